What follows belongs to an exercise in optimizing a design on an open flow for small area, a short achievable clock period and few clock cycles per item; a production flow would make more cautious choices. Where RTL was checked, it was by simulation tests only, not by an equivalence proof against the original. The runs stand in the order in which they began. Some may have run side by side, so a run need not build on the results above it, and the first need not be the original design. Not every run is shown, and edits may drop behaviour that the tests do not exercise. No functional check of the RTL was part of runs 3 and 4.

File: flow/design.v
`default_nettype none
package alu_types_pkg;
	typedef logic [32-1:0] word_t;
	typedef logic [2*32-1:0] dword_t;
	typedef enum logic [3:0] {
		OP_AND  = 4'd0,
		OP_OR   = 4'd1,
		OP_NEG  = 4'd2,
		OP_NOT  = 4'd3,
		OP_ADD  = 4'd4,
		OP_SUB  = 4'd5,
		OP_MUL  = 4'd6,
		OP_DIV  = 4'd7,
		OP_SHR  = 4'd8,
		OP_SHRA = 4'd9,
		OP_SHL  = 4'd10,
		OP_ROR  = 4'd11,
		OP_ROL  = 4'd12
	} alu_op_t;
	typedef struct packed {
		alu_op_t op;
		word_t   y;
		word_t   b;
	} operand_s;
endpackage
`default_nettype wire
`default_nettype none
package alu_ctrl_pkg;
	typedef enum logic [1:0] {
		DIV_IDLE,
		DIV_PREP,
		DIV_ITER,
		DIV_FIX
	} div_state_t;
	typedef struct packed {
		logic [32-1:0] hi;
		logic [32-1:0] lo;
	} result_s;
endpackage
`default_nettype wire
`timescale 1ns/1ps
`default_nettype none
module operand_stage (
	input  wire                          clock,
	input  wire                          rst_n,
	input  wire alu_types_pkg::word_t    bus,
	input  wire                          y_in,
	input  wire                          start,
	input  wire alu_types_pkg::alu_op_t  op,
	input  wire                          busy,
	output alu_types_pkg::operand_s      opnd,
	output logic                         opnd_valid
);
	alu_types_pkg::word_t y_q;
	logic take;
	assign take = start && !busy;
	always_ff @(posedge clock or negedge rst_n) begin
		if (!rst_n) begin
			y_q <= '0;
		end else if (y_in) begin
			y_q <= bus;
		end
	end
	always_ff @(posedge clock or negedge rst_n) begin
		if (!rst_n) begin
			opnd_valid <= 1'b0;
		end else begin
			opnd_valid <= take;
		end
	end
	always_ff @(posedge clock) begin
		if (take) begin
			opnd.op <= op;
			opnd.y  <= y_q;
			opnd.b  <= bus;
		end
	end
endmodule
`default_nettype wire
`timescale 1ns/1ps
`default_nettype none
module bit_pair_multiplier (
	input  wire alu_types_pkg::word_t  y,
	input  wire alu_types_pkg::word_t  b,
	output alu_types_pkg::dword_t      product
);
	localparam int DIGITS = 32 / 2;
	logic [32:0] b_ext;
	alu_types_pkg::dword_t y_ext;
	alu_types_pkg::dword_t y_ext2;
	logic [2:0] group [DIGITS];
	alu_types_pkg::dword_t pp [DIGITS];
	assign b_ext = {b, 1'b0};
	assign y_ext  = {{32{y[32-1]}}, y};
	assign y_ext2 = y_ext << 1;
	for (genvar g = 0; g < DIGITS; g++) begin : g_recode
		assign group[g] = b_ext[2*g+2 -: 3];
	end
	always_comb begin
		for (int i = 0; i < DIGITS; i++) begin
			case (group[i])
				3'b001, 3'b010: pp[i] = y_ext;
				3'b011:         pp[i] = y_ext2;
				3'b100:         pp[i] = -y_ext2;
				3'b101, 3'b110: pp[i] = -y_ext;
				default:        pp[i] = '0;
			endcase
		end
	end
	always_comb begin
		product = '0;
		for (int i = 0; i < DIGITS; i++) begin
			product = product + (pp[i] << (2 * i));
		end
	end
endmodule
`default_nettype wire
`timescale 1ns/1ps
`default_nettype none
module nonrestoring_divider (
	input  wire                        clock,
	input  wire                        rst_n,
	input  wire                        go,
	input  wire alu_types_pkg::word_t  dividend,
	input  wire alu_types_pkg::word_t  divisor,
	output alu_types_pkg::word_t       quotient,
	output alu_types_pkg::word_t       remainder,
	output logic                       fin
);
	localparam int W = 32;
	localparam int CNT_W = $clog2(32);
	alu_ctrl_pkg::div_state_t state;
	logic [CNT_W-1:0] count;
	alu_types_pkg::word_t a_q;
	alu_types_pkg::word_t b_q;
	alu_types_pkg::word_t a_mag;
	alu_types_pkg::word_t b_mag;
	alu_types_pkg::word_t q_q;
	logic [W:0] d_q;
	logic [W:0] r_q;
	logic [W:0] r_shift;
	logic [W:0] r_step;
	logic [W:0] r_fix;
	logic neg_q;
	logic neg_r;
	logic by_zero;
	assign a_mag = a_q[W-1] ? -a_q : a_q;
	assign b_mag = b_q[W-1] ? -b_q : b_q;
	assign r_shift = {r_q[W-1:0], q_q[W-1]};
	assign r_step  = r_q[W] ? r_shift + d_q : r_shift - d_q;
	assign r_fix = r_q[W] ? r_q + d_q : r_q;
	always_ff @(posedge clock or negedge rst_n) begin
		if (!rst_n) begin
			state <= alu_ctrl_pkg::DIV_IDLE;
			count <= '0;
		end else begin
			case (state)
				alu_ctrl_pkg::DIV_IDLE: begin
					if (go) begin
						state <= alu_ctrl_pkg::DIV_PREP;
					end
				end
				alu_ctrl_pkg::DIV_PREP: begin
					state <= alu_ctrl_pkg::DIV_ITER;
					count <= '0;
				end
				alu_ctrl_pkg::DIV_ITER: begin
					count <= count + 1'b1;
					if (count == CNT_W'(32 - 1)) begin
						state <= alu_ctrl_pkg::DIV_FIX;
					end
				end
				default: state <= alu_ctrl_pkg::DIV_IDLE;
			endcase
		end
	end
	always_ff @(posedge clock) begin
		case (state)
			alu_ctrl_pkg::DIV_IDLE: begin
				if (go) begin
					a_q <= dividend;
					b_q <= divisor;
				end
			end
			alu_ctrl_pkg::DIV_PREP: begin
				q_q     <= a_mag;
				d_q     <= {1'b0, b_mag};
				r_q     <= '0;
				neg_q   <= a_q[W-1] ^ b_q[W-1];
				neg_r   <= a_q[W-1];
				by_zero <= (b_q == '0);
			end
			alu_ctrl_pkg::DIV_ITER: begin
				r_q <= r_step;
				q_q <= {q_q[W-2:0], ~r_step[W]};
			end
			default: begin
			end
		endcase
	end
	assign quotient  = by_zero ? '1 : (neg_q ? -q_q : q_q);
	assign remainder = by_zero ? a_q : (neg_r ? -r_fix[W-1:0] : r_fix[W-1:0]);
	assign fin = (state == alu_ctrl_pkg::DIV_FIX);
endmodule
`default_nettype wire
`timescale 1ns/1ps
`default_nettype none
module alu (
	input  wire                            clock,
	input  wire                            rst_n,
	input  wire alu_types_pkg::operand_s   opnd,
	input  wire                            opnd_valid,
	output alu_ctrl_pkg::result_s          res,
	output logic                           res_valid,
	output logic                           busy
);
	logic [5-1:0] shamt;
	alu_types_pkg::dword_t product;
	alu_types_pkg::word_t quotient;
	alu_types_pkg::word_t remainder;
	logic is_div;
	logic div_go;
	logic div_fin;
	logic div_pending;
	function automatic alu_types_pkg::word_t logic_unit(
		input alu_types_pkg::alu_op_t op,
		input alu_types_pkg::word_t   y,
		input alu_types_pkg::word_t   b
	);
		case (op)
			alu_types_pkg::OP_AND: logic_unit = y & b;
			alu_types_pkg::OP_OR:  logic_unit = y | b;
			alu_types_pkg::OP_NEG: logic_unit = -y;
			alu_types_pkg::OP_NOT: logic_unit = ~y;
			default:               logic_unit = '0;
		endcase
	endfunction
	function automatic alu_types_pkg::word_t add_sub(
		input alu_types_pkg::word_t a,
		input alu_types_pkg::word_t b,
		input logic                 sub
	);
		alu_types_pkg::word_t bx;
		bx = sub ? ~b : b;
		add_sub = a + bx + {{(32-1){1'b0}}, sub};
	endfunction
	function automatic alu_types_pkg::word_t shift_rot(
		input alu_types_pkg::alu_op_t op,
		input alu_types_pkg::word_t   y,
		input logic [5-1:0]    sh
	);
		alu_types_pkg::dword_t dbl;
		alu_types_pkg::dword_t right;
		alu_types_pkg::dword_t left;
		dbl   = {y, y};
		right = dbl >> sh;
		left  = dbl << sh;
		case (op)
			alu_types_pkg::OP_SHR:  shift_rot = y >> sh;
			alu_types_pkg::OP_SHRA: shift_rot = $signed(y) >>> sh;
			alu_types_pkg::OP_SHL:  shift_rot = y << sh;
			alu_types_pkg::OP_ROR:  shift_rot = right[32-1:0];
			alu_types_pkg::OP_ROL:  shift_rot = left[2*32-1:32];
			default:                shift_rot = '0;
		endcase
	endfunction
	assign shamt = opnd.b[5-1:0];
	bit_pair_multiplier u_mul (
		.y       (opnd.y),
		.b       (opnd.b),
		.product (product)
	);
	nonrestoring_divider u_div (
		.clock     (clock),
		.rst_n     (rst_n),
		.go        (div_go),
		.dividend  (opnd.y),
		.divisor   (opnd.b),
		.quotient  (quotient),
		.remainder (remainder),
		.fin       (div_fin)
	);
	always_comb begin
		res = '0;
		if (div_fin) begin
			res.hi = remainder;
			res.lo = quotient;
		end else begin
			case (opnd.op)
				alu_types_pkg::OP_AND, alu_types_pkg::OP_OR,
				alu_types_pkg::OP_NEG, alu_types_pkg::OP_NOT:
					res.lo = logic_unit(opnd.op, opnd.y, opnd.b);
				alu_types_pkg::OP_ADD: res.lo = add_sub(opnd.y, opnd.b, 1'b0);
				alu_types_pkg::OP_SUB: res.lo = add_sub(opnd.y, opnd.b, 1'b1);
				alu_types_pkg::OP_MUL: res = alu_ctrl_pkg::result_s'(product);
				alu_types_pkg::OP_SHR, alu_types_pkg::OP_SHRA, alu_types_pkg::OP_SHL,
				alu_types_pkg::OP_ROR, alu_types_pkg::OP_ROL:
					res.lo = shift_rot(opnd.op, opnd.y, shamt);
				default: res = '0;
			endcase
		end
	end
	assign is_div    = (opnd.op == alu_types_pkg::OP_DIV);
	assign div_go    = opnd_valid && is_div;
	assign res_valid = (opnd_valid && !is_div) || div_fin;
	assign busy      = opnd_valid || div_pending;
	always_ff @(posedge clock or negedge rst_n) begin
		if (!rst_n) begin
			div_pending <= 1'b0;
		end else if (div_go) begin
			div_pending <= 1'b1;
		end else if (div_fin) begin
			div_pending <= 1'b0;
		end
	end
endmodule
`default_nettype wire
`timescale 1ns/1ps
`default_nettype none
module z_register (
	input  wire                          clock,
	input  wire                          rst_n,
	input  wire alu_ctrl_pkg::result_s   res,
	input  wire                          res_valid,
	output alu_types_pkg::word_t         z_hi,
	output alu_types_pkg::word_t         z_lo,
	output logic                         done
);
	alu_ctrl_pkg::result_s z_q;
	always_ff @(posedge clock or negedge rst_n) begin
		if (!rst_n) begin
			z_q  <= '0;
			done <= 1'b0;
		end else begin
			done <= res_valid;
			if (res_valid) begin
				z_q <= res;
			end
		end
	end
	assign z_hi = z_q.hi;
	assign z_lo = z_q.lo;
endmodule
`default_nettype wire
`timescale 1ns/1ps
`default_nettype none
module alu_datapath (
	input  wire                          clock,
	input  wire                          rst_n,
	input  wire alu_types_pkg::word_t    bus,
	input  wire                          y_in,
	input  wire                          start,
	input  wire alu_types_pkg::alu_op_t  op,
	output alu_types_pkg::word_t         z_hi,
	output alu_types_pkg::word_t         z_lo,
	output logic                         done,
	output logic                         busy
);
	alu_types_pkg::operand_s opnd;
	logic opnd_valid;
	alu_ctrl_pkg::result_s res;
	logic res_valid;
	operand_stage u_opnd (
		.clock      (clock),
		.rst_n      (rst_n),
		.bus        (bus),
		.y_in       (y_in),
		.start      (start),
		.op         (op),
		.busy       (busy),
		.opnd       (opnd),
		.opnd_valid (opnd_valid)
	);
	alu u_alu (
		.clock      (clock),
		.rst_n      (rst_n),
		.opnd       (opnd),
		.opnd_valid (opnd_valid),
		.res        (res),
		.res_valid  (res_valid),
		.busy       (busy)
	);
	z_register u_z (
		.clock     (clock),
		.rst_n     (rst_n),
		.res       (res),
		.res_valid (res_valid),
		.z_hi      (z_hi),
		.z_lo      (z_lo),
		.done      (done)
	);
endmodule
`default_nettype wire
File: flow/run.sh
#!/bin/bash
# synth_recipe.tcl (not shown) runs the flow's synth.tcl, then flattens the netlist and writes it again
# the make line also repeats each setting of config.mk as NAME=value (left out here)
make -C /OpenROAD-flow-scripts/flow DESIGN_CONFIG=/design/flow/config.mk WORK_HOME=/design/flow/orfs CLKGATE_MAP_FILE= SYNTH_SCRIPT=/design/flow/synth_recipe.tcl finish
File: flow/constraint.sdc
create_clock -name core_clock -period 13.0 [get_ports {clock}]
set_input_delay 2.6000 -clock core_clock [delete_from_list [all_inputs] [get_ports {clock}]]
set_output_delay 2.6000 -clock core_clock [all_outputs]
set_load 0.01 [all_outputs]
File: flow/config.mk
export PLATFORM = sky130hd
export DESIGN_NAME = alu_datapath
export DESIGN_NICKNAME = alu_datapath
export VERILOG_FILES = /design/flow/design.v
export SDC_FILE = /design/flow/constraint.sdc
export NUM_CORES = 4
export LEC_CHECK = 0
export CAP_MARGIN = 20
export CORE_MARGIN = 2
export CORE_UTILIZATION = 40
export SLEW_MARGIN = 20
==> metrics.yaml, run 1 <==
critical_path:
  crit_path_max_incr_delay_ns: 0.79
  cp_max_fo: 21
  rrSetupSlack_ns: 0.71
  endpoint_kind: "register"
  critPathLaunchType: "register"
  cp.required_ns: 13.47
  crit_top_cell: "fa_1"
  crit_arrival_ns: 12.77
  crit_type: "reg2reg"
  crit_slowest_cell: "nor2_1"
routing:
  via_per_inst: 7.05
  first_pass_iters: 11
  drt_iter0_markers: 13500
  postRouteAntennaNets: 0
  wl_um: 445000
  vias: 81300
  drc: 0
  wl_per_cell_um: 38.6
sta:
  timing.final.ws_setup_ns: 0.707
  tightest_slew_ns: 1.39
  period_minus_slack_ns: 12.29
  fin_crit_sh_pct: 94.6
  hold_viol: 0
  fin_skew_ns: 0.0251
  slew_headroom_pct: 7.27
  rsz0062_at_grt: "false"
  setup_tns_ns: 0
  finalSetupViolations: 0
  fmax_mhz: 81.3
  slew_violations: 0
flow_run:
  drv_cap: 0
global_route:
  antenna_found_initial: 33
  grt_pass1_wl_um: 607000
  grt_usage_pct: 47.3
  grt_pass1_vias: 75400
  globalRoute.totalOverflow: 0
  grt_max_degree: 108
logic_synthesis:
  synth_common_cells: "nand2_1, nor2_1, o21ai_0, inv_1, a21oi_1"
  syn_area_per_cell_um2: 7.58
  synth_area_um2: 71500
  synth_area_leaders: "fa_1, edfxtp_1, o21ai_0"
  netlist.top_cell.by_area: "fa_1"
  ys_types: 105
  async_flop_share_pct: 31.4
  synth_nets: 10400
  synth_edf_count: 232
  yosysMostFrequentCell: "nand2_1"
  ys_ff_latch: 338
  netlist_instances: 9439
  synthFlopType: "edfxtp_1"
  yosys_warnings: 7
  yosysSeqAreaShare_pct: 13.5
  synth_top_area_share_pct: 17.9
cts:
  clkTransAtPathRegs_ns: 0.08
  cts_hold_buf: 0
  cts_tree: "done"
  cts_sinks: 338
  clk_path_buf_depth: 3
  postCtsSetupBuffers: 0
  cts_buffers: 39
  cts_max_level: 2
  clk_latency_ns: 0.62
  cts_resized: 0
  cts_root_buf: "clkbuf_16"
floorplanning:
  die_x_um: 427
  core_um2: 178000
  dieArea_um2: 182000
  io_pins: 106
  floorplan.initialDensity_pct: 40.2
  rows: 155
  die_h_um: 427
layout:
  fill_cells: 18000
  multi_input_area_um2: 56200
  syn2layout_area_growth_pct: 8.57
  layout.nets: 10100
  register_area_um2: 9620
  drive_gt1_share_pct: 8.42
placement:
  dp_hpwl_um: 327000
  place_ws_ns: 0.765
  port_buffers: 105
  gp_congestion: 1.11
min_path:
  min_path_type: "reg2reg"
outcome:
  status: "finished clean"
cells in the final DEF (no fill, tap or decap), types with 47 or more instances in the layout:
| cell type | n |
|---|---|
| nand2_1 | 968 |
| buf_4 | 396 |
| a211oi_1 | 59 |
| ha_1 | 296 |
| a21oi_1 | 749 |
| clkdlybuf4s50_1 | 103 |
| fa_1 | 641 |
| o221ai_1 | 60 |
| nand3_1 | 127 |
| o22ai_1 | 191 |
| a221oi_1 | 235 |
| nand2b_1 | 74 |
| xnor2_1 | 438 |
| dfrtp_1 | 106 |
| a22oi_1 | 69 |
| a31oi_1 | 189 |
| nor3_1 | 72 |
| a221o_1 | 103 |
| mux2i_1 | 211 |
| or2_2 | 57 |
| xor2_1 | 117 |
| inv_1 | 783 |
| o31ai_1 | 52 |
| and2_1 | 53 |
| o211ai_1 | 144 |
| edfxtp_1 | 232 |
| mux2_2 | 47 |
| o21ai_0 | 865 |
| a21o_1 | 98 |
| nor2_1 | 843 |
worst max-delay path, delay by kind of cell, from the launching register on:
| kind | cells | cell delay (ns) |
|---|---|---|
| AOI/OAI and AO/OA | 14 | 3.65 |
| adders and majority gates | 7 | 3.42 |
| and+or+nand+nor | 5 | 3.13 |
| DFF | 1 | 0.40 |
| buffers and inverters | 6 | 1.21 |
| xor gates and xnor gates | 1 | 0.26 |
area by class of cell:
cell class	instances	area share [%]
Multi-Input combinational cell	7416	72.4
Antenna cell	21	0.0677
Clock inverter	26	0.580
Sequential cell	338	12.4
Tap cell	2355	3.80
Timing Repair Buffer	515	5.51
Clock buffer	46	1.32
Inverter	821	3.97
routing by layer:
metal / wire [um] / track usage, % / share of wire (%)
met1: 163000 / 58.8 / 37
met2: 172000 / 64.2 / 39
met3: 71300 / 22.0 / 16
met4: 38600 / 32.0 / 8.7
met5: 564 / 1.24 / 0.13
kinds of logic after synthesis:
family	after synthesis	synth area share [%]
AOI/OAI and AO/OA	3158	28.3
xor gates and xnor gates	582	7.13
adders and majority gates	942	23.2
buffers and inverters	1685	8.87
DFF	338	13.5
muxes	266	3.95
and+or+nand+nor	2468	15.1
registers in the layout, indices dropped and copies added (netlist names), 2 cells and up:
register / flops
u_alu.u_div.q_q: 32
u_alu.u_div.a_q: 32
u_z.z_q: 64
u_alu.u_div.d_q: 32
u_alu.u_div.b_q: 32
u_alu.u_div.state: 2
u_opnd.opnd: 68
u_alu.u_div.r_q: 33
u_alu.u_div.count: 5
u_opnd.y_q: 32
worst paths after layout:
kind,startpoint,to,cells past startpoint
setup / recovery,u_opnd.opnd[34],u_z.z_q[60],33
hold / removal,u_opnd.y_q[29],u_opnd.opnd[61],0
setup reg to reg,u_opnd.opnd[34],u_z.z_q[60],33
hold reg to reg,u_opnd.y_q[29],u_opnd.opnd[61],0
max in group asynchronous,rst_n,u_opnd.y_q[22],2
min in group asynchronous,rst_n,u_z.z_q[9],1
per-stage QoR:
stage	area, um2	hold WS (ns)	utilization [%]	cells
2_1_floorplan	71500	0.421	-	9439
3_3_place_gp	75900	0.426	42.7	11400
3_5_place_dp	76000	0.435	42.7	11400
4_1_cts	77500	0.444	43.5	11500
5_1_grt	77600	0.465	43.6	11500
6_report	77600	0.444	43.6	11500
Testbench counts, summed over its fixed seeds: cycles 11,302, ops 2,400.
Power of run 1 is not shown: default switching activity piles up to over one toggle a cycle in this logic, so the estimate is an artifact.
==> run 2: changes to the inputs <==
==> flow/design.v (replaced) <==
`default_nettype none
package alu_types_pkg;
	typedef logic [32-1:0] word_t;
	typedef logic [2*32-1:0] dword_t;
	typedef enum logic [3:0] {
		OP_AND  = 4'd0,
		OP_OR   = 4'd1,
		OP_NEG  = 4'd2,
		OP_NOT  = 4'd3,
		OP_ADD  = 4'd4,
		OP_SUB  = 4'd5,
		OP_MUL  = 4'd6,
		OP_DIV  = 4'd7,
		OP_SHR  = 4'd8,
		OP_SHRA = 4'd9,
		OP_SHL  = 4'd10,
		OP_ROR  = 4'd11,
		OP_ROL  = 4'd12
	} alu_op_t;
	typedef struct packed {
		alu_op_t op;
		word_t   y;
		word_t   b;
	} operand_s;
endpackage
`default_nettype wire
`default_nettype none
package alu_ctrl_pkg;
	typedef enum logic [1:0] {
		DIV_IDLE,
		DIV_PREP,
		DIV_ITER,
		DIV_FIX
	} div_state_t;
	typedef struct packed {
		logic [32-1:0] hi;
		logic [32-1:0] lo;
	} result_s;
endpackage
`default_nettype wire
`timescale 1ns/1ps
`default_nettype none
module alu_datapath (
	input  wire        clock,
	input  wire        rst_n,
	input  wire [31:0] bus,
	input  wire        y_in,
	input  wire        start,
	input  wire [3:0]  op,
	output wire [31:0] z_hi,
	output wire [31:0] z_lo,
	output logic       done,
	output logic       busy
);
	localparam int MR  = 2;           
	localparam int BPI = 2 * MR;      
	localparam int NIT = 32 / BPI;    
	localparam int SW  = 34 + BPI;    
	localparam logic [3:0] OP_AND = 4'd0, OP_OR = 4'd1, OP_NEG = 4'd2, OP_NOT = 4'd3,
		OP_ADD = 4'd4, OP_SUB = 4'd5, OP_MUL = 4'd6, OP_DIV = 4'd7,
		OP_SHR = 4'd8, OP_SHRA = 4'd9, OP_SHL = 4'd10, OP_ROR = 4'd11, OP_ROL = 4'd12;
	logic [31:0] y_q;       
	logic        ypend;     
	logic [31:0] b_q;       
	logic [3:0]  op_q;
	logic        v_q;       
	logic        st_mul, st_p2, st_dit, st_fin;
	logic [4:0]  cnt;
	logic [31:0] a_q;       
	logic [31:0] q_q;       
	logic        qm1;       
	logic        neg_q, neg_r;
	logic [63:0] z_q;
	wire take   = start & ~busy;
	wire is_mul = (op_q == OP_MUL);
	wire is_div = (op_q == OP_DIV);
	wire p_mul  = v_q & is_mul;
	wire p_div  = v_q & is_div;
	wire ex_simple = v_q & ~is_mul & ~is_div;
	wire mul_last = st_mul & (cnt == 5'(NIT - 1));
	wire mul_prel = st_mul & (cnt == 5'(NIT - 2));
	wire div_last = st_dit & (cnt == 5'd31);
	wire [31:0] ax_src = st_fin ? q_q : y_q;
	wire        ax_inv = st_fin ? neg_q : ((op_q == OP_NEG) | (is_div & y_q[31]));
	wire [31:0] ax = ax_src ^ {32{ax_inv}};
	wire [31:0] aw = (op_q == OP_ADD) ? b_q : ((op_q == OP_SUB) ? ~b_q : 32'd0);
	wire        acin = (op_q == OP_SUB) | ax_inv;
	wire [31:0] addr = ax + aw + {31'd0, acin};
	wire        sh_left = st_p2 | (op_q == OP_SHL) | (op_q == OP_ROL);
	wire [31:0] sh_src = st_p2 ? q_q : y_q;
	wire [4:0]  sh_amt = st_p2 ? cnt : b_q[4:0];
	wire [31:0] sh_x = sh_left ? {sh_src[0], sh_src[31:1]} : sh_src;
	wire [4:0]  sh_r = sh_amt ^ {5{sh_left}};
	logic [31:0] rot;
	always_comb begin
		rot = sh_x;
		for (int i = 0; i < 5; i++) begin
			if (sh_r[i]) rot = (rot >> (1 << i)) | (rot << (32 - (1 << i)));
		end
	end
	logic [31:0] lomask, himask;
	always_comb begin
		for (int i = 0; i < 32; i++) begin
			lomask[i] = (5'(i) < sh_amt);
			himask[i] = (5'(31 - i) < sh_amt);
		end
	end
	wire [31:0] sh_lo = rot & lomask;
	wire [31:0] sh_shl = rot & ~lomask;
	wire [31:0] sh_shr = rot & ~himask;
	wire [31:0] sh_shra = sh_shr | (himask & {32{y_q[31]}});
	logic [31:0] sres;
	always_comb begin
		case (op_q)
			OP_AND:  sres = y_q & b_q;
			OP_OR:   sres = y_q | b_q;
			OP_NOT:  sres = ~y_q;
			OP_NEG, OP_ADD, OP_SUB, OP_DIV: sres = addr;
			OP_SHR:  sres = sh_shr;
			OP_SHRA: sres = sh_shra;
			OP_SHL:  sres = sh_shl;
			OP_ROR, OP_ROL: sres = rot;
			default: sres = 32'd0;
		endcase
	end
	logic [MR-1:0] d_one, d_two, d_neg;
	always_comb begin
		for (int j = 0; j < MR; j++) begin
			logic [2:0] g;
			g = (j == 0) ? {q_q[1], q_q[0], qm1} : {q_q[2*j+1], q_q[2*j], q_q[2*j-1]};
			d_one[j] = st_mul & (g[1] ^ g[0]);
			d_two[j] = st_mul & ((g == 3'b011) | (g == 3'b100));
			d_neg[j] = st_mul & g[2] & ~(g[1] & g[0]);
		end
		if (st_dit | p_div) begin
			d_one[0] = 1'b1;
			d_neg[0] = st_dit | b_q[31];
		end
	end
	wire [33:0] m34 = {{2{b_q[31] & ~st_dit}}, b_q};
	logic [SW-1:0] ain;
	always_comb begin
		if (st_mul)      ain = {{(SW-32){a_q[31]}}, a_q};
		else if (st_dit) ain = {{(SW-32){1'b0}}, a_q[30:0], q_q[31]};
		else if (st_fin) ain = {{(SW-32){1'b0}}, a_q} ^ {SW{neg_r}};
		else             ain = '0;
	end
	logic [SW-1:0] sum;
	always_comb begin
		logic [SW-1:0] acc;
		logic [SW-1:0] cin;
		acc = ain;
		cin = '0;
		for (int j = 0; j < MR; j++) begin
			logic [33:0] mag;
			logic [SW-1:0] pp;
			mag = d_one[j] ? m34 : (d_two[j] ? {m34[32:0], 1'b0} : 34'd0);
			mag = mag ^ {34{d_neg[j]}};
			pp = {{(SW-34){mag[33]}}, mag};
			acc = acc + (pp << (2 * j));
			cin[2 * j] = d_neg[j];
		end
		cin[0] = cin[0] | (st_fin & neg_r);
		sum = acc + cin;
	end
	wire t_neg = sum[SW-1];
	function automatic [5:0] clz32(input [31:0] x);
		clz32 = 6'd32;
		for (int i = 0; i < 32; i++) begin
			if (x[i]) clz32 = 6'(31 - i);
		end
	endfunction
	wire [5:0] clz_a = clz32(y_q ^ {32{y_q[31]}}) - {5'd0, y_q[31]};
	wire [5:0] clz_d = clz32(b_q ^ {32{b_q[31]}});
	wire [6:0] kval = 7'd31 + {1'b0, clz_a} - {1'b0, clz_d};    
	wire bz   = (b_q == 32'd0);
	wire triv = bz | (~kval[6] & (kval[5] | kval[6]));
	wire [4:0] kcl = kval[6] ? 5'd0 : kval[4:0];
	always_ff @(posedge clock or negedge rst_n) begin
		if (!rst_n) begin
			y_q   <= '0;
			ypend <= 1'b0;
		end else begin
			if (y_in & ~take) y_q <= bus;
			else if (ypend)   y_q <= b_q;
			ypend <= y_in & take;
		end
	end
	always_ff @(posedge clock) begin
		if (take) begin
			b_q  <= bus;
			op_q <= op;
		end else if (p_div) begin
			b_q <= sum[31:0];
		end
	end
	always_ff @(posedge clock or negedge rst_n) begin
		if (!rst_n) begin
			v_q    <= 1'b0;
			st_mul <= 1'b0;
			st_p2  <= 1'b0;
			st_dit <= 1'b0;
			st_fin <= 1'b0;
			busy   <= 1'b0;
			done   <= 1'b0;
		end else begin
			v_q    <= take;
			st_mul <= p_mul | (st_mul & ~mul_last);
			st_p2  <= p_div & ~triv;
			st_dit <= st_p2 | (st_dit & ~div_last);
			st_fin <= div_last;
			if (take) busy <= (op == OP_MUL) | (op == OP_DIV);
			else if ((p_div & triv) | mul_prel | div_last) busy <= 1'b0;
			done   <= ex_simple | (p_div & triv) | mul_last | st_fin;
		end
	end
	always_ff @(posedge clock) begin
		if (p_mul) cnt <= 5'd0;
		else if (p_div) cnt <= kcl;
		else if (st_mul | st_dit) cnt <= cnt + 5'd1;
		if (p_div) begin
			neg_q <= y_q[31] ^ b_q[31];
			neg_r <= y_q[31];
		end
		if (p_mul) qm1 <= 1'b0;
		else if (st_mul) qm1 <= q_q[BPI-1];
		if (p_mul) a_q <= '0;
		else if (st_mul) a_q <= sum[BPI+31:BPI];
		else if (st_p2) a_q <= sh_lo;
		else if (st_dit) a_q <= t_neg ? {a_q[30:0], q_q[31]} : sum[31:0];
		if (v_q & (is_mul | is_div)) q_q <= addr;
		else if (st_mul) q_q <= {sum[BPI-1:0], q_q[31:BPI]};
		else if (st_p2) q_q <= sh_shl;
		else if (st_dit) q_q <= {q_q[30:0], ~t_neg};
	end
	logic [31:0] zh_d, zl_d;
	always_comb begin
		if (mul_last) begin
			zh_d = sum[BPI+31:BPI];
			zl_d = {sum[BPI-1:0], q_q[31:BPI]};
		end else if (st_fin) begin
			zh_d = sum[31:0];
			zl_d = addr;
		end else if (p_div) begin
			zh_d = y_q;
			zl_d = {32{bz}};
		end else begin
			zh_d = 32'd0;
			zl_d = sres;
		end
	end
	wire zload = ex_simple | (p_div & triv) | mul_last | st_fin;
	always_ff @(posedge clock or negedge rst_n) begin
		if (!rst_n) z_q <= '0;
		else if (zload) z_q <= {zh_d, zl_d};
	end
	assign z_hi = z_q[63:32];
	assign z_lo = z_q[31:0];
endmodule
`default_nettype wire
==> run 2 against run 1 <==
  * Still clean on timing, DRC and antenna
  * Non-clock buffer count down 317
  * Synthesized area shrank 64%
  * Highest routed layer unchanged
  * Synthesized cell count decreased by 64%
  * Core utilization increased by 1.1 points
  * Wire length fell by 70%
  * Count of clock-buffer cells in the layout fell by 10
  * Register-to-register slack better by 4.0 ns
  * Critical path depth down 6
  * Fmax grew 49%
  * Sequential share of layout area up 7.1 points
  * Via count fell by 65%
==> metrics.yaml, run 2 <==
outcome:
  status: "finished clean"
logic_synthesis:
  syn_area_per_cell_um2: 7.47  # -1.3%
  synth_edf_count: 70  # -70%
  synthFlopType: "dfrtp_1"
  yosysSeqAreaShare_pct: 21.5  # +8.0 points
  synth_xor_area_share_pct: 6.52  # -0.61 points
  synth_compound_area_share_pct: 28.7  # +0.48 points
  yosysMostFrequentCell: "nand2_1"
  async_flop_share_pct: 49.1  # +18 points
  synth_top_area_share_pct: 10.2  # -7.7 points
  ys_types: 85  # -19%
  netlist.top_cell.by_area: "dfrtp_1"
  synth_area_leaders: "dfrtp_1, edfxtp_1, nand2_1"
  yosys_warnings: 1  # -6
  synth_comb_area_leader: "compound AO/OA/AOI/OAI gates"
  synth_nets: 3611  # -65%
  yosys.area_share.simple_pct: 18.5  # +3.3 points
  netlist_instances: 3408  # -64%
  ys_ff_latch: 212  # -37%
  synth_area_um2: 25500  # -64%
  synth_common_cells: "nand2_1, o21ai_0, a21oi_1, nor2_1, clkbuf_1"
  yosys.area_share.adder_pct: 9.22  # -14 points
  muxShareOfSynthArea_pct: 9.59  # +5.6 points
cts:
  cts_hold_buf: 0  # unchanged
  postCtsSetupBuffers: 0  # unchanged
  cts_sinks: 212  # -37%
  clk_path_buf_depth: 3  # unchanged
  clkTransAtPathRegs_ns: 0.06  # -0.02 ns
  cts_resized: 0  # unchanged
  cts_buffers: 28  # -28%
  clk_latency_ns: 0.61  # about the same
  cts_max_level: 1  # -1
  cts_tree: "done"
  cts_root_buf: "clkbuf_16"
floorplanning:
  die_x_um: 256  # -40%
  io_pins: 106  # unchanged
  dieArea_um2: 65700  # -64%
  floorplan.initialDensity_pct: 40.5  # +0.29 points
  rows: 92  # -41%
  die_h_um: 256  # -40%
  core_um2: 63000  # -65%
global_route:
  grt_usage_pct: 39.5  # -7.8 points
  grt_pass1_wl_um: 190000  # -69%
  antenna_found_initial: 11  # -67%
  globalRoute.totalOverflow: 0  # unchanged
  grt_max_degree: 76  # -30%
  grt_pass1_vias: 25600  # -66%
sta:
  tightest_slew_ns: 1.31  # -0.0736 ns
  finalSetupViolations: 0  # unchanged
  rsz0062_at_grt: "false"
  fmax_mhz: 121  # +49%
  hold_viol: 0  # unchanged
  setup_tns_ns: 0  # unchanged
  period_minus_slack_ns: 8.26  # -4.03 ns
  fin_crit_sh_pct: 63.6  # -31 points
  slew_headroom_pct: 12.3  # +5.0 points
  slew_violations: 0  # unchanged
  fin_skew_ns: 0.0346  # +0.00959 ns
routing:
  first_pass_iters: 8  # -3
  drt_iter0_markers: 4571  # -66%
  wl_um: 134000  # -70%
  vias: 28400  # -65%
  wl_per_cell_um: 31.8  # -18%
  postRouteAntennaNets: 0  # unchanged
  drc: 0  # unchanged
  via_per_inst: 6.73  # -4.5%
critical_path:
  r2r_end: "a_q[28]"
  cp.required_ns: 13.52  # +0.05 ns
  crit_arrival_ns: 8.79  # -3.98 ns
  critPathLaunch: "op_q[1]"
  crit_type: "reg2reg"
  cp_max_fo: 36  # +71%
  critPathLaunchType: "register"
  ff2ff_path_depth: 27  # -18%
  rrSetupSlack_ns: 4.74  # +4.03 ns
  timing.rr.start: "op_q[1]"
  crit_end: "a_q[28]"
  endpoint_kind: "register"
layout:
  layout.nets: 3541  # -65%
  drive_gt1_share_pct: 7.17  # -1.2 points
  regMostFlops: "z_q"
  final_cell_mix: "nand2_1, o21ai_0, a21oi_1"
  final_common_cell: "nand2_1"
  syn2layout_area_growth_pct: 10.5
  largest_register_ffs: 64  # -5.9%
flow_run:
  drv_cap: 0  # unchanged
placement:
  gp_congestion: 1.10  # -0.60%
  dp_hpwl_um: 99300  # -70%
  port_buffers: 105  # unchanged
min_path:
  min_path_type: "reg2reg"
  hold_depth: 2  # +2
-- run 2: logic make-up after synthesis --
| kind of cell | count (synthesis) |
|---|---|
| adder cells (fa/ha/maj) | 164 |
| AND/OR/NAND/NOR | 1089 |
| XOR/XNOR | 184 |
| AO/OA/AOI/OAI | 1171 |
| multiplexers | 210 |
| flip-flops | 212 |
| buffers and inverters | 378 |
-- run 2: metal layers --
metal / up-vias / track usage [%] / wire length [um]
met5: - / 0 / 51
met4: 8 / 24.4 / 10400
met3: 495 / 12.3 / 19100
met2: 2174 / 55.2 / 53000
met1: 13400 / 52.6 / 51500
li1: 12300 / - / -
-- run 2: worst min-delay path by stage --
stage,start,endpoint,slack (ns)
3_5_place_dp,z_q[24],z_q[24],0.47
2_1_floorplan,a_q[7],a_q[8],0.48
5_1_grt,z_q[53],z_q[53],0.51
3_3_place_gp,z_q[53],z_q[53],0.46
4_1_cts,z_q[24],z_q[24],0.48
6_report,z_q[53],z_q[53],0.48
-- run 2: metrics by stage --
| step | util, % | setup slack [ns] | cell area (um2) | hold WS [ns] | instances |
|---|---|---|---|---|---|
| after floorplan | - | 6.22 | 25500 | 0.484 | 3408 |
| after global placement | 43.2 | 5.15 | 27200 | 0.462 | 4154 |
| after detailed placement | 43.2 | 5.08 | 27200 | 0.470 | 4154 |
| after CTS | 44.7 | 5.06 | 28100 | 0.482 | 4206 |
| after global routing | 44.7 | 4.27 | 28100 | 0.508 | 4206 |
| final | 44.7 | 4.74 | 28200 | 0.475 | 4210 |
-- run 2: worst max-delay path, stage by stage (launching register included) --
cell      delay [ns]
edfxtp_1        0.65
nor2b_1         0.30
and3_1          0.18
buf_4           0.40
nand2_1         0.47
and2_1          0.62
and3_1          0.34
a21oi_1         0.14
xnor2_1         0.12
fa_1            0.54
inv_1           0.05
fa_1            0.47
ha_1            0.16
inv_1           0.06
fa_1            0.48
nor2b_1         0.14
o21ai_0         0.14
a21boi_0        0.29
o21ai_0         0.15
a21boi_0        0.34
o221ai_1        0.21
a211oi_1        0.59
or3_1           0.23
a21o_1          0.12
a21oi_1         0.07
xnor2_1         0.56
a31oi_1         0.17
a31oi_1         0.18
-- run 2: cell type report --
cell class / instances / area (um2)
antenna: 4 / 10.0
multi-input combinational: 2818 / 18600
sequential: 212 / 5480
clock inverter: 16 / 164
inverter: 80 / 300
timing repair buffer: 198 / 1750
fill: 6449 / 34800
tap: 846 / 1060
clock buffer: 36 / 782
Testbench counts for the RTL of run 2, summed over its fixed seeds: cycles 9,302, ops 2,400.
Power of run 2 is not shown: the default activity estimate is doubtful for this run.
==> run 3: changes to the inputs <==
==> flow/design.v (replaced) <==
`default_nettype none
package alu_types_pkg;
	typedef logic [32-1:0] word_t;
	typedef logic [2*32-1:0] dword_t;
	typedef enum logic [3:0] {
		OP_AND  = 4'd0,
		OP_OR   = 4'd1,
		OP_NEG  = 4'd2,
		OP_NOT  = 4'd3,
		OP_ADD  = 4'd4,
		OP_SUB  = 4'd5,
		OP_MUL  = 4'd6,
		OP_DIV  = 4'd7,
		OP_SHR  = 4'd8,
		OP_SHRA = 4'd9,
		OP_SHL  = 4'd10,
		OP_ROR  = 4'd11,
		OP_ROL  = 4'd12
	} alu_op_t;
	typedef struct packed {
		alu_op_t op;
		word_t   y;
		word_t   b;
	} operand_s;
endpackage
`default_nettype wire
`default_nettype none
package alu_ctrl_pkg;
	typedef enum logic [1:0] {
		DIV_IDLE,
		DIV_PREP,
		DIV_ITER,
		DIV_FIX
	} div_state_t;
	typedef struct packed {
		logic [32-1:0] hi;
		logic [32-1:0] lo;
	} result_s;
endpackage
`default_nettype wire
`timescale 1ns/1ps
`default_nettype none
module alu_datapath (
	input  wire        clock,
	input  wire        rst_n,
	input  wire [31:0] bus,
	input  wire        y_in,
	input  wire        start,
	input  wire [3:0]  op,
	output wire [31:0] z_hi,
	output wire [31:0] z_lo,
	output logic       done,
	output logic       busy
);
	localparam int SW = 36;    
	localparam logic [3:0] OP_AND = 4'd0, OP_OR = 4'd1, OP_NEG = 4'd2, OP_NOT = 4'd3,
		OP_ADD = 4'd4, OP_SUB = 4'd5, OP_MUL = 4'd6, OP_DIV = 4'd7,
		OP_SHR = 4'd8, OP_SHRA = 4'd9, OP_SHL = 4'd10, OP_ROR = 4'd11, OP_ROL = 4'd12;
	logic [31:0] y_q;       
	logic        ypend;     
	logic [31:0] b_q;       
	logic [3:0]  op_q;
	logic        v_s;       
	logic        p_div;     
	logic        st_mul, st_p2, st_dit, st_fin;
	logic [4:0]  cnt;
	logic [31:0] a_q;       
	logic [31:0] q_q;       
	logic [1:0]  dg_one, dg_two, dg_neg;    
	logic        neg_q, neg_r;
	logic        triv_q;    
	logic        bz_q;      
	logic [63:0] z_q;
	wire take     = start & ~busy;
	wire mul_last = st_mul & (cnt == 5'd7);
	wire mul_prel = st_mul & (cnt == 5'd6);
	wire div_last = st_dit & (cnt == 5'd31);
	wire [31:0] ax_src = st_fin ? q_q : y_q;
	wire        ax_inv = st_fin ? neg_q : ((op_q == OP_NEG) | (p_div & y_q[31]));
	wire [31:0] ax = ax_src ^ {32{ax_inv}};
	wire [31:0] aw = (op_q == OP_ADD) ? b_q : ((op_q == OP_SUB) ? ~b_q : 32'd0);
	wire        acin = (op_q == OP_SUB) | ax_inv;
	wire [32:0] addr_w = {ax, 1'b1} + {aw, acin};
	wire [31:0] addr = addr_w[32:1];
	wire        sh_left = st_p2 | (op_q == OP_SHL) | (op_q == OP_ROL);
	wire [31:0] sh_src = st_p2 ? q_q : y_q;
	wire [4:0]  sh_amt = st_p2 ? cnt : b_q[4:0];
	wire [5:0]  mk_amt = {st_p2 & triv_q, sh_amt};    
	wire [31:0] sh_x = sh_left ? {sh_src[0], sh_src[31:1]} : sh_src;
	wire [4:0]  sh_r = sh_amt ^ {5{sh_left}};
	logic [31:0] rot;
	always_comb begin
		rot = sh_x;
		for (int i = 0; i < 5; i++) begin
			if (sh_r[i]) rot = (rot >> (1 << i)) | (rot << (32 - (1 << i)));
		end
	end
	wire [31:0] lomask = mk_amt[5] ? 32'hffffffff : ~(32'hffffffff << mk_amt[4:0]);
	wire [31:0] himask = ~(32'hffffffff >> sh_amt);
	wire [31:0] sh_lo = rot & lomask;
	wire [31:0] sh_shl = rot & ~lomask;
	wire [31:0] sh_shr = rot & ~himask;
	wire [31:0] sh_shra = sh_shr | (himask & {32{y_q[31]}});
	logic [31:0] sres;
	always_comb begin
		case (op_q)
			OP_AND:  sres = y_q & b_q;
			OP_OR:   sres = y_q | b_q;
			OP_NOT:  sres = ~y_q;
			OP_NEG, OP_ADD, OP_SUB, OP_DIV: sres = addr;
			OP_SHR:  sres = sh_shr;
			OP_SHRA: sres = sh_shra;
			OP_SHL:  sres = sh_shl;
			OP_ROR, OP_ROL: sres = rot;
			default: sres = 32'd0;
		endcase
	end
	wire fin_add = st_fin & a_q[31];
	wire one0 = (dg_one[0] & st_mul) | st_dit | p_div | fin_add;
	wire two0 = dg_two[0] & st_mul;
	wire neg0 = (dg_neg[0] & st_mul) | (st_dit & ~a_q[31]) | (p_div & b_q[31]) | (fin_add & neg_r);
	wire one1 = dg_one[1] & st_mul;
	wire two1 = dg_two[1] & st_mul;
	wire neg1 = dg_neg[1] & st_mul;
	wire [33:0] m34 = {{2{b_q[31] & ~(st_dit | st_fin)}}, b_q};
	logic [SW-1:0] ain;
	always_comb begin
		if (st_mul)      ain = (cnt == 5'd0) ? '0 : {{(SW-32){a_q[31]}}, a_q};
		else if (st_dit) ain = {{(SW-33){a_q[31]}}, a_q, q_q[31]};
		else if (st_fin) ain = {{(SW-32){a_q[31]}}, a_q} ^ {SW{neg_r}};
		else             ain = '0;
	end
	wire [33:0] mag0 = (one0 ? m34 : (two0 ? {m34[32:0], 1'b0} : 34'd0)) ^ {34{neg0}};
	wire [33:0] mag1 = (one1 ? m34 : (two1 ? {m34[32:0], 1'b0} : 34'd0)) ^ {34{neg1}};
	wire [SW-1:0] r1 = {{(SW-34){mag0[33]}}, mag0};
	wire [SW-1:0] r2 = {mag1, {2{neg1}}};
	wire [SW-1:0] cs_s = ain ^ r1 ^ r2;
	wire [SW-1:0] cs_c = (ain & r1) | (ain & r2) | (r1 & r2);
	wire          cin = neg1 | (st_fin & neg_r);
	wire [SW:0]   sum_w = {cs_s, 1'b1} + {cs_c[SW-2:0], neg0, cin};
	wire [SW-1:0] sum = sum_w[SW:1];
	wire t_neg = sum[SW-1];
	function automatic [2:0] booth(input [2:0] g);    
		booth = {g[1] ^ g[0], (g == 3'b011) | (g == 3'b100), g[2] & ~(g[1] & g[0])};
	endfunction
	wire [31:0] mq = (cnt == 5'd0) ? y_q : q_q;
	wire [3:0]  y_nx = ypend ? b_q[3:0] : y_q[3:0];
	wire [4:0] dsrc = busy ? mq[7:3] : {y_nx, 1'b0};
	wire [2:0] dn0 = booth(dsrc[2:0]);
	wire [2:0] dn1 = booth(dsrc[4:2]);
	function automatic [4:0] lsb31(input [31:0] x);
		logic [30:0] t;
		t = x[30:0] ^ x[31:1];
		lsb31 = 5'd31;
		for (int i = 0; i < 31; i++) begin
			if (t[i]) lsb31 = 5'(30 - i);
		end
	endfunction
	wire [4:0] ls_a = lsb31(y_q);
	wire [4:0] ls_d = lsb31(b_q);
	wire [6:0] kval = 7'd31 + {2'b0, ls_a} - {2'b0, ls_d} - {6'd0, y_q[31]};    
	wire bz   = (b_q == 32'd0);
	wire triv = bz | (~kval[6] & kval[5]);
	wire [4:0] kcl = kval[6] ? 5'd0 : kval[4:0];
	always_ff @(posedge clock or negedge rst_n) begin
		if (!rst_n) begin
			y_q   <= '0;
			ypend <= 1'b0;
		end else begin
			if (y_in & ~take) y_q <= bus;
			else if (ypend)   y_q <= b_q;
			ypend <= y_in & take;
		end
	end
	always_ff @(posedge clock) begin
		if (!busy) begin
			b_q  <= bus;
			op_q <= op;
		end else if (p_div) begin
			b_q <= sum[31:0];
		end
	end
	always_ff @(posedge clock or negedge rst_n) begin
		if (!rst_n) begin
			v_s    <= 1'b0;
			p_div  <= 1'b0;
			st_mul <= 1'b0;
			st_p2  <= 1'b0;
			st_dit <= 1'b0;
			st_fin <= 1'b0;
			busy   <= 1'b0;
			done   <= 1'b0;
		end else begin
			v_s    <= take & (op != OP_MUL) & (op != OP_DIV);
			p_div  <= take & (op == OP_DIV);
			st_mul <= (take & (op == OP_MUL)) | (st_mul & ~mul_last);
			st_p2  <= p_div;
			st_dit <= (st_p2 & ~triv_q) | (st_dit & ~div_last);
			st_fin <= div_last | (st_p2 & triv_q);
			if (take) busy <= (op == OP_MUL) | (op == OP_DIV);
			else if ((st_p2 & triv_q) | mul_prel | div_last) busy <= 1'b0;
			done   <= v_s | mul_last | st_fin;
		end
	end
	always_ff @(posedge clock) begin
		if (!busy) cnt <= 5'd0;
		else if (p_div) cnt <= triv ? 5'd0 : kcl;
		else if (st_mul | st_dit) cnt <= cnt + 5'd1;
		if (p_div) begin
			neg_q  <= (y_q[31] ^ b_q[31]) | bz;
			neg_r  <= y_q[31];
			triv_q <= triv;
			bz_q   <= bz;
		end
		if (!busy | st_mul) begin
			dg_one <= {dn1[2], dn0[2]};
			dg_two <= {dn1[1], dn0[1]};
			dg_neg <= {dn1[0], dn0[0]};
		end
		if (st_mul | st_dit) a_q <= st_mul ? sum[35:4] : sum[31:0];
		else if (st_p2) a_q <= sh_lo;
		if (p_div) q_q <= addr;
		else if (st_mul) q_q <= {sum[3:0], mq[31:4]};
		else if (st_p2) q_q <= {sh_shl[31:1], sh_shl[0] | bz_q};
		else if (st_dit) q_q <= {q_q[30:0], ~t_neg};
	end
	wire [31:0] zh_d = mul_last ? sum[35:4] : (st_fin ? sum[31:0] : 32'd0);
	wire [31:0] zl_d = mul_last ? {sum[3:0], q_q[31:4]} : sres;
	wire zload = v_s | mul_last | st_fin;
	always_ff @(posedge clock or negedge rst_n) begin
		if (!rst_n) z_q <= '0;
		else if (zload) z_q <= {zh_d, zl_d};
	end
	assign z_hi = z_q[63:32];
	assign z_lo = z_q[31:0];
endmodule
`default_nettype wire
==> flow/flow/run.sh (new file) <==
#!/bin/bash
set -euo pipefail
bash standard.sh SETUP_SLACK_MARGIN=8.5 finish > standard_flow.log 2>&1
==> flow/standard.sh (new file) <==
#!/bin/bash
# synth_recipe.tcl (not shown) runs the flow's synth.tcl, then flattens the netlist and writes it again
# the make line also repeats each setting of config.mk as NAME=value (left out here)
make -C /OpenROAD-flow-scripts/flow DESIGN_CONFIG=/design/flow/config.mk WORK_HOME=/design/flow/orfs CLKGATE_MAP_FILE= SYNTH_SCRIPT=/design/flow/synth_recipe.tcl "${@:-finish}"
--- a/flow/config.mk
+++ b/flow/config.mk
@@ -8,4 +8,4 @@
 export CAP_MARGIN = 20
 export CORE_MARGIN = 2
-export CORE_UTILIZATION = 40
+export CORE_UTILIZATION = 60
 export SLEW_MARGIN = 20
removed: flow/run.sh
==> run 3 against run 2 <==
  * The run now fails in global routing (5_1_grt)
  * Synthesized cell count down 6.5%
  * Synthesized area down 1.3%
==> metrics.yaml, run 3 <==
logic_synthesis:
  yosysSeqAreaShare_pct: 24.0  # +2.5 points
  synth_common_cells: "nand2_1, a21oi_1, nor2_1, clkbuf_1, o21ai_0"
  netlist_instances: 3187  # -6.5%
  yosysMostFrequentCell: "nand2_1"
  async_flop_share_pct: 47.7  # -1.3 points
  synth_nets: 3368  # -6.7%
  yosys_warnings: 1  # unchanged
  syn_area_per_cell_um2: 7.89  # +5.5%
  synth_top_area_share_pct: 13.1  # +2.9 points
  synth_edf_count: 110  # +57%
  netlist.top_cell.by_area: "edfxtp_1"
  ys_types: 90  # +5.9%
  ys_ff_latch: 220  # +3.8%
  synth_area_um2: 25100  # -1.3%
  synthFlopType: "edfxtp_1"
  synth_area_leaders: "edfxtp_1, dfrtp_1, mux2i_1"
outcome:
  status: "stopped before the end"
  stop_stage: "global routing (5_1_grt)"
  stop_error: "[ERROR GRT-0232] Routing congestion too high. Check the congestion heatmap in the GUI."
floorplanning:
  die_h_um: 209  # -19%
  die_x_um: 209  # -19%
  io_pins: 106  # unchanged
  rows: 74  # -20%
  floorplan.initialDensity_pct: 61.1  # +21 points
global_route:
  grt_usage_pct: 87.2
  grt_max_degree: 84
  globalRoute.totalOverflow: 885
cts:
  cts_root_buf: "clkbuf_16"
  cts_buffers: 29  # +3.6%
  cts_sinks: 220  # +3.8%
  cts_hold_buf: 0  # unchanged
  clk_path_buf_depth: 3  # unchanged
  cts_max_level: 1  # unchanged
placement:
  gp_congestion: 1.16  # +4.9%
  place_area_um2: 26600  # -2.1%
  port_buffers: 105  # unchanged
  place_ws_ns: 6.56  # +1.48 ns
  dp_hpwl_um: 95900  # -3.4%
run 3: cells by family after synthesis:
family                     synth area share [%]
xor gates and xnor gates                   6.74
buffers and inverters                      5.99
AOI/OAI and AO/OA                          27.3
adders and majority gates                  8.15
DFF                                        24.0
and+or+nand+nor                            16.6
muxes                                      11.2
run 3: repair_timing:
action,CTS
setup endpoints to repair,158
gates cloned,16
setup buffers,152
resized for setup,382
pin swaps,112
run 3: metal layers:
metal	global-route usage, %	GRT overflow
met2	98.2	441
met3	78.4	97
met1	88.7	66
met5	54.2	10
met4	81.9	271
run 3: metrics by stage:
stage | instances | utilization [%]
4_1_cts | 3853 | 75.8
3_5_place_dp | 3631 | 64.8
3_3_place_gp | 3630 | 64.7
2_1_floorplan | 3187 | -
run 3: worst max-delay path by stage:
stage	from	end
global placement	st_fin	a_q[29]
floorplan	st_dit	q_q[0]
CTS	st_mul	a_q[30]
detailed placement	st_mul	a_q[30]
==> run 4: changes to the inputs <==
--- a/flow/config.mk
+++ b/flow/config.mk
@@ -8,4 +8,4 @@
 export CAP_MARGIN = 20
 export CORE_MARGIN = 2
-export CORE_UTILIZATION = 60
+export CORE_UTILIZATION = 45
 export SLEW_MARGIN = 20
==> run 4 against run 3 <==
  * The run now finishes clean
  * Synthesized area unchanged
  * Synthesized cell count unchanged
==> metrics.yaml, run 4 <==
routing:
  drt_iter0_markers: 4690
  via_per_inst: 7.23
  drc: 0
  postRouteAntennaNets: 0
  wl_per_cell_um: 36.2
  wl_um: 148000
  vias: 29600
  first_pass_iters: 6
logic_synthesis:
  yosysMostFrequentCell: "nand2_1"
  synthFlopType: "edfxtp_1"
  synth_edf_count: 110  # unchanged
  synth_area_leaders: "edfxtp_1, dfrtp_1, mux2i_1"
  async_flop_share_pct: 47.7  # unchanged
  synth_area_um2: 25100  # unchanged
  synth_top_area_share_pct: 13.1  # unchanged
  yosys_warnings: 1  # unchanged
  syn_area_per_cell_um2: 7.89  # unchanged
  ys_ff_latch: 220  # unchanged
  netlist.top_cell.by_area: "edfxtp_1"
  synth_nets: 3368  # unchanged
  synth_common_cells: "nand2_1, a21oi_1, nor2_1, clkbuf_1, o21ai_0"
  ys_types: 90  # unchanged
  netlist_instances: 3187  # unchanged
  yosysSeqAreaShare_pct: 24.0  # unchanged
layout:
  final_common_cell: "nand2_1"
  syn2layout_area_growth_pct: 30.9
  largest_register_ffs: 64
  drive_gt1_share_pct: 24.8
  register_area_um2: 6060
  final_cell_mix: "nand2_1, a21oi_1, nor2_1"
  regMostFlops: "z_q"
  layout.nets: 3502
  multi_input_area_um2: 20500
  fill_cells: 4789
critical_path:
  cp_max_fo: 8
  crit_slowest_cell: "edfxtp_1"
  crit_path_max_incr_delay_ns: 0.53
  timing.rr.start: "a_q[31]"
  endpoint_kind: "register"
  critPathLaunchType: "register"
  cp.required_ns: 13.37
  crit_top_cell: "buf_4"
  critPathLaunch: "a_q[31]"
  crit_buf_inv: 4
  path_cells: "buf_4, nand2_2, nand3_4, buf_6, clkbuf_16, a21oi_2, xnor2_2, fa_1, ha_4, a21oi_4, nor2_1, a211oi_2, buf_4, o211ai_1, a221oi_2, a21boi_2, a31oi_4, a21o_1, mux2i_1, a22oi_1"
  crit_arrival_ns: 5.33
  crit_type: "reg2reg"
  critPathTopFamily: "compound AO/OA/AOI/OAI gates"
sta:
  fin_skew_ns: 0.0238
  period_minus_slack_ns: 4.96
  fin_crit_sh_pct: 38.1
  setup_tns_ns: 0
  hold_viol: 0
  slew_headroom_pct: 13.9
  slew_violations: 0
  finalSetupViolations: 0
  rsz0062_at_grt: "true"
  tightest_slew_ns: 1.29
  fmax_mhz: 202
floorplanning:
  dieArea_um2: 57800
  die_h_um: 240  # +15%
  rows: 86  # +16%
  die_x_um: 240  # +15%
  io_pins: 106  # unchanged
  floorplan.initialDensity_pct: 45.5  # -16 points
  core_um2: 55200
outcome:
  status: "finished clean"
cts:
  cts_sinks: 220  # unchanged
  cts_root_buf: "clkbuf_16"
  clk_path_buf_depth: 3  # unchanged
  cts_tree: "done"
  clkTransAtPathRegs_ns: 0.07
  cts_buffers: 31  # +6.9%
  cts_hold_buf: 0  # unchanged
  clk_latency_ns: 0.63
  cts_max_level: 1  # unchanged
global_route:
  grt_usage_pct: 49.0
  grt_pass1_wl_um: 203000
  grt_pass1_vias: 27500
  antenna_found_initial: 12
  globalRoute.totalOverflow: 0
  grt_max_degree: 66
min_path:
  min_from: "z_q[0]"
  min_path_type: "reg2reg"
placement:
  port_buffers: 105  # unchanged
  dp_hpwl_um: 97100  # +1.2%
  gp_congestion: 1.06  # -8.6%
flow_run:
  drv_cap: 0
run 4: cell counts after synthesis:
No cell type changed its count.
run 4: cell type report:
type / instances / area share [%]
multi-input cells: 2580 / 62.4
repair buffers: 380 / 11.7
clock inverters: 15 / 0.445
diodes: 4 / 0.0304
inverters: 108 / 1.32
well taps: 748 / 2.84
flip-flops and latches: 220 / 18.4
clock buffers: 43 / 2.84
run 4: path summary, 6_finish.rpt:
check	endpoint	cells after the start	slack, ns
max	a_q[30]	20	8.04
min	z_q[0]	2	0.50
max reg2reg	a_q[30]	20	8.04
min reg2reg	z_q[0]	2	0.50
max in group asynchronous	st_mul	2	9.40
min in group asynchronous	z_q[56]	1	2.06
run 4: metrics by stage:
stage | hold WS [ns] | setup slack, ns | cells | cell area, um2 | util (%)
floorplan | 0.485 | 8.45 | 3187 | 25300 | -
global route | 0.531 | 7.94 | 4095 | 32900 | 59.6
CTS | 0.498 | 8.21 | 4022 | 30900 | 56.0
finish | 0.505 | 8.04 | 4098 | 32900 | 59.6
detailed placement | 0.485 | 6.40 | 3830 | 26800 | 48.5
global placement | 0.469 | 6.41 | 3830 | 26800 | 48.5
run 4: repair_timing:
item / CTS / global route
setup buffers: 122 / 65
gates cloned: 12 / 7
pin swaps: 133 / 159
resized for setup: 375 / 246
setup endpoints to repair: 164 / 117
run 4: worst register-to-register path: stages, from the launching register on:
cell and delay, ns:
edfxtp_1 0.53, buf_4 0.20, nand2_2 0.09, nand3_4 0.20
buf_6 0.21, clkbuf_16 0.18, a21oi_2 0.19, xnor2_2 0.17
fa_1 0.51, ha_4 0.30, a21oi_4 0.14, nor2_1 0.08
a211oi_2 0.15, buf_4 0.16, o211ai_1 0.14, a221oi_2 0.41
a21boi_2 0.16, a31oi_4 0.24, a21o_1 0.27, mux2i_1 0.26
a22oi_1 0.11
run 4: kinds of logic after synthesis:
logic type	count (synthesis)	synth area share (%)
compound gates	1036	27.3
xor+xnor	189	6.74
fa+ha+maj	141	8.15
buf+inv	389	5.99
flops	220	24.0
mux	261	11.2
simple gates	951	16.6
run 4: layer usage:
metal / vias to the layer above / track usage, % / part of all wire [%]
met4: 16 / 31.2 / 9.1
li1: 12000 / - / -
met3: 756 / 16.4 / 14
met1: 14300 / 60.7 / 35
met5: - / 0 / 0.076
met2: 2560 / 73.1 / 41
Power of run 4 is not shown: the default activity estimate is doubtful for this run.
==> run 5: changes to the inputs <==
--- a/flow/design.v
+++ b/flow/design.v
@@ -53,5 +53,5 @@
 	output logic       busy
 );
-	localparam int SW = 36;    
+	localparam int W = 37;    
 	localparam logic [3:0] OP_AND = 4'd0, OP_OR = 4'd1, OP_NEG = 4'd2, OP_NOT = 4'd3,
 		OP_ADD = 4'd4, OP_SUB = 4'd5, OP_MUL = 4'd6, OP_DIV = 4'd7,
@@ -63,7 +63,13 @@
 	logic        v_s;       
 	logic        p_div;     
-	logic        st_mul, st_p2, st_dit, st_fin;
+	logic        st_mul;    
+	logic        st_p2;     
+	logic        st_dit;    
+	logic        st_fin;    
+	logic        st_last;   
 	logic [4:0]  cnt;
 	logic [31:0] a_q;       
+	logic [32:0] c_q;       
+	logic        lc;        
 	logic [31:0] q_q;       
 	logic [1:0]  dg_one, dg_two, dg_neg;    
@@ -73,12 +79,30 @@
 	logic [63:0] z_q;
 	wire take     = start & ~busy;
-	wire mul_last = st_mul & (cnt == 5'd7);
-	wire mul_prel = st_mul & (cnt == 5'd6);
-	wire div_last = st_dit & (cnt == 5'd31);
-	wire [31:0] ax_src = st_fin ? q_q : y_q;
-	wire        ax_inv = st_fin ? neg_q : ((op_q == OP_NEG) | (p_div & y_q[31]));
+	wire mul_end  = st_mul & (cnt == 5'd7);
+	wire div_end  = st_dit & (cnt == 5'd31);
+	logic [31:0] ax_src;
+	always_comb begin
+		if (st_dit)       ax_src = {a_q[30:0], q_q[31]};
+		else if (st_fin)  ax_src = q_q;
+		else if (st_last) ax_src = a_q;
+		else              ax_src = y_q;
+	end
+	wire        div_inv = ~a_q[31] ^ b_q[31];    
+	wire        ax_inv = st_fin ? neg_q : (~st_dit & ~st_last & ((op_q == OP_NEG) | (p_div & y_q[31])));
 	wire [31:0] ax = ax_src ^ {32{ax_inv}};
-	wire [31:0] aw = (op_q == OP_ADD) ? b_q : ((op_q == OP_SUB) ? ~b_q : 32'd0);
-	wire        acin = (op_q == OP_SUB) | ax_inv;
+	logic [31:0] aw;
+	logic        acin;
+	always_comb begin
+		if (st_last) begin
+			aw = c_q[31:0];
+			acin = lc;
+		end else if (st_dit) begin
+			aw = b_q ^ {32{div_inv}};
+			acin = div_inv;
+		end else begin
+			aw = (op_q == OP_ADD) ? b_q : ((op_q == OP_SUB) ? ~b_q : 32'd0);
+			acin = (op_q == OP_SUB) | ax_inv;
+		end
+	end
 	wire [32:0] addr_w = {ax, 1'b1} + {aw, acin};
 	wire [31:0] addr = addr_w[32:1];
@@ -87,9 +111,8 @@
 	wire [4:0]  sh_amt = st_p2 ? cnt : b_q[4:0];
 	wire [5:0]  mk_amt = {st_p2 & triv_q, sh_amt};    
-	wire [31:0] sh_x = sh_left ? {sh_src[0], sh_src[31:1]} : sh_src;
-	wire [4:0]  sh_r = sh_amt ^ {5{sh_left}};
+	wire [4:0]  sh_r = sh_left ? 5'd0 - sh_amt : sh_amt;
 	logic [31:0] rot;
 	always_comb begin
-		rot = sh_x;
+		rot = sh_src;
 		for (int i = 0; i < 5; i++) begin
 			if (sh_r[i]) rot = (rot >> (1 << i)) | (rot << (32 - (1 << i)));
@@ -108,5 +131,5 @@
 			OP_OR:   sres = y_q | b_q;
 			OP_NOT:  sres = ~y_q;
-			OP_NEG, OP_ADD, OP_SUB, OP_DIV: sres = addr;
+			OP_NEG, OP_ADD, OP_SUB: sres = addr;
 			OP_SHR:  sres = sh_shr;
 			OP_SHRA: sres = sh_shra;
@@ -117,28 +140,26 @@
 	end
 	wire fin_add = st_fin & a_q[31];
-	wire one0 = (dg_one[0] & st_mul) | st_dit | p_div | fin_add;
+	wire one0 = (dg_one[0] & st_mul) | fin_add;
 	wire two0 = dg_two[0] & st_mul;
-	wire neg0 = (dg_neg[0] & st_mul) | (st_dit & ~a_q[31]) | (p_div & b_q[31]) | (fin_add & neg_r);
+	wire neg0 = (dg_neg[0] & st_mul) | (fin_add & (neg_r ^ b_q[31]));
 	wire one1 = dg_one[1] & st_mul;
 	wire two1 = dg_two[1] & st_mul;
 	wire neg1 = dg_neg[1] & st_mul;
-	wire [33:0] m34 = {{2{b_q[31] & ~(st_dit | st_fin)}}, b_q};
-	logic [SW-1:0] ain;
-	always_comb begin
-		if (st_mul)      ain = (cnt == 5'd0) ? '0 : {{(SW-32){a_q[31]}}, a_q};
-		else if (st_dit) ain = {{(SW-33){a_q[31]}}, a_q, q_q[31]};
-		else if (st_fin) ain = {{(SW-32){a_q[31]}}, a_q} ^ {SW{neg_r}};
-		else             ain = '0;
-	end
+	wire [33:0] m34 = {{2{b_q[31]}}, b_q};
 	wire [33:0] mag0 = (one0 ? m34 : (two0 ? {m34[32:0], 1'b0} : 34'd0)) ^ {34{neg0}};
 	wire [33:0] mag1 = (one1 ? m34 : (two1 ? {m34[32:0], 1'b0} : 34'd0)) ^ {34{neg1}};
-	wire [SW-1:0] r1 = {{(SW-34){mag0[33]}}, mag0};
-	wire [SW-1:0] r2 = {mag1, {2{neg1}}};
-	wire [SW-1:0] cs_s = ain ^ r1 ^ r2;
-	wire [SW-1:0] cs_c = (ain & r1) | (ain & r2) | (r1 & r2);
-	wire          cin = neg1 | (st_fin & neg_r);
-	wire [SW:0]   sum_w = {cs_s, 1'b1} + {cs_c[SW-2:0], neg0, cin};
-	wire [SW-1:0] sum = sum_w[SW:1];
-	wire t_neg = sum[SW-1];
+	wire          acc_on = st_mul & (cnt != 5'd0);
+	wire [W-1:0]  sx = acc_on ? {{(W-32){a_q[31]}}, a_q} :
+	                   (st_fin ? {{(W-32){a_q[31]}}, a_q} ^ {W{neg_r}} : '0);
+	wire [W-1:0]  cx = acc_on ? {{(W-33){c_q[32]}}, c_q} : '0;
+	wire [W-1:0]  r1 = {{(W-34){mag0[33]}}, mag0};
+	wire [W-1:0]  r2 = {{(W-36){mag1[33]}}, mag1, {2{neg1}}};
+	wire [W-1:0]  s1 = sx ^ cx ^ r1;
+	wire [W-1:0]  m1 = (sx & cx) | (sx & r1) | (cx & r1);
+	wire [W-1:0]  c1 = {m1[W-2:0], neg0};
+	wire [W-1:0]  s2 = s1 ^ c1 ^ r2;
+	wire [W-1:0]  m2 = (s1 & c1) | (s1 & r2) | (c1 & r2);
+	wire [W-1:0]  c2 = {m2[W-2:0], neg1};
+	wire [4:0]    low = {1'b0, s2[3:0]} + {1'b0, c2[3:0]} + {4'd0, lc};
 	function automatic [2:0] booth(input [2:0] g);    
 		booth = {g[1] ^ g[0], (g == 3'b011) | (g == 3'b100), g[2] & ~(g[1] & g[0])};
@@ -146,7 +167,7 @@
 	wire [31:0] mq = (cnt == 5'd0) ? y_q : q_q;
 	wire [3:0]  y_nx = ypend ? b_q[3:0] : y_q[3:0];
-	wire [4:0] dsrc = busy ? mq[7:3] : {y_nx, 1'b0};
-	wire [2:0] dn0 = booth(dsrc[2:0]);
-	wire [2:0] dn1 = booth(dsrc[4:2]);
+	wire [4:0]  dsrc = busy ? mq[7:3] : {y_nx, 1'b0};
+	wire [2:0]  dn0 = booth(dsrc[2:0]);
+	wire [2:0]  dn1 = booth(dsrc[4:2]);
 	function automatic [4:0] lsb31(input [31:0] x);
 		logic [30:0] t;
@@ -177,28 +198,28 @@
 			b_q  <= bus;
 			op_q <= op;
-		end else if (p_div) begin
-			b_q <= sum[31:0];
 		end
 	end
 	always_ff @(posedge clock or negedge rst_n) begin
 		if (!rst_n) begin
-			v_s    <= 1'b0;
-			p_div  <= 1'b0;
-			st_mul <= 1'b0;
-			st_p2  <= 1'b0;
-			st_dit <= 1'b0;
-			st_fin <= 1'b0;
-			busy   <= 1'b0;
-			done   <= 1'b0;
+			v_s     <= 1'b0;
+			p_div   <= 1'b0;
+			st_mul  <= 1'b0;
+			st_p2   <= 1'b0;
+			st_dit  <= 1'b0;
+			st_fin  <= 1'b0;
+			st_last <= 1'b0;
+			busy    <= 1'b0;
+			done    <= 1'b0;
 		end else begin
-			v_s    <= take & (op != OP_MUL) & (op != OP_DIV);
-			p_div  <= take & (op == OP_DIV);
-			st_mul <= (take & (op == OP_MUL)) | (st_mul & ~mul_last);
-			st_p2  <= p_div;
-			st_dit <= (st_p2 & ~triv_q) | (st_dit & ~div_last);
-			st_fin <= div_last | (st_p2 & triv_q);
+			v_s     <= take & (op != OP_MUL) & (op != OP_DIV);
+			p_div   <= take & (op == OP_DIV);
+			st_mul  <= (take & (op == OP_MUL)) | (st_mul & ~mul_end);
+			st_p2   <= p_div;
+			st_dit  <= (st_p2 & ~triv_q) | (st_dit & ~div_end);
+			st_fin  <= div_end | (st_p2 & triv_q);
+			st_last <= mul_end | st_fin;
 			if (take) busy <= (op == OP_MUL) | (op == OP_DIV);
-			else if ((st_p2 & triv_q) | mul_prel | div_last) busy <= 1'b0;
-			done   <= v_s | mul_last | st_fin;
+			else if (mul_end | st_fin) busy <= 1'b0;
+			done    <= v_s | st_last;
 		end
 	end
@@ -218,14 +239,21 @@
 			dg_neg <= {dn1[0], dn0[0]};
 		end
-		if (st_mul | st_dit) a_q <= st_mul ? sum[35:4] : sum[31:0];
+		if (!busy) lc <= 1'b0;
+		else if (st_mul) lc <= low[4];
+		else if (st_fin) lc <= neg_r;
+		if (st_mul) a_q <= s2[35:4];
+		else if (st_fin) a_q <= s2[31:0];
 		else if (st_p2) a_q <= sh_lo;
-		if (p_div) q_q <= addr;
-		else if (st_mul) q_q <= {sum[3:0], mq[31:4]};
+		else if (st_dit) a_q <= addr;
+		if (st_mul) c_q <= c2[36:4];
+		else if (st_fin) c_q <= {1'b0, c2[31:0]};
+		if (p_div | st_fin) q_q <= addr;
+		else if (st_mul) q_q <= {low[3:0], mq[31:4]};
 		else if (st_p2) q_q <= {sh_shl[31:1], sh_shl[0] | bz_q};
-		else if (st_dit) q_q <= {q_q[30:0], ~t_neg};
-	end
-	wire [31:0] zh_d = mul_last ? sum[35:4] : (st_fin ? sum[31:0] : 32'd0);
-	wire [31:0] zl_d = mul_last ? {sum[3:0], q_q[31:4]} : sres;
-	wire zload = v_s | mul_last | st_fin;
+		else if (st_dit) q_q <= {q_q[30:0], ~addr[31]};
+	end
+	wire [31:0] zh_d = st_last ? addr : 32'd0;
+	wire [31:0] zl_d = st_last ? q_q : sres;
+	wire zload = v_s | st_last;
 	always_ff @(posedge clock or negedge rst_n) begin
 		if (!rst_n) z_q <= '0;
==> run 5 against run 4 <==
  * Synthesized cell count grew 2.2%
  * Clock skew shrank 0.00076 ns
  * Global-route usage shrank 0.74 points
  * Synthesized area grew 5.6%
  * Non-clock buffer count shrank 50
  * Worst hold slack lost 0.023 ns
  * Die area grew 5.5%
  * Cell count grew 0.76%
  * Count of clock-buffer cells in the layout shrank 1
  * Fmax grew 6.0%
  * Highest routed layer unchanged
==> metrics.yaml, run 5 <==
layout:
  instances_no_fill: 4129  # +0.76%
  register_area_um2: 7090  # +17%
  layout.nets: 3511  # +0.26%
  largest_register_ffs: 64  # unchanged
  regMostFlops: "z_q"
  drive_gt1_share_pct: 18.6  # -6.2 points
  reg_top3: "z_q x64, c_q x33"
  final_util_pct: 54.7  # -4.9 points
  final_cell_mix: "nand2_1, nor2_1, o21ai_0"
  final_common_cell: "nand2_1"
  fill_cells: 5380  # +12%
  multi_input_area_um2: 19100  # -7.0%
  syn2layout_area_growth_pct: 20.8
logic_synthesis:
  yosysMostFrequentCell: "nand2_1"
  synthFlopType: "edfxtp_1"
  netlist.top_cell.by_area: "edfxtp_1"
  yosysSeqAreaShare_pct: 26.6  # +2.6 points
  synth_common_cells: "nand2_1, o21ai_0, a21oi_1, nor2_1, clkbuf_1"
  synth_top_area_share_pct: 16.2  # +3.0 points
  async_flop_share_pct: 41.6  # -6.2 points
  ys_types: 88  # -2.2%
  ys_ff_latch: 255  # +16%
  netlist_instances: 3256  # +2.2%
  synth_area_leaders: "edfxtp_1, dfrtp_1, mux2i_1"
  synth_area_um2: 26600  # +5.6%
  synth_edf_count: 143  # +30%
  yosys_warnings: 1  # unchanged
  synth_nets: 3441  # +2.2%
  syn_area_per_cell_um2: 8.16  # +3.4%
cts:
  cts_sinks: 255  # +16%
  clk_path_buf_depth: 3  # unchanged
  clkTransAtPathRegs_ns: 0.06  # about the same
  cts_max_level: 2  # +1
  cts_buffers: 35  # +13%
  cts_root_buf: "clkbuf_16"
  clk_latency_ns: 0.58  # -0.05 ns
  cts_tree: "done"
  cts_hold_buf: 0  # unchanged
critical_path:
  crit_path_max_incr_delay_ns: 0.65  # +0.12 ns
  path_cells: "buf_6, or4bb_4, buf_12, clkbuf_16, o21ai_2, o21ai_1, o21ai_1, ha_1, nand2_2, nor2_2, o41ai_2, o31a_4, a2111oi_4, or3_4, mux2i_4, or4_4, a211o_1"
  cp_max_fo: 7  # -1
  crit_top_cell: "o21ai_1"
  crit_type: "reg2reg"
  crit_arrival_ns: 5.00  # -0.33 ns
  endpoint_kind: "register"
  critPathLaunch: "op_q[1]"
  crit_slowest_cell: "or4bb_4"
  rrSetupSlack_ns: 8.32  # +0.28 ns
  timing.rr.start: "op_q[1]"
  cp.required_ns: 13.32  # -0.05 ns
  critPathLaunchType: "register"
min_path:
  min_from: "z_q[57]"
  min_path_type: "reg2reg"
sta:
  rsz0062_at_grt: "true"
  fmax_mhz: 214  # +6.0%
  hold_viol: 0  # unchanged
  tightest_slew_ns: 1.38  # +0.0847 ns
  fin_skew_ns: 0.0231  # -0.000759 ns
  setup_tns_ns: 0  # unchanged
  slew_headroom_pct: 7.63  # -6.3 points
  period_minus_slack_ns: 4.68  # -0.279 ns
  finalSetupViolations: 0  # unchanged
  fin_crit_sh_pct: 36.0  # -2.1 points
  slew_violations: 0  # unchanged
global_route:
  grt_pass1_wl_um: 206000  # +1.4%
  grt_usage_pct: 48.3  # -0.74 points
  antenna_found_initial: 10  # -2
  grt_pass1_vias: 26400  # -4.1%
  grt_max_degree: 81  # +23%
  globalRoute.totalOverflow: 0  # unchanged
floorplanning:
  io_pins: 106  # unchanged
  rows: 89  # +3.5%
  core_um2: 58700  # +6.3%
  floorplan.initialDensity_pct: 45.2  # -0.29 points
  dieArea_um2: 61000  # +5.5%
  die_x_um: 247  # +2.7%
  die_h_um: 247  # +2.7%
flow_run:
  drv_cap: 0  # unchanged
outcome:
  status: "finished clean"
placement:
  gp_congestion: 1.08  # +1.6%
  post-place-cells: 3934  # +2.7%
  dp_hpwl_um: 105000  # +8.0%
  port_buffers: 105  # unchanged
routing:
  first_pass_iters: 6  # unchanged
  postRouteAntennaNets: 0  # unchanged
  vias: 29000  # -2.2%
  wl_per_cell_um: 36.9  # +2.1%
  via_per_inst: 7.02  # -2.9%
  drc: 0  # unchanged
  drt_iter0_markers: 4281  # -8.7%
  wl_um: 153000  # +2.9%
==> run 5: cell types whose count changed after synthesis, moves of 33 or more <==
cell	change
mux2_2	+33
xnor2_1	+70
fa_1	+33
a221oi_1	-57
xor2_1	-45
nor2_1	+36
a21oi_1	-45
o21ai_0	+106
nor3_1	-57
edfxtp_1	+33
==> run 5: stage by stage <==
step / instance area, um2 / setup slack, ns / hold slack (ns)
CTS: 30700 / 8.35 / 0.486
global route: 32100 / 8.20 / 0.524
detailed placement: 28300 / 7.03 / 0.474
floorplan: 26600 / 8.50 / 0.451
finish: 32100 / 8.32 / 0.482
global placement: 28300 / 7.05 / 0.464
==> run 5: logic make-up (layout without fill, tap and decap cells) <==
family          after synthesis  after routing  share of synthesized area, %
compound gates             1019           1020                          23.3
simple gates                925            925                          15.3
buf+inv                     404            498                          5.87
mux                         294            294                          13.0
flops                       255            255                          26.6
xor+xnor                    214            214                          7.12
fa+ha+maj                   145            145                          8.84
other cells                   0              5                             0
==> run 5: final timing paths <==
path | to | depth (start not counted)
min reg2reg | z_q[57] | 2
max in group asynchronous | st_dit | 2
max reg2reg | a_q[30] | 17
max | a_q[30] | 17
min | z_q[57] | 2
min in group asynchronous | z_q[41] | 1
==> run 5: timing repair <==
item,in CTS,in global routing
pin swaps,34,64
gates resized for setup,136,192
setup buffers,63,51
gates cloned,5,9
setup endpoints to repair,149,88
==> run 5: cell type report <==
| cell class | instances | share of cell area, % |
|---|---|---|
| multi-input cells | 2598 | 59.5 |
| flip-flops and latches | 255 | 22.1 |
| repair buffers | 330 | 10.5 |
| well taps | 773 | 3.01 |
| clock buffers | 42 | 2.94 |
| inverters | 106 | 1.29 |
| clock inverters | 20 | 0.608 |
| diodes | 5 | 0.0390 |
==> run 5: layer usage <==
layer | up-vias | track usage (%) | routed length, um
met5 | - | 0 | 137
met4 | 12 | 37.1 | 15000
met3 | 632 | 21.5 | 23700
met2 | 2498 | 65.5 | 59500
met1 | 13900 | 59.3 | 54200
li1 | 11900 | - | -
==> run 5: critical path: cells and delay by family, from the launching register on <==
| family | cells | cell delay, ns |
|---|---|---|
| adder cells (fa/ha/maj) | 1 | 0.28 |
| AO/OA/AOI/OAI | 7 | 1.32 |
| AND/OR/NAND/NOR | 5 | 1.70 |
| multiplexers | 1 | 0.21 |
| flip-flops | 1 | 0.40 |
| buffers and inverters | 3 | 0.51 |
Testbench counts for the RTL of run 5, summed over its fixed seeds: cycles 9,521, ops 2,400.
Power of run 5 is not shown: the default activity estimate is doubtful for this run.
==> run 6: changes to the inputs <==
--- a/flow/design.v
+++ b/flow/design.v
@@ -60,5 +60,8 @@
 	logic        ypend;     
 	logic [31:0] b_q;       
-	logic [3:0]  op_q;
+	logic        f_and, f_or, f_not, f_ar, f_shr, f_shra, f_shl, f_rot;
+	logic [4:0]  rsh_q;     
+	logic [4:0]  lsa_q, lsd_q;    
+	logic        x_inv_q, w_b_q, w_inv_q;
 	logic        v_s;       
 	logic        p_div;     
@@ -88,33 +91,17 @@
 		else              ax_src = y_q;
 	end
-	wire        div_inv = ~a_q[31] ^ b_q[31];    
-	wire        ax_inv = st_fin ? neg_q : (~st_dit & ~st_last & ((op_q == OP_NEG) | (p_div & y_q[31])));
-	wire [31:0] ax = ax_src ^ {32{ax_inv}};
-	logic [31:0] aw;
-	logic        acin;
-	always_comb begin
-		if (st_last) begin
-			aw = c_q[31:0];
-			acin = lc;
-		end else if (st_dit) begin
-			aw = b_q ^ {32{div_inv}};
-			acin = div_inv;
-		end else begin
-			aw = (op_q == OP_ADD) ? b_q : ((op_q == OP_SUB) ? ~b_q : 32'd0);
-			acin = (op_q == OP_SUB) | ax_inv;
-		end
-	end
+	wire [31:0] ax = ax_src ^ {32{x_inv_q}};
+	wire [31:0] aw = st_last ? c_q[31:0] : ({32{w_b_q}} & (b_q ^ {32{w_inv_q}}));
+	wire        acin = x_inv_q | (w_b_q & w_inv_q) | (st_last & lc);
 	wire [32:0] addr_w = {ax, 1'b1} + {aw, acin};
 	wire [31:0] addr = addr_w[32:1];
-	wire        sh_left = st_p2 | (op_q == OP_SHL) | (op_q == OP_ROL);
 	wire [31:0] sh_src = st_p2 ? q_q : y_q;
 	wire [4:0]  sh_amt = st_p2 ? cnt : b_q[4:0];
 	wire [5:0]  mk_amt = {st_p2 & triv_q, sh_amt};    
-	wire [4:0]  sh_r = sh_left ? 5'd0 - sh_amt : sh_amt;
 	logic [31:0] rot;
 	always_comb begin
 		rot = sh_src;
 		for (int i = 0; i < 5; i++) begin
-			if (sh_r[i]) rot = (rot >> (1 << i)) | (rot << (32 - (1 << i)));
+			if (rsh_q[i]) rot = (rot >> (1 << i)) | (rot << (32 - (1 << i)));
 		end
 	end
@@ -125,18 +112,8 @@
 	wire [31:0] sh_shr = rot & ~himask;
 	wire [31:0] sh_shra = sh_shr | (himask & {32{y_q[31]}});
-	logic [31:0] sres;
-	always_comb begin
-		case (op_q)
-			OP_AND:  sres = y_q & b_q;
-			OP_OR:   sres = y_q | b_q;
-			OP_NOT:  sres = ~y_q;
-			OP_NEG, OP_ADD, OP_SUB: sres = addr;
-			OP_SHR:  sres = sh_shr;
-			OP_SHRA: sres = sh_shra;
-			OP_SHL:  sres = sh_shl;
-			OP_ROR, OP_ROL: sres = rot;
-			default: sres = 32'd0;
-		endcase
-	end
+	wire [31:0] sres = ({32{f_and}} & (y_q & b_q)) | ({32{f_or}} & (y_q | b_q)) |
+	                   ({32{f_not}} & ~y_q) | ({32{f_ar}} & addr) |
+	                   ({32{f_shr}} & sh_shr) | ({32{f_shra}} & sh_shra) |
+	                   ({32{f_shl}} & sh_shl) | ({32{f_rot}} & rot);
 	wire fin_add = st_fin & a_q[31];
 	wire one0 = (dg_one[0] & st_mul) | fin_add;
@@ -178,10 +155,11 @@
 		end
 	endfunction
-	wire [4:0] ls_a = lsb31(y_q);
-	wire [4:0] ls_d = lsb31(b_q);
-	wire [6:0] kval = 7'd31 + {2'b0, ls_a} - {2'b0, ls_d} - {6'd0, y_q[31]};    
+	wire [4:0] ls_y = ypend ? lsd_q : lsb31(y_q);
+	wire [6:0] kval = 7'd31 + {2'b0, lsa_q} - {2'b0, lsd_q} - {6'd0, y_q[31]};    
+	wire [4:0] kneg = 5'd1 + lsd_q - lsa_q + {4'd0, y_q[31]};    
 	wire bz   = (b_q == 32'd0);
 	wire triv = bz | (~kval[6] & kval[5]);
 	wire [4:0] kcl = kval[6] ? 5'd0 : kval[4:0];
+	wire [4:0] kclneg = (triv | kval[6]) ? 5'd0 : kneg;
 	always_ff @(posedge clock or negedge rst_n) begin
 		if (!rst_n) begin
@@ -196,7 +174,23 @@
 	always_ff @(posedge clock) begin
 		if (!busy) begin
-			b_q  <= bus;
-			op_q <= op;
-		end
+			b_q    <= bus;
+			f_and  <= (op == OP_AND);
+			f_or   <= (op == OP_OR);
+			f_not  <= (op == OP_NOT);
+			f_ar   <= (op == OP_NEG) | (op == OP_ADD) | (op == OP_SUB);
+			f_shr  <= (op == OP_SHR);
+			f_shra <= (op == OP_SHRA);
+			f_shl  <= (op == OP_SHL);
+			f_rot  <= (op == OP_ROR) | (op == OP_ROL);
+			rsh_q  <= ((op == OP_SHL) | (op == OP_ROL)) ? 5'd0 - bus[4:0] : bus[4:0];
+			lsa_q  <= ls_y;
+			lsd_q  <= lsb31(bus);
+		end else if (p_div) begin
+			rsh_q  <= kclneg;    
+		end
+		x_inv_q <= (take & ((op == OP_NEG) | ((op == OP_DIV) & (ypend ? b_q[31] : y_q[31])))) |
+		           ((div_end | (st_p2 & triv_q)) & neg_q);
+		w_b_q   <= (take & ((op == OP_ADD) | (op == OP_SUB))) | (st_p2 & ~triv_q) | (st_dit & ~div_end);
+		w_inv_q <= (take & (op == OP_SUB)) | (st_p2 & ~b_q[31]) | (st_dit & (~addr[31] ^ b_q[31]));
 	end
 	always_ff @(posedge clock or negedge rst_n) begin
==> run 6 against run 5 <==
  * Still clean on timing, DRC and antenna
  * Critical path type unchanged
  * Synthesized cell count grew 0.18%
  * Register-to-register slack gained 0.20 ns
  * First-iteration DRC count up 18%
  * Sequential share of layout area increased by 1.7 points
  * Critical path depth is 2 lower
  * Critical endpoint is now a_q[28]
==> metrics.yaml, run 6 <==
logic_synthesis:
  synth_common_cells: "nand2_1, o21ai_0, a21oi_1, nor2_1, clkbuf_1"
  syn_area_per_cell_um2: 8.73  # +7.1%
  netlist.top_cell.by_area: "edfxtp_1"
  synthFlopType: "edfxtp_1"
  async_flop_share_pct: 38.3  # -3.3 points
  synth_nets: 3437  # -0.12%
  ys_types: 83  # -5.7%
  netlist_instances: 3262  # +0.18%
  synth_area_um2: 28500  # +7.3%
  yosysSeqAreaShare_pct: 27.0  # +0.41 points
  yosys_warnings: 1  # unchanged
  yosysMostFrequentCell: "nand2_1"
  synth_edf_count: 162  # +13%
  ys_ff_latch: 277  # +8.6%
  synth_area_leaders: "edfxtp_1, dfrtp_1, mux4_2"
  synth_top_area_share_pct: 17.1  # +0.91 points
routing:
  vias: 29600  # +2.0%
  wl_um: 157000  # +3.1%
  postRouteAntennaNets: 0  # unchanged
  via_per_inst: 7.17  # +2.2%
  wl_per_cell_um: 38.2  # +3.3%
  first_pass_iters: 6  # unchanged
  drt_iter0_markers: 5035  # +18%
  drc: 0  # unchanged
layout:
  multi_input_area_um2: 19500  # +2.2%
  fin_area_um2: 32400  # +0.94%
  final_common_cell: "nand2_1"
  largest_register_ffs: 64  # unchanged
  fill_cells: 5905  # +9.8%
  layout.nets: 3416  # -2.7%
  drive_gt1_share_pct: 14.9  # -3.7 points
  final_cell_mix: "nand2_1, a21oi_1, o21ai_0"
  regMostFlops: "z_q"
  reg_top3: "z_q x64, c_q x33"
  register_area_um2: 7730  # +8.9%
  syn2layout_area_growth_pct: 13.7
critical_path:
  crit_top_cell: "buf_12"
  crit_path_max_incr_delay_ns: 0.65  # about the same
  critPathTopFamily: "adder cells"
  crit_type: "reg2reg"
  path_cells: "inv_1, ha_1, and3_4, buf_12, nor2_4, buf_12, nor2b_4, buf_12, buf_4, xnor2_1, nor2_1, fa_1, fa_1, a22oi_1, nand4_1"
  rrSetupSlack_ns: 8.52  # +0.20 ns
  cp_max_fo: 19  # +12
  crit_buf_inv: 5  # +2
  cp.required_ns: 13.29  # -0.03 ns
  crit_arrival_ns: 4.77  # -0.23 ns
  crit_slowest_cell: "a22oi_1"
  critPathLaunchType: "register"
  endpoint_kind: "register"
cts:
  cts_max_level: 2  # unchanged
  cts_tree: "done"
  cts_buffers: 38  # +8.6%
  cts_sinks: 277  # +8.6%
  clk_latency_ns: 0.61  # +0.03 ns
  clk_path_buf_depth: 3  # unchanged
  clkTransAtPathRegs_ns: 0.06  # about the same
  cts_root_buf: "clkbuf_16"
  cts_hold_buf: 0  # unchanged
sta:
  fin_crit_sh_pct: 34.5  # -1.5 points
  rsz0062_at_grt: "true"
  period_minus_slack_ns: 4.48  # -0.198 ns
  hold_viol: 0  # unchanged
  tightest_slew_ns: 1.30  # -0.0764 ns
  slew_violations: 0  # unchanged
  timing.final.ws_setup_ns: 8.52  # +0.198 ns
  setup_tns_ns: 0  # unchanged
  finalSetupViolations: 0  # unchanged
  fin_skew_ns: 0.0471  # +0.0240 ns
  slew_headroom_pct: 12.5  # +4.8 points
  fmax_mhz: 223  # +4.4%
global_route:
  grt_pass1_vias: 27700  # +5.2%
  grt_usage_pct: 46.9  # -1.4 points
  globalRoute.totalOverflow: 0  # unchanged
  grt_pass1_wl_um: 218000  # +6.0%
  antenna_found_initial: 15  # +5
  grt_max_degree: 85  # +4.9%
floorplanning:
  io_pins: 106  # unchanged
  die_x_um: 256  # +3.5%
  dieArea_um2: 65300  # +7.1%
  die_h_um: 256  # +3.5%
  core_um2: 62900  # +7.1%
  rows: 92  # +3.4%
  floorplan.initialDensity_pct: 45.3  # +0.065 points
placement:
  place_area_um2: 30400  # +7.2%
  port_buffers: 105  # unchanged
  gp_congestion: 1.10  # +2.3%
  place_ws_ns: 6.81  # -0.216 ns
  dp_hpwl_um: 113000  # +7.8%
flow_run:
  drv_cap: 0  # unchanged
min_path:
  min_path_type: "reg2reg"
outcome:
  status: "finished clean"
## run 6: cell types whose count changed after synthesis, sizes merged, moves of 25 or more
cell and delta:
buf +27, a22oi -31, xnor2 -29, o21ai -25, a31oi -34, and2 +30, nor2 -40, mux4 +84
## run 6: area by class of cell
class / instances / area share [%]
multi-input cells: 2578 / 60.2
flip-flops and latches: 277 / 23.9
repair buffers: 257 / 7.50
clock buffers: 53 / 3.49
well taps: 846 / 3.27
inverters: 89 / 1.05
clock inverters: 17 / 0.560
diodes: 5 / 0.0386
## run 6: worst min-delay path, stage by stage (launching register included)
cell	delay, ns
dfrtp_1	0.34
nand2_1	0.04
o21ai_0	0.06
## run 6: kinds of logic after synthesis
| group | count (synthesis) | share of synthesized area (%) |
|---|---|---|
| AO/OA/AOI/OAI | 993 | 21.4 |
| XOR/XNOR | 208 | 6.40 |
| adder cells (fa/ha/maj) | 135 | 7.86 |
| buffers and inverters | 407 | 5.81 |
| flip-flops | 277 | 27.0 |
| multiplexers | 337 | 17.4 |
| AND/OR/NAND/NOR | 905 | 14.2 |
## run 6: timing repair
action / CTS / global route
gates cloned: 3 / 2
setup endpoints to repair: 123 / 72
setup buffers: 10 / 4
pin swaps: 4 / 7
endpoints found under the hold margin: 0 / 0
gates resized for setup: 56 / 56
## run 6: path summary, 6_finish.rpt
path                            startpoint  endpoint  cells after the start
worst max-delay path                cnt[0]   a_q[28]                     15
worst min-delay path               z_q[59]   z_q[59]                      2
worst max register to register      cnt[0]   a_q[28]                     15
worst min register to register     z_q[59]   z_q[59]                      2
max in group asynchronous            rst_n   st_last                      3
min in group asynchronous            rst_n    z_q[2]                      1
## run 6: metal layers
metal | routed length (um) | global-route usage (%)
met1 | 57500 | 59.8
met2 | 63300 | 65.6
met3 | 24000 | 19.1
met4 | 12500 | 29.6
met5 | 93 | 0.292
## run 6: through the flow
step           util [%]  hold slack, ns  std cells
3_5_place_dp       48.3           0.474       4028
5_1_grt            51.5           0.503       4118
4_1_cts            51.1           0.485       4111
2_1_floorplan         -           0.431       3262
3_3_place_gp       48.3           0.466       4028
6_report           51.5           0.478       4122
Testbench counts for the RTL of run 6, summed over its fixed seeds: cycles 9,521, ops 2,400.
Power of run 6 is not shown: the default activity estimate is doubtful for this run.
==> run 7: changes to the inputs <==
--- a/flow/design.v
+++ b/flow/design.v
@@ -53,5 +53,5 @@
 	output logic       busy
 );
-	localparam int W = 37;    
+	localparam int W = 43;    
 	localparam logic [3:0] OP_AND = 4'd0, OP_OR = 4'd1, OP_NEG = 4'd2, OP_NOT = 4'd3,
 		OP_ADD = 4'd4, OP_SUB = 4'd5, OP_MUL = 4'd6, OP_DIV = 4'd7,
@@ -72,9 +72,9 @@
 	logic        st_last;   
 	logic [4:0]  cnt;
-	logic [31:0] a_q;       
-	logic [32:0] c_q;       
+	logic [33:0] a_q;       
+	logic [34:0] c_q;       
 	logic        lc;        
 	logic [31:0] q_q;       
-	logic [1:0]  dg_one, dg_two, dg_neg;    
+	logic [3:0]  dg_one, dg_two, dg_neg;    
 	logic        neg_q, neg_r;
 	logic        triv_q;    
@@ -82,5 +82,5 @@
 	logic [63:0] z_q;
 	wire take     = start & ~busy;
-	wire mul_end  = st_mul & (cnt == 5'd7);
+	wire mul_end  = st_mul & (cnt == 5'd3);
 	wire div_end  = st_dit & (cnt == 5'd31);
 	logic [31:0] ax_src;
@@ -88,5 +88,5 @@
 		if (st_dit)       ax_src = {a_q[30:0], q_q[31]};
 		else if (st_fin)  ax_src = q_q;
-		else if (st_last) ax_src = a_q;
+		else if (st_last) ax_src = a_q[31:0];
 		else              ax_src = y_q;
 	end
@@ -117,34 +117,46 @@
 	                   ({32{f_shl}} & sh_shl) | ({32{f_rot}} & rot);
 	wire fin_add = st_fin & a_q[31];
-	wire one0 = (dg_one[0] & st_mul) | fin_add;
-	wire two0 = dg_two[0] & st_mul;
-	wire neg0 = (dg_neg[0] & st_mul) | (fin_add & (neg_r ^ b_q[31]));
-	wire one1 = dg_one[1] & st_mul;
-	wire two1 = dg_two[1] & st_mul;
-	wire neg1 = dg_neg[1] & st_mul;
+	wire [3:0] one = dg_one | {3'b0, fin_add};
+	wire [3:0] two = dg_two;
+	wire [3:0] neg = dg_neg | {3'b0, fin_add & (neg_r ^ b_q[31])};
 	wire [33:0] m34 = {{2{b_q[31]}}, b_q};
-	wire [33:0] mag0 = (one0 ? m34 : (two0 ? {m34[32:0], 1'b0} : 34'd0)) ^ {34{neg0}};
-	wire [33:0] mag1 = (one1 ? m34 : (two1 ? {m34[32:0], 1'b0} : 34'd0)) ^ {34{neg1}};
-	wire          acc_on = st_mul & (cnt != 5'd0);
-	wire [W-1:0]  sx = acc_on ? {{(W-32){a_q[31]}}, a_q} :
-	                   (st_fin ? {{(W-32){a_q[31]}}, a_q} ^ {W{neg_r}} : '0);
-	wire [W-1:0]  cx = acc_on ? {{(W-33){c_q[32]}}, c_q} : '0;
-	wire [W-1:0]  r1 = {{(W-34){mag0[33]}}, mag0};
-	wire [W-1:0]  r2 = {{(W-36){mag1[33]}}, mag1, {2{neg1}}};
-	wire [W-1:0]  s1 = sx ^ cx ^ r1;
-	wire [W-1:0]  m1 = (sx & cx) | (sx & r1) | (cx & r1);
-	wire [W-1:0]  c1 = {m1[W-2:0], neg0};
-	wire [W-1:0]  s2 = s1 ^ c1 ^ r2;
-	wire [W-1:0]  m2 = (s1 & c1) | (s1 & r2) | (c1 & r2);
-	wire [W-1:0]  c2 = {m2[W-2:0], neg1};
-	wire [4:0]    low = {1'b0, s2[3:0]} + {1'b0, c2[3:0]} + {4'd0, lc};
+	logic [33:0] mag [4];
+	always_comb begin
+		for (int j = 0; j < 4; j++) begin
+			mag[j] = (one[j] ? m34 : (two[j] ? {m34[32:0], 1'b0} : 34'd0)) ^ {34{neg[j]}};
+		end
+	end
+	logic         acc_on;    
+	wire [W-1:0]  sx = acc_on ? {{(W-34){a_q[33]}}, a_q} :
+	                   (st_fin ? {{(W-32){a_q[31]}}, a_q[31:0]} ^ {W{neg_r}} : '0);
+	wire [W-1:0]  cx = acc_on ? {{(W-35){c_q[34]}}, c_q} : '0;
+	wire [W-1:0]  r1 = {{(W-34){mag[0][33]}}, mag[0]};
+	wire [W-1:0]  r2 = {{(W-36){mag[1][33]}}, mag[1], {2{neg[1]}}};
+	wire [W-1:0]  r3 = {{(W-38){mag[2][33]}}, mag[2], {4{neg[2]}}};
+	wire [W-1:0]  r4 = {{(W-40){mag[3][33]}}, mag[3], {6{neg[3]}}};
+	function automatic [2*W-1:0] csa(input [W-1:0] x, input [W-1:0] y, input [W-1:0] z, input cin);
+		logic [W-1:0] m;
+		m = (x & y) | (x & z) | (y & z);
+		csa = {x ^ y ^ z, m[W-2:0], cin};    
+	endfunction
+	wire [W-1:0]  s1a, c1a, s1b, c1b, s2, c2, s3, c3;
+	assign {s1a, c1a} = csa(sx, cx, r1, neg[0]);
+	assign {s1b, c1b} = csa(r2, r3, r4, neg[1]);
+	assign {s2, c2}   = csa(s1a, c1a, s1b, neg[2]);
+	assign {s3, c3}   = csa(s2, c2, c1b, neg[3]);
+	wire [9:0]    low_w = {1'b0, s3[7:0], 1'b1} + {1'b0, c3[7:0], lc};
+	wire [8:0]    low = low_w[9:1];
 	function automatic [2:0] booth(input [2:0] g);    
 		booth = {g[1] ^ g[0], (g == 3'b011) | (g == 3'b100), g[2] & ~(g[1] & g[0])};
 	endfunction
 	wire [31:0] mq = (cnt == 5'd0) ? y_q : q_q;
-	wire [3:0]  y_nx = ypend ? b_q[3:0] : y_q[3:0];
-	wire [4:0]  dsrc = busy ? mq[7:3] : {y_nx, 1'b0};
-	wire [2:0]  dn0 = booth(dsrc[2:0]);
-	wire [2:0]  dn1 = booth(dsrc[4:2]);
+	wire [7:0]  y_nx = ypend ? b_q[7:0] : y_q[7:0];
+	wire [8:0]  dsrc = busy ? mq[15:7] : {y_nx, 1'b0};
+	logic [3:0] dn_one, dn_two, dn_neg;
+	always_comb begin
+		for (int j = 0; j < 4; j++) begin
+			{dn_one[j], dn_two[j], dn_neg[j]} = booth(dsrc[2*j +: 3]);
+		end
+	end
 	function automatic [4:0] lsb31(input [31:0] x);
 		logic [30:0] t;
@@ -228,20 +240,25 @@
 			bz_q   <= bz;
 		end
-		if (!busy | st_mul) begin
-			dg_one <= {dn1[2], dn0[2]};
-			dg_two <= {dn1[1], dn0[1]};
-			dg_neg <= {dn1[0], dn0[0]};
-		end
+		if ((take & (op == OP_MUL)) | (st_mul & ~mul_end)) begin
+			dg_one <= dn_one;
+			dg_two <= dn_two;
+			dg_neg <= dn_neg;
+		end else begin
+			dg_one <= '0;
+			dg_two <= '0;
+			dg_neg <= '0;
+		end
+		acc_on <= st_mul & ~mul_end;
 		if (!busy) lc <= 1'b0;
-		else if (st_mul) lc <= low[4];
+		else if (st_mul) lc <= low[8];
 		else if (st_fin) lc <= neg_r;
-		if (st_mul) a_q <= s2[35:4];
-		else if (st_fin) a_q <= s2[31:0];
-		else if (st_p2) a_q <= sh_lo;
-		else if (st_dit) a_q <= addr;
-		if (st_mul) c_q <= c2[36:4];
-		else if (st_fin) c_q <= {1'b0, c2[31:0]};
+		if (st_mul) a_q <= s3[41:8];
+		else if (st_fin) a_q <= {2'b0, s3[31:0]};
+		else if (st_p2) a_q <= {2'b0, sh_lo};
+		else if (st_dit) a_q <= {2'b0, addr};
+		if (st_mul) c_q <= c3[42:8];
+		else if (st_fin) c_q <= {3'b0, c3[31:0]};
 		if (p_div | st_fin) q_q <= addr;
-		else if (st_mul) q_q <= {low[3:0], mq[31:4]};
+		else if (st_mul) q_q <= {low[7:0], mq[31:8]};
 		else if (st_p2) q_q <= {sh_shl[31:1], sh_shl[0] | bz_q};
 		else if (st_dit) q_q <= {q_q[30:0], ~addr[31]};
==> run 7 against run 6 <==
  * Still clean
  * Synthesized cell count increased by 16%
  * Setup slack got worse by 0.36 ns
  * Cell area increased by 14%
  * Wire length increased by 8.3%
  * Clock skew decreased by 0.0047 ns
  * Register-to-register slack got worse by 0.36 ns
  * Sequential share of layout area decreased by 2.7 points
  * Global-route usage decreased by 1.6 points
  * Flip-flop and latch count increased by 8
==> metrics.yaml, run 7 <==
placement:
  place_area_um2: 34500  # +14%
  port_buffers: 105  # unchanged
  dp_hpwl_um: 123000  # +8.4%
  gp_congestion: 1.08  # -1.8%
  post-place-cells: 4640  # +15%
floorplanning:
  die_x_um: 272  # +6.6%
  rows: 98  # +6.5%
  core_um2: 71400  # +14%
  floorplan.initialDensity_pct: 45.4  # +0.13 points
  die_h_um: 272  # +6.6%
  dieArea_um2: 74200  # +14%
  io_pins: 106  # unchanged
logic_synthesis:
  synth_top_area_share_pct: 14.5  # -2.5 points
  yosys_warnings: 2  # +1
  synth_nets: 4060  # +18%
  synth_common_cells: "nand2_1, o21ai_0, clkbuf_1, a21oi_1, inv_1"
  synth_area_um2: 32400  # +14%
  synth_xor_area_share_pct: 7.45  # +1.1 points
  muxShareOfSynthArea_pct: 13.7  # -3.7 points
  netlist.top_cell.by_area: "edfxtp_1"
  synth_area_leaders: "edfxtp_1, fa_1, dfrtp_1"
  yosysMostFrequentCell: "nand2_1"
  yosysSeqAreaShare_pct: 24.1  # -3.0 points
  async_flop_share_pct: 37.2  # -1.1 points
  netlist_instances: 3795  # +16%
  synthFlopType: "edfxtp_1"
  ys_ff_latch: 285  # +2.9%
  synth_comb_area_leader: "compound AO/OA/AOI/OAI gates"
  ys_types: 81  # -2.4%
  synth_edf_count: 157  # -3.1%
  synth_compound_area_share_pct: 21.1  # -0.21 points
  yosys.area_share.simple_pct: 13.6  # -0.52 points
  yosys.area_share.adder_pct: 12.3  # +4.4 points
  syn_area_per_cell_um2: 8.54  # -2.1%
layout:
  reg_top3: "z_q x64, a_q x33, c_q x33"
  fin_area_um2: 36900  # +14%
  final_common_cell: "nand2_1"
  final_util_pct: 51.8  # +0.23 points
  final_cell_mix: "nand2_1, o21ai_0, a21oi_1"
  regMostFlops: "z_q"
  fill_cells: 6777  # +15%
  layout.nets: 4041  # +18%
  largest_register_ffs: 64  # unchanged
  syn2layout_area_growth_pct: 13.9
  instances_no_fill: 4768  # +16%
  drive_gt1_share_pct: 14.0  # -0.89 points
routing:
  via_per_inst: 6.90  # -3.8%
  postRouteAntennaNets: 0  # unchanged
  drt_iter0_markers: 5633  # +12%
  wl_um: 170000  # +8.3%
  drc: 0  # unchanged
  vias: 32900  # +11%
  first_pass_iters: 6  # unchanged
  wl_per_cell_um: 35.8  # -6.3%
sta:
  setup_tns_ns: 0  # unchanged
  slew_headroom_pct: 17.9  # +5.5 points
  fin_skew_ns: 0.0424  # -0.00473 ns
  fmax_mhz: 207  # -7.5%
  finalSetupViolations: 0  # unchanged
  hold_viol: 0  # unchanged
  tightest_slew_ns: 1.23  # -0.0711 ns
  slew_violations: 0  # unchanged
  fin_crit_sh_pct: 37.2  # +2.8 points
  rsz0062_at_grt: "true"
  period_minus_slack_ns: 4.84  # +0.362 ns
outcome:
  status: "finished clean"
global_route:
  antenna_found_initial: 15  # unchanged
  grt_pass1_vias: 30200  # +8.9%
  globalRoute.totalOverflow: 0  # unchanged
  grt_pass1_wl_um: 239000  # +9.5%
  grt_max_degree: 69  # -19%
  grt_usage_pct: 45.3  # -1.6 points
critical_path:
  crit_buf_inv: 5  # unchanged
  crit_arrival_ns: 5.14  # +0.37 ns
  crit_type: "reg2reg"
  cp_max_fo: 4  # -15
  path_cells: "buf_16, a21oi_4, buf_8, buf_4, and3_1, a21oi_2, xor2_2, fa_1, inv_1, fa_1, fa_1, inv_2, ha_4, a21oi_4, o21ai_2, o41ai_2, xor2_1, nand2_2, a21oi_2, a21oi_1"
  crit_path_max_incr_delay_ns: 0.57  # -0.08 ns
  critPathTopFamily: "adder cells"
  endpoint_kind: "register"
  cp.required_ns: 13.30  # about the same
  crit_slowest_cell: "fa_1"
  crit_top_cell: "fa_1"
  critPathLaunchType: "register"
min_path:
  min_path_type: "reg2reg"
cts:
  cts_max_level: 2  # unchanged
  clk_path_buf_depth: 3  # unchanged
  clkTransAtPathRegs_ns: 0.06  # about the same
  cts_hold_buf: 0  # unchanged
  cts_tree: "done"
  cts_buffers: 39  # +2.6%
  clk_latency_ns: 0.60  # about the same
  cts_sinks: 285  # +2.9%
  cts_root_buf: "clkbuf_16"
flow_run:
  drv_cap: 0  # unchanged
run 7: tightest hold or removal path: cells and delay by family (launching register included):
kind | cells | cell delay (ns)
flip-flops | 1 | 0.34
AND/OR/NAND/NOR | 1 | 0.05
AO/OA/AOI/OAI | 1 | 0.06
run 7: final cells by class:
cell class | instances | area, um2 | area share, %
multi-input cells | 2873 | 22600 | 61.1
flip-flops and latches | 285 | 7830 | 21.2
repair buffers | 301 | 2860 | 7.73
clock buffers | 58 | 1260 | 3.40
well taps | 950 | 1190 | 3.22
inverters | 276 | 1040 | 2.80
clock inverters | 14 | 171 | 0.464
diodes | 11 | 27.5 | 0.0745
run 7: final timing paths:
kind,from,endpoint,slack [ns],cells past startpoint
worst min-delay path,z_q[54],z_q[54],0.48,2
worst min register to register,z_q[54],z_q[54],0.48,2
min in group asynchronous,rst_n,z_q[1],2.08,1
worst max-delay path,st_fin,q_q[31],8.16,20
worst max register to register,st_fin,q_q[31],8.16,20
max in group asynchronous,rst_n,z_q[44],9.67,2
run 7: repair_timing:
action                                  CTS  global route
pin swaps                                12            14
endpoints found under the setup margin  118            35
setup buffers                            30             7
resized for setup                        64            48
hold endpoints to repair                  0             0
gates cloned                              8             0
run 7: routing by layer:
layer | vias up | global-route usage, % | share of wire, %
li1 | 13500 | - | -
met5 | - | 0.963 | 0.11
met2 | 2815 | 60.3 | 39
met1 | 16000 | 61.6 | 39
met4 | 18 | 25.3 | 7.0
met3 | 577 | 18.4 | 16
run 7: through the flow:
step	hold slack, ns	setup slack [ns]
floorplan	0.431	8.50
global placement	0.469	7.28
detailed placement	0.474	7.26
CTS	0.484	8.29
global route	0.516	8.11
finish	0.479	8.16
run 7: logic make-up after synthesis:
family | count (synthesis)
multiplexers | 297
XOR/XNOR | 276
adder cells (fa/ha/maj) | 225
AND/OR/NAND/NOR | 983
buffers and inverters | 637
AO/OA/AOI/OAI | 1092
flip-flops | 285
Testbench counts for the RTL of run 7, summed over its fixed seeds: cycles 8,185, ops 2,400.
Power of run 7 is not shown: the default activity estimate is doubtful for this run.
==> run 8: changes to the inputs <==
--- a/flow/design.v
+++ b/flow/design.v
@@ -75,4 +75,6 @@
 	logic [34:0] c_q;       
 	logic        lc;        
+	logic [7:0]  sl, cl;    
+	logic        lm_q;      
 	logic [31:0] q_q;       
 	logic [3:0]  dg_one, dg_two, dg_neg;    
@@ -93,5 +95,5 @@
 	wire [31:0] ax = ax_src ^ {32{x_inv_q}};
 	wire [31:0] aw = st_last ? c_q[31:0] : ({32{w_b_q}} & (b_q ^ {32{w_inv_q}}));
-	wire        acin = x_inv_q | (w_b_q & w_inv_q) | (st_last & lc);
+	wire        acin = x_inv_q | (w_b_q & w_inv_q) | (st_last & low[8]);
 	wire [32:0] addr_w = {ax, 1'b1} + {aw, acin};
 	wire [31:0] addr = addr_w[32:1];
@@ -145,5 +147,5 @@
 	assign {s2, c2}   = csa(s1a, c1a, s1b, neg[2]);
 	assign {s3, c3}   = csa(s2, c2, c1b, neg[3]);
-	wire [9:0]    low_w = {1'b0, s3[7:0], 1'b1} + {1'b0, c3[7:0], lc};
+	wire [9:0]    low_w = {1'b0, sl, 1'b1} + {1'b0, cl, lc};
 	wire [8:0]    low = low_w[9:1];
 	function automatic [2:0] booth(input [2:0] g);    
@@ -250,7 +252,18 @@
 		end
 		acc_on <= st_mul & ~mul_end;
-		if (!busy) lc <= 1'b0;
-		else if (st_mul) lc <= low[8];
-		else if (st_fin) lc <= neg_r;
+		if (!busy) begin
+			lc <= 1'b0;
+			sl <= 8'd0;
+			cl <= 8'd0;
+		end else if (st_mul) begin
+			lc <= low[8];
+			sl <= s3[7:0];
+			cl <= c3[7:0];
+		end else if (st_fin) begin
+			lc <= neg_r;
+			sl <= 8'hff;
+			cl <= 8'd0;
+		end
+		lm_q <= mul_end;
 		if (st_mul) a_q <= s3[41:8];
 		else if (st_fin) a_q <= {2'b0, s3[31:0]};
@@ -265,5 +278,5 @@
 	end
 	wire [31:0] zh_d = st_last ? addr : 32'd0;
-	wire [31:0] zl_d = st_last ? q_q : sres;
+	wire [31:0] zl_d = st_last ? (lm_q ? {low[7:0], q_q[31:8]} : q_q) : sres;
 	wire zload = v_s | st_last;
 	always_ff @(posedge clock or negedge rst_n) begin
==> flow/flow/run.sh (replaced) <==
#!/bin/bash
set -euo pipefail
bash standard.sh SETUP_SLACK_MARGIN=9 finish > standard_flow.log 2>&1
==> run 8 against run 7 <==
  * The layout now fails its checks (capacitance limit, slew limit)
  * Wire length down 4.8%
  * Critical path depth up 11
  * Cell count up 0.42%
  * Synthesized cell count down 1.5%
  * Cell area up 1.1%
  * Critical endpoint is now lc
==> metrics.yaml, run 8 <==
outcome:
  so_faults: "capacitance limit, slew limit"
  status: "complete, but fails checks"
routing:
  postRouteAntennaNets: 0  # unchanged
  first_pass_iters: 6  # unchanged
  drc: 0  # unchanged
  vias: 31800  # -3.3%
  wl_um: 162000  # -4.8%
  via_per_inst: 6.65  # -3.7%
  wl_per_cell_um: 33.9  # -5.2%
  drt_iter0_markers: 5151  # -8.6%
critical_path:
  crit_type: "reg2reg"
  cp_max_fo: 3  # -1
  crit_arrival_ns: 5.07  # -0.07 ns
  critPathLaunchType: "register"
  cp.required_ns: 13.50  # +0.20 ns
  endpoint_kind: "register"
  crit_top_cell: "buf_4"
  crit_path_max_incr_delay_ns: 0.36  # -0.21 ns
  crit_slowest_cell: "dfxtp_4"
logic_synthesis:
  yosys.area_share.simple_pct: 14.2  # +0.53 points
  synth_nets: 4003  # -1.4%
  yosys.area_share.adder_pct: 12.7  # +0.46 points
  synthFlopType: "edfxtp_1"
  syn_area_per_cell_um2: 8.36  # -2.2%
  synth_compound_area_share_pct: 21.3  # +0.12 points
  yosysMostFrequentCell: "nand2_1"
  netlist.top_cell.by_area: "edfxtp_1"
  muxShareOfSynthArea_pct: 10.8  # -2.9 points
  synth_common_cells: "nand2_1, o21ai_0, a21oi_1, clkbuf_1, nor2_1"
  synth_edf_count: 157  # unchanged
  synth_area_leaders: "edfxtp_1, fa_1, dfrtp_1"
  ys_types: 75  # -7.4%
  yosysSeqAreaShare_pct: 26.1  # +2.0 points
  synth_xor_area_share_pct: 7.85  # +0.39 points
  synth_comb_area_leader: "compound AO/OA/AOI/OAI gates"
  synth_top_area_share_pct: 15.1  # +0.55 points
  async_flop_share_pct: 35.1  # -2.1 points
  yosys_warnings: 2  # unchanged
  netlist_instances: 3738  # -1.5%
  ys_ff_latch: 302  # +6.0%
  synth_area_um2: 31200  # -3.6%
sta:
  timing.final.ws_setup_ns: 8.43  # +0.266 ns
  fin_skew_ns: 0.0235  # -0.0189 ns
  slew_headroom_pct: -4.16  # -22 points
  slew_violations: 2  # +2
  period_minus_slack_ns: 4.57  # -0.266 ns
  finalSetupViolations: 0  # unchanged
  tightest_slew_ns: 1.52  # +0.295 ns
  fin_crit_sh_pct: 35.2  # -2.0 points
  fmax_mhz: 219  # +5.8%
  hold_viol: 0  # unchanged
  setup_tns_ns: 0  # unchanged
  rsz0062_at_grt: "true"
layout:
  reg_top3: "z_q x64, a_q x33, c_q x33"
  fill_cells: 6415  # -5.3%
  largest_register_ffs: 64  # unchanged
  regMostFlops: "z_q"
  instances_no_fill: 4788  # +0.42%
  drive_gt1_share_pct: 17.5  # +3.5 points
  final_common_cell: "nand2_1"
  layout.nets: 4081  # +0.99%
  syn2layout_area_growth_pct: 19.6
  final_cell_mix: "nand2_1, a21oi_1, o21ai_0"
floorplanning:
  die_x_um: 268  # -1.8%
  core_um2: 68700  # -3.7%
  floorplan.initialDensity_pct: 45.5  # about the same
  rows: 96  # -2.0%
  io_pins: 106  # unchanged
  dieArea_um2: 71600  # -3.6%
  die_h_um: 268  # -1.8%
global_route:
  globalRoute.totalOverflow: 0  # unchanged
  grt_usage_pct: 45.0  # -0.31 points
  grt_max_degree: 74  # +7.2%
  grt_pass1_wl_um: 226000  # -5.2%
  antenna_found_initial: 19  # +4
  grt_pass1_vias: 29100  # -3.8%
cts:
  cts_max_level: 2  # unchanged
  cts_root_buf: "clkbuf_16"
  clk_path_buf_depth: 3  # unchanged
  cts_hold_buf: 0  # unchanged
  clk_latency_ns: 0.61  # about the same
  cts_sinks: 302  # +6.0%
  clkTransAtPathRegs_ns: 0.07  # about the same
  cts_buffers: 39  # unchanged
  cts_tree: "done"
flow_run:
  drv_cap: 1  # +1
placement:
  gp_congestion: 1.06  # -2.0%
  port_buffers: 105  # unchanged
  dp_hpwl_um: 115000  # -6.5%
  post-place-cells: 4572  # -1.5%
  place_ws_ns: 7.52  # +0.263 ns
min_path:
  min_path_type: "reg2reg"
-- run 8: final timing paths --
kind                              start       to  slack [ns]  cells past startpoint
worst min-delay path            z_q[37]  z_q[37]        0.47                      2
worst max register to register    sl[0]       lc        8.43                     31
worst min register to register  z_q[37]  z_q[37]        0.47                      2
worst max-delay path              sl[0]       lc        8.43                     31
max in group asynchronous         rst_n  z_q[58]        9.68                      2
min in group asynchronous         rst_n   z_q[4]        2.06                      1
-- run 8: per-stage QoR --
step                utilization (%)  area (um2)  hold slack (ns)
floorplan                         -       31300            0.431
global placement               48.4       33200            0.463
detailed placement             48.4       33300            0.470
CTS                            52.9       36300            0.480
global route                   54.3       37300            0.499
finish                         54.4       37400            0.470
-- run 8: routing by layer --
metal  track usage, %  share of wire [%]  up-vias
met2             62.5                 40     2571
li1                 -                  -    13300
met1             59.4                 38    15300
met5            0.624               0.10        -
met4             28.7                8.1       18
met3             15.3                 14      645
-- run 8: cells by family after synthesis --
| kind of cell | count (synthesis) |
|---|---|
| muxes | 268 |
| buffers and inverters | 579 |
| xor gates and xnor gates | 280 |
| AOI/OAI and AO/OA | 1081 |
| and+or+nand+nor | 1003 |
| adders and majority gates | 225 |
| DFF | 302 |
-- run 8: timing repair --
action,CTS,global route
pin swaps,76,96
resized for setup,310,187
endpoints found under the setup margin,256,109
setup buffers,95,32
cloned,7,0
-- run 8: worst max-delay path: cells and delay by family (launching register included) --
kind                       cells  cell delay [ns]
and+or+nand+nor                2             0.19
AOI/OAI and AO/OA              5             0.94
adders and majority gates      1             0.25
buffers and inverters         23             2.71
DFF                            1             0.36
-- run 8: final cells by class --
cell class / instances / area [um2] / share of cell area (%)
clock inverters: 16 / 124 / 0.332
inverters: 251 / 965 / 2.58
multi-input cells: 2858 / 22400 / 60.0
well taps: 931 / 1160 / 3.12
flip-flops and latches: 302 / 8180 / 21.9
repair buffers: 364 / 3360 / 8.99
diodes: 10 / 25.0 / 0.0670
clock buffers: 56 / 1110 / 2.97
Testbench counts for the RTL of run 8, summed over its fixed seeds: cycles 8,185, ops 2,400.
Power of run 8 is not shown: the default activity estimate is doubtful for this run.
==> run 9: changes to the inputs <==
==> flow/design.v: back to that of run 6 <==
==> run 9 against run 8 <==
  * The run now finishes clean
  * Wire length is 0.51% lower
  * Synthesized area is 8.9% lower
  * Count of clock-buffer cells in the layout is 5 lower
  * Critical endpoint is now z_q[24]
==> metrics.yaml, run 9 <==
critical_path:
  cp.required_ns: 13.45  # -0.05 ns
  endpoint_kind: "register"
  cp_max_fo: 21  # +18
  crit_type: "reg2reg"
  critPathLaunchType: "register"
  crit_arrival_ns: 4.53  # -0.54 ns
cts:
  clk_path_buf_depth: 3  # unchanged
  clk_latency_ns: 0.59  # -0.02 ns
  cts_root_buf: "clkbuf_16"
  cts_max_level: 2  # unchanged
  cts_hold_buf: 0  # unchanged
  cts_buffers: 39  # unchanged
  cts_tree: "done"
  clkTransAtPathRegs_ns: 0.06  # about the same
  cts_sinks: 277  # -8.3%
sta:
  fin_crit_sh_pct: 31.4  # -3.8 points
  setup_tns_ns: 0  # unchanged
  hold_viol: 0  # unchanged
  rsz0062_at_grt: "true"
  slew_violations: 0  # -2
  tightest_slew_ns: 1.14  # -0.382 ns
  slew_headroom_pct: 23.1  # +27 points
  finalSetupViolations: 0  # unchanged
  period_minus_slack_ns: 4.09  # -0.489 ns
  fin_skew_ns: 0.0207  # -0.00285 ns
  whs_ns: 0.472  # +0.00136 ns
  fmax_mhz: 245  # +12%
logic_synthesis:
  ys_ff_latch: 277  # -8.3%
  yosysMostFrequentCell: "nand2_1"
  synth_common_cells: "nand2_1, o21ai_0, a21oi_1, nor2_1, clkbuf_1"
  synth_edf_count: 162  # +3.2%
  yosysSeqAreaShare_pct: 27.0  # +0.95 points
  synth_top_area_share_pct: 17.1  # +2.0 points
  yosys_warnings: 1  # -1
  synth_nets: 3437  # -14%
  synthFlopType: "edfxtp_1"
  netlist.top_cell.by_area: "edfxtp_1"
  synth_area_um2: 28500  # -8.9%
  synth_area_leaders: "edfxtp_1, dfrtp_1, mux4_2"
  syn_area_per_cell_um2: 8.73  # +4.4%
  async_flop_share_pct: 38.3  # +3.2 points
  ys_types: 83  # +11%
  netlist_instances: 3262  # -13%
routing:
  vias: 30300  # -4.7%
  first_pass_iters: 7  # +1
  wl_um: 161000  # -0.51%
  postRouteAntennaNets: 0  # unchanged
  via_per_inst: 7.21  # +8.6%
  drc: 0  # unchanged
  drt_iter0_markers: 5112  # -0.76%
  wl_per_cell_um: 38.4  # +13%
floorplanning:
  rows: 92  # -4.2%
  die_h_um: 256  # -4.5%
  core_um2: 62900  # -8.5%
  io_pins: 106  # unchanged
  dieArea_um2: 65300  # -8.7%
  floorplan.initialDensity_pct: 45.3  # -0.17 points
  die_x_um: 256  # -4.5%
layout:
  regMostFlops: "z_q"
  reg_top3: "z_q x64, c_q x33"
  final_common_cell: "nand2_1"
  largest_register_ffs: 64  # unchanged
  final_cell_mix: "nand2_1, a21oi_1, o21ai_0"
  fin_area_um2: 33600  # -10%
  fill_cells: 5837  # -9.0%
  layout.nets: 3495  # -14%
  syn2layout_area_growth_pct: 18.0
  drive_gt1_share_pct: 19.5  # +2.0 points
placement:
  place_area_um2: 30400  # -8.6%
  dp_hpwl_um: 114000  # -0.67%
  port_buffers: 105  # unchanged
  gp_congestion: 1.10  # +3.7%
global_route:
  grt_usage_pct: 47.6  # +2.6 points
  grt_max_degree: 85  # +15%
  globalRoute.totalOverflow: 0  # unchanged
  grt_pass1_wl_um: 221000  # -2.6%
  antenna_found_initial: 16  # -3
  grt_pass1_vias: 27600  # -4.9%
flow_run:
  drv_cap: 0  # -1
outcome:
  status: "finished clean"
min_path:
  min_path_type: "reg2reg"
## run 9: final timing paths
check                      startpoint  endpoint  slack (ns)  cells past startpoint
max                           st_last   z_q[24]        8.91                     10
min                           z_q[59]   z_q[59]        0.47                      2
max reg2reg                   st_last   z_q[24]        8.91                     10
min reg2reg                   z_q[59]   z_q[59]        0.47                      2
max in group asynchronous       rst_n   z_q[33]        9.61                      2
min in group asynchronous       rst_n    z_q[3]        2.08                      1
## run 9: critical path, cell delays in order (launching register included)
cell and delay [ns]:
dfrtp_4 0.53, buf_12 0.16, bufbuf_16 0.31, buf_4 0.23
inv_1 0.27, buf_4 0.36, nand2_1 0.46, a211oi_1 0.87
o21ai_0 0.27, a21oi_1 0.30, a21oi_1 0.12
## run 9: metrics by stage
stage / instances / worst slack, ns / utilization, %
after floorplan: 3262 / 8.96 / -
after global placement: 4032 / 7.56 / 48.4
after detailed placement: 4032 / 7.51 / 48.4
after CTS: 4155 / 9.00 / 51.9
after global routing: 4196 / 8.80 / 53.4
final: 4204 / 8.91 / 53.5
## run 9: timing repair
| item | CTS | global route |
|---|---|---|
| pin swaps | 23 | 45 |
| resized for setup | 213 | 161 |
| setup buffers | 47 | 35 |
| gates cloned | 7 | 4 |
| endpoints found under the setup margin | 224 | 83 |
## run 9: kinds of logic after synthesis
family | synth area share (%)
compound gates | 21.4
simple gates | 14.2
buf+inv | 5.81
mux | 17.4
flops | 27.0
xor+xnor | 6.40
fa+ha+maj | 7.86
## run 9: layout make-up
class,count,area [um2],area share [%]
Multi-Input combinational cell,2578,20100,59.7
Sequential cell,277,7740,23.0
Timing Repair Buffer,335,3120,9.28
Clock buffer,51,1080,3.23
Tap cell,846,1060,3.15
Inverter,89,344,1.02
Clock inverter,18,170,0.507
Antenna cell,10,25.0,0.0745
## run 9: routing by layer
layer	GRT usage (%)	vias to the layer above	share of wire [%]
li1	-	12100	-
met1	62.6	14700	36
met2	65.7	2874	40
met3	18.0	655	16
met4	29.8	14	8.1
met5	0	-	0.053
Testbench counts for the RTL of run 9, summed over its fixed seeds: cycles 9,521, ops 2,400.
Power of run 9 is not shown: the default activity estimate is doubtful for this run.
==> run 10: changes to the inputs <==
--- a/flow/design.v
+++ b/flow/design.v
@@ -71,4 +71,5 @@
 	logic        st_fin;    
 	logic        st_last;   
+	logic        xs_a;      
 	logic [4:0]  cnt;
 	logic [31:0] a_q;       
@@ -88,10 +89,10 @@
 		if (st_dit)       ax_src = {a_q[30:0], q_q[31]};
 		else if (st_fin)  ax_src = q_q;
-		else if (st_last) ax_src = a_q;
+		else if (xs_a)    ax_src = a_q;
 		else              ax_src = y_q;
 	end
 	wire [31:0] ax = ax_src ^ {32{x_inv_q}};
-	wire [31:0] aw = st_last ? c_q[31:0] : ({32{w_b_q}} & (b_q ^ {32{w_inv_q}}));
-	wire        acin = x_inv_q | (w_b_q & w_inv_q) | (st_last & lc);
+	wire [31:0] aw = xs_a ? c_q[31:0] : ({32{w_b_q}} & (b_q ^ {32{w_inv_q}}));
+	wire        acin = x_inv_q | (w_b_q & w_inv_q) | (xs_a & lc);
 	wire [32:0] addr_w = {ax, 1'b1} + {aw, acin};
 	wire [31:0] addr = addr_w[32:1];
@@ -189,4 +190,5 @@
 			rsh_q  <= kclneg;    
 		end
+		xs_a    <= (take & (op == OP_MUL)) | st_mul | st_fin;
 		x_inv_q <= (take & ((op == OP_NEG) | ((op == OP_DIV) & (ypend ? b_q[31] : y_q[31])))) |
 		           ((div_end | (st_p2 & triv_q)) & neg_q);
@@ -247,10 +249,8 @@
 		else if (st_dit) q_q <= {q_q[30:0], ~addr[31]};
 	end
-	wire [31:0] zh_d = st_last ? addr : 32'd0;
-	wire [31:0] zl_d = st_last ? q_q : sres;
-	wire zload = v_s | st_last;
 	always_ff @(posedge clock or negedge rst_n) begin
 		if (!rst_n) z_q <= '0;
-		else if (zload) z_q <= {zh_d, zl_d};
+		else if (v_s) z_q <= {32'd0, sres};
+		else if (st_last) z_q <= {addr, q_q};
 	end
 	assign z_hi = z_q[63:32];
==> flow/flow/run.sh (replaced) <==
#!/bin/bash
set -euo pipefail
bash standard.sh "BUFFER_PORTS_ARGS=-buffer_cell sky130_fd_sc_hd__buf_1" SETUP_SLACK_MARGIN=9 finish > standard_flow.log 2>&1
==> run 10 against run 9 <==
  * Via count is 5.0% lower
  * Wire length is 7.2% lower
  * Critical path depth is 1 lower
  * First-iteration DRC count is 6.7% lower
  * Synthesized cell count is 0.89% higher
  * Cell count is 1.4% lower
  * Critical path type unchanged
  * Sequential share of layout area is 1.6 points higher
==> metrics.yaml, run 10 <==
cts:
  cts_sinks: 278  # +0.36%
  cts_hold_buf: 0  # unchanged
  cts_max_level: 2  # unchanged
  clkTransAtPathRegs_ns: 0.06  # about the same
  cts_tree: "done"
  cts_root_buf: "clkbuf_16"
  clk_latency_ns: 0.62  # +0.03 ns
  clk_path_buf_depth: 3  # unchanged
  cts_buffers: 38  # -2.6%
logic_synthesis:
  yosys_warnings: 1  # unchanged
  synth_area_um2: 27100  # -4.7%
  synth_edf_count: 162  # unchanged
  netlist_instances: 3291  # +0.89%
  synth_nets: 3466  # +0.84%
  yosysMostFrequentCell: "nand2_1"
  async_flop_share_pct: 38.1  # -0.14 points
  syn_area_per_cell_um2: 8.24  # -5.6%
  synth_area_leaders: "edfxtp_1, dfrtp_1, a21oi_1"
  synthFlopType: "edfxtp_1"
  synth_top_area_share_pct: 17.9  # +0.85 points
  netlist.top_cell.by_area: "edfxtp_1"
  ys_types: 71  # -14%
  ys_ff_latch: 278  # +0.36%
  synth_common_cells: "nand2_1, a21oi_1, nor2_1, o21ai_0, clkbuf_1"
  yosysSeqAreaShare_pct: 28.4  # +1.4 points
layout:
  drive_gt1_share_pct: 16.6  # -2.9 points
  fin_area_um2: 31600  # -6.1%
  layout.nets: 3501  # +0.17%
  regMostFlops: "z_q"
  reg_top3: "z_q x64, c_q x33"
  final_common_cell: "nand2_1"
  final_cell_mix: "nand2_1, nor2_1, a21oi_1"
  largest_register_ffs: 64  # unchanged
  instances_no_fill: 4144  # -1.4%
  final_util_pct: 52.6  # -0.88 points
  syn2layout_area_growth_pct: 16.3
critical_path:
  crit_buf_inv: 1  # -4
  cp_max_fo: 54  # +160%
  crit_slowest_cell: "mux4_2"
  critPathTopFamily: "multiplexers"
  crit_type: "reg2reg"
  cp.required_ns: 13.34  # -0.11 ns
  critPathLaunchType: "register"
  crit_arrival_ns: 4.40  # -0.13 ns
  crit_path_max_incr_delay_ns: 0.53  # -0.34 ns
  path_cells: "buf_4, mux2_2, mux4_2, mux4_2, mux2i_2, nor3_1, a21oi_2, o21ai_1, mux2_2"
  endpoint_kind: "register"
sta:
  slew_headroom_pct: 20.7  # -2.5 points
  period_minus_slack_ns: 4.06  # -0.0258 ns
  fin_crit_sh_pct: 31.2  # -0.20 points
  setup_tns_ns: 0  # unchanged
  fin_skew_ns: 0.0507  # +0.0300 ns
  finalSetupViolations: 0  # unchanged
  hold_viol: 0  # unchanged
  rsz0062_at_grt: "true"
  tightest_slew_ns: 1.19  # +0.0444 ns
  fmax_mhz: 246  # +0.63%
  slew_violations: 0  # unchanged
placement:
  place_area_um2: 28400  # -6.8%
  dp_hpwl_um: 104000  # -8.3%
  post-place-cells: 3990  # -1.0%
  port_buffers: 105  # unchanged
  gp_congestion: 1.05  # -4.7%
routing:
  wl_per_cell_um: 36.2  # -5.8%
  vias: 28800  # -5.0%
  postRouteAntennaNets: 0  # unchanged
  drt_iter0_markers: 4767  # -6.7%
  via_per_inst: 6.95  # -3.6%
  drc: 0  # unchanged
  first_pass_iters: 6  # -1
  wl_um: 150000  # -7.2%
flow_run:
  drv_cap: 0  # unchanged
global_route:
  antenna_found_initial: 9  # -7
  grt_usage_pct: 46.3  # -1.3 points
  grt_pass1_vias: 26300  # -5.0%
  globalRoute.totalOverflow: 0  # unchanged
  grt_pass1_wl_um: 205000  # -6.9%
  grt_max_degree: 71  # -16%
outcome:
  status: "finished clean"
floorplanning:
  rows: 90  # -2.2%
  io_pins: 106  # unchanged
  die_x_um: 250  # -2.4%
  floorplan.initialDensity_pct: 45.2  # -0.11 points
  core_um2: 60000  # -4.5%
  dieArea_um2: 62300  # -4.7%
  die_h_um: 250  # -2.4%
min_path:
  min_path_type: "reg2reg"
run 10: cell types whose count changed after synthesis, moves of 14 or more:
cell      previous run  this run
a21oi_1            297       320
and2_1              45        14
mux4_2             101        55
nand2_1            365       405
nor2_1             252       315
a22o_1              37        14
mux2_1               0        14
and3_1              45        82
a221oi_1            36        22
run 10: final timing paths:
check	depth (start not counted)	start	end	slack, ns
max in group asynchronous	2	rst_n	st_last	9.33
worst min-delay path	2	z_q[0]	z_q[0]	0.48
min in group asynchronous	1	rst_n	z_q[18]	2.09
worst min register to register	2	z_q[0]	z_q[0]	0.48
worst max register to register	9	rsh_q[0]	a_q[17]	8.94
worst max-delay path	9	rsh_q[0]	a_q[17]	8.94
run 10: cell type report:
| cell class | count | area [um2] |
|---|---|---|
| tap | 782 | 978 |
| multi-input combinational | 2611 | 18600 |
| inverter | 96 | 383 |
| antenna | 6 | 15.0 |
| timing repair buffer | 301 | 2430 |
| fill | 5707 | 28500 |
| sequential | 278 | 7780 |
| clock inverter | 22 | 265 |
| clock buffer | 48 | 1070 |
run 10: timing repair:
action                                  in CTS  in global routing
resized for setup                          114                126
pin swaps                                   16                 41
endpoints found under the setup margin     113                 69
setup buffers                               30                 34
hold endpoints to repair                     0                  0
gates cloned                                 7                  7
run 10: metrics by stage:
step	hold WS [ns]	setup slack (ns)
detailed placement	0.473	8.06
finish	0.480	8.94
floorplan	0.431	8.74
global placement	0.465	8.08
CTS	0.485	8.91
global route	0.499	8.86
run 10: cell families after synthesis:
family,synth area share (%)
AND/OR/NAND/NOR,16.4
AO/OA/AOI/OAI,21.0
buffers and inverters,5.78
multiplexers,13.3
flip-flops,28.4
XOR/XNOR,6.78
adder cells (fa/ha/maj),8.25
run 10: metal layers:
layer / part of all wire [%] / global-route usage [%] / vias up / wire length (um)
li1: - / - / 11900 / -
met1: 37 / 61.6 / 14000 / 55600
met2: 40 / 64.8 / 2398 / 60500
met3: 14 / 14.0 / 571 / 20700
met4: 8.7 / 30.8 / 10 / 13000
met5: 0.046 / 0 / - / 69
run 10: tightest hold or removal path: cells and delay by family (launching register included):
kind | cells | cell delay, ns
flip-flops | 1 | 0.34
AO/OA/AOI/OAI | 1 | 0.06
AND/OR/NAND/NOR | 1 | 0.05
Testbench counts for the RTL of run 10, summed over its fixed seeds: cycles 9,521, ops 2,400.
Power of run 10 is left out: the tool's default activity adds up to more than one toggle a clock period on the data nets, which glitch-free logic cannot reach.
==> run 11: changes to the inputs <==
--- a/flow/design.v
+++ b/flow/design.v
@@ -176,18 +176,17 @@
 		if (!busy) begin
 			b_q    <= bus;
-			f_and  <= (op == OP_AND);
-			f_or   <= (op == OP_OR);
-			f_not  <= (op == OP_NOT);
-			f_ar   <= (op == OP_NEG) | (op == OP_ADD) | (op == OP_SUB);
-			f_shr  <= (op == OP_SHR);
-			f_shra <= (op == OP_SHRA);
-			f_shl  <= (op == OP_SHL);
-			f_rot  <= (op == OP_ROR) | (op == OP_ROL);
-			rsh_q  <= ((op == OP_SHL) | (op == OP_ROL)) ? 5'd0 - bus[4:0] : bus[4:0];
-			lsa_q  <= ls_y;
-			lsd_q  <= lsb31(bus);
-		end else if (p_div) begin
-			rsh_q  <= kclneg;    
-		end
+		end
+		f_and  <= (op == OP_AND);
+		f_or   <= (op == OP_OR);
+		f_not  <= (op == OP_NOT);
+		f_ar   <= (op == OP_NEG) | (op == OP_ADD) | (op == OP_SUB);
+		f_shr  <= (op == OP_SHR);
+		f_shra <= (op == OP_SHRA);
+		f_shl  <= (op == OP_SHL);
+		f_rot  <= (op == OP_ROR) | (op == OP_ROL);
+		if (p_div) rsh_q <= kclneg;    
+		else rsh_q <= ((op == OP_SHL) | (op == OP_ROL)) ? 5'd0 - bus[4:0] : bus[4:0];
+		lsa_q  <= ls_y;
+		lsd_q  <= lsb31(bus);
 		xs_a    <= (take & (op == OP_MUL)) | st_mul | st_fin;
 		x_inv_q <= (take & ((op == OP_NEG) | ((op == OP_DIV) & (ypend ? b_q[31] : y_q[31])))) |
==> run 11 against run 10 <==
  * Worst hold slack better by 0.0069 ns
  * Non-clock buffer count is 17 lower
  * Critical path depth is 8 higher
  * Critical endpoint is now q_q[30]
==> metrics.yaml, run 11 <==
sta:
  slew_headroom_pct: 23.9  # +3.2 points
  fin_skew_ns: 0.0368  # -0.0139 ns
  slew_violations: 0  # unchanged
  fin_crit_sh_pct: 30.8  # -0.47 points
  timing.final.ws_setup_ns: 9.00  # +0.0617 ns
  rsz0062_at_grt: "true"
  fmax_mhz: 250  # +1.5%
  period_minus_slack_ns: 4.00  # -0.0617 ns
  hold_viol: 0  # unchanged
  whs_ns: 0.487  # +0.00687 ns
  finalSetupViolations: 0  # unchanged
  tightest_slew_ns: 1.14  # -0.0447 ns
  setup_tns_ns: 0  # unchanged
layout:
  final_cell_mix: "nand2_1, a21oi_1, nor2_1"
  reg_top3: "z_q x64, c_q x33"
  multi_input_area_um2: 18700  # +0.14%
  layout.nets: 3454  # -1.3%
  register_area_um2: 7530  # -3.2%
  fill_cells: 5616  # -1.6%
  syn2layout_area_growth_pct: 15.1
  regMostFlops: "z_q"
  final_common_cell: "nand2_1"
  drive_gt1_share_pct: 15.1  # -1.6 points
  final_util_pct: 52.3  # -0.23 points
  largest_register_ffs: 64  # unchanged
critical_path:
  crit_type: "reg2reg"
  cp_max_fo: 5  # -91%
  endpoint_kind: "register"
  critPathLaunchType: "register"
  cp.required_ns: 13.44  # +0.10 ns
  crit_arrival_ns: 4.44  # +0.04 ns
flow_run:
  drv_cap: 0  # unchanged
routing:
  first_pass_iters: 6  # unchanged
  via_per_inst: 7.00  # +0.76%
  wl_um: 145000  # -3.1%
  vias: 28600  # -0.60%
  drc: 0  # unchanged
  drt_iter0_markers: 4592  # -3.7%
  postRouteAntennaNets: 0  # unchanged
  wl_per_cell_um: 35.5  # -1.8%
logic_synthesis:
  yosysMostFrequentCell: "nand2_1"
  syn_area_per_cell_um2: 8.25  # +0.13%
  synth_nets: 3426  # -1.2%
  synth_area_leaders: "edfxtp_1, dfrtp_1, nand2_1"
  synth_common_cells: "nand2_1, a21oi_1, nor2_1, clkbuf_1, o21ai_0"
  ys_ff_latch: 278  # unchanged
  synth_top_area_share_pct: 15.6  # -2.4 points
  netlist_instances: 3251  # -1.2%
  synth_edf_count: 139  # -14%
  yosys_warnings: 1  # unchanged
  ys_types: 89  # +25%
  synth_area_um2: 26800  # -1.1%
  synthFlopType: "edfxtp_1"
  async_flop_share_pct: 38.1  # unchanged
  netlist.top_cell.by_area: "edfxtp_1"
  yosysSeqAreaShare_pct: 27.9  # -0.55 points
placement:
  dp_hpwl_um: 105000  # +0.73%
  place_ws_ns: 7.62  # -0.444 ns
  gp_congestion: 1.09  # +4.3%
  port_buffers: 105  # unchanged
global_route:
  globalRoute.totalOverflow: 0  # unchanged
  grt_usage_pct: 46.2  # -0.14 points
  grt_pass1_vias: 26000  # -1.0%
  grt_pass1_wl_um: 200000  # -2.6%
  grt_max_degree: 69  # -2.8%
  antenna_found_initial: 10  # +1
cts:
  clkTransAtPathRegs_ns: 0.06  # about the same
  cts_buffers: 36  # -5.3%
  cts_sinks: 278  # unchanged
  cts_root_buf: "clkbuf_16"
  clk_latency_ns: 0.60  # -0.02 ns
  cts_max_level: 2  # unchanged
  clk_path_buf_depth: 3  # unchanged
  cts_tree: "done"
floorplanning:
  floorplan.initialDensity_pct: 45.5  # +0.27 points
  rows: 89  # -1.1%
  io_pins: 106  # unchanged
  dieArea_um2: 61600  # -1.1%
  die_x_um: 248  # -0.53%
  die_h_um: 248  # -0.53%
  core_um2: 59000  # -1.7%
outcome:
  status: "finished clean"
min_path:
  min_path_type: "reg2reg"
-- run 11: cell count changes in the layout (fill, tap and decap cells not counted), sizes merged, moves of 19 or more --
cell / delta
and2: +37
and3: -28
dfxtp: +23
edfxtp: -23
mux2: -19
nand2: +41
nor2: -69
o22ai: -22
xnor2: -29
xor2: +21
-- run 11: through the flow --
step,instances,cell area (um2)
after floorplan,3251,26800
after global placement,3947,28000
after detailed placement,3949,28000
after CTS,4045,29900
after global routing,4080,30900
final,4088,30900
-- run 11: cells by family (layout without fill, tap and decap cells) --
family	Yosys count	count (layout)	share of synthesized area, %
AND/OR/NAND/NOR	1022	1023	17.1
AO/OA/AOI/OAI	961	962	21.8
buffers and inverters	384	438	5.57
flip-flops	278	278	27.9
multiplexers	269	269	12.8
XOR/XNOR	202	202	6.59
adder cells (fa/ha/maj)	135	135	8.34
other	0	8	0
-- run 11: area by class of cell --
| cell class | instances | area share, % |
|---|---|---|
| Inverter | 88 | 1.09 |
| Tap cell | 773 | 3.13 |
| Sequential cell | 278 | 24.4 |
| Clock buffer | 51 | 3.36 |
| Clock inverter | 15 | 0.514 |
| Antenna cell | 8 | 0.0648 |
| Timing Repair Buffer | 284 | 7.06 |
| Multi-Input combinational cell | 2591 | 60.4 |
-- run 11: critical path, cell delays in order, from the launching register on --
cell and delay (ns):
dfxtp_4 0.36, inv_4 0.06, ha_4 0.12, nor4b_4 0.28
buf_12 0.16, o21ai_4 0.06, buf_12 0.14, buf_12 0.12
xnor2_4 0.18, o21ai_4 0.09, fa_1 0.49, fa_2 0.52
fa_2 0.41, nor2b_1 0.15, nor3_2 0.32, a31oi_1 0.08
o211a_1 0.18, a21oi_2 0.10
-- run 11: worst paths after layout --
path,startpoint,endpoint,slack [ns],depth (start not counted)
worst max-delay path,cnt[0],q_q[30],9.00,17
worst min-delay path,z_q[54],z_q[54],0.49,2
worst max register to register,cnt[0],q_q[30],9.00,17
worst min register to register,z_q[54],z_q[54],0.49,2
max in group asynchronous,rst_n,st_fin,9.49,2
min in group asynchronous,rst_n,st_p2,2.19,1
-- run 11: metal layers --
layer / vias up / routed length, um / track usage (%)
li1: 11800 / - / -
met1: 13700 / 54100 / 61.0
met2: 2552 / 57800 / 64.4
met3: 596 / 21600 / 15.3
met4: 4 / 11700 / 29.6
met5: - / 27 / 0.159
-- run 11: timing repair --
action / 4_1_cts / 5_1_grt
setup buffers: 23 / 30
cloned: 7 / 4
hold buffers: 0 / 0
pin swaps: 13 / 33
resized for setup: 82 / 126
setup endpoints to repair: 160 / 72
Testbench counts for the RTL of run 11, summed over its fixed seeds: cycles 9,521, ops 2,400.
Power of run 11 is not shown: the default activity estimate is doubtful for this run.
==> run 12: changes to the inputs <==
--- a/flow/design.v
+++ b/flow/design.v
@@ -79,6 +79,4 @@
 	logic [1:0]  dg_one, dg_two, dg_neg;    
 	logic        neg_q, neg_r;
-	logic        triv_q;    
-	logic        bz_q;      
 	logic [63:0] z_q;
 	wire take     = start & ~busy;
@@ -99,5 +97,4 @@
 	wire [31:0] sh_src = st_p2 ? q_q : y_q;
 	wire [4:0]  sh_amt = st_p2 ? cnt : b_q[4:0];
-	wire [5:0]  mk_amt = {st_p2 & triv_q, sh_amt};    
 	logic [31:0] rot;
 	always_comb begin
@@ -107,5 +104,5 @@
 		end
 	end
-	wire [31:0] lomask = mk_amt[5] ? 32'hffffffff : ~(32'hffffffff << mk_amt[4:0]);
+	wire [31:0] lomask = ~(32'hffffffff << sh_amt);
 	wire [31:0] himask = ~(32'hffffffff >> sh_amt);
 	wire [31:0] sh_lo = rot & lomask;
@@ -191,6 +188,6 @@
 		xs_a    <= (take & (op == OP_MUL)) | st_mul | st_fin;
 		x_inv_q <= (take & ((op == OP_NEG) | ((op == OP_DIV) & (ypend ? b_q[31] : y_q[31])))) |
-		           ((div_end | (st_p2 & triv_q)) & neg_q);
-		w_b_q   <= (take & ((op == OP_ADD) | (op == OP_SUB))) | (st_p2 & ~triv_q) | (st_dit & ~div_end);
+		           (div_end & neg_q) | (p_div & triv & ((y_q[31] ^ b_q[31]) | bz));
+		w_b_q   <= (take & ((op == OP_ADD) | (op == OP_SUB))) | st_p2 | (st_dit & ~div_end);
 		w_inv_q <= (take & (op == OP_SUB)) | (st_p2 & ~b_q[31]) | (st_dit & (~addr[31] ^ b_q[31]));
 	end
@@ -210,7 +207,7 @@
 			p_div   <= take & (op == OP_DIV);
 			st_mul  <= (take & (op == OP_MUL)) | (st_mul & ~mul_end);
-			st_p2   <= p_div;
-			st_dit  <= (st_p2 & ~triv_q) | (st_dit & ~div_end);
-			st_fin  <= div_end | (st_p2 & triv_q);
+			st_p2   <= p_div & ~triv;
+			st_dit  <= st_p2 | (st_dit & ~div_end);
+			st_fin  <= div_end | (p_div & triv);
 			st_last <= mul_end | st_fin;
 			if (take) busy <= (op == OP_MUL) | (op == OP_DIV);
@@ -226,6 +223,4 @@
 			neg_q  <= (y_q[31] ^ b_q[31]) | bz;
 			neg_r  <= y_q[31];
-			triv_q <= triv;
-			bz_q   <= bz;
 		end
 		if (!busy | st_mul) begin
@@ -240,10 +235,11 @@
 		else if (st_fin) a_q <= s2[31:0];
 		else if (st_p2) a_q <= sh_lo;
-		else if (st_dit) a_q <= addr;
+		else if (st_dit | (p_div & triv)) a_q <= addr;    
 		if (st_mul) c_q <= c2[36:4];
 		else if (st_fin) c_q <= {1'b0, c2[31:0]};
-		if (p_div | st_fin) q_q <= addr;
+		if (p_div) q_q <= triv ? {31'd0, bz} : addr;    
+		else if (st_fin) q_q <= addr;
 		else if (st_mul) q_q <= {low[3:0], mq[31:4]};
-		else if (st_p2) q_q <= {sh_shl[31:1], sh_shl[0] | bz_q};
+		else if (st_p2) q_q <= sh_shl;
 		else if (st_dit) q_q <= {q_q[30:0], ~addr[31]};
 	end
--- a/flow/config.mk
+++ b/flow/config.mk
@@ -9,3 +9,5 @@
 export CORE_MARGIN = 2
 export CORE_UTILIZATION = 45
+export CTS_CLUSTER_DIAMETER = 100
+export CTS_CLUSTER_SIZE = 20
 export SLEW_MARGIN = 20
==> run 12 against run 11 <==
  * Clock skew increased by 0.011 ns
  * Still clean on timing, DRC and antenna
  * Synthesized cell count increased by 0.22%
  * Global-route usage increased by 2.0 points
  * Critical path depth decreased by 5
  * First-iteration DRC count increased by 0.22%
  * Register-to-register slack got worse by 0.19 ns
  * Via count increased by 4.0%
  * Cell count about the same
  * Critical endpoint is now q_q[29]
  * Non-clock buffer count increased by 32
==> metrics.yaml, run 12 <==
layout:
  fill_cells: 5583  # -0.59%
  final_util_pct: 52.3  # about the same
  drive_gt1_share_pct: 18.6  # +3.5 points
  instances_no_fill: 4089  # +0.024%
  final_common_cell: "nand2_1"
  largest_register_ffs: 64  # unchanged
  regMostFlops: "z_q"
  reg_top3: "z_q x64, c_q x33"
  syn2layout_area_growth_pct: 14.7
  final_cell_mix: "nand2_1, a21oi_1, nor2_1"
  fin_area_um2: 31600  # +2.4%
  layout.nets: 3461  # +0.20%
global_route:
  antenna_found_initial: 10  # unchanged
  grt_pass1_wl_um: 215000  # +7.6%
  grt_usage_pct: 48.2  # +2.0 points
  grt_max_degree: 67  # -2.9%
  grt_pass1_vias: 27100  # +4.3%
  globalRoute.totalOverflow: 0  # unchanged
floorplanning:
  floorplan.initialDensity_pct: 45.6  # +0.16 points
  core_um2: 60500  # +2.5%
  io_pins: 106  # unchanged
  dieArea_um2: 63300  # +2.8%
  die_h_um: 252  # +1.4%
  die_x_um: 252  # +1.4%
  rows: 90  # +1.1%
critical_path:
  timing.rr.start: "st_fin"
  rrSetupSlack_ns: 8.81  # -0.19 ns
  critPathLaunch: "st_fin"
  r2r_end: "q_q[29]"
  critPathLaunchType: "register"
  cp.required_ns: 13.33  # -0.11 ns
  ff2ff_path_depth: 12  # -5
  cp_max_fo: 66  # +61
  crit_arrival_ns: 4.52  # +0.08 ns
  crit_type: "reg2reg"
  endpoint_kind: "register"
logic_synthesis:
  synth_common_cells: "nand2_1, a21oi_1, nor2_1, clkbuf_1, o21ai_0"
  netlist_instances: 3258  # +0.22%
  synth_top_area_share_pct: 14.9  # -0.64 points
  synthFlopType: "edfxtp_1"
  synth_nets: 3433  # +0.20%
  yosys_warnings: 1  # unchanged
  synth_area_leaders: "edfxtp_1, dfrtp_1, mux4_2"
  async_flop_share_pct: 38.4  # +0.28 points
  yosysMostFrequentCell: "nand2_1"
  synth_area_um2: 27600  # +2.8%
  ys_ff_latch: 276  # -0.72%
  syn_area_per_cell_um2: 8.47  # +2.6%
  netlist.top_cell.by_area: "edfxtp_1"
  synth_edf_count: 137  # -1.4%
  yosysSeqAreaShare_pct: 26.9  # -0.98 points
  ys_types: 81  # -9.0%
cts:
  cts_buffers: 21  # -42%
  clkTransAtPathRegs_ns: 0.10  # +0.04 ns
  cts_root_buf: "clkbuf_16"
  clk_latency_ns: 0.61  # about the same
  clk_path_buf_depth: 3  # unchanged
  cts_sinks: 276  # -0.72%
  cts_max_level: 1  # -1
  cts_hold_buf: 0  # unchanged
  cts_tree: "done"
min_path:
  min_path_type: "reg2reg"
  worst_hold_path.endpoint: "z_q[10]"
  min_from: "z_q[10]"
  hold_depth: 1  # -1
placement:
  dp_hpwl_um: 112000  # +6.3%
  port_buffers: 105  # unchanged
  place_area_um2: 28700  # +2.5%
  gp_congestion: 1.10  # +0.58%
  post-place-cells: 3956  # +0.18%
sta:
  tightest_slew_ns: 1.26  # +0.124 ns
  fmax_mhz: 239  # -4.6%
  fin_skew_ns: 0.0473  # +0.0105 ns
  slew_violations: 0  # unchanged
  hold_viol: 0  # unchanged
  setup_tns_ns: 0  # unchanged
  slew_headroom_pct: 14.8  # -9.1 points
  rsz0062_at_grt: "true"
  period_minus_slack_ns: 4.19  # +0.193 ns
  fin_crit_sh_pct: 32.2  # +1.5 points
  finalSetupViolations: 0  # unchanged
routing:
  drc: 0  # unchanged
  first_pass_iters: 9  # +3
  postRouteAntennaNets: 0  # unchanged
  wl_um: 156000  # +7.7%
  wl_per_cell_um: 38.2  # +7.6%
  drt_iter0_markers: 4602  # +0.22%
  vias: 29800  # +4.0%
  via_per_inst: 7.28  # +4.0%
outcome:
  status: "finished clean"
flow_run:
  drv_cap: 0  # unchanged
[run 12: cell count changes after synthesis, moves of 11 or more]
cell / change
nand2_1: -13
a21oi_1: -18
mux2_2: -18
o21a_1: -15
nor2_1: +12
mux4_2: +64
xnor2_1: +29
a32o_1: +11
a221o_1: +14
xor2_1: -25
mux4_1: -11
o21ai_0: -21
mux2i_1: -17
a2bb2oi_1: +11
[run 12: area by class of cell]
cell class              instances  area [um2]  area share (%)
clock buffers                  28         593            1.87
flip-flops and latches        276        7470            23.6
inverters                      98         375            1.19
diodes                          6        15.0          0.0475
multi-input cells            2573       19700            62.4
clock inverters                10         106           0.336
well taps                     782         978            3.09
repair buffers                316        2360            7.45
[run 12: cells by family (layout without fill, tap and decap cells)]
| logic type | after synthesis | after routing | share of synthesized area (%) |
|---|---|---|---|
| fa+ha+maj | 135 | 135 | 8.11 |
| buf+inv | 409 | 452 | 5.86 |
| mux | 282 | 282 | 15.1 |
| simple gates | 1013 | 1013 | 16.4 |
| compound gates | 936 | 936 | 21.1 |
| flops | 276 | 276 | 26.9 |
| xor+xnor | 207 | 207 | 6.62 |
| other cells | 0 | 6 | 0 |
[run 12: worst max path at each step]
stage | endpoint | cells after the start
6_report | q_q[29] | 12
5_1_grt | q_q[31] | 19
4_1_cts | q_q[31] | 19
3_3_place_gp | q_q[24] | 13
3_5_place_dp | z_q[28] | 16
2_1_floorplan | lsd_q[1] | 9
[run 12: stage by stage]
| stage | setup slack, ns | hold slack [ns] |
|---|---|---|
| after floorplan | 8.87 | 0.460 |
| after global placement | 7.63 | 0.459 |
| after detailed placement | 7.76 | 0.476 |
| after CTS | 8.81 | 0.497 |
| after global routing | 8.74 | 0.520 |
| final | 8.81 | 0.493 |
[run 12: worst max-delay path, cell delays in order, from the launching register on]
cell and delay (ns):
dfrtp_4 0.50, buf_16 0.30, a22o_1 0.21, buf_6 0.31, a21oi_2 0.11, xor2_1 0.17, fa_1 0.59, fa_1 0.46
buf_4 0.16, fa_2 0.60, a2bb2oi_2 0.17, o21ai_2 0.09, a32o_1 0.21
[run 12: layer usage]
layer / global-route usage (%) / vias to the layer above / part of all wire, %
li1: - / 11900 / -
met1: 63.6 / 14600 / 37
met2: 65.6 / 2686 / 39
met3: 20.0 / 586 / 16
met4: 27.7 / 8 / 7.3
met5: 1.47 / - / 0.13
[run 12: repair_timing]
item / CTS / global route
setup buffers: 34 / 46
gates cloned: 7 / 1
gates resized for setup: 157 / 164
pin swaps: 36 / 41
setup endpoints to repair: 185 / 126
Testbench counts for the RTL of run 12, summed over its fixed seeds: cycles 9,493, ops 2,400.
Power of run 12 is not shown: the default activity estimate is doubtful for this run.
==> run 13: changes to the inputs <==
--- a/flow/config.mk
+++ b/flow/config.mk
@@ -9,5 +9,3 @@
 export CORE_MARGIN = 2
 export CORE_UTILIZATION = 45
-export CTS_CLUSTER_DIAMETER = 100
-export CTS_CLUSTER_SIZE = 20
 export SLEW_MARGIN = 20
==> run 13 against run 12 <==
  * Synthesized area did not move
  * Worst hold slack lost 0.012 ns
  * Die area is the same
  * Wire length increased by 0.40%
  * Fmax down 0.59%
  * Via count about the same
  * Highest routed layer unchanged
==> metrics.yaml, run 13 <==
outcome:
  status: "finished clean"
floorplanning:
  floorplan.initialDensity_pct: 45.6  # unchanged
  core_um2: 60500  # unchanged
  dieArea_um2: 63300  # unchanged
  rows: 90  # unchanged
  die_h_um: 252  # unchanged
  io_pins: 106  # unchanged
  die_x_um: 252  # unchanged
routing:
  wl_um: 157000  # +0.40%
  first_pass_iters: 10  # +1
  via_per_inst: 7.23  # -0.71%
  postRouteAntennaNets: 0  # unchanged
  vias: 29800  # -0.074%
  drc: 0  # unchanged
  drt_iter0_markers: 4959  # +7.8%
  wl_per_cell_um: 38.1  # -0.24%
logic_synthesis:
  netlist.top_cell.by_area: "edfxtp_1"
  synth_top_area_share_pct: 14.9  # unchanged
  netlist_instances: 3258  # unchanged
  yosys.area_share.adder_pct: 8.11  # unchanged
  ys_ff_latch: 276  # unchanged
  synth_edf_count: 137  # unchanged
  synth_area_leaders: "edfxtp_1, dfrtp_1, mux4_2"
  muxShareOfSynthArea_pct: 15.1  # unchanged
  synthFlopType: "edfxtp_1"
  synth_compound_area_share_pct: 21.1  # unchanged
  yosysSeqAreaShare_pct: 26.9  # unchanged
  synth_common_cells: "nand2_1, a21oi_1, nor2_1, clkbuf_1, o21ai_0"
  synth_comb_area_leader: "compound AO/OA/AOI/OAI gates"
  async_flop_share_pct: 38.4  # unchanged
  yosysMostFrequentCell: "nand2_1"
  synth_area_um2: 27600  # unchanged
  syn_area_per_cell_um2: 8.47  # unchanged
  yosys_warnings: 1  # unchanged
  yosys.area_share.simple_pct: 16.4  # unchanged
  synth_nets: 3433  # unchanged
  synth_xor_area_share_pct: 6.62  # unchanged
  ys_types: 81  # unchanged
flow_run:
  drv_cap: 0  # unchanged
global_route:
  globalRoute.totalOverflow: 0  # unchanged
  antenna_found_initial: 10  # unchanged
  grt_usage_pct: 48.4  # +0.21 points
  grt_pass1_vias: 27300  # +0.67%
  grt_max_degree: 67  # unchanged
  grt_pass1_wl_um: 216000  # +0.20%
cts:
  cts_sinks: 276  # unchanged
  clk_latency_ns: 0.60  # about the same
  cts_root_buf: "clkbuf_16"
  cts_max_level: 2  # +1
  cts_buffers: 36  # +71%
  clk_path_buf_depth: 3  # unchanged
  cts_hold_buf: 0  # unchanged
  cts_tree: "done"
  clkTransAtPathRegs_ns: 0.06  # -0.04 ns
sta:
  setup_tns_ns: 0  # unchanged
  finalSetupViolations: 0  # unchanged
  period_minus_slack_ns: 4.22  # +0.0250 ns
  rsz0062_at_grt: "true"
  fmax_mhz: 237  # -0.59%
  fin_crit_sh_pct: 32.4  # +0.19 points
  slew_headroom_pct: 12.0  # -2.8 points
  whs_ns: 0.481  # -0.0119 ns
  slew_violations: 0  # unchanged
  fin_skew_ns: 0.0291  # -0.0182 ns
  hold_viol: 0  # unchanged
  tightest_slew_ns: 1.31  # +0.0415 ns
min_path:
  hold_depth: 1  # unchanged
  min_path_type: "reg2reg"
layout:
  layout.nets: 3477  # +0.46%
  final_common_cell: "nand2_1"
  regMostFlops: "z_q"
  drive_gt1_share_pct: 18.9  # +0.29 points
  largest_register_ffs: 64  # unchanged
  fill_cells: 5520  # -1.1%
  reg_top3: "z_q x64, c_q x33"
  final_cell_mix: "nand2_1, a21oi_1, nor2_1"
  syn2layout_area_growth_pct: 15.8
critical_path:
  critPathLaunchType: "register"
  ff2ff_path_depth: 16  # +4
  crit_type: "reg2reg"
  cp.required_ns: 13.34  # about the same
  cp_max_fo: 7  # -89%
  crit_arrival_ns: 4.56  # +0.04 ns
  endpoint_kind: "register"
placement:
  gp_congestion: 1.10  # unchanged
  dp_hpwl_um: 112000  # unchanged
  port_buffers: 105  # unchanged
[run 13: cell counts after synthesis]
No cell type changed its count.
[run 13: kinds of logic after synthesis]
logic type                 count (synthesis)
xor gates and xnor gates                 207
muxes                                    282
adders and majority gates                135
DFF                                      276
and+or+nand+nor                         1013
AOI/OAI and AO/OA                        936
buffers and inverters                    409
[run 13: metal layers]
layer / global-route usage [%] / vias up / wire [um] / share of wire [%]
met1: 63.3 / 14400 / 58700 / 37
met2: 64.8 / 2693 / 60200 / 38
li1: - / 11900 / - / -
met3: 21.1 / 675 / 24900 / 16
met4: 30.1 / 10 / 13000 / 8.3
met5: 0 / - / 153 / 0.097
[run 13: worst paths after layout]
kind	from	end	slack, ns
max in group asynchronous	rst_n	st_p2	9.38
setup reg to reg	cnt[1]	a_q[19]	8.78
hold reg to reg	z_q[10]	z_q[10]	0.48
min in group asynchronous	rst_n	y_q[2]	2.10
setup / recovery	cnt[1]	a_q[19]	8.78
hold / removal	z_q[10]	z_q[10]	0.48
[run 13: layout make-up]
type	instances	area [um2]	area share, %
multi-input combinational	2573	19600	61.4
inverter	98	375	1.17
timing repair buffer	317	2360	7.37
clock buffer	55	1040	3.26
antenna	3	7.51	0.0235
sequential	276	7480	23.4
tap	782	978	3.06
clock inverter	11	115	0.360
[run 13: what timing repair did]
action                     CTS  global route
gates resized for setup    145           161
setup endpoints to repair  185           124
cloned                       7             2
setup buffers               30            51
pin swaps                   22            59
[run 13: stage by stage]
| step | setup WS (ns) | util, % | std cells | instance area (um2) |
|---|---|---|---|---|
| floorplan | 8.87 | - | 3258 | 27600 |
| global placement | 7.63 | 47.5 | 3954 | 28700 |
| detailed placement | 7.76 | 47.5 | 3956 | 28700 |
| CTS | 8.80 | 51.0 | 4059 | 30900 |
| global route | 8.72 | 52.8 | 4112 | 32000 |
| finish | 8.78 | 52.9 | 4115 | 32000 |
[run 13: critical path, stage by stage (launching register included)]
cell and delay [ns]:
dfxtp_4 0.36, inv_4 0.06, ha_4 0.13, nor4b_4 0.25, clkbuf_16 0.20, nor2_4 0.04, buf_12 0.15, nor2b_4 0.21
buf_12 0.15, buf_12 0.12, buf_2 0.21, xnor2_1 0.14, nor2_1 0.09, fa_1 0.52, fa_2 0.53, a222oi_1 0.52
a21bo_1 0.26
Power of run 13 is not shown: the default activity estimate is doubtful for this run.
==> run 14: changes to the inputs <==
--- a/flow/design.v
+++ b/flow/design.v
@@ -79,4 +79,6 @@
 	logic [1:0]  dg_one, dg_two, dg_neg;    
 	logic        neg_q, neg_r;
+	logic        triv_q;    
+	logic        bz_q;      
 	logic [63:0] z_q;
 	wire take     = start & ~busy;
@@ -97,4 +99,5 @@
 	wire [31:0] sh_src = st_p2 ? q_q : y_q;
 	wire [4:0]  sh_amt = st_p2 ? cnt : b_q[4:0];
+	wire [5:0]  mk_amt = {st_p2 & triv_q, sh_amt};    
 	logic [31:0] rot;
 	always_comb begin
@@ -104,5 +107,5 @@
 		end
 	end
-	wire [31:0] lomask = ~(32'hffffffff << sh_amt);
+	wire [31:0] lomask = mk_amt[5] ? 32'hffffffff : ~(32'hffffffff << mk_amt[4:0]);
 	wire [31:0] himask = ~(32'hffffffff >> sh_amt);
 	wire [31:0] sh_lo = rot & lomask;
@@ -188,6 +191,6 @@
 		xs_a    <= (take & (op == OP_MUL)) | st_mul | st_fin;
 		x_inv_q <= (take & ((op == OP_NEG) | ((op == OP_DIV) & (ypend ? b_q[31] : y_q[31])))) |
-		           (div_end & neg_q) | (p_div & triv & ((y_q[31] ^ b_q[31]) | bz));
-		w_b_q   <= (take & ((op == OP_ADD) | (op == OP_SUB))) | st_p2 | (st_dit & ~div_end);
+		           ((div_end | (st_p2 & triv_q)) & neg_q);
+		w_b_q   <= (take & ((op == OP_ADD) | (op == OP_SUB))) | (st_p2 & ~triv_q) | (st_dit & ~div_end);
 		w_inv_q <= (take & (op == OP_SUB)) | (st_p2 & ~b_q[31]) | (st_dit & (~addr[31] ^ b_q[31]));
 	end
@@ -207,7 +210,7 @@
 			p_div   <= take & (op == OP_DIV);
 			st_mul  <= (take & (op == OP_MUL)) | (st_mul & ~mul_end);
-			st_p2   <= p_div & ~triv;
-			st_dit  <= st_p2 | (st_dit & ~div_end);
-			st_fin  <= div_end | (p_div & triv);
+			st_p2   <= p_div;
+			st_dit  <= (st_p2 & ~triv_q) | (st_dit & ~div_end);
+			st_fin  <= div_end | (st_p2 & triv_q);
 			st_last <= mul_end | st_fin;
 			if (take) busy <= (op == OP_MUL) | (op == OP_DIV);
@@ -223,4 +226,6 @@
 			neg_q  <= (y_q[31] ^ b_q[31]) | bz;
 			neg_r  <= y_q[31];
+			triv_q <= triv;
+			bz_q   <= bz;
 		end
 		if (!busy | st_mul) begin
@@ -235,11 +240,10 @@
 		else if (st_fin) a_q <= s2[31:0];
 		else if (st_p2) a_q <= sh_lo;
-		else if (st_dit | (p_div & triv)) a_q <= addr;    
+		else if (st_dit) a_q <= addr;
 		if (st_mul) c_q <= c2[36:4];
 		else if (st_fin) c_q <= {1'b0, c2[31:0]};
-		if (p_div) q_q <= triv ? {31'd0, bz} : addr;    
-		else if (st_fin) q_q <= addr;
+		if (p_div | st_fin) q_q <= addr;
 		else if (st_mul) q_q <= {low[3:0], mq[31:4]};
-		else if (st_p2) q_q <= sh_shl;
+		else if (st_p2) q_q <= {sh_shl[31:1], sh_shl[0] | bz_q};
 		else if (st_dit) q_q <= {q_q[30:0], ~addr[31]};
 	end
==> flow/flow/run.sh (replaced) <==
#!/bin/bash
set -euo pipefail
bash standard.sh "BUFFER_PORTS_ARGS=-buffer_cell sky130_fd_sc_hd__buf_1" SETUP_SLACK_MARGIN=9.2 finish > standard_flow.log 2>&1
==> run 14 against run 13 <==
  * Sequential share of layout area up 0.40 points
  * Cell count up 0.34%
  * Clock skew up 0.010 ns
  * First-iteration DRC count down 1.2%
  * Critical path type unchanged
  * Highest routed layer unchanged
==> metrics.yaml, run 14 <==
placement:
  gp_congestion: 1.12  # +2.1%
  dp_hpwl_um: 105000  # -6.4%
  port_buffers: 105  # unchanged
  place_area_um2: 28100  # -2.1%
min_path:
  min_path_type: "reg2reg"
cts:
  clkTransAtPathRegs_ns: 0.07  # about the same
  cts_sinks: 278  # +0.72%
  cts_max_level: 2  # unchanged
  cts_root_buf: "clkbuf_16"
  clk_latency_ns: 0.60  # about the same
  clk_path_buf_depth: 3  # unchanged
  cts_tree: "done"
  cts_buffers: 37  # +2.8%
logic_synthesis:
  synth_area_um2: 26800  # -2.7%
  synthFlopType: "edfxtp_1"
  netlist_instances: 3251  # -0.21%
  ys_ff_latch: 278  # +0.72%
  synth_top_area_share_pct: 15.6  # +0.64 points
  ys_types: 89  # +9.9%
  synth_edf_count: 139  # +1.5%
  yosys_warnings: 1  # unchanged
  syn_area_per_cell_um2: 8.25  # -2.5%
  netlist.top_cell.by_area: "edfxtp_1"
  yosysMostFrequentCell: "nand2_1"
  synth_area_leaders: "edfxtp_1, dfrtp_1, nand2_1"
  yosysSeqAreaShare_pct: 27.9  # +0.98 points
  synth_common_cells: "nand2_1, a21oi_1, nor2_1, clkbuf_1, o21ai_0"
  synth_nets: 3426  # -0.20%
  async_flop_share_pct: 38.1  # -0.28 points
layout:
  final_common_cell: "nand2_1"
  drive_gt1_share_pct: 17.7  # -1.1 points
  fill_cells: 5517  # -0.054%
  final_cell_mix: "nand2_1, a21oi_1, nor2_1"
  syn2layout_area_growth_pct: 17.8
  regMostFlops: "z_q"
  layout.nets: 3498  # +0.60%
  reg_top3: "z_q x64, c_q x33"
  largest_register_ffs: 64  # unchanged
  fin_area_um2: 31600  # -1.1%
global_route:
  antenna_found_initial: 7  # -3
  grt_max_degree: 69  # +3.0%
  grt_pass1_wl_um: 203000  # -5.9%
  grt_pass1_vias: 26200  # -3.9%
  grt_usage_pct: 46.8  # -1.6 points
  globalRoute.totalOverflow: 0  # unchanged
sta:
  slew_headroom_pct: 23.1  # +11 points
  hold_viol: 0  # unchanged
  fmax_mhz: 253  # +6.6%
  rsz0062_at_grt: "true"
  tightest_slew_ns: 1.12  # -0.181 ns
  fin_skew_ns: 0.0394  # +0.0103 ns
  fin_crit_sh_pct: 30.4  # -2.0 points
  period_minus_slack_ns: 3.96  # -0.260 ns
  whs_ns: 0.481  # +0.000437 ns
  slew_violations: 0  # unchanged
  finalSetupViolations: 0  # unchanged
  setup_tns_ns: 0  # unchanged
floorplanning:
  dieArea_um2: 61600  # -2.7%
  rows: 89  # -1.1%
  die_x_um: 248  # -1.4%
  core_um2: 59000  # -2.4%
  die_h_um: 248  # -1.4%
  floorplan.initialDensity_pct: 45.5  # -0.16 points
  io_pins: 106  # unchanged
routing:
  first_pass_iters: 7  # -3
  drt_iter0_markers: 4900  # -1.2%
  drc: 0  # unchanged
  wl_um: 146000  # -6.7%
  via_per_inst: 6.94  # -4.0%
  wl_per_cell_um: 35.5  # -7.0%
  postRouteAntennaNets: 0  # unchanged
  vias: 28700  # -3.7%
critical_path:
  crit_type: "reg2reg"
  cp_max_fo: 23  # +16
  rrSetupSlack_ns: 9.04  # +0.26 ns
  critPathLaunchType: "register"
  crit_arrival_ns: 4.30  # -0.26 ns
  cp.required_ns: 13.34  # about the same
  endpoint_kind: "register"
outcome:
  status: "finished clean"
flow_run:
  drv_cap: 0  # unchanged
==> run 14: cell type report <==
| cell class | instances | area (um2) | area share, % |
|---|---|---|---|
| antenna | 4 | 10.0 | 0.0317 |
| timing repair inverter | 1 | 7.51 | 0.0237 |
| tap | 773 | 967 | 3.06 |
| clock buffer | 54 | 1050 | 3.32 |
| multi-input combinational | 2592 | 19000 | 60.0 |
| clock inverter | 14 | 191 | 0.605 |
| inverter | 88 | 357 | 1.13 |
| sequential | 278 | 7520 | 23.8 |
| timing repair buffer | 325 | 2540 | 8.04 |
==> run 14: timing repair <==
item / in CTS / in global routing
resized for setup: 174 / 127
pin swaps: 26 / 57
gates cloned: 17 / 0
setup buffers: 56 / 23
hold buffers: 0 / 0
setup endpoints to repair: 165 / 90
==> run 14: logic make-up after synthesis <==
family	share of synthesized area, %
flops	27.9
xor+xnor	6.59
mux	12.8
compound gates	21.8
fa+ha+maj	8.34
simple gates	17.1
buf+inv	5.57
==> run 14: per-layer routing <==
metal  up-vias  track usage [%]  share of wire, %
met2      2407             64.1                39
li1      11900                -                 -
met5         -                0            0.0089
met3       582             14.5                14
met1     13800             62.3                38
met4         2             33.1               9.2
==> run 14: final timing paths <==
kind,from,end,depth (start not counted)
max reg2reg,st_fin,q_q[20],15
max in group asynchronous,rst_n,ypend,2
max,st_fin,q_q[20],15
min reg2reg,z_q[54],z_q[54],2
min in group asynchronous,rst_n,z_q[18],1
min,z_q[54],z_q[54],2
==> run 14: metrics by stage <==
| step | setup WS, ns | util, % | std cells |
|---|---|---|---|
| finish | 9.04 | 53.6 | 4129 |
| CTS | 9.09 | 52.3 | 4102 |
| global placement | 7.76 | 47.6 | 3960 |
| floorplan | 9.17 | - | 3251 |
| global route | 8.96 | 53.6 | 4125 |
| detailed placement | 7.65 | 47.7 | 3961 |
==> run 14: worst max-delay path: stages, from the launching register on <==
cell	delay (ns)
dfrtp_2	0.46
buf_12	0.16
buf_16	0.17
nor2_2	0.12
a21oi_1	0.06
o21ai_2	0.24
xor2_1	0.19
ha_1	0.27
a21o_1	0.19
a21o_1	0.19
a221oi_4	0.41
o21ai_4	0.15
a2111o_1	0.45
a31o_1	0.24
and2_4	0.20
o21a_1	0.19
Testbench counts for the RTL of run 14, summed over its fixed seeds: cycles 9,521, ops 2,400.
Power of run 14 is not shown: the default activity estimate is doubtful for this run.
==> run 15: changes to the inputs <==
==> flow/flow/run.sh (replaced) <==
#!/bin/bash
set -euo pipefail
bash standard.sh "BUFFER_PORTS_ARGS=-buffer_cell sky130_fd_sc_hd__buf_1" SETUP_SLACK_MARGIN=9 finish > standard_flow.log 2>&1
--- a/flow/config.mk
+++ b/flow/config.mk
@@ -8,4 +8,4 @@
 export CAP_MARGIN = 20
 export CORE_MARGIN = 2
-export CORE_UTILIZATION = 45
+export CORE_UTILIZATION = 50
 export SLEW_MARGIN = 20
==> run 15 against run 14 <==
  * Synthesized area unchanged
  * Highest routed layer unchanged
  * Clock skew decreased by 0.0026 ns
  * Setup slack worse by 0.11 ns
  * Die area down 9.8%
  * Worst hold slack worse by 0.0012 ns
  * Critical endpoint is now a_q[18]
  * Non-clock buffer count down 39
  * Flip-flop and latch count stayed put
  * Core utilization grew 4.8 points
  * Fmax fell by 2.7%
==> metrics.yaml, run 15 <==
outcome:
  status: "finished clean"
logic_synthesis:
  ys_ff_latch: 278  # unchanged
  yosys_warnings: 1  # unchanged
  synth_common_cells: "nand2_1, a21oi_1, nor2_1, clkbuf_1, o21ai_0"
  synth_nets: 3426  # unchanged
  synth_edf_count: 139  # unchanged
  yosysSeqAreaShare_pct: 27.9  # unchanged
  ys_types: 89  # unchanged
  synth_area_leaders: "edfxtp_1, dfrtp_1, nand2_1"
  synth_area_um2: 26800  # unchanged
  synthFlopType: "edfxtp_1"
  netlist_instances: 3251  # unchanged
  syn_area_per_cell_um2: 8.25  # unchanged
  synth_top_area_share_pct: 15.6  # unchanged
  async_flop_share_pct: 38.1  # unchanged
  netlist.top_cell.by_area: "edfxtp_1"
  yosysMostFrequentCell: "nand2_1"
cts:
  clkTransAtPathRegs_ns: 0.06  # about the same
  cts_root_buf: "clkbuf_16"
  cts_sinks: 278  # unchanged
  cts_hold_buf: 0  # unchanged
  clk_latency_ns: 0.60  # about the same
  clk_path_buf_depth: 3  # unchanged
  cts_max_level: 2  # unchanged
  cts_tree: "done"
  cts_buffers: 36  # -2.7%
sta:
  timing.final.ws_setup_ns: 8.93  # -0.110 ns
  period_minus_slack_ns: 4.07  # +0.110 ns
  slew_headroom_pct: 16.6  # -6.4 points
  hold_viol: 0  # unchanged
  tightest_slew_ns: 1.22  # +0.0908 ns
  fin_skew_ns: 0.0368  # -0.00258 ns
  slew_violations: 0  # unchanged
  setup_tns_ns: 0  # unchanged
  whs_ns: 0.480  # -0.00116 ns
  finalSetupViolations: 0  # unchanged
  rsz0062_at_grt: "true"
  fin_crit_sh_pct: 31.3  # +0.84 points
  fmax_mhz: 246  # -2.7%
critical_path:
  crit_path_max_incr_delay_ns: 0.75  # +0.29 ns
  cp_num_cells: 9  # -6
  ff2ff_path_depth: 9  # -6
  crit_arrival_ns: 4.38  # +0.08 ns
  cp_max_fo: 28  # +22%
  crit_slowest_cell: "mux2i_1"
  critPathLaunchType: "register"
  cp.required_ns: 13.31  # -0.03 ns
  crit_type: "reg2reg"
  endpoint_kind: "register"
  critPathTopFamily: "multiplexers"
  crit_buf_inv: 1  # -1
  crit_top_cell: "mux2i_1"
  path_cells: "buf_12, mux4_2, mux2_2, mux2i_1, mux2i_1, mux2i_1, o21ai_1, o21ai_0, a21oi_1"
layout:
  final_common_cell: "nand2_1"
  layout.nets: 3457  # -1.2%
  fill_cells: 4690  # -15%
  final_cell_mix: "nand2_1, a21oi_1, nor2_1"
  instances_no_fill: 4008  # -2.9%
  register_area_um2: 7540  # +0.23%
  regMostFlops: "z_q"
  multi_input_area_um2: 18700  # -1.4%
  reg_top3: "z_q x64, c_q x33"
  drive_gt1_share_pct: 15.6  # -2.2 points
  largest_register_ffs: 64  # unchanged
  syn2layout_area_growth_pct: 14.8
routing:
  postRouteAntennaNets: 0  # unchanged
  wl_um: 146000  # -0.39%
  drt_iter0_markers: 5632  # +15%
  first_pass_iters: 11  # +4
  vias: 29400  # +2.4%
  drc: 0  # unchanged
  via_per_inst: 7.33  # +5.5%
  wl_per_cell_um: 36.4  # +2.6%
floorplanning:
  dieArea_um2: 55500  # -9.8%
  io_pins: 106  # unchanged
  core_um2: 52800  # -11%
  rows: 84  # -5.6%
  floorplan.initialDensity_pct: 50.9  # +5.4 points
  die_x_um: 236  # -5.0%
  die_h_um: 236  # -5.0%
global_route:
  grt_usage_pct: 50.2  # +3.4 points
  antenna_found_initial: 16  # +9
  grt_max_degree: 66  # -4.3%
  globalRoute.totalOverflow: 0  # unchanged
  grt_pass1_wl_um: 199000  # -1.8%
  grt_pass1_vias: 26500  # +1.2%
min_path:
  hold_depth: 2  # unchanged
  min_path_type: "reg2reg"
flow_run:
  drv_cap: 0  # unchanged
placement:
  dp_hpwl_um: 102000  # -2.4%
  place_ws_ns: 7.53  # -0.118 ns
  post-place-cells: 3855  # -2.7%
  port_buffers: 105  # unchanged
  gp_congestion: 1.13  # +1.1%
-- run 15: through the flow --
stage | area, um2 | utilization (%)
floorplan | 26800 | -
global route | 30800 | 58.4
finish | 30800 | 58.4
CTS | 29800 | 56.5
global placement | 27800 | 52.7
detailed placement | 27800 | 52.7
-- run 15: path summary, 6_finish.rpt --
kind,start,to,slack [ns]
max,st_p2,a_q[18],8.93
min,lsd_q[2],lsa_q[2],0.48
max reg2reg,st_p2,a_q[18],8.93
min reg2reg,lsd_q[2],lsa_q[2],0.48
max in group asynchronous,rst_n,st_p2,9.73
min in group asynchronous,rst_n,z_q[25],1.94
-- run 15: cells by family after synthesis --
| group | after synthesis | share of synthesized area [%] |
|---|---|---|
| adders and majority gates | 135 | 8.34 |
| buffers and inverters | 384 | 5.57 |
| muxes | 269 | 12.8 |
| and+or+nand+nor | 1022 | 17.1 |
| xor gates and xnor gates | 202 | 6.59 |
| DFF | 278 | 27.9 |
| AOI/OAI and AO/OA | 961 | 21.8 |
-- run 15: cell type report --
type	instances	share of cell area (%)
Sequential cell	278	24.5
Multi-Input combinational cell	2592	60.7
Timing Repair Buffer	286	6.97
Inverter	88	1.09
Antenna cell	10	0.0812
Tap cell	688	2.79
Clock inverter	20	0.609
Clock buffer	46	3.28
-- run 15: what timing repair did --
| action | 4_1_cts | 5_1_grt |
|---|---|---|
| setup buffers | 29 | 30 |
| pin swaps | 15 | 34 |
| gates resized for setup | 85 | 139 |
| gates cloned | 7 | 9 |
| endpoints found under the setup margin | 158 | 76 |
| endpoints found under the hold margin | 0 | 0 |
-- run 15: routing by layer --
metal / GRT usage, % / wire length (um) / up-vias
met5: 2.42 / 302 / -
met4: 35.9 / 13900 / 16
met3: 22.0 / 24200 / 790
met2: 67.3 / 55800 / 2795
met1: 63.6 / 51600 / 14000
li1: - / - / 11800
-- run 15: tightest hold or removal path: stages (launching register included) --
cell and delay, ns:
dfxtp_1 0.33, nand2_1 0.07, nand2_1 0.04
Power of run 15 is not shown: the default activity estimate is doubtful for this run.
==> run 16: changes to the inputs <==
--- a/flow/config.mk
+++ b/flow/config.mk
@@ -8,4 +8,6 @@
 export CAP_MARGIN = 20
 export CORE_MARGIN = 2
-export CORE_UTILIZATION = 50
+export CORE_UTILIZATION = 45
+export CTS_CLUSTER_DIAMETER = 100
+export CTS_CLUSTER_SIZE = 20
 export SLEW_MARGIN = 20
==> run 16 against run 15 <==
  * Still clean
  * Via count down 3.9%
  * Count of clock-buffer cells in the layout is 17 lower
  * Die area grew 11%
  * Clock skew increased by 0.023 ns
  * Synthesized area unchanged
  * Wire length shrank 1.0%
  * Register-to-register slack better by 0.04 ns
  * Critical path type unchanged
  * Critical endpoint is now a_q[5]
==> metrics.yaml, run 16 <==
global_route:
  antenna_found_initial: 10  # -6
  grt_usage_pct: 45.9  # -4.2 points
  grt_pass1_wl_um: 199000  # about the same
  grt_max_degree: 69  # +4.5%
  globalRoute.totalOverflow: 0  # unchanged
  grt_pass1_vias: 25800  # -2.8%
critical_path:
  cp.required_ns: 13.36  # +0.05 ns
  critPathTopFamily: "multiplexers"
  crit_type: "reg2reg"
  critPathLaunchType: "register"
  cp_max_fo: 56  # +100%
  crit_path_max_incr_delay_ns: 0.71  # -0.04 ns
  endpoint_kind: "register"
  crit_arrival_ns: 4.40  # +0.02 ns
  crit_buf_inv: 2  # +1
  crit_slowest_cell: "mux4_1"
  path_cells: "buf_12, mux4_1, mux2_2, mux2i_1, nor2_1, o21ai_1, o21ai_1, buf_4, a221oi_1, o31ai_1"
  crit_top_cell: "o21ai_1"
cts:
  cts_hold_buf: 0  # unchanged
  cts_tree: "done"
  cts_max_level: 1  # -1
  cts_sinks: 278  # unchanged
  clk_path_buf_depth: 3  # unchanged
  cts_root_buf: "clkbuf_16"
  clk_latency_ns: 0.64  # +0.04 ns
  clkTransAtPathRegs_ns: 0.09  # +0.03 ns
  cts_buffers: 24  # -33%
routing:
  postRouteAntennaNets: 0  # unchanged
  wl_um: 144000  # -1.0%
  via_per_inst: 6.95  # -5.1%
  drc: 0  # unchanged
  drt_iter0_markers: 4565  # -19%
  first_pass_iters: 6  # -5
  vias: 28200  # -3.9%
  wl_per_cell_um: 35.6  # -2.3%
logic_synthesis:
  synthFlopType: "edfxtp_1"
  synth_edf_count: 139  # unchanged
  yosysSeqAreaShare_pct: 27.9  # unchanged
  yosysMostFrequentCell: "nand2_1"
  netlist_instances: 3251  # unchanged
  ys_types: 89  # unchanged
  synth_top_area_share_pct: 15.6  # unchanged
  synth_common_cells: "nand2_1, a21oi_1, nor2_1, clkbuf_1, o21ai_0"
  yosys_warnings: 1  # unchanged
  synth_nets: 3426  # unchanged
  async_flop_share_pct: 38.1  # unchanged
  ys_ff_latch: 278  # unchanged
  netlist.top_cell.by_area: "edfxtp_1"
  synth_area_leaders: "edfxtp_1, dfrtp_1, nand2_1"
  syn_area_per_cell_um2: 8.25  # unchanged
  synth_area_um2: 26800  # unchanged
layout:
  drive_gt1_share_pct: 14.7  # -0.86 points
  syn2layout_area_growth_pct: 13.7
  layout.nets: 3436  # -0.61%
  final_cell_mix: "nand2_1, a21oi_1, nor2_1"
  final_common_cell: "nand2_1"
  regMostFlops: "z_q"
  register_area_um2: 7530  # about the same
  fill_cells: 5628  # +20%
  largest_register_ffs: 64  # unchanged
  multi_input_area_um2: 18700  # about the same
  reg_top3: "z_q x64, c_q x33"
sta:
  period_minus_slack_ns: 4.03  # -0.0350 ns
  fin_skew_ns: 0.0601  # +0.0234 ns
  fin_crit_sh_pct: 31.0  # -0.27 points
  setup_tns_ns: 0  # unchanged
  slew_headroom_pct: 22.2  # +5.6 points
  slew_violations: 0  # unchanged
  hold_viol: 0  # unchanged
  finalSetupViolations: 0  # unchanged
  rsz0062_at_grt: "true"
  tightest_slew_ns: 1.16  # -0.0589 ns
  fmax_mhz: 248  # +0.87%
placement:
  dp_hpwl_um: 105000  # +3.1%
  port_buffers: 105  # unchanged
  gp_congestion: 1.09  # -3.6%
floorplanning:
  die_x_um: 248  # +5.3%
  floorplan.initialDensity_pct: 45.5  # -5.4 points
  die_h_um: 248  # +5.3%
  rows: 89  # +6.0%
  dieArea_um2: 61600  # +11%
  core_um2: 59000  # +12%
  io_pins: 106  # unchanged
outcome:
  status: "finished clean"
min_path:
  min_path_type: "reg2reg"
flow_run:
  drv_cap: 0  # unchanged
[run 16: cell families (layout without fill, tap and decap cells)]
logic type / count (synthesis) / in the layout / synth area share, %
AOI/OAI and AO/OA: 961 / 962 / 21.8
xor gates and xnor gates: 202 / 202 / 6.59
adders and majority gates: 135 / 135 / 8.34
buffers and inverters: 384 / 410 / 5.57
DFF: 278 / 278 / 27.9
muxes: 269 / 269 / 12.8
other: 0 / 8 / 0
and+or+nand+nor: 1022 / 1023 / 17.1
[run 16: routing by layer]
| metal | track usage (%) | wire (um) |
|---|---|---|
| met1 | 61.1 | 54300 |
| met2 | 64.6 | 57500 |
| met3 | 15.0 | 20900 |
| met4 | 27.7 | 11600 |
| met5 | 0 | 23 |
[run 16: path summary, 6_finish.rpt]
kind                                 to  slack, ns  depth (start not counted)  startpoint
worst max-delay path             a_q[5]       8.97                         10       st_p2
worst min register to register  x_inv_q       0.48                          2       neg_q
worst max register to register   a_q[5]       8.97                         10       st_p2
min in group asynchronous         st_p2       2.15                          1       rst_n
max in group asynchronous       y_q[24]       9.55                          2       rst_n
worst min-delay path            x_inv_q       0.48                          2       neg_q
[run 16: area by class of cell]
type	count	area share [%]
antenna	8	0.0656
clock buffer	29	2.03
clock inverter	15	0.701
inverter	88	1.10
multi-input combinational	2591	61.3
sequential	278	24.7
tap	773	3.17
timing repair buffer	278	6.95
[run 16: metrics by stage]
step	std cells	util (%)	hold slack (ns)	worst slack [ns]	cell area, um2
final	4060	51.7	0.481	8.97	30500
after global routing	4052	51.7	0.518	8.90	30500
after CTS	4025	50.3	0.485	8.97	29700
after detailed placement	3949	47.5	0.464	7.62	28000
after global placement	3947	47.4	0.466	7.60	28000
after floorplan	3251	-	0.430	9.01	26800
[run 16: worst reg2reg max path, cell delays in order (launching register included)]
cell	delay, ns
dfrtp_4	0.63
buf_12	0.34
mux4_1	0.72
mux2_2	0.32
mux2i_1	0.38
nor2_1	0.08
o21ai_1	0.18
o21ai_1	0.08
buf_4	0.18
a221oi_1	0.71
o31ai_1	0.16
[run 16: what timing repair did]
action | 4_1_cts | 5_1_grt
setup buffers | 25 | 23
setup endpoints to repair | 161 | 73
gates resized for setup | 99 | 117
pin swaps | 16 | 32
gates cloned | 7 | 3
Power of run 16 is not shown: the default activity estimate is doubtful for this run.

-- what the ideal ports hide --
No port has a modelled driver above. Below, the same layouts with a new extraction and two added sets of constraints.
Step 1: set_driving_cell puts a clkbuf_16 on clock and a buf_2 on each other input, an assumption about the parent block.
Step 2 moves the port delays by t, midway between the first and last clock arrival at a register: inputs arrive t later, outputs are due t later. That takes back most of the time a late clock gives input paths.
Three values: no drivers, after step 1, after step 2; two values: the first two.
run	shift t [ns]	slack for setup (ns)	hold WS [ns]	worst setup path at the end	slew at the worst register clock pin (ns)
run 1	0.680	0.707 / 0.707 / 0.707	0.444 / 0.444 / 0.444	register to register	0.08 / 0.08
run 2	0.657	4.735 / 4.735 / 4.735	0.475 / 0.475 / 0.475	register to register	0.08 / 0.08
run 4	0.686	8.044 / 8.044 / 8.044	0.505 / 0.505 / 0.505	register to register	0.07 / 0.07
run 5	0.637	8.323 / 8.323 / 8.323	0.482 / 0.482 / 0.482	register to register	0.07 / 0.07
run 6	0.649	8.521 / 8.521 / 8.040	0.478 / 0.478 / 0.478	input to register	0.07 / 0.07
run 7	0.651	8.159 / 8.159 / 8.115	0.479 / 0.479 / 0.479	input to register	0.07 / 0.07
run 8	0.659	8.425 / 8.425 / 8.425	0.470 / 0.470 / 0.470	register to register	0.07 / 0.07
run 9	0.649	8.914 / 8.914 / 8.368	0.472 / 0.472 / 0.472	input to register	0.07 / 0.07
run 10	0.668	8.939 / 8.939 / 8.312	0.480 / 0.480 / 0.480	input to register	0.07 / 0.07
run 11	0.637	9.001 / 8.993 / 8.544	0.487 / 0.487 / 0.487	input to register	0.07 / 0.07
run 12	0.663	8.808 / 8.808 / 8.456	0.493 / 0.493 / 0.493	input to register	0.10 / 0.10
run 13	0.661	8.783 / 8.783 / 8.455	0.481 / 0.481 / 0.481	input to register	0.07 / 0.07
run 14	0.647	9.043 / 9.043 / 8.704	0.481 / 0.481 / 0.481	input to register	0.07 / 0.07
run 15	0.643	8.934 / 8.933 / 8.465	0.480 / 0.480 / 0.480	input to register	0.07 / 0.07
run 16	0.666	8.969 / 8.969 / 8.532	0.481 / 0.481 / 0.481	input to register	0.09 / 0.09
The setup slack of run 10, which loses most, moves by 0.000 ns with the drivers and by -0.627 ns with both steps.
